What follows belongs to an exercise in optimizing a design on an open flow for small area; a production flow would make more cautious choices. At most, simulation tests tie the RTL to the original design; equivalence was not proved. Order is by start time. A run may have started before the one above it ended, and the first run may already hold edits. Not every run is shown, and edits may drop behaviour that the tests do not exercise. Only the layout flow was run in runs 6 to 9, 11, 12 and 17; the RTL was not checked for function there. Power and IR drop assume default switching activity.

### flow/config.mk
export PLATFORM = sky130hd
export DESIGN_NAME = fir_avg_multi
export DESIGN_NICKNAME = fir_avg_multi
export VERILOG_FILES = /design/flow/design.v
export SDC_FILE = /design/flow/constraint.sdc
export NUM_CORES = 4
export LEC_CHECK = 0
export CAP_MARGIN = 20
export CORE_MARGIN = 2
export CORE_UTILIZATION = 40
export SLEW_MARGIN = 20
### flow/constraint.sdc
create_clock -name core_clock -period 7.0 [get_ports {clk}]
set_input_delay 1.4000 -clock core_clock [delete_from_list [all_inputs] [get_ports {clk}]]
set_output_delay 1.4000 -clock core_clock [all_outputs]
set_load 0.01 [all_outputs]
### flow/design.v
package fir_avg_pkg;
  localparam int W_DEF     = 24;
  localparam int LOG2N_DEF = 4;
  localparam int CH_DEF    = 2;
  localparam int ACC_W_DEF = W_DEF + LOG2N_DEF;
  typedef logic signed [ACC_W_DEF-1:0] acc_def_t;
endpackage
module fir_avg_delay_line
#(
  parameter int W     = fir_avg_pkg::W_DEF,
  parameter int LOG2N = fir_avg_pkg::LOG2N_DEF,
  parameter int CH    = fir_avg_pkg::CH_DEF
) (
  input  logic            clk,
  input  logic            reset,
  input  logic            clr,
  input  logic            we,
  input  logic [CH*W-1:0] din,
  output logic [CH*W-1:0] oldest
);
  localparam int N = 1 << LOG2N;
  logic [CH*W-1:0]  mem_q [N];
  logic [LOG2N-1:0] ptr_q;
  always_ff @(posedge clk or posedge reset) begin
    if (reset) begin
      for (int i = 0; i < N; i++) mem_q[i] <= '0;
      ptr_q <= '0;
    end else if (clr) begin
      for (int i = 0; i < N; i++) mem_q[i] <= '0;
      ptr_q <= '0;
    end else if (we) begin
      mem_q[ptr_q] <= din;
      ptr_q        <= ptr_q + LOG2N'(1);
    end
  end
  assign oldest = mem_q[ptr_q];
endmodule
module fir_avg_multi
#(
  parameter int W     = fir_avg_pkg::W_DEF,
  parameter int LOG2N = fir_avg_pkg::LOG2N_DEF,
  parameter int CH    = fir_avg_pkg::CH_DEF
) (
  input  logic            clk,
  input  logic            reset,
  input  logic            isValid,
  input  logic            flush,
  input  logic            bypass,
  input  logic [CH*W-1:0] dataIn,
  output logic [CH*W-1:0] dataOut,
  output logic            outValid,
  output logic            filled
);
  localparam int N  = 1 << LOG2N;
  localparam int AW = W + LOG2N;
  logic            accept;
  logic [CH*W-1:0] oldest;
  logic [LOG2N:0]  fill_q;
  logic [LOG2N:0]  fill_d;
  logic            filled_p1_q;
  logic            filled_p1_d;
  logic            vld_p1_q;
  logic            vld_p1_d;
  assign accept = isValid & ~flush;
  fir_avg_delay_line #(
    .W     (W),
    .LOG2N (LOG2N),
    .CH    (CH)
  ) u_delay_line (
    .clk    (clk),
    .reset  (reset),
    .clr    (flush),
    .we     (accept),
    .din    (dataIn),
    .oldest (oldest)
  );
  always_comb begin
    fill_d   = fill_q;
    vld_p1_d = accept;
    if (flush) begin
      fill_d = '0;
    end else if (accept && (fill_q != (LOG2N+1)'(N))) begin
      fill_d = fill_q + (LOG2N+1)'(1);
    end
    filled_p1_d = (fill_d == (LOG2N+1)'(N));
  end
  always_ff @(posedge clk or posedge reset) begin
    if (reset) begin
      fill_q      <= '0;
      filled_p1_q <= 1'b0;
      vld_p1_q    <= 1'b0;
    end else begin
      fill_q      <= fill_d;
      filled_p1_q <= filled_p1_d;
      vld_p1_q    <= vld_p1_d;
    end
  end
  assign outValid = vld_p1_q;
  assign filled   = filled_p1_q;
  for (genvar c = 0; c < CH; c++) begin : g_ch
    logic signed [W-1:0]  smp_p0;
    logic signed [W-1:0]  old_p0;
    logic signed [AW-1:0] acc_nxt_p0;
    logic signed [AW-1:0] avg_p0;
    logic signed [AW-1:0] acc_q;
    logic signed [AW-1:0] acc_d;
    logic signed [W-1:0]  dout_p1_q;
    logic signed [W-1:0]  dout_p1_d;
    assign smp_p0 = dataIn[c*W +: W];
    assign old_p0 = oldest[c*W +: W];
    always_comb begin
      acc_nxt_p0 = acc_q + AW'(smp_p0) - AW'(old_p0);
      avg_p0     = acc_nxt_p0 >>> LOG2N;
      acc_d      = acc_q;
      dout_p1_d  = dout_p1_q;
      if (flush) begin
        acc_d     = '0;
        dout_p1_d = '0;
      end else if (accept) begin
        acc_d     = acc_nxt_p0;
        dout_p1_d = bypass ? smp_p0 : avg_p0[W-1:0];
      end
    end
    always_ff @(posedge clk or posedge reset) begin
      if (reset) begin
        acc_q     <= '0;
        dout_p1_q <= '0;
      end else begin
        acc_q     <= acc_d;
        dout_p1_q <= dout_p1_d;
      end
    end
    assign dataOut[c*W +: W] = dout_p1_q;
  end
endmodule
### flow/run.sh
#!/bin/bash
# synth_recipe.tcl (not shown) runs the flow's synth.tcl, then flattens the netlist and writes it again
# the make line also repeats each setting of config.mk as NAME=value (left out here)
make -C /OpenROAD-flow-scripts/flow DESIGN_CONFIG=/design/flow/config.mk WORK_HOME=/design/flow/orfs CLKGATE_MAP_FILE= SYNTH_SCRIPT=/design/flow/synth_recipe.tcl finish
==> results of run 1 <==
## synth_stat cells (all sizes together) (17+ instances only)
| cell type | count | area (sq um) |
|---|---|---|
| inv | 57 | 214 |
| a22o | 85 | 744 |
| a221oi | 81 | 709 |
| xor2 | 25 | 219 |
| nand3 | 46 | 230 |
| a211oi | 44 | 335 |
| fa | 54 | 1080 |
| clkbuf | 444 | 1670 |
| a222oi | 43 | 430 |
| xnor2 | 27 | 236 |
| mux2 | 17 | 191 |
| a21oi | 845 | 4230 |
| mux2i | 83 | 831 |
| nand4 | 41 | 257 |
| ha | 64 | 801 |
| buf | 54 | 220 |
| o21ai | 121 | 606 |
| dfrtp | 883 | 22100 |
| nand2 | 1649 | 6190 |
| a21o | 30 | 225 |
| nor2 | 125 | 469 |
| a22oi | 82 | 616 |
| and3 | 35 | 219 |
## final cells by class
class	instances	share of cell area [%]
clock buffer	135	5.61
antenna	1	0.00501
sequential	883	44.3
clock inverter	35	0.862
inverter	58	0.444
tap	1488	3.73
multi-input combinational	3690	40.7
timing repair buffer	244	4.38
## per-stage QoR
stage	setup slack (ns)	power [mW]
2_1_floorplan	-6.54	8.72
3_3_place_gp	0.609	10.0
3_5_place_dp	0.603	10.0
4_1_cts	0.580	15.3
5_1_grt	0.250	16.1
6_report	0.400	15.3
## logic make-up (layout without fill, tap and decap cells)
family / after synthesis / after routing / synth area share, %
multiplexers: 100 / 100 / 2.31
other: 0 / 1 / 0
AO/OA/AOI/OAI: 1437 / 1437 / 19.9
buffers and inverters: 556 / 472 / 4.76
AND/OR/NAND/NOR: 1983 / 1983 / 17.9
flip-flops: 883 / 883 / 49.8
adder cells (fa/ha/maj): 118 / 118 / 4.24
XOR/XNOR: 52 / 52 / 1.03
## per-layer routing
layer,up-vias,share of wire [%],global-route usage (%)
met1,19700,40,41.8
met4,2,4.6,13.1
met3,445,11,6.23
met5,-,0.0075,0
li1,17200,-,-
met2,2427,44,46.4
## critical path, stage by stage, from the launching register on
cell and delay [ns]:
dfrtp_1 0.44, inv_1 0.13, ha_2 0.81, and2_2 0.93
a221o_1 0.28, a21oi_1 0.05, nand4_1 0.20, o21ai_0 0.15
fa_1 0.50, ha_1 0.32, a211oi_1 0.22, o21ai_1 0.25
o2111ai_1 0.54, a2111oi_0 0.23, buf_4 0.19, o41ai_1 0.50
o21ai_1 0.17, xor2_1 0.18, a221o_1 0.35
## where the power goes
part | internal [mW] | leakage [nW] | total (mW) | switching [mW]
clock | 3.07 | 1.57 | 5.29 | 2.21
combinational | 1.71 | 6.56 | 4.53 | 2.81
sequential | 5.34 | 12.2 | 5.50 | 0.167
## registers in the layout, indices dropped and copies added (netlist names)
name and cells:
u_delay_line.mem_q 768, g_ch.acc_q 56, g_ch.dout_p1_q 48, fill_q 5, u_delay_line.ptr_q 4, filled_p1_q 1
vld_p1_q 1
## final timing paths
check	from	end	slack, ns	depth (start not counted)
setup / recovery	u_delay_line.ptr_q[0]	g_ch[1].dout_p1_q[21]	0.40	18
hold / removal	g_ch[0].acc_q[25]	g_ch[0].acc_q[25]	0.49	2
setup reg to reg	u_delay_line.ptr_q[0]	g_ch[1].dout_p1_q[21]	0.40	18
hold reg to reg	g_ch[0].acc_q[25]	g_ch[0].acc_q[25]	0.49	2
max in group asynchronous	reset	g_ch[1].dout_p1_q[4]	3.97	4
min in group asynchronous	reset	g_ch[0].dout_p1_q[19]	1.31	2
==> flow_summary.toml, run 1 <==
[critical_path]
crit_type = "register to register"
critPathCaptureType = "register"
required_ns = 7.55
start_kind = "register"
cp.arrival_ns = 7.15
worst-path-max-fanout = 28

[sta]
report.final.slew_viol_count = 0
hold_viol_final = 0
rsz0062_at_grt = "no"
fin_crit_sh_pct = 94.3
setup_viol = 0
tns_ns = 0
slew_headroom_pct = 19.6
hold_ws_ns = 0.488
min_period_ns = 6.60
max_freq_ghz = 0.152
finalClockSkew_ns = 0.0344
worst_slew_pin_slew_ns = 1.21

[logic_synthesis]
yosys_warnings = 3
ys_seq_area_share_pct = 49.8
ys_ff_latch = 883
syn_avg_cell_area_sq_um = 8.64
netlist_area_sq_um = 44300
synthCells = 5129
synthFlopType = "dfrtp_1"
async_flop_share_pct = 100
synth_edf_count = 0
ys_types = 68

[route]
vias_per_cell = 6.08
routed_wl_um = 174000
drt_pre_antenna_iters = 6
drc = 0
antenna_left = 0
dr.first_iter.drc_count = 5335
via_count = 39700
wire_per_inst_um = 26.6

[cells_and_area]
layout_commonest_cell = "nand2_1"
syn_to_final_growth_pct = 12.6
stdcell_count = 6534
fin_area_sq_um = 49900
utilization_pct = 45.2
layout_common_cells = "nand2_1 (1,637), dfrtp_1 (881), a21oi_1 (845), buf_4 (134), o21ai_0 (118)"
drive_gt1_share_pct = 7.55
nets = 5143
multiInputGateArea_sq_um = 20300
regArea_sq_um = 22100
fillers = 10600

[die]
io_pins = 103
start_util_pct = 40.2
die_w_um = 337
rows = 122
core_area_sq_um = 110000
dieArea_sq_um = 114000
die_h_um = 337

[clocking]
htree_levels = 3
cts_buffers = 95
cts_buffer_depth = 3
clk-insertion-delay-late_ns = 0.69
clk_pin_slew_ns = 0.07
cts_tree = "built"
hold_buffers = 0
cts_setup_buffers = 0
ctsResizeCount = 0
cts.sinks = 883
root_buffer = "clkbuf_16"

[global_route]
track_usage_pct = 30.3
grt_pass1_vias = 38600
grt_pass1_wl_um = 259000
antenna_found_initial = 1
overflow = 0
grt_max_degree = 200

[status]
outcome = "timing/DRC/antenna clean"

[power]
p_leak_nw = 20.3
powerDensity_nw_per_um2 = 307
peakVddDrop_v = 0.000171

[flow_run]
max_cap_viol_count = 0

[placed_design]
hpwl_um = 102000
dp_cells = 6363
port_buffers = 102
dpl_cell_area_sq_um = 46700
routabilityCongestion = 0.875

[worst_hold_path]
worstHoldPathType = "register to register"
==> inputs of run 2 (changes only) <==
==> flow/design.v (replaced) <==
package fir_avg_pkg;
  localparam int W_DEF     = 24;
  localparam int LOG2N_DEF = 4;
  localparam int CH_DEF    = 2;
  localparam int ACC_W_DEF = W_DEF + LOG2N_DEF;
  typedef logic signed [ACC_W_DEF-1:0] acc_def_t;
endpackage
module fir_avg_delay_line
#(
  parameter int W     = fir_avg_pkg::W_DEF,
  parameter int LOG2N = fir_avg_pkg::LOG2N_DEF,
  parameter int CH    = fir_avg_pkg::CH_DEF
) (
  input  logic            clk,
  input  logic            we,
  input  logic [CH*W-1:0] din,
  output logic [CH*W-1:0] newest,
  output logic [CH*W-1:0] oldest
);
  localparam int N = 1 << LOG2N;
  logic [N-1:0][CH*W-1:0] sr_q;
  always_ff @(posedge clk) begin
    if (we) sr_q <= {sr_q[N-2:0], din};
  end
  assign newest = sr_q[0];
  assign oldest = sr_q[N-1];
endmodule
module fir_avg_multi
#(
  parameter int W     = fir_avg_pkg::W_DEF,
  parameter int LOG2N = fir_avg_pkg::LOG2N_DEF,
  parameter int CH    = fir_avg_pkg::CH_DEF
) (
  input  logic            clk,
  input  logic            reset,
  input  logic            isValid,
  input  logic            flush,
  input  logic            bypass,
  input  logic [CH*W-1:0] dataIn,
  output logic [CH*W-1:0] dataOut,
  output logic            outValid,
  output logic            filled
);
  localparam int N  = 1 << LOG2N;
  localparam int AW = W + LOG2N;
  logic            accept;
  logic [CH*W-1:0] newest;
  logic [CH*W-1:0] oldest;
  logic [LOG2N-1:0] cnt_q;
  logic             filled_q;
  logic             vld_q;
  logic             byp_q;
  assign accept = isValid & ~flush;
  fir_avg_delay_line #(
    .W     (W),
    .LOG2N (LOG2N),
    .CH    (CH)
  ) u_delay_line (
    .clk    (clk),
    .we     (accept),
    .din    (dataIn),
    .newest (newest),
    .oldest (oldest)
  );
  always_ff @(posedge clk or posedge reset) begin
    if (reset) begin
      cnt_q    <= '0;
      filled_q <= 1'b0;
      vld_q    <= 1'b0;
      byp_q    <= 1'b0;
    end else begin
      vld_q <= accept;
      if (flush) begin
        cnt_q    <= '0;
        filled_q <= 1'b0;
        byp_q    <= 1'b0;
      end else if (accept) begin
        cnt_q    <= cnt_q + LOG2N'(1);
        byp_q    <= bypass;
        if (cnt_q == LOG2N'(N-1)) filled_q <= 1'b1;
      end
    end
  end
  assign outValid = vld_q;
  assign filled   = filled_q;
  for (genvar c = 0; c < CH; c++) begin : g_ch
    logic signed [W-1:0]  smp;
    logic signed [W-1:0]  old;
    logic signed [AW-1:0] acc_q;
    logic signed [AW-1:0] acc_nxt;
    assign smp = accept ? dataIn[c*W +: W] : '0;
    assign old = (accept & filled_q) ? oldest[c*W +: W] : '0;
    assign acc_nxt = acc_q + AW'(smp) - AW'(old);
    always_ff @(posedge clk or posedge reset) begin
      if (reset) acc_q <= '0;
      else       acc_q <= flush ? '0 : acc_nxt;
    end
    assign dataOut[c*W +: W] = byp_q ? newest[c*W +: W] : acc_q[AW-1:LOG2N];
  end
endmodule
==> run 2 against run 1 <==
Largest power group unchanged. Still clean. Sequential cell count shrank 52. Final cell count shrank 54%. Sequential share of layout area up 25 points. Critical path type is now primary input to register. Highest routed layer unchanged. Critical path depth decreased by 4. Global-route usage fell by 17 points. Synthesized cell count fell by 66%.
==> flow_summary.toml, run 2 <==
[critical_path]
required_ns = 7.50
r2r_slack_ns = 2.82
start_kind = "primary input"
rr_endpoint = "g_ch[1].acc_q[24]"
crit_type = "primary input to register"
cp.arrival_ns = 5.96
worst-path-max-fanout = 49
ff2ff_path_depth = 13
regToRegStartpoint = "filled_q"
critPathCaptureType = "register"

[die]
die_w_um = 281
io_pins = 103
rows = 101
start_util_pct = 40.4
core_area_sq_um = 75900
dieArea_sq_um = 78900
die_h_um = 281

[global_route]
grt_pass1_vias = 14700
antenna_found_initial = 1
overflow = 0
grt_max_degree = 100
track_usage_pct = 13.7
grt_pass1_wl_um = 83800

[sta]
hold_viol_final = 0
fin_crit_sh_pct = 78.1
min_period_ns = 5.47
rsz0062_at_grt = "no"
finalClockSkew_ns = 0.0146
max_freq_ghz = 0.183
tns_ns = 0
report.final.slew_viol_count = 0
worst_slew_pin_slew_ns = 0.886
setup_viol = 0
slew_headroom_pct = 40.9

[logic_synthesis]
ys_seq_area_share_pct = 80.3
synthTopCellsByArea = "edfxtp_1 (75%), dfrtp_1 (5.1%), fa_1 (3.5%), ha_1 (2.4%), inv_1 (1.9%)"
synth_edf_count = 768
synthFlopType = "edfxtp_1"
yosysMostFrequentCell = "edfxtp_1"
ys_ff_latch = 831
syn_avg_cell_area_sq_um = 17.6
synthCells = 1747
async_flop_share_pct = 7.58
ys_types = 65
yosys_warnings = 2
synth_top_area_share_pct = 75.2
yosys-top-cells-count = "edfxtp_1 (768), inv_1 (158), nand2_1 (124)"
netlist_area_sq_um = 30700
yosysTopAreaCell = "edfxtp_1"

[power]
p_leak_nw = 12.9
powerDensity_nw_per_um2 = 375
seqPwrFrac_pct = 43.7
p_int_mw = 9.66
peakVddDrop_v = 0.000191
clock_power_share_pct = 32.5
swShare_pct = 28.0
combinationalPowerShare_pct = 23.8
p_switching_mw = 3.76

[status]
outcome = "timing/DRC/antenna clean"

[cells_and_area]
layout_commonest_cell = "edfxtp_1"
utilization_pct = 47.1
layout_common_cells = "edfxtp_1 (768), inv_1 (157), nand2_1 (124), clkdlybuf4s50_1 (101), clkbuf_16 (87)"
top_regs = "u_delay_line.sr_q (768), g_ch.acc_q (56), cnt_q (4)"
syn_to_final_growth_pct = 16.7
largest_register_ff_count = 768
drive_gt1_share_pct = 9.02
largest-register = "u_delay_line.sr_q"
nets = 2086
diodes = 0
fin_area_sq_um = 35800

[clocking]
cts_buffers = 82
cts_buffer_depth = 3
root_buffer = "clkbuf_16"
ctsResizeCount = 0
cts_setup_buffers = 0
cts_tree = "built"
htree_levels = 3
clk_pin_slew_ns = 0.06
clk-insertion-delay-late_ns = 0.61
cts.sinks = 831
hold_buffers = 0

[placed_design]
routabilityCongestion = 0.838
hpwl_um = 33500
dpl_cell_area_sq_um = 33100
port_buffers = 102

[route]
routed_wl_um = 54000
antenna_left = 0
dr.first_iter.drc_count = 1197
wire_per_inst_um = 17.9
drt_pre_antenna_iters = 5
via_count = 14500
drc = 0
vias_per_cell = 4.82

[worst_hold_path]
hold_start = "u_delay_line.sr_q[62]"
worstHoldPathType = "register to register"
hold_end = "u_delay_line.sr_q[110]"
whs_path_depth = 0

[flow_run]
max_cap_viol_count = 0
## run 2: worst max path at each step
stage                  from           endpoint  slack (ns)  cells after the start
floorplan           isValid  g_ch[1].acc_q[23]        0.46                     15
global placement    isValid  g_ch[0].acc_q[26]        1.08                     14
detailed placement  isValid  g_ch[0].acc_q[25]        0.88                     14
CTS                 isValid  g_ch[0].acc_q[25]        1.54                     14
global route        isValid  g_ch[1].acc_q[27]        1.28                     14
finish              isValid  g_ch[0].acc_q[25]        1.53                     14
## run 2: worst max-delay path, cell delays in order
cell and delay (ns):
clkdlybuf4s50_1 0.66, nor2b_4 0.45, buf_12 0.30, buf_4 0.48
nand2_1 0.16, fa_1 0.53, inv_1 0.04, ha_1 0.33
nand2_1 0.16, nor2_1 0.06, a2bb2oi_1 0.43, o31ai_1 0.27
o31ai_1 0.28, mux2_2 0.36
## run 2: cell families after synthesis
kind of cell / share of synthesized area (%)
flops: 80.3
simple gates: 5.20
compound gates: 4.36
buf+inv: 2.55
fa+ha+maj: 5.93
xor+xnor: 0.999
mux: 0.649
## run 2: final cells by class
cell class                      instances  area, sq um
Sequential cell                       831        24600
Tap cell                             1030         1290
Clock buffer                          107         2300
Timing Repair Buffer                  133         1320
Multi-Input combinational cell        714         5260
Inverter                              158          594
Fill cell                            6434        40100
Clock inverter                         42          390
## run 2: stage by stage
step	total power, mW	worst slack [ns]	hold slack [ns]	std cells
3_3_place_gp	9.13	1.08	0.400	2865
4_1_cts	13.6	1.54	0.406	3014
2_1_floorplan	8.23	0.459	0.400	1747
5_1_grt	14.2	1.28	0.412	3015
3_5_place_dp	9.17	0.882	0.405	2865
6_report	13.4	1.53	0.409	3015
## run 2: layer usage
layer / global-route usage [%] / part of all wire [%] / up-vias
li1: - / - / 6743
met1: 19.5 / 47 / 7408
met2: 21.5 / 47 / 285
met3: 3.08 / 4.7 / 86
met4: 3.57 / 2.0 / 2
met5: 0 / 0.015 / -
## run 2: power by group through the flow
stage	registers [mW]	logic (mW)	clock network (mW)
3_5_place_dp	5.97	3.20	0
2_1_floorplan	5.93	2.31	0
4_1_cts	5.88	3.22	4.49
3_3_place_gp	5.97	3.16	0
5_1_grt	5.90	3.61	4.67
6_report	5.87	3.19	4.36
==> inputs of run 3 (changes only) <==
--- a/flow/config.mk
+++ b/flow/config.mk
@@ -8,4 +8,6 @@
 export CAP_MARGIN = 20
 export CORE_MARGIN = 2
 export CORE_UTILIZATION = 40
+export CTS_BUF_LIST = sky130_fd_sc_hd__clkbuf_4
+export CTS_CLUSTER_SIZE = 30
 export SLEW_MARGIN = 20
==> run 3 against run 2 <==
Fmax grew 7.0%. Largest cell class unchanged. Die area is the same. Still clean on timing, DRC and antenna. Global-route usage grew 0.59 points. Combinational power is essentially flat. Sequential cell count is the same. Utilization is essentially flat. Routed wire length grew 3.1%.
==> flow_summary.toml, run 3 <==
[status]
outcome = "timing/DRC/antenna clean"

[worst_hold_path]
hold_start = "u_delay_line.sr_q[424]"
worstHoldPathType = "register to register"
whs_path_depth = 0
hold_end = "u_delay_line.sr_q[472]"

[global_route]
grt_max_degree = 100
overflow = 0
track_usage_pct = 14.3
grt_pass1_vias = 15800
grt_pass1_wl_um = 86900
antenna_found_initial = 3

[critical_path]
regToRegStartpoint = "filled_q"
path_cells = "clkdlybuf4s50_1, nor2b_4, buf_12, buf_4, nand2_1, fa_1, inv_1, ha_1, nand2_1, nor2_1, a2bb2oi_1, o31ai_1, o31ai_1, mux2_2"
crit_path_start = "isValid"
cp.arrival_ns = 5.99
ff2ff_path_depth = 13
worst-path-max-fanout = 49
cp_top_family = "buffers and inverters"
crit_type = "primary input to register"
r2r_slack_ns = 2.78
critPathCaptureType = "register"
start_kind = "primary input"
crit_buf_inv = 4
cp_slowest_stage_delay_ns = 0.66
required_ns = 7.88
rr_endpoint = "g_ch[1].acc_q[24]"
crit_path_top_delay_cell = "clkdlybuf4s50_1"

[cells_and_area]
top_regs = "u_delay_line.sr_q (768), g_ch.acc_q (56), cnt_q (4)"
syn_to_final_growth_pct = 16.7
fin_area_sq_um = 35800
layout_common_cells = "edfxtp_1 (768), clkbuf_4 (299), inv_1 (157), nand2_1 (124), clkdlybuf4s50_1 (101)"
drive_gt1_share_pct = 17.4
largest-register = "u_delay_line.sr_q"
nets = 2203
layout_commonest_cell = "edfxtp_1"
largest_register_ff_count = 768

[logic_synthesis]
ys_seq_area_share_pct = 80.3
synth_top_area_share_pct = 75.2
synthTopCellsByArea = "edfxtp_1 (75%), dfrtp_1 (5.1%), fa_1 (3.5%), ha_1 (2.4%), inv_1 (1.9%)"
yosysMostFrequentCell = "edfxtp_1"
syn_avg_cell_area_sq_um = 17.6
synth_comb_area_leader = "adder cells"
synth-compound-area-share_pct = 4.36
synth_edf_count = 768
async_flop_share_pct = 7.58
synthCells = 1747
ys_ff_latch = 831
yosys_warnings = 2
synthAdderAreaFrac_pct = 5.93
yosys-top-cells-count = "edfxtp_1 (768), inv_1 (158), nand2_1 (124)"
synth.area.mux_share_pct = 0.649
synthSimpleGateAreaFrac_pct = 5.20
netlist_area_sq_um = 30700
synthFlopType = "edfxtp_1"
yosysTopAreaCell = "edfxtp_1"
synth_xor_area_share_pct = 0.999
ys_types = 65

[placed_design]
routabilityCongestion = 0.838
hpwl_um = 33500
port_buffers = 102
dpl_cell_area_sq_um = 33100

[die]
rows = 101
dieArea_sq_um = 78900
io_pins = 103
die_h_um = 281
start_util_pct = 40.4
core_area_sq_um = 75900
die_w_um = 281

[route]
vias_per_cell = 4.72
via_count = 15300
wire_per_inst_um = 17.2
routed_wl_um = 55600
antenna_left = 0
dr.first_iter.drc_count = 1104
drt_pre_antenna_iters = 5
drc = 0

[sta]
hold_viol_final = 0
slew_headroom_pct = 33.6
rsz0062_at_grt = "no"
hold_ws_ns = 0.367
min_period_ns = 5.11
report.final.slew_viol_count = 0
max_freq_ghz = 0.196
finalClockSkew_ns = 0.0727
worst_slew_pin_slew_ns = 0.996
fin_crit_sh_pct = 73.0
setup_viol = 0
tns_ns = 0

[power]
p_leak_nw = 13.2
powerDensity_nw_per_um2 = 367
peakVddDrop_v = 0.000165

[clocking]
cts_buffer_depth = 3
htree_levels = 4
root_buffer = "clkbuf_4"
ctsResizeCount = 0
cts_setup_buffers = 0
hold_buffers = 0
clk_pin_slew_ns = 0.07
cts_buffers = 200
cts_tree = "built"
clk-insertion-delay-late_ns = 1.02
cts.sinks = 831

[flow_run]
max_cap_viol_count = 0
==> run 3: cell types whose count changed in the layout (fill, tap and decap cells not counted), sizes merged <==
cell	previous run	this run
diode	0	7
clkbuf	107	299
clkinvlp	5	3
bufinv	7	5
buf	32	31
inv	158	162
clkinv	30	60
==> run 3: per-layer routing <==
metal / vias to the layer above / track usage [%] / wire (um)
li1: 7130 / - / -
met1: 7693 / 19.5 / 25700
met2: 377 / 21.8 / 25900
met3: 98 / 4.18 / 3020
met4: 2 / 5.42 / 916
met5: - / 0 / 8
==> run 3: layout make-up <==
class	count	area (sq um)
fillers	6590	40100
repair buffers	132	1290
flip-flops and latches	831	24600
multi-input cells	714	5260
well taps	1030	1290
clock buffers	299	2240
diodes	7	17.5
clock inverters	72	468
inverters	158	594
==> run 3: how the worst max path moves through the flow <==
| stage | depth (start not counted) | slack, ns | to |
|---|---|---|---|
| finish | 14 | 1.89 | g_ch[0].acc_q[25] |
| detailed placement | 14 | 0.88 | g_ch[0].acc_q[25] |
| floorplan | 15 | 0.46 | g_ch[1].acc_q[23] |
| global route | 15 | 1.73 | g_ch[1].acc_q[26] |
| CTS | 14 | 2.01 | g_ch[0].acc_q[25] |
| global placement | 14 | 1.08 | g_ch[0].acc_q[26] |
==> run 3: kinds of logic (layout without fill, tap and decap cells) <==
group,Yosys count,count (layout)
AND/OR/NAND/NOR,336,336
flip-flops,831,831
buffers and inverters,202,661
adder cells (fa/ha/maj),113,113
XOR/XNOR,35,35
other,0,7
AO/OA/AOI/OAI,212,212
multiplexers,18,18
==> run 3: stage by stage <==
stage               total power, mW  cells  setup slack [ns]  util, %
floorplan                      8.23   1747             0.459        -
global placement               9.13   2865              1.08     43.6
detailed placement             9.17   2865             0.882     43.6
CTS                            13.4   3236              2.01     47.1
global route                   14.0   3243              1.73     47.2
finish                         13.1   3243              1.89     47.2
==> run 3: report_power, final <==
part / internal, mW / total, mW / switching [mW]
clock: 2.16 / 4.09 / 1.93
combinational: 1.33 / 3.19 / 1.86
sequential: 5.75 / 5.87 / 0.120
==> inputs of run 4 (changes only) <==
--- a/flow/config.mk
+++ b/flow/config.mk
@@ -8,6 +8,7 @@
 export CAP_MARGIN = 20
 export CORE_MARGIN = 2
 export CORE_UTILIZATION = 40
-export CTS_BUF_LIST = sky130_fd_sc_hd__clkbuf_4
-export CTS_CLUSTER_SIZE = 30
+export CTS_BUF_LIST = sky130_fd_sc_hd__clkbuf_8
+export CTS_CLUSTER_DIAMETER = 60
+export CTS_CLUSTER_SIZE = 20
 export SLEW_MARGIN = 20
==> run 4 against run 3 <==
Sequential power barely moved. Hold slack improved by 0.023 ns. First-iteration DRC count did not move. Synthesized cell count stayed put. Clock power is 44% lower. Clock skew fell by 0.035 ns. Die area unchanged. Count of clock-buffer cells in the layout down 242. Largest power group unchanged.
==> flow_summary.toml, run 4 <==
[status]
outcome = "timing/DRC/antenna clean"

[logic_synthesis]
yosysMostFrequentCell = "edfxtp_1"
yosysTopAreaCell = "edfxtp_1"
synthCells = 1747
ys_types = 65
synth_edf_count = 768
syn_avg_cell_area_sq_um = 17.6
synth_top_area_share_pct = 75.2
yosys-top-cells-count = "edfxtp_1 (768), inv_1 (158), nand2_1 (124)"
ys_seq_area_share_pct = 80.3
async_flop_share_pct = 7.58
ys_ff_latch = 831
synthFlopType = "edfxtp_1"
netlist_area_sq_um = 30700
synthTopCellsByArea = "edfxtp_1 (75%), dfrtp_1 (5.1%), fa_1 (3.5%), ha_1 (2.4%), inv_1 (1.9%)"
yosys_warnings = 2

[sta]
setup_viol = 0
slew_headroom_pct = 40.1
worst_slew_pin_slew_ns = 0.898
hold_viol_final = 0
finalClockSkew_ns = 0.0382
fin_crit_sh_pct = 76.9
min_period_ns = 5.38
report.final.slew_viol_count = 0
max_freq_ghz = 0.186
tns_ns = 0
rsz0062_at_grt = "no"

[die]
start_util_pct = 40.4
io_pins = 103
die_w_um = 281
die_h_um = 281
dieArea_sq_um = 78900
core_area_sq_um = 75900
rows = 101

[route]
drt_pre_antenna_iters = 5
dr.first_iter.drc_count = 1104
wire_per_inst_um = 17.8
routed_wl_um = 52900
drc = 0
via_count = 14300
vias_per_cell = 4.83
antenna_left = 0

[clocking]
root_buffer = "clkbuf_8"
cts.sinks = 831
clk_pin_slew_ns = 0.12
cts_tree = "built"
cts_setup_buffers = 0
hold_buffers = 0
clk-insertion-delay-late_ns = 0.70
cts_buffers = 53
htree_levels = 2
ctsResizeCount = 0
cts_buffer_depth = 3

[cells_and_area]
stdcell_count = 2965
nets = 2057
diodes = 0
syn_to_final_growth_pct = 11.3
top_regs = "u_delay_line.sr_q (768), g_ch.acc_q (56), cnt_q (4)"
largest-register = "u_delay_line.sr_q"
layout_common_cells = "edfxtp_1 (768), inv_1 (183), nand2_1 (124), clkdlybuf4s50_1 (101), o21ai_0 (75)"
largest_register_ff_count = 768
layout_commonest_cell = "edfxtp_1"
drive_gt1_share_pct = 7.03

[power]
peakVddDrop_v = 0.000192
seqPwrFrac_pct = 51.6
combinationalPowerShare_pct = 28.1
total_power_mw = 11.4
clock_power_share_pct = 20.3
p_int_mw = 7.88
p_switching_mw = 3.48
swShare_pct = 30.6
powerDensity_nw_per_um2 = 332
p_leak_nw = 12.2

[placed_design]
port_buffers = 102
dp_cells = 2865
routabilityCongestion = 0.838
hpwl_um = 33500

[critical_path]
cp_top_family = "buffers and inverters"
required_ns = 7.60
worst-path-max-fanout = 49
crit_type = "primary input to register"
cp_slowest_stage_delay_ns = 0.65
r2r_slack_ns = 2.79
cp.arrival_ns = 5.98
rr_endpoint = "g_ch[1].acc_q[20]"
start_kind = "primary input"
crit_path_top_delay_cell = "clkdlybuf4s50_1"
ff2ff_path_depth = 13
critPathCaptureType = "register"
crit_buf_inv = 4
path_cells = "clkdlybuf4s50_1, nor2b_4, buf_12, buf_4, nand2_1, fa_1, inv_1, ha_1, nand2_1, nor2_1, a2bb2oi_1, o31ai_1, o31ai_1, mux2_2"
regToRegStartpoint = "filled_q"

[worst_hold_path]
hold_end = "u_delay_line.sr_q[502]"
worstHoldPathType = "register to register"
hold_start = "u_delay_line.sr_q[454]"
whs_path_depth = 0

[flow_run]
max_cap_viol_count = 0

[global_route]
grt_max_degree = 100
antenna_found_initial = 1
grt_pass1_vias = 14300
overflow = 0
track_usage_pct = 13.4
grt_pass1_wl_um = 82100
## run 4: cell counts after synthesis
No cell type changed its count.
## run 4: worst max path at each step
stage	startpoint	to	slack, ns	cells past startpoint
finish	isValid	g_ch[0].acc_q[25]	1.62	14
global route	isValid	g_ch[1].acc_q[26]	1.37	15
CTS	isValid	g_ch[0].acc_q[25]	1.67	14
detailed placement	isValid	g_ch[0].acc_q[25]	0.88	14
global placement	isValid	g_ch[0].acc_q[26]	1.08	14
floorplan	isValid	g_ch[1].acc_q[23]	0.46	15
## run 4: power by group through the flow
stage	combinational [mW]	clock, mW	sequential, mW
after floorplan	2.31	0	5.93
after global placement	3.16	0	5.97
after detailed placement	3.20	0	5.97
after CTS	3.23	2.44	5.87
after global routing	3.61	2.59	5.89
final	3.19	2.30	5.86
## run 4: routing by layer
layer	GRT usage, %	up-vias	wire, um
met5	0	-	8
met1	19.1	7350	24900
met3	2.32	70	2240
li1	-	6650	-
met4	3.25	2	950
met2	21.4	238	24900
## run 4: worst reg2reg max path, delay by kind of cell (launching register included)
family          cells  cell delay (ns)
compound gates      6             1.44
fa+ha+maj           3             0.83
flops               1             0.78
buf+inv             2             0.43
mux                 1             0.34
simple gates        1             0.24
## run 4: through the flow
stage	area [sq um]	hold WS (ns)	setup slack, ns	utilization [%]
finish	34200	0.390	1.62	45.0
global route	34200	0.410	1.37	45.0
CTS	34100	0.400	1.67	44.9
detailed placement	33100	0.405	0.882	43.6
global placement	33100	0.400	1.08	43.6
floorplan	30700	0.400	0.459	-
## run 4: cell type report
type	instances	area [sq um]
multi-input combinational	714	5260
inverter	158	594
sequential	831	24600
fill	6600	41800
clock inverter	42	264
clock buffer	57	785
tap	1030	1290
timing repair buffer	133	1320
## run 4: logic make-up after synthesis
| group | after synthesis | synth area share (%) |
|---|---|---|
| and+or+nand+nor | 336 | 5.20 |
| adders and majority gates | 113 | 5.93 |
| buffers and inverters | 202 | 2.55 |
| xor gates and xnor gates | 35 | 0.999 |
| muxes | 18 | 0.649 |
| DFF | 831 | 80.3 |
| AOI/OAI and AO/OA | 212 | 4.36 |
==> inputs of run 5 (changes only) <==
--- a/flow/config.mk
+++ b/flow/config.mk
@@ -8,7 +8,7 @@
 export CAP_MARGIN = 20
 export CORE_MARGIN = 2
 export CORE_UTILIZATION = 40
-export CTS_BUF_LIST = sky130_fd_sc_hd__clkbuf_8
-export CTS_CLUSTER_DIAMETER = 60
-export CTS_CLUSTER_SIZE = 20
+export CTS_BUF_LIST = sky130_fd_sc_hd__clkbuf_16
+export CTS_CLUSTER_DIAMETER = 50
+export CTS_CLUSTER_SIZE = 30
 export SLEW_MARGIN = 20
==> run 5 against run 4 <==
Routed wire length increased by 0.79%. Synthesized area did not move. Critical path type unchanged. Register-to-register slack about the same. Hold slack better by 0.010 ns. Non-clock buffer count did not move. Utilization increased by 2.0 points. Sequential share of layout area decreased by 3.0 points. Cell area rose by 4.4%. Global-route usage increased by 0.22 points. First-iteration DRC count shrank 3.6%. Final cell count increased by 1.1%. Die area is the same.
==> flow_summary.toml, run 5 <==
[logic_synthesis]
async_flop_share_pct = 7.58
synth-compound-area-share_pct = 4.36
netlist_area_sq_um = 30700
yosysTopAreaCell = "edfxtp_1"
yosysMostFrequentCell = "edfxtp_1"
synthAdderAreaFrac_pct = 5.93
syn_avg_cell_area_sq_um = 17.6
ys_ff_latch = 831
synthTopCellsByArea = "edfxtp_1 (75%), dfrtp_1 (5.1%), fa_1 (3.5%), ha_1 (2.4%), inv_1 (1.9%)"
synth_comb_area_leader = "adder cells"
synth_xor_area_share_pct = 0.999
synth_edf_count = 768
yosys-top-cells-count = "edfxtp_1 (768), inv_1 (158), nand2_1 (124)"
synthCells = 1747
yosys_warnings = 2
ys_seq_area_share_pct = 80.3
ys_types = 65
synthFlopType = "edfxtp_1"
synthSimpleGateAreaFrac_pct = 5.20
synth.area.mux_share_pct = 0.649
synth_top_area_share_pct = 75.2

[cells_and_area]
fillers = 6440
largest-register = "u_delay_line.sr_q"
layout_commonest_cell = "edfxtp_1"
utilization_pct = 47.0
regArea_sq_um = 24600
largest_register_ff_count = 768
drive_gt1_share_pct = 9.60
layout_common_cells = "edfxtp_1 (768), inv_1 (160), nand2_1 (124), clkdlybuf4s50_1 (101), o21ai_0 (75)"
nets = 2076
multiInputGateArea_sq_um = 5260
syn_to_final_growth_pct = 16.2
diodes = 0
top_regs = "u_delay_line.sr_q (768), g_ch.acc_q (56), cnt_q (4)"

[clocking]
cts.sinks = 831
htree_levels = 3
cts_tree = "built"
cts_setup_buffers = 0
clk_pin_slew_ns = 0.08
root_buffer = "clkbuf_16"
cts_buffer_depth = 3
clk-insertion-delay-late_ns = 0.63
hold_buffers = 0
cts_buffers = 72
ctsResizeCount = 0

[placed_design]
port_buffers = 102
routabilityCongestion = 0.838
hpwl_um = 33500

[die]
start_util_pct = 40.4
rows = 101
core_area_sq_um = 75900
dieArea_sq_um = 78900
io_pins = 103
die_h_um = 281
die_w_um = 281

[critical_path]
start_kind = "primary input"
critPathCaptureType = "register"
cp_slowest_stage_delay_ns = 0.65
path_cells = "clkdlybuf4s50_1, nor2b_4, buf_12, buf_4, nand2_1, fa_1, inv_1, ha_1, nand2_1, nor2_1, a2bb2oi_1, o31ai_1, o31ai_1, mux2_2"
required_ns = 7.51
crit_path_top_delay_cell = "clkdlybuf4s50_1"
worst-path-max-fanout = 49
cp.arrival_ns = 5.96
crit_type = "primary input to register"

[sta]
hold_viol_final = 0
min_period_ns = 5.45
finalClockSkew_ns = 0.0315
worst_slew_pin_slew_ns = 0.887
max_freq_ghz = 0.184
slew_headroom_pct = 40.8
fin_crit_sh_pct = 77.8
tns_ns = 0
rsz0062_at_grt = "no"
report.final.slew_viol_count = 0
setup_viol = 0

[power]
powerDensity_nw_per_um2 = 370
peakVddDrop_v = 0.000210
p_leak_nw = 12.8

[worst_hold_path]
worstHoldPathType = "register to register"

[global_route]
overflow = 0
track_usage_pct = 13.6
grt_pass1_wl_um = 83300
antenna_found_initial = 1
grt_max_degree = 100
grt_pass1_vias = 14600

[route]
drc = 0
top_layer = "met5"
wl_met1_um = 24900
wl_met2_um = 25100
via_count = 14500
vias_per_cell = 4.83
drt_pre_antenna_iters = 8
wl_met3_um = 2220
antenna_left = 0
dr.first_iter.drc_count = 1064
routed_wl_um = 53300
wire_per_inst_um = 17.8

[flow_run]
max_cap_viol_count = 0

[status]
outcome = "timing/DRC/antenna clean"
run 5: critical path, delay by kind of cell:
kind,cells,cell delay (ns)
buf+inv,4,1.47
compound gates,3,1.00
fa+ha+maj,2,0.86
mux,1,0.36
simple gates,4,0.83
run 5: per-layer routing:
layer	vias up	global-route usage, %
met5	-	0
met4	2	3.63
met3	86	2.62
met2	260	21.5
met1	7415	19.3
li1	6732	-
run 5: worst paths after layout:
check | from | to | slack (ns) | cells past startpoint
setup / recovery | isValid | g_ch[0].acc_q[25] | 1.55 | 14
hold / removal | u_delay_line.sr_q[455] | u_delay_line.sr_q[503] | 0.40 | 0
setup reg to reg | filled_q | g_ch[1].acc_q[24] | 2.80 | 13
hold reg to reg | u_delay_line.sr_q[455] | u_delay_line.sr_q[503] | 0.40 | 0
max in group asynchronous | reset | g_ch[0].acc_q[18] | 5.16 | 4
min in group asynchronous | reset | g_ch[1].acc_q[3] | 1.23 | 3
run 5: cell families (layout without fill, tap and decap cells):
kind of cell	count (synthesis)	count (layout)
flip-flops	831	831
multiplexers	18	18
buffers and inverters	202	424
AND/OR/NAND/NOR	336	336
XOR/XNOR	35	35
adder cells (fa/ha/maj)	113	113
AO/OA/AOI/OAI	212	212
run 5: report_power, final:
part           leakage, nW  switching (mW)  total, mW  internal (mW)
logic                 3.59            1.86       3.19           1.34
registers             8.02           0.117       5.86           5.74
clock network         1.24            2.04       4.14           2.10
total                 12.8            4.01       13.2           9.18
run 5: final cells by class:
class,instances,area share [%]
flip-flops and latches,831,69.1
multi-input cells,714,14.8
clock buffers,74,5.19
repair buffers,133,3.68
well taps,1030,3.61
clock inverters,59,1.98
inverters,158,1.67
run 5: metrics by stage:
stage	worst slack [ns]	std cells	power, mW	hold WS [ns]	cell area (sq um)
finish	1.55	2999	13.2	0.400	35700
global route	1.28	2999	14.0	0.407	35700
detailed placement	0.882	2865	9.17	0.405	33100
CTS	1.55	2998	13.4	0.400	35600
floorplan	0.459	1747	8.23	0.400	30700
global placement	1.08	2865	9.13	0.400	33100
==> inputs of run 6 (changes only) <==
--- a/flow/design.v
+++ b/flow/design.v
@@ -43,6 +43,7 @@
 );
   localparam int N  = 1 << LOG2N;
   localparam int AW = W + LOG2N;
+  localparam int CIA_BLK = 7;
   logic            accept;
   logic [CH*W-1:0] newest;
   logic [CH*W-1:0] oldest;
@@ -88,9 +89,19 @@
     logic signed [W-1:0]  old;
     logic signed [AW-1:0] acc_q;
     logic signed [AW-1:0] acc_nxt;
-    assign smp = accept ? dataIn[c*W +: W] : '0;
-    assign old = (accept & filled_q) ? oldest[c*W +: W] : '0;
-    assign acc_nxt = acc_q + AW'(smp) - AW'(old);
+    assign smp = isValid ? dataIn[c*W +: W] : '0;
+    assign old = (isValid & filled_q) ? oldest[c*W +: W] : '0;
+    logic [AW-1:0] op_a, op_b, op_c, cs_s, cs_c;
+    assign op_a = acc_q;
+    assign op_b = {{LOG2N{smp[W-1]}}, smp};
+    assign op_c = ~{{LOG2N{old[W-1]}}, old};
+    assign cs_s = op_a ^ op_b ^ op_c;
+    assign cs_c = (op_a & op_b) | (op_a & op_c) | (op_b & op_c);
+    fir_avg_cia #(.AW(AW), .BLK(CIA_BLK)) u_cpa (
+      .a   (cs_s),
+      .b   ({cs_c[AW-2:0], 1'b1}),
+      .sum (acc_nxt)
+    );
     always_ff @(posedge clk or posedge reset) begin
       if (reset) acc_q <= '0;
       else       acc_q <= flush ? '0 : acc_nxt;
@@ -98,3 +109,35 @@
     assign dataOut[c*W +: W] = byp_q ? newest[c*W +: W] : acc_q[AW-1:LOG2N];
   end
 endmodule
+module fir_avg_cia
+#(
+  parameter int AW  = fir_avg_pkg::ACC_W_DEF,
+  parameter int BLK = 7
+) (
+  input  logic [AW-1:0] a,
+  input  logic [AW-1:0] b,
+  output logic [AW-1:0] sum
+);
+  localparam int NB = (AW + BLK - 1) / BLK;
+  logic [AW-1:0] s0;      
+  logic [AW-1:0] ones;    
+  logic [NB:0]   cb;      
+  assign cb[0] = 1'b0;
+  for (genvar j = 0; j < NB; j++) begin : g_blk
+    localparam int LO = j * BLK;
+    localparam int HI = (LO + BLK < AW) ? LO + BLK : AW;
+    logic [HI-LO:0] rc;
+    assign rc[0] = 1'b0;
+    for (genvar i = LO; i < HI; i++) begin : g_bit
+      assign s0[i]         = a[i] ^ b[i] ^ rc[i-LO];
+      assign rc[i-LO+1]    = (a[i] & b[i]) | (a[i] & rc[i-LO]) | (b[i] & rc[i-LO]);
+      if (i == LO) begin : g_first
+        assign ones[i] = 1'b1;
+      end else begin : g_next
+        assign ones[i] = ones[i-1] & s0[i-1];
+      end
+      assign sum[i] = s0[i] ^ (cb[j] & ones[i]);
+    end
+    assign cb[j+1] = rc[HI-LO] | (cb[j] & ones[HI-1] & s0[HI-1]);
+  end
+endmodule
--- a/flow/config.mk
+++ b/flow/config.mk
@@ -8,7 +8,7 @@
 export CAP_MARGIN = 20
 export CORE_MARGIN = 2
 export CORE_UTILIZATION = 40
-export CTS_BUF_LIST = sky130_fd_sc_hd__clkbuf_16
-export CTS_CLUSTER_DIAMETER = 50
-export CTS_CLUSTER_SIZE = 30
+export CTS_BUF_LIST = sky130_fd_sc_hd__clkbuf_8
+export CTS_CLUSTER_DIAMETER = 60
+export CTS_CLUSTER_SIZE = 20
 export SLEW_MARGIN = 20
==> run 6 against run 5 <==
Die area fell by 4.7%. Sequential cell count did not move. Count of clock-buffer cells in the layout fell by 12. Sequential share of layout area rose by 5.9 points. Total power fell by 18%. Non-clock buffer count fell by 3. First-iteration DRC count fell by 9.9%. Synthesized area fell by 4.8%. Routed wire length fell by 15%. Combinational power fell by about 30%. Clock power fell by 37%. Critical path type unchanged. Critical endpoint is now g_ch[1].acc_q[27]. Largest cell class unchanged.
==> flow_summary.toml, run 6 <==
[sta]
fin_crit_sh_pct = 95.3
hold_viol_final = 0
hold_ws_ns = 0.399
finalClockSkew_ns = 0.0314
setup_viol = 0
slew_headroom_pct = 32.7
tns_ns = 0
min_period_ns = 6.67
worst_slew_pin_slew_ns = 1.01
rsz0062_at_grt = "no"
report.final.slew_viol_count = 0
max_freq_ghz = 0.150

[route]
top_layer = "met4"
wl_met1_um = 22300
antenna_left = 0
drc = 0
wl_met3_um = 1820
routed_wl_um = 45500
dr.first_iter.drc_count = 959
wl_met2_um = 20200
drt_pre_antenna_iters = 6
wire_per_inst_um = 18.1
vias_per_cell = 4.57
via_count = 11500

[critical_path]
ff2ff_path_depth = 22
critPathCaptureType = "register"
crit_type = "primary input to register"
required_ns = 7.56
start_kind = "primary input"
worst-path-max-fanout = 5
cp.arrival_ns = 7.23

[cells_and_area]
stdcell_count = 2516
largest-register = "u_delay_line.sr_q"
syn_to_final_growth_pct = 12.4
fillers = 6179
nets = 1679
fin_area_sq_um = 32800
largest_register_ff_count = 768
layout_common_cells = "edfxtp_1 (768), fa_1 (100), clkdlybuf4s50_1 (100), inv_1 (87)"
top_regs = "u_delay_line.sr_q (768), g_ch.acc_q (56), cnt_q (4)"
diodes = 0
layout_commonest_cell = "edfxtp_1"
drive_gt1_share_pct = 10.5

[clocking]
hold_buffers = 0
cts_buffer_depth = 3
cts_buffers = 56
cts_tree = "built"
clk_pin_slew_ns = 0.12
htree_levels = 2
root_buffer = "clkbuf_8"
cts_setup_buffers = 0
cts.sinks = 831
ctsResizeCount = 0
clk-insertion-delay-late_ns = 0.69

[placed_design]
dp_cells = 2410
routabilityCongestion = 0.763
hpwl_um = 26500
dpl_cell_area_sq_um = 31600
port_buffers = 102

[logic_synthesis]
yosys_warnings = 2
ys_ff_latch = 831
syn_avg_cell_area_sq_um = 21.7
synth_top_area_share_pct = 78.9
synth_edf_count = 768
yosysMostFrequentCell = "edfxtp_1"
synthFlopType = "edfxtp_1"
yosys-top-cells-count = "edfxtp_1 (768), fa_1 (100), inv_1 (67)"
netlist_area_sq_um = 29200
synthCells = 1348
ys_seq_area_share_pct = 84.3
synthTopCellsByArea = "edfxtp_1 (79%), fa_1 (6.9%), dfrtp_1 (5.4%), mux2_2 (1.5%), and2_1 (1.0%)"
async_flop_share_pct = 7.58
ys_types = 33
yosysTopAreaCell = "edfxtp_1"

[die]
die_h_um = 274
io_pins = 103
dieArea_sq_um = 75200
rows = 99
start_util_pct = 40.2
core_area_sq_um = 72600
die_w_um = 274

[status]
outcome = "timing/DRC/antenna clean"

[flow_run]
max_cap_viol_count = 0

[global_route]
antenna_found_initial = 0
overflow = 0
grt_max_degree = 165
grt_pass1_vias = 11900
track_usage_pct = 12.1
grt_pass1_wl_um = 70000

[worst_hold_path]
whs_path_depth = 0
worstHoldPathType = "register to register"

[power]
peakVddDrop_v = 0.000176
p_leak_nw = 11.2
powerDensity_nw_per_um2 = 328
-- run 6: changes by cell type after synthesis, sizes merged, moves of 13 or more --
cell,previous run,this run
nand2,124,63
mux2,15,40
ha,59,17
a21oi,50,0
nor2,68,42
and2,8,47
a21o,20,0
o21ai,75,10
inv,158,67
fa,54,100
nor3,17,4
and3,52,8
clkbuf,43,16
-- run 6: per-stage QoR --
stage	power (mW)	util, %	setup WS [ns]
after floorplan	7.64	-	-6.89
after global placement	8.24	43.5	-0.357
after detailed placement	8.30	43.5	-0.394
after CTS	10.9	45.3	0.384
after global routing	11.4	45.3	0.0968
final	10.8	45.3	0.330
-- run 6: cell type report --
| cell class | instances | area [sq um] | area share (%) |
|---|---|---|---|
| Clock buffer | 62 | 853 | 2.60 |
| Clock inverter | 44 | 408 | 1.24 |
| Inverter | 67 | 254 | 0.773 |
| Multi-Input combinational cell | 423 | 4210 | 12.8 |
| Sequential cell | 831 | 24600 | 75.0 |
| Tap cell | 959 | 1200 | 3.65 |
| Timing Repair Buffer | 130 | 1280 | 3.89 |
-- run 6: critical path, cell delays in order --
cell,delay [ns]
clkdlybuf4s50_1,0.42
and2_1,0.17
fa_1,0.50
fa_1,0.47
fa_1,0.46
fa_1,0.47
fa_1,0.48
fa_1,0.42
inv_1,0.09
fa_1,0.19
and4b_1,0.23
and3_1,0.20
and2_1,0.16
ha_1,0.17
nand2b_1,0.18
nand4_1,0.19
nor2_1,0.07
ha_1,0.19
nor2b_2,0.23
nor4_1,0.11
nor2b_1,0.14
mux2_4,0.28
-- run 6: logic make-up after synthesis --
logic type | synth area share [%]
adders and majority gates | 7.58
DFF | 84.3
AOI/OAI and AO/OA | 0.296
xor gates and xnor gates | 1.11
and+or+nand+nor | 3.75
muxes | 1.64
buffers and inverters | 1.28
-- run 6: final timing paths --
| check | startpoint | endpoint | slack [ns] |
|---|---|---|---|
| setup / recovery | dataIn[24] | g_ch[1].acc_q[27] | 0.33 |
| hold / removal | u_delay_line.sr_q[362] | u_delay_line.sr_q[410] | 0.40 |
| setup reg to reg | filled_q | g_ch[1].acc_q[27] | 0.49 |
| hold reg to reg | u_delay_line.sr_q[362] | u_delay_line.sr_q[410] | 0.40 |
| max in group asynchronous | reset | byp_q | 4.97 |
| min in group asynchronous | reset | vld_q | 1.28 |
-- run 6: layer usage --
layer	vias up	track usage, %
li1	5237	-
met1	5995	18.4
met2	184	17.7
met3	71	2.44
met4	0	3.72
met5	-	0
-- run 6: report_power, final --
group          total (mW)  switching (mW)  leakage (nW)  internal (mW)
clock                2.61            1.58         0.717           1.03
combinational        2.23            1.13          2.48           1.09
sequential           5.93           0.178          8.02           5.75
==> inputs of run 7 (changes only) <==
==> flow/flow/run.sh (new file) <==
#!/bin/bash
# Layout flow: the standard ORFS flow (standard.sh, unchanged synthesis,
# floorplan, power grid and tap cells), with two settings of its own:
#  - port buffers are the smallest buffer (buf_1) instead of the flow's pick;
#  - clock tree: clkbuf_8 buffers in clusters of at most 20 sinks within
#    60 um, and no dummy loads at the leaves.
# make's full output goes to flow_make.log here; ORFS's per-step logs stay
# under orfs/logs/.
set -euo pipefail
bash standard.sh \
  BUFFER_PORTS_ARGS="-buffer_cell sky130_fd_sc_hd__buf_1" \
  CTS_ARGS="-sink_clustering_enable -repair_clock_nets -dont_use_dummy_load -buf_list sky130_fd_sc_hd__clkbuf_8 -sink_clustering_size 20 -sink_clustering_max_diameter 60" \
  finish > flow_make.log 2>&1
==> flow/standard.sh (new file) <==
#!/bin/bash
# synth_recipe.tcl (not shown) runs the flow's synth.tcl, then flattens the netlist and writes it again
# the make line also repeats each setting of config.mk as NAME=value (left out here)
make -C /OpenROAD-flow-scripts/flow DESIGN_CONFIG=/design/flow/config.mk WORK_HOME=/design/flow/orfs CLKGATE_MAP_FILE= SYNTH_SCRIPT=/design/flow/synth_recipe.tcl "${@:-finish}"
--- a/flow/config.mk
+++ b/flow/config.mk
@@ -8,7 +8,4 @@
 export CAP_MARGIN = 20
 export CORE_MARGIN = 2
 export CORE_UTILIZATION = 40
-export CTS_BUF_LIST = sky130_fd_sc_hd__clkbuf_8
-export CTS_CLUSTER_DIAMETER = 60
-export CTS_CLUSTER_SIZE = 20
 export SLEW_MARGIN = 20
removed: flow/run.sh
==> run 7 against run 6 <==
Still clean. Final cell count down 1.9%. Clock skew up 0.030 ns. First-iteration DRC count down 16%. Via count down 0.30%. Sequential share of layout area up 2.6 points. Critical endpoint is now g_ch[1].acc_q[25]. Highest routed layer is now met5.
==> flow_summary.toml, run 7 <==
[critical_path]
cp.arrival_ns = 7.02
worst-path-max-fanout = 6
ff2ff_path_depth = 25
crit_type = "primary input to register"
rr_endpoint = "g_ch[1].acc_q[25]"
start_kind = "primary input"
regToRegStartpoint = "filled_q"
required_ns = 7.47
r2r_slack_ns = 0.76
critPathCaptureType = "register"

[logic_synthesis]
synth_edf_count = 768
syn_avg_cell_area_sq_um = 21.7
synthTopCellsByArea = "edfxtp_1 (79%), fa_1 (6.9%), dfrtp_1 (5.4%), mux2_2 (1.5%), and2_1 (1.0%)"
yosys_warnings = 2
yosys-top-cells-count = "edfxtp_1 (768), fa_1 (100), inv_1 (67)"
synthCells = 1348
netlist_area_sq_um = 29200
async_flop_share_pct = 7.58
ys_types = 33
ys_ff_latch = 831
yosysMostFrequentCell = "edfxtp_1"
synth_top_area_share_pct = 78.9
synthFlopType = "edfxtp_1"
ys_seq_area_share_pct = 84.3
yosysTopAreaCell = "edfxtp_1"

[clocking]
htree_levels = 2
clk-insertion-delay-late_ns = 0.65
clk_pin_slew_ns = 0.11
cts_buffers = 57
root_buffer = "clkbuf_8"
cts_buffer_depth = 3
ctsResizeCount = 0
hold_buffers = 0
cts_setup_buffers = 0
cts_tree = "built"
cts.sinks = 831

[placed_design]
dpl_cell_area_sq_um = 31000
hpwl_um = 26700
dp_cells = 2409
routabilityCongestion = 0.760
port_buffers = 102

[route]
wire_per_inst_um = 18.3
vias_per_cell = 4.64
via_count = 11500
drc = 0
antenna_left = 0
drt_pre_antenna_iters = 5
routed_wl_um = 45100
dr.first_iter.drc_count = 802

[status]
outcome = "timing/DRC/antenna clean"

[power]
p_leak_nw = 10.6
peakVddDrop_v = 0.000146
powerDensity_nw_per_um2 = 320

[global_route]
antenna_found_initial = 2
grt_pass1_wl_um = 69400
grt_max_degree = 203
overflow = 0
track_usage_pct = 12.1
grt_pass1_vias = 11900

[cells_and_area]
nets = 1679
drive_gt1_share_pct = 9.02
largest_register_ff_count = 768
stdcell_count = 2467
layout_common_cells = "edfxtp_1 (768), fa_1 (100), buf_1 (100), inv_1 (66), dfrtp_1 (62)"
largest-register = "u_delay_line.sr_q"
layout_commonest_cell = "edfxtp_1"
fin_area_sq_um = 31800
syn_to_final_growth_pct = 8.69
fillers = 6339
top_regs = "u_delay_line.sr_q (768), g_ch.acc_q (56), cnt_q (4)"

[die]
rows = 99
core_area_sq_um = 72600
io_pins = 103
start_util_pct = 40.2
die_h_um = 274
die_w_um = 274
dieArea_sq_um = 75200

[sta]
min_period_ns = 6.55
fin_crit_sh_pct = 93.5
max_freq_ghz = 0.153
rsz0062_at_grt = "no"
hold_viol_final = 0
worst_slew_pin_slew_ns = 1.07
finalClockSkew_ns = 0.0614
report.final.slew_viol_count = 0
slew_headroom_pct = 28.6
setup_viol = 0

[worst_hold_path]
hold_start = "u_delay_line.sr_q[498]"
hold_end = "u_delay_line.sr_q[546]"
whs_path_depth = 0
worstHoldPathType = "register to register"

[flow_run]
max_cap_viol_count = 0
-- run 7: cell counts after synthesis --
Identical to the previous run, type by type.
-- run 7: final cells by class --
cell class                 count  area [sq um]  share of cell area (%)
timing repair buffer         129           656                    2.06
clock buffer                  57           785                    2.47
inverter                      67           254                   0.800
antenna                        1          2.50                 0.00788
tap                          959          1200                    3.78
sequential                   831         24600                    77.6
multi-input combinational    423          4210                    13.3
-- run 7: logic make-up after synthesis --
group | after synthesis | share of synthesized area [%]
flip-flops | 831 | 84.3
AND/OR/NAND/NOR | 212 | 3.75
adder cells (fa/ha/maj) | 117 | 7.58
buffers and inverters | 94 | 1.28
multiplexers | 42 | 1.64
XOR/XNOR | 37 | 1.11
AO/OA/AOI/OAI | 15 | 0.296
-- run 7: worst max path at each step --
| stage | cells past startpoint | to | start |
|---|---|---|---|
| after floorplan | 3 | vld_q | isValid |
| after detailed placement | 24 | g_ch[1].acc_q[27] | isValid |
| after global routing | 25 | g_ch[1].acc_q[25] | isValid |
| after global placement | 24 | g_ch[1].acc_q[27] | isValid |
| after CTS | 25 | g_ch[1].acc_q[25] | isValid |
| final | 25 | g_ch[1].acc_q[25] | isValid |
-- run 7: worst max-delay path, cell delays in order --
cell and delay [ns]:
clkbuf_4 0.14, and2_2 0.21, buf_4 0.17, nand2_1 0.08, fa_1 0.48, fa_1 0.42
fa_1 0.47, fa_1 0.47, fa_1 0.46, fa_1 0.42, inv_1 0.08, fa_1 0.20
and4b_1 0.23, and3_1 0.20, and2_1 0.16, ha_1 0.17, nand2b_1 0.17, nand4_1 0.18
nor2_1 0.08, ha_1 0.19, nor2b_2 0.19, buf_4 0.15, nor2_1 0.06, a31oi_1 0.18
nor3_1 0.06
-- run 7: power by group --
group,switching (mW),internal [mW]
clock,1.38,0.728
sequential,0.177,5.75
combinational,1.15,0.975
-- run 7: per-stage QoR --
stage	total power [mW]	TNS [ns]	hold slack, ns	worst slack (ns)	util [%]
after floorplan	7.64	-5012.47	0.400	-6.89	-
after global placement	8.12	-0.811	0.402	-0.134	42.7
after detailed placement	8.20	-1.84	0.405	-0.248	42.7
after CTS	10.4	0	0.343	0.478	43.7
after global routing	10.8	0	0.341	0.104	43.7
final	10.2	0	0.344	0.454	43.7
-- run 7: routing by layer --
layer / up-vias / global-route usage [%] / routed length (um)
met2: 179 / 17.9 / 20400
met4: 2 / 3.36 / 955
met1: 6021 / 18.2 / 22000
met3: 62 / 2.39 / 1760
li1: 5188 / - / -
met5: - / 0 / 13
==> inputs of run 8 (changes only) <==
==> flow/flow/run.sh (replaced) <==
#!/bin/bash
# Layout flow: the standard ORFS flow (standard.sh: unchanged synthesis,
# floorplan, power grid and tap cells) with its own port buffer and clock
# tree settings. make's full output goes to flow_make.log; ORFS's per-step
# logs stay under orfs/logs/.
set -euo pipefail
bash standard.sh \
  BUFFER_PORTS_ARGS="-buffer_cell sky130_fd_sc_hd__buf_1" \
  CTS_ARGS="-sink_clustering_enable -repair_clock_nets -dont_use_dummy_load -buf_list sky130_fd_sc_hd__clkbuf_4 -sink_clustering_size 10 -sink_clustering_max_diameter 40" \
   finish > flow_make.log 2>&1
==> run 8 against run 7 <==
Still clean. Total power grew 0.79%. Sequential cell count unchanged. Synthesized cell count did not move. Routed wire length grew 1.8%. Critical path depth decreased by 1. Worst setup slack better by 0.18 ns. Clock skew increased by 0.0023 ns. Global-route usage is 0.33 points higher. Via count rose by 2.7%.
==> flow_summary.toml, run 8 <==
[status]
outcome = "timing/DRC/antenna clean"

[critical_path]
crit_type = "primary input to register"
cp_slowest_stage_delay_ns = 0.48
critPathCaptureType = "register"
required_ns = 7.72
r2r_slack_ns = 0.81
crit_cells = 24
crit_path_top_delay_cell = "fa_1"
worst-path-max-fanout = 6
crit_buf_inv = 3
path_cells = "clkbuf_4, and2_2, buf_4, nand2_1, fa_1, fa_1, fa_1, fa_1, fa_1, fa_1, inv_1, fa_1, and4b_1, and3_1, and2_1, ha_1, nand2b_1, nand4_1, nor2_1, ha_1, nor2b_2, nor4_1, nor2b_1, mux2_4"
regToRegStartpoint = "filled_q"
ff2ff_path_depth = 24
cp_top_family = "adder cells"
cp.arrival_ns = 7.08
rr_endpoint = "g_ch[1].acc_q[27]"
cp_common_cell = "fa_1"
start_kind = "primary input"

[route]
antenna_left = 0
routed_wl_um = 45900
vias_per_cell = 4.66
via_count = 11800
drt_pre_antenna_iters = 4
wire_per_inst_um = 18.2
drc = 0
dr.first_iter.drc_count = 665

[cells_and_area]
largest_register_ff_count = 768
layout_commonest_cell = "edfxtp_1"
syn_to_final_growth_pct = 8.92
regArea_sq_um = 24600
top_regs = "u_delay_line.sr_q (768), g_ch.acc_q (56), cnt_q (4)"
fillers = 6391
fin_area_sq_um = 31800
layout_common_cells = "edfxtp_1 (768), clkbuf_4 (115), fa_1 (100), buf_1 (100), inv_1 (66)"
nets = 1735
multiInputGateArea_sq_um = 4210
utilization_pct = 43.8
drive_gt1_share_pct = 12.3
largest-register = "u_delay_line.sr_q"

[power]
peakVddDrop_v = 0.000132
p_leak_nw = 10.8
powerDensity_nw_per_um2 = 322

[logic_synthesis]
yosysTopAreaCell = "edfxtp_1"
yosysMostFrequentCell = "edfxtp_1"
yosys_warnings = 2
ys_seq_area_share_pct = 84.3
yosys-top-cells-count = "edfxtp_1 (768), fa_1 (100), inv_1 (67)"
synthTopCellsByArea = "edfxtp_1 (79%), fa_1 (6.9%), dfrtp_1 (5.4%), mux2_2 (1.5%), and2_1 (1.0%)"
ys_ff_latch = 831
netlist_area_sq_um = 29200
syn_avg_cell_area_sq_um = 21.7
synth_edf_count = 768
synthFlopType = "edfxtp_1"
async_flop_share_pct = 7.58
ys_types = 33
synthCells = 1348
synth_top_area_share_pct = 78.9

[flow_run]
max_cap_viol_count = 0

[worst_hold_path]
hold_start = "u_delay_line.sr_q[233]"
hold_end = "u_delay_line.sr_q[281]"
worstHoldPathType = "register to register"
whs_path_depth = 0

[global_route]
track_usage_pct = 12.4
grt_pass1_vias = 12400
overflow = 0
grt_pass1_wl_um = 70700
antenna_found_initial = 3
grt_max_degree = 203

[clocking]
ctsResizeCount = 0
cts.sinks = 831
hold_buffers = 0
cts_buffer_depth = 3
root_buffer = "clkbuf_4"
cts_buffers = 113
htree_levels = 3
clk_pin_slew_ns = 0.09
cts_tree = "built"
clk-insertion-delay-late_ns = 0.87
cts_setup_buffers = 0

[sta]
fin_crit_sh_pct = 90.9
tns_ns = 0
setup_ws_ns = 0.639
hold_viol_final = 0
min_period_ns = 6.36
finalClockSkew_ns = 0.0638
max_freq_ghz = 0.157
worst_slew_pin_slew_ns = 1.06
rsz0062_at_grt = "no"
report.final.slew_viol_count = 0
setup_viol = 0
slew_headroom_pct = 29.2

[placed_design]
routabilityCongestion = 0.760
place_ws_ns = -0.248
port_buffers = 102
dpl_cell_area_sq_um = 31000
hpwl_um = 26700

[die]
start_util_pct = 40.2
dieArea_sq_um = 75200
rows = 99
die_h_um = 274
io_pins = 103
core_area_sq_um = 72600
die_w_um = 274
run 8: cell families after synthesis:
family / share of synthesized area (%)
XOR/XNOR: 1.11
adder cells (fa/ha/maj): 7.58
buffers and inverters: 1.28
AO/OA/AOI/OAI: 0.296
multiplexers: 1.64
AND/OR/NAND/NOR: 3.75
flip-flops: 84.3
run 8: worst max path at each step:
stage / slack, ns / end / from
after detailed placement: -0.25 / g_ch[1].acc_q[27] / isValid
after CTS: 0.74 / g_ch[1].acc_q[27] / isValid
after global routing: 0.32 / g_ch[1].acc_q[24] / isValid
after global placement: -0.13 / g_ch[1].acc_q[27] / isValid
final: 0.64 / g_ch[1].acc_q[27] / isValid
after floorplan: -6.89 / vld_q / isValid
run 8: worst reg2reg max path, stage by stage, from the launching register on:
cell and delay, ns:
dfrtp_1 0.38, buf_4 0.18, and2_2 0.25, buf_4 0.17, nand2_1 0.10, fa_1 0.44, fa_1 0.42, fa_1 0.47
fa_1 0.47, fa_1 0.46, fa_1 0.42, inv_1 0.08, fa_1 0.20, and4b_1 0.23, and3_1 0.20, and2_1 0.16
ha_1 0.17, nand2b_1 0.17, nand4_1 0.17, nor2_1 0.07, ha_1 0.19, nor2b_2 0.19, nor4_1 0.09, nor2b_1 0.13
mux2_4 0.29
run 8: area by class of cell:
type,count,area share [%]
inverters,67,0.798
repair buffers,129,2.06
multi-input cells,423,13.2
clock buffers,113,2.67
flip-flops and latches,831,77.4
well taps,959,3.77
diodes,2,0.0157
run 8: power by group:
group	switching, mW	total, mW	internal [mW]
Combinational	1.15	2.13	0.977
Clock	1.45	2.19	0.736
Sequential	0.178	5.93	5.75
Total	2.78	10.2	7.46
run 8: per-layer routing:
metal | up-vias | routed length [um] | track usage [%]
met1 | 6079 | 22200 | 18.2
met2 | 245 | 20300 | 17.9
met4 | 2 | 1360 | 5.23
met3 | 86 | 2000 | 2.69
li1 | 5345 | - | -
met5 | - | 13 | 0
run 8: per-stage QoR:
step | std cells | hold WS, ns | power [mW]
after floorplan | 1348 | 0.400 | 7.64
after global placement | 2409 | 0.402 | 8.12
after detailed placement | 2409 | 0.405 | 8.20
after CTS | 2522 | 0.363 | 10.5
after global routing | 2524 | 0.351 | 10.9
final | 2524 | 0.363 | 10.2
==> inputs of run 9 (changes only) <==
--- a/flow/flow/run.sh
+++ b/flow/flow/run.sh
@@ -6,5 +6,5 @@
 set -euo pipefail
 bash standard.sh \
   BUFFER_PORTS_ARGS="-buffer_cell sky130_fd_sc_hd__buf_1" \
-  CTS_ARGS="-sink_clustering_enable -repair_clock_nets -dont_use_dummy_load -buf_list sky130_fd_sc_hd__clkbuf_4 -sink_clustering_size 10 -sink_clustering_max_diameter 40" \
+  CTS_ARGS="-sink_clustering_enable -repair_clock_nets -dont_use_dummy_load -buf_list sky130_fd_sc_hd__clkbuf_16 -sink_clustering_size 36 -sink_clustering_max_diameter 80" \
    finish > flow_make.log 2>&1
==> run 9 against run 8 <==
Critical endpoint is now g_ch[1].acc_q[24]. Global-route usage is 0.49 points lower. Worst setup slack worse by 0.29 ns. First-iteration DRC count is 35% higher. Largest cell class unchanged. Routed wire length is 3.0% lower. Still clean. Sequential power hardly changed. Die area stayed put. Critical path depth stayed put. Sequential share of layout area is 0.067 points lower. Clock skew is 0.0039 ns higher. Synthesized area stayed put. Critical path type unchanged.
==> flow_summary.toml, run 9 <==
[worst_hold_path]
worstHoldPathType = "register to register"
whs_path_depth = 0
hold_end = "u_delay_line.sr_q[546]"
hold_start = "u_delay_line.sr_q[498]"

[cells_and_area]
syn_to_final_growth_pct = 9.01
drive_gt1_share_pct = 7.68
layout_common_cells = "edfxtp_1 (768), fa_1 (100), buf_1 (100), inv_1 (66), dfrtp_1 (62)"
largest_register_ff_count = 768
diodes = 0
fillers = 6315
largest-register = "u_delay_line.sr_q"
layout_commonest_cell = "edfxtp_1"
nets = 1657
stdcell_count = 2444
top_regs = "u_delay_line.sr_q (768), g_ch.acc_q (56), cnt_q (4)"

[sta]
fin_crit_sh_pct = 95.0
setup_viol = 0
report.final.slew_viol_count = 0
min_period_ns = 6.65
hold_viol_final = 0
finalClockSkew_ns = 0.0677
worst_slew_pin_slew_ns = 1.06
max_freq_ghz = 0.150
rsz0062_at_grt = "no"
hold_ws_ns = 0.339
slew_headroom_pct = 29.0

[logic_synthesis]
synthCells = 1348
yosysTopAreaCell = "edfxtp_1"
synth_top_area_share_pct = 78.9
async_flop_share_pct = 7.58
syn_avg_cell_area_sq_um = 21.7
yosysMostFrequentCell = "edfxtp_1"
synthFlopType = "edfxtp_1"
netlist_area_sq_um = 29200
yosys-top-cells-count = "edfxtp_1 (768), fa_1 (100), inv_1 (67)"
synth_edf_count = 768
ys_ff_latch = 831
yosys_warnings = 2
ys_seq_area_share_pct = 84.3
synthTopCellsByArea = "edfxtp_1 (79%), fa_1 (6.9%), dfrtp_1 (5.4%), mux2_2 (1.5%), and2_1 (1.0%)"
ys_types = 33

[route]
routed_wl_um = 44600
via_count = 11400
drt_pre_antenna_iters = 5
wire_per_inst_um = 18.2
dr.first_iter.drc_count = 895
vias_per_cell = 4.66
drc = 0
antenna_left = 0

[critical_path]
ff2ff_path_depth = 24
cp.arrival_ns = 7.08
regToRegStartpoint = "filled_q"
r2r_slack_ns = 0.79
cp_common_cell = "fa_1"
rr_endpoint = "g_ch[1].acc_q[24]"
worst-path-max-fanout = 6
crit_cells = 24
critPathCaptureType = "register"
crit_type = "primary input to register"
crit_buf_inv = 5
crit_path_top_delay_cell = "fa_1"
required_ns = 7.43
path_cells = "clkbuf_4, and2_2, buf_4, nand2_1, fa_1, ha_1, fa_1, fa_1, fa_1, fa_1, fa_1, inv_1, fa_1, inv_1, ha_1, nand2b_1, nand4_1, nor2_1, ha_1, nor2b_4, buf_4, or3b_1, xor2_1, nor2_1"
start_kind = "primary input"
cp_top_family = "adder cells"
cp_slowest_stage_delay_ns = 0.47

[clocking]
root_buffer = "clkbuf_16"
htree_levels = 2
hold_buffers = 0
cts.sinks = 831
cts_tree = "built"
cts_setup_buffers = 0
clk_pin_slew_ns = 0.12
cts_buffers = 35
clk-insertion-delay-late_ns = 0.58
cts_buffer_depth = 3

[global_route]
grt_max_degree = 203
grt_pass1_vias = 11700
overflow = 0
grt_pass1_wl_um = 68300
track_usage_pct = 11.9
antenna_found_initial = 2

[die]
start_util_pct = 40.2
die_w_um = 274
dieArea_sq_um = 75200
die_h_um = 274
core_area_sq_um = 72600
io_pins = 103
rows = 99

[placed_design]
port_buffers = 102
routabilityCongestion = 0.760
dp_cells = 2409
hpwl_um = 26700

[power]
powerDensity_nw_per_um2 = 324
peakVddDrop_v = 0.000175
p_leak_nw = 10.7

[flow_run]
max_cap_viol_count = 0

[status]
outcome = "timing/DRC/antenna clean"
## run 9: cell counts after synthesis
Identical to the previous run, type by type.
## run 9: area by class of cell
| cell class | instances | area, sq um | share of cell area [%] |
|---|---|---|---|
| sequential | 831 | 24600 | 77.4 |
| multi-input combinational | 423 | 4220 | 13.2 |
| tap | 959 | 1200 | 3.77 |
| clock buffer | 35 | 876 | 2.75 |
| timing repair buffer | 129 | 656 | 2.06 |
| inverter | 67 | 254 | 0.798 |
## run 9: per-layer routing
layer / track usage (%) / vias to the layer above / wire [um]
met5: 0 / - / 10
met4: 3.26 / 2 / 1030
met3: 1.98 / 51 / 1450
met2: 17.7 / 156 / 20000
met1: 18.2 / 6033 / 22100
li1: - / 5151 / -
## run 9: worst reg2reg max path, stage by stage (launching register included)
cell and delay, ns:
dfrtp_1 0.36, buf_4 0.17, and2_2 0.22, buf_4 0.17
nand2_1 0.08, fa_1 0.39, ha_1 0.23, fa_1 0.45
fa_1 0.47, fa_1 0.47, fa_1 0.46, fa_1 0.43
inv_1 0.09, fa_1 0.38, inv_1 0.07, ha_1 0.13
nand2b_1 0.15, nand4_1 0.19, nor2_1 0.17, ha_1 0.21
nor2b_4 0.06, buf_4 0.14, or3b_1 0.38, xor2_1 0.15
nor2_1 0.06
## run 9: where the power goes
group / leakage, nW / internal (mW) / total (mW) / switching (mW)
combinational: 2.22 / 0.980 / 2.13 / 1.15
clock: 0.431 / 0.906 / 2.28 / 1.37
sequential: 8.02 / 5.75 / 5.93 / 0.178
total: 10.7 / 7.63 / 10.3 / 2.70
## run 9: logic make-up (layout without fill, tap and decap cells)
kind of cell	Yosys count	after routing	synth area share (%)
mux	42	42	1.64
fa+ha+maj	117	117	7.58
xor+xnor	37	37	1.11
flops	831	831	84.3
compound gates	15	15	0.296
buf+inv	94	231	1.28
simple gates	212	212	3.75
## run 9: timing repair
| item | CTS | global route |
|---|---|---|
| setup endpoints to repair | 0 | 1 |
| hold endpoints to repair | 0 | 0 |
| gates resized for setup | 0 | 1 |
## run 9: per-stage QoR
step	util [%]	worst slack (ns)	cell area [sq um]	power, mW	TNS (ns)
floorplan	-	-6.89	29300	7.64	-5012.47
global placement	42.7	-0.134	31000	8.12	-0.811
detailed placement	42.7	-0.248	31000	8.20	-1.84
CTS	43.9	0.367	31800	10.5	0
global route	43.9	0.0279	31800	11.0	0
finish	43.9	0.352	31800	10.3	0
## run 9: worst max path at each step
stage	startpoint	end	slack, ns
after floorplan	isValid	vld_q	-6.89
after global placement	isValid	g_ch[1].acc_q[27]	-0.13
after detailed placement	isValid	g_ch[1].acc_q[27]	-0.25
after CTS	isValid	g_ch[1].acc_q[25]	0.37
after global routing	isValid	g_ch[1].acc_q[27]	0.03
final	isValid	g_ch[1].acc_q[24]	0.35
==> inputs of run 10 (changes only) <==
--- a/flow/design.v
+++ b/flow/design.v
@@ -43,14 +43,15 @@
 );
   localparam int N  = 1 << LOG2N;
   localparam int AW = W + LOG2N;
-  localparam int CIA_BLK = 7;
+  localparam int CIA_BLK = 8;
   logic            accept;
   logic [CH*W-1:0] newest;
   logic [CH*W-1:0] oldest;
   logic [LOG2N-1:0] cnt_q;
   logic             filled_q;
   logic             vld_q;
-  logic             byp_q;
+  logic             sel_avg_q;  
+  logic             sel_smp_q;  
   assign accept = isValid & ~flush;
   fir_avg_delay_line #(
     .W     (W),
@@ -65,19 +66,22 @@
   );
   always_ff @(posedge clk or posedge reset) begin
     if (reset) begin
-      cnt_q    <= '0;
-      filled_q <= 1'b0;
-      vld_q    <= 1'b0;
-      byp_q    <= 1'b0;
+      cnt_q     <= '0;
+      filled_q  <= 1'b0;
+      vld_q     <= 1'b0;
+      sel_avg_q <= 1'b0;
+      sel_smp_q <= 1'b0;
     end else begin
-      vld_q <= accept;
+      vld_q  <= accept;
       if (flush) begin
-        cnt_q    <= '0;
-        filled_q <= 1'b0;
-        byp_q    <= 1'b0;
+        cnt_q     <= '0;
+        filled_q  <= 1'b0;
+        sel_avg_q <= 1'b0;
+        sel_smp_q <= 1'b0;
       end else if (accept) begin
-        cnt_q    <= cnt_q + LOG2N'(1);
-        byp_q    <= bypass;
+        cnt_q     <= cnt_q + LOG2N'(1);
+        sel_avg_q <= ~bypass;
+        sel_smp_q <= bypass;
         if (cnt_q == LOG2N'(N-1)) filled_q <= 1'b1;
       end
     end
@@ -85,16 +89,20 @@
   assign outValid = vld_q;
   assign filled   = filled_q;
   for (genvar c = 0; c < CH; c++) begin : g_ch
-    logic signed [W-1:0]  smp;
-    logic signed [W-1:0]  old;
+    logic                 smp_v;
+    logic                 old_v;
+    logic        [W-1:0]  smp_o;
+    logic        [W-1:0]  old_o;
     logic signed [AW-1:0] acc_q;
     logic signed [AW-1:0] acc_nxt;
-    assign smp = isValid ? dataIn[c*W +: W] : '0;
-    assign old = (isValid & filled_q) ? oldest[c*W +: W] : '0;
+    assign smp_v = isValid;
+    assign old_v = isValid & filled_q;
+    assign smp_o = {~(smp_v & dataIn[c*W+W-1]), {(W-1){smp_v}} & dataIn[c*W +: W-1]};
+    assign old_o = {~(old_v & oldest[c*W+W-1]), {(W-1){old_v}} & oldest[c*W +: W-1]};
     logic [AW-1:0] op_a, op_b, op_c, cs_s, cs_c;
     assign op_a = acc_q;
-    assign op_b = {{LOG2N{smp[W-1]}}, smp};
-    assign op_c = ~{{LOG2N{old[W-1]}}, old};
+    assign op_b = {{LOG2N{1'b0}}, smp_o};
+    assign op_c = ~{{LOG2N{1'b0}}, old_o};
     assign cs_s = op_a ^ op_b ^ op_c;
     assign cs_c = (op_a & op_b) | (op_a & op_c) | (op_b & op_c);
     fir_avg_cia #(.AW(AW), .BLK(CIA_BLK)) u_cpa (
@@ -106,7 +114,8 @@
       if (reset) acc_q <= '0;
       else       acc_q <= flush ? '0 : acc_nxt;
     end
-    assign dataOut[c*W +: W] = byp_q ? newest[c*W +: W] : acc_q[AW-1:LOG2N];
+    assign dataOut[c*W +: W] = ({W{sel_avg_q}} & acc_q[AW-1:LOG2N])
+                             | ({W{sel_smp_q}} & newest[c*W +: W]);
   end
 endmodule
 module fir_avg_cia
@@ -130,14 +139,14 @@
     assign rc[0] = 1'b0;
     for (genvar i = LO; i < HI; i++) begin : g_bit
       assign s0[i]         = a[i] ^ b[i] ^ rc[i-LO];
-      assign rc[i-LO+1]    = (a[i] & b[i]) | (a[i] & rc[i-LO]) | (b[i] & rc[i-LO]);
+      assign rc[i-LO+1]    = (a[i] & b[i]) | (rc[i-LO] & (a[i] ^ b[i]));
       if (i == LO) begin : g_first
         assign ones[i] = 1'b1;
       end else begin : g_next
-        assign ones[i] = ones[i-1] & s0[i-1];
+        assign ones[i] = &s0[i-1:LO];
       end
       assign sum[i] = s0[i] ^ (cb[j] & ones[i]);
     end
-    assign cb[j+1] = rc[HI-LO] | (cb[j] & ones[HI-1] & s0[HI-1]);
+    assign cb[j+1] = rc[HI-LO] | (cb[j] & (&s0[HI-1:LO]));
   end
 endmodule
==> flow/flow/run.sh (replaced) <==
#!/bin/bash
# Layout flow: the standard ORFS flow (standard.sh, unchanged synthesis,
# floorplan, power grid and tap cells), with two settings of its own:
#  - port buffers are the smallest buffer (buf_1) instead of the flow's pick;
#  - clock tree: clkbuf_8 buffers in clusters of at most 20 sinks within
#    60 um, and no dummy loads at the leaves.
# make's full output goes to flow_make.log here; ORFS's per-step logs stay
# under orfs/logs/.
set -euo pipefail
bash standard.sh \
  BUFFER_PORTS_ARGS="-buffer_cell sky130_fd_sc_hd__buf_1" \
  CTS_ARGS="-sink_clustering_enable -repair_clock_nets -dont_use_dummy_load -buf_list sky130_fd_sc_hd__clkbuf_8 -sink_clustering_size 20 -sink_clustering_max_diameter 60" \
  finish > flow_make.log 2>&1
==> run 10 against run 9 <==
Still clean on timing, DRC and antenna. Die area is 1.1% lower. Fmax grew 2.0%. Routed wire length rose by 5.2%. Sequential cell count rose by 1. Critical path type unchanged. Largest cell class unchanged. Highest routed layer unchanged.
==> flow_summary.toml, run 10 <==
[logic_synthesis]
ys_types = 36
syn_avg_cell_area_sq_um = 22.2
ys_ff_latch = 832
ys_seq_area_share_pct = 85.4
netlist_area_sq_um = 28900
synthFlopType = "edfxtp_1"
yosys-top-cells-count = "edfxtp_1 (768), fa_1 (94), dfrtp_1 (64)"
yosys_warnings = 2
yosysMostFrequentCell = "edfxtp_1"
synthCells = 1300
synth_edf_count = 768
synth_top_area_share_pct = 79.8
async_flop_share_pct = 7.69
yosysTopAreaCell = "edfxtp_1"
synthTopCellsByArea = "edfxtp_1 (80%), fa_1 (6.5%), dfrtp_1 (5.5%), a22o_1 (1.5%), and2_1 (1.1%)"

[critical_path]
critPathCaptureType = "register"
ff2ff_path_depth = 17
rr_endpoint = "g_ch[1].acc_q[26]"
path_cells = "clkbuf_2, and2_2, buf_12, nand2_1, fa_1, ha_1, fa_1, fa_1, fa_1, fa_1, fa_1, fa_1, fa_1, a41o_1, a41oi_4, buf_4, or3_1, a21oi_1"
cp.arrival_ns = 7.10
required_ns = 7.59
cp_slowest_stage_delay_ns = 0.58
r2r_slack_ns = 0.83
regToRegStartpoint = "filled_q"
crit_type = "primary input to register"
cp_common_cell = "fa_1"
worst-path-max-fanout = 9
start_kind = "primary input"
crit_path_top_delay_cell = "fa_1"

[worst_hold_path]
whs_path_depth = 0
hold_start = "u_delay_line.sr_q[117]"
worstHoldPathType = "register to register"
hold_end = "u_delay_line.sr_q[165]"

[die]
dieArea_sq_um = 74400
io_pins = 103
rows = 98
die_w_um = 273
start_util_pct = 40.4
core_area_sq_um = 71500
die_h_um = 273

[clocking]
ctsResizeCount = 0
cts_tree = "built"
clk_pin_slew_ns = 0.12
htree_levels = 2
cts_buffers = 56
cts_setup_buffers = 0
cts_buffer_depth = 3
cts.sinks = 832
root_buffer = "clkbuf_8"
clk-insertion-delay-late_ns = 0.71
hold_buffers = 0

[route]
via_count = 11500
antenna_left = 0
drc = 0
routed_wl_um = 46900
vias_per_cell = 4.78
drt_pre_antenna_iters = 5
wire_per_inst_um = 19.5
dr.first_iter.drc_count = 945

[power]
p_int_mw = 7.41
clock_power_share_pct = 20.9
p_leak_nw = 10.3
peakVddDrop_v = 0.000148
seqPwrFrac_pct = 59.0
powerDensity_nw_per_um2 = 322
combinationalPowerShare_pct = 20.1
total_power_mw = 10.1
swShare_pct = 26.7
p_switching_mw = 2.70

[status]
outcome = "timing/DRC/antenna clean"

[global_route]
overflow = 0
antenna_found_initial = 4
grt_pass1_vias = 12000
track_usage_pct = 12.7
grt_max_degree = 182
grt_pass1_wl_um = 71900

[placed_design]
port_buffers = 102
dpl_cell_area_sq_um = 30700
hpwl_um = 28500
routabilityCongestion = 0.779
place_ws_ns = -0.261
dp_cells = 2352

[sta]
setup_ws_ns = 0.484
tns_ns = 0
fin_crit_sh_pct = 93.1
worst_slew_pin_slew_ns = 1.01
slew_headroom_pct = 32.5
hold_ws_ns = 0.364
hold_viol_final = 0
report.final.slew_viol_count = 0
rsz0062_at_grt = "no"
min_period_ns = 6.52
finalClockSkew_ns = 0.0616
max_freq_ghz = 0.153
setup_viol = 0

[cells_and_area]
utilization_pct = 44.0
syn_to_final_growth_pct = 8.80
largest-register = "u_delay_line.sr_q"
top_regs = "u_delay_line.sr_q (768), g_ch.acc_q (56), cnt_q (4)"
drive_gt1_share_pct = 6.65
layout_commonest_cell = "edfxtp_1"
largest_register_ff_count = 768
stdcell_count = 2409
layout_common_cells = "edfxtp_1 (768), buf_1 (100), fa_1 (94), dfrtp_1 (62), nand2_1 (57)"
nets = 1620
fin_area_sq_um = 31400

[flow_run]
max_cap_viol_count = 0
==> run 10: cell types whose count changed after synthesis, moves of 5 or more <==
cell,change
clkbuf_1,+10
and4_1,+5
and2_1,+6
buf_2,-9
mux2_2,-38
o21ai_0,-6
inv_1,-51
fa_1,-6
a22o_1,+48
nand3_1,+6
==> run 10: logic make-up after synthesis <==
group | after synthesis | share of synthesized area (%)
xor+xnor | 36 | 1.09
flops | 832 | 85.4
fa+ha+maj | 107 | 7.08
compound gates | 65 | 1.93
buf+inv | 48 | 0.671
mux | 3 | 0.104
simple gates | 209 | 3.73
==> run 10: worst max path at each step <==
stage	cells past startpoint	end	slack [ns]	start
2_1_floorplan	2	vld_q	-6.76	isValid
3_3_place_gp	18	g_ch[0].acc_q[24]	-0.08	isValid
3_5_place_dp	18	g_ch[1].acc_q[26]	-0.26	isValid
4_1_cts	18	g_ch[1].acc_q[26]	0.52	isValid
5_1_grt	18	g_ch[1].acc_q[26]	0.26	isValid
6_report	18	g_ch[1].acc_q[26]	0.48	isValid
==> run 10: power by group through the flow <==
stage | logic, mW | registers, mW | clock network, mW
2_1_floorplan | 1.56 | 6.05 | 0
3_3_place_gp | 1.95 | 6.07 | 0
3_5_place_dp | 2.05 | 6.08 | 0
4_1_cts | 2.07 | 5.97 | 2.24
5_1_grt | 2.31 | 6.00 | 2.42
6_report | 2.03 | 5.97 | 2.11
==> run 10: area by class of cell <==
class / count / area (sq um)
inverters: 16 / 61.3
well taps: 950 / 1190
multi-input cells: 420 / 4040
fillers: 6062 / 40100
clock buffers: 56 / 771
diodes: 1 / 2.50
flip-flops and latches: 832 / 24700
repair buffers: 134 / 701
==> run 10: routing by layer <==
| layer | global-route usage (%) | part of all wire [%] |
|---|---|---|
| met1 | 19.4 | 48 |
| met3 | 2.50 | 4.4 |
| met4 | 4.14 | 3.0 |
| met5 | 0 | 0.064 |
| met2 | 18.3 | 44 |
==> run 10: worst max-delay path, delay by kind of cell <==
family | cells | cell delay, ns
AOI/OAI and AO/OA | 3 | 0.59
buffers and inverters | 3 | 0.41
adders and majority gates | 9 | 4.03
and+or+nand+nor | 3 | 0.67
==> inputs of run 11 (changes only) <==
--- a/flow/design.v
+++ b/flow/design.v
@@ -50,6 +50,7 @@
   logic [LOG2N-1:0] cnt_q;
   logic             filled_q;
   logic             vld_q;
+  logic             zero_q;     
   logic             sel_avg_q;  
   logic             sel_smp_q;  
   assign accept = isValid & ~flush;
@@ -69,10 +70,12 @@
       cnt_q     <= '0;
       filled_q  <= 1'b0;
       vld_q     <= 1'b0;
+      zero_q    <= 1'b1;
       sel_avg_q <= 1'b0;
       sel_smp_q <= 1'b0;
     end else begin
       vld_q  <= accept;
+      zero_q <= flush;
       if (flush) begin
         cnt_q     <= '0;
         filled_q  <= 1'b0;
@@ -100,7 +103,7 @@
     assign smp_o = {~(smp_v & dataIn[c*W+W-1]), {(W-1){smp_v}} & dataIn[c*W +: W-1]};
     assign old_o = {~(old_v & oldest[c*W+W-1]), {(W-1){old_v}} & oldest[c*W +: W-1]};
     logic [AW-1:0] op_a, op_b, op_c, cs_s, cs_c;
-    assign op_a = acc_q;
+    assign op_a = zero_q ? '0 : acc_q;
     assign op_b = {{LOG2N{1'b0}}, smp_o};
     assign op_c = ~{{LOG2N{1'b0}}, old_o};
     assign cs_s = op_a ^ op_b ^ op_c;
@@ -110,9 +113,8 @@
       .b   ({cs_c[AW-2:0], 1'b1}),
       .sum (acc_nxt)
     );
-    always_ff @(posedge clk or posedge reset) begin
-      if (reset) acc_q <= '0;
-      else       acc_q <= flush ? '0 : acc_nxt;
+    always_ff @(posedge clk) begin
+      acc_q <= acc_nxt;
     end
     assign dataOut[c*W +: W] = ({W{sel_avg_q}} & acc_q[AW-1:LOG2N])
                              | ({W{sel_smp_q}} & newest[c*W +: W]);
==> run 11 against run 10 <==
Still clean on timing, DRC and antenna. Combinational power down 17%. Via count up 0.13%. Worst setup slack better by 0.35 ns. Register-to-register slack improved by 0.17 ns. Final cell count rose by 0.91%. Largest power group unchanged.
==> flow_summary.toml, run 11 <==
[logic_synthesis]
ys_seq_area_share_pct = 84.4
yosys-top-cells-count = "edfxtp_1 (768), fa_1 (94), inv_1 (57)"
synth_top_area_share_pct = 79.8
synthSimpleGateAreaFrac_pct = 4.22
async_flop_share_pct = 1.08
yosysTopAreaCell = "edfxtp_1"
yosys_warnings = 2
ys_ff_latch = 833
yosysMostFrequentCell = "edfxtp_1"
synth_comb_area_leader = "adder cells"
synth_edf_count = 768
synthAdderAreaFrac_pct = 7.07
ys_types = 48
synth-compound-area-share_pct = 1.91
synth.area.mux_share_pct = 0.0693
syn_avg_cell_area_sq_um = 21.7
synthCells = 1335
synthTopCellsByArea = "edfxtp_1 (80%), fa_1 (6.5%), dfxtp_1 (3.9%), a22o_1 (1.5%), nand2b_1 (1.1%)"
synthFlopType = "edfxtp_1"
netlist_area_sq_um = 28900
synth_xor_area_share_pct = 1.12

[global_route]
track_usage_pct = 12.4
overflow = 0
grt_max_degree = 146
grt_pass1_wl_um = 70600
grt_pass1_vias = 11900
antenna_found_initial = 2

[power]
peakVddDrop_v = 0.000183
powerDensity_nw_per_um2 = 311
p_leak_nw = 10.5

[route]
routed_wl_um = 46000
dr.first_iter.drc_count = 1139
wire_per_inst_um = 18.9
drc = 0
drt_pre_antenna_iters = 5
vias_per_cell = 4.75
via_count = 11500
antenna_left = 0

[die]
io_pins = 103
start_util_pct = 40.4
die_h_um = 273
die_w_um = 273
core_area_sq_um = 71500
rows = 98
dieArea_sq_um = 74400

[flow_run]
max_cap_viol_count = 0

[clocking]
cts_buffer_depth = 3
htree_levels = 2
hold_buffers = 0
cts_tree = "built"
clk-insertion-delay-late_ns = 0.69
cts_setup_buffers = 0
ctsResizeCount = 0
cts.sinks = 833
clk_pin_slew_ns = 0.11
root_buffer = "clkbuf_8"
cts_buffers = 54

[placed_design]
place_ws_ns = 0.0845
hpwl_um = 28300
port_buffers = 102
routabilityCongestion = 0.766

[cells_and_area]
utilization_pct = 43.9
regArea_sq_um = 24400
drive_gt1_share_pct = 7.09
nets = 1643
multiInputGateArea_sq_um = 4170
diodes = 0
layout_commonest_cell = "edfxtp_1"
syn_to_final_growth_pct = 8.58
largest-register = "u_delay_line.sr_q"
fillers = 6063
top_regs = "u_delay_line.sr_q (768), g_ch.acc_q (56), cnt_q (4)"
largest_register_ff_count = 768
layout_common_cells = "edfxtp_1 (768), buf_1 (101), fa_1 (94), inv_1 (57)"

[sta]
setup_ws_ns = 0.835
worst_slew_pin_slew_ns = 0.788
finalClockSkew_ns = 0.0691
hold_viol_final = 0
rsz0062_at_grt = "no"
slew_headroom_pct = 47.5
fin_crit_sh_pct = 88.1
setup_viol = 0
max_freq_ghz = 0.162
report.final.slew_viol_count = 0
hold_ws_ns = 0.347
min_period_ns = 6.16

[critical_path]
worst-path-max-fanout = 10
required_ns = 7.57
start_kind = "primary input"
cp_common_cell = "fa_1"
crit_path_top_delay_cell = "fa_1"
critPathCaptureType = "register"
cp.arrival_ns = 6.73
path_cells = "clkbuf_4, buf_4, and3_1, fa_1, inv_1, ha_1, inv_1, fa_1, fa_1, fa_1, fa_1, fa_1, fa_1, fa_1, nor3_1, a31o_2, ha_1, xnor2_1"
cp_slowest_stage_delay_ns = 0.61
crit_type = "primary input to register"

[worst_hold_path]
worstHoldPathType = "register to register"

[status]
outcome = "timing/DRC/antenna clean"
run 11: cell count changes after synthesis, moves of 22 or more:
cell and delta:
dfrtp_1 -56, dfxtp_1 +56, nand2b_1 +46, and2_1 -42
inv_1 +41, and3_1 +32, nor2_1 -22
run 11: cell type report:
type                    instances  area share [%]
repair buffers                124            2.10
clock buffers                  54            2.37
flip-flops and latches        833            77.8
multi-input cells             413            13.3
well taps                     950            3.79
inverters                      57           0.682
run 11: worst paths after layout:
kind | from | end | slack [ns] | depth (start not counted)
hold / removal | u_delay_line.sr_q[253] | u_delay_line.sr_q[301] | 0.35 | 0
min in group asynchronous | reset | vld_q | 0.67 | 2
max in group asynchronous | reset | sel_smp_q | 5.98 | 2
setup / recovery | isValid | g_ch[1].acc_q[25] | 0.84 | 18
hold reg to reg | u_delay_line.sr_q[253] | u_delay_line.sr_q[301] | 0.35 | 0
setup reg to reg | zero_q | g_ch[1].acc_q[25] | 1.00 | 15
run 11: logic make-up after synthesis:
logic type,after synthesis
flip-flops,833
AND/OR/NAND/NOR,207
adder cells (fa/ha/maj),107
buffers and inverters,89
AO/OA/AOI/OAI,61
XOR/XNOR,36
multiplexers,2
run 11: layer usage:
metal  vias up  GRT usage [%]  share of wire, %  routed length (um)
li1       5201              -                 -                   -
met1      6073           18.9                49               22500
met2       192           18.1                44               20300
met3        74           2.45               4.3                1970
met4         0           3.66               2.5                1160
met5         -              0                 0                   0
run 11: metrics by stage:
stage | total power [mW] | TNS, ns | instance area [sq um] | std cells
floorplan | 7.43 | -4919.21 | 28900 | 1335
global placement | 7.78 | 0 | 30600 | 2376
detailed placement | 7.84 | 0 | 30600 | 2376
CTS | 9.93 | 0 | 31400 | 2430
global route | 10.3 | 0 | 31400 | 2431
finish | 9.77 | 0 | 31400 | 2431
run 11: power by group:
group | internal [mW] | switching (mW)
Clock | 0.692 | 1.37
Sequential | 5.82 | 0.201
Combinational | 0.762 | 0.930
run 11: worst max-delay path, delay by kind of cell:
kind	cells	cell delay, ns
AO/OA/AOI/OAI	1	0.26
XOR/XNOR	1	0.12
buffers and inverters	4	0.52
adder cells (fa/ha/maj)	10	4.18
AND/OR/NAND/NOR	2	0.23
==> inputs of run 12 (changes only) <==
--- a/flow/design.v
+++ b/flow/design.v
@@ -13,17 +13,38 @@
 ) (
   input  logic            clk,
   input  logic            we,
+  input  logic            hold,
   input  logic [CH*W-1:0] din,
   output logic [CH*W-1:0] newest,
   output logic [CH*W-1:0] oldest
 );
   localparam int N = 1 << LOG2N;
   logic [N-1:0][CH*W-1:0] sr_q;
+  logic [N-1:0][CH*W-1:0] sr_d;
+  fir_avg_sel #(.WIDTH(N*CH*W)) u_sel (
+    .s0 (we),
+    .d0 ({sr_q[N-2:0], din}),
+    .s1 (hold),
+    .d1 (sr_q),
+    .y  (sr_d)
+  );
   always_ff @(posedge clk) begin
-    if (we) sr_q <= {sr_q[N-2:0], din};
+    sr_q <= sr_d;
   end
   assign newest = sr_q[0];
   assign oldest = sr_q[N-1];
+endmodule
+module fir_avg_sel
+#(
+  parameter int WIDTH = 1
+) (
+  input  logic             s0,
+  input  logic [WIDTH-1:0] d0,
+  input  logic             s1,
+  input  logic [WIDTH-1:0] d1,
+  output logic [WIDTH-1:0] y
+);
+  assign y = ({WIDTH{s0}} & d0) | ({WIDTH{s1}} & d1);
 endmodule
 module fir_avg_multi
 #(
@@ -50,7 +71,6 @@
   logic [LOG2N-1:0] cnt_q;
   logic             filled_q;
   logic             vld_q;
-  logic             zero_q;     
   logic             sel_avg_q;  
   logic             sel_smp_q;  
   assign accept = isValid & ~flush;
@@ -61,6 +81,7 @@
   ) u_delay_line (
     .clk    (clk),
     .we     (accept),
+    .hold   (~isValid),
     .din    (dataIn),
     .newest (newest),
     .oldest (oldest)
@@ -70,12 +91,10 @@
       cnt_q     <= '0;
       filled_q  <= 1'b0;
       vld_q     <= 1'b0;
-      zero_q    <= 1'b1;
       sel_avg_q <= 1'b0;
       sel_smp_q <= 1'b0;
     end else begin
       vld_q  <= accept;
-      zero_q <= flush;
       if (flush) begin
         cnt_q     <= '0;
         filled_q  <= 1'b0;
@@ -103,7 +122,7 @@
     assign smp_o = {~(smp_v & dataIn[c*W+W-1]), {(W-1){smp_v}} & dataIn[c*W +: W-1]};
     assign old_o = {~(old_v & oldest[c*W+W-1]), {(W-1){old_v}} & oldest[c*W +: W-1]};
     logic [AW-1:0] op_a, op_b, op_c, cs_s, cs_c;
-    assign op_a = zero_q ? '0 : acc_q;
+    assign op_a = acc_q;
     assign op_b = {{LOG2N{1'b0}}, smp_o};
     assign op_c = ~{{LOG2N{1'b0}}, old_o};
     assign cs_s = op_a ^ op_b ^ op_c;
@@ -113,8 +132,9 @@
       .b   ({cs_c[AW-2:0], 1'b1}),
       .sum (acc_nxt)
     );
-    always_ff @(posedge clk) begin
-      acc_q <= acc_nxt;
+    always_ff @(posedge clk or posedge reset) begin
+      if (reset) acc_q <= '0;
+      else       acc_q <= flush ? '0 : acc_nxt;
     end
     assign dataOut[c*W +: W] = ({W{sel_avg_q}} & acc_q[AW-1:LOG2N])
                              | ({W{sel_smp_q}} & newest[c*W +: W]);
--- a/flow/config.mk
+++ b/flow/config.mk
@@ -9,3 +9,5 @@
 export CORE_MARGIN = 2
 export CORE_UTILIZATION = 40
 export SLEW_MARGIN = 20
+export SYNTH_HIERARCHICAL = 1
+export SYNTH_MINIMUM_KEEP_SIZE = 0
==> run 12 against run 11 <==
Sequential share of layout area is 23 points lower. First-iteration DRC count is 11% higher. Total power is 2.2% lower. Synthesized area is 3.7% higher. Cell area is 1.6% lower. Highest routed layer is now met5. Worst setup slack worse by 0.057 ns. Routed wire length is 28% higher. Still clean on timing, DRC and antenna. Die area is 3.7% higher. Count of clock-buffer cells in the layout is 6 higher. Final cell count is 34% higher. Utilization is 2.3 points lower. Critical path depth is 2 higher. Critical endpoint is now g_ch[0].acc_q[25].
==> flow_summary.toml, run 12 <==
[clocking]
cts_tree = "built"
cts.sinks = 832
root_buffer = "clkbuf_8"
cts_buffer_depth = 3
cts_setup_buffers = 0
clk_pin_slew_ns = 0.12
htree_levels = 2
ctsResizeCount = 0
clk-insertion-delay-late_ns = 0.73
hold_buffers = 0
cts_buffers = 60

[critical_path]
r2r_slack_ns = 1.10
crit_type = "primary input to register"
crit_buf_inv = 3
regToRegStartpoint = "filled_q"
cp_common_cell = "fa_1"
rr_endpoint = "g_ch[0].acc_q[25]"
worst-path-max-fanout = 14
crit_path_top_delay_cell = "fa_1"
cp_top_family = "adder cells"
cp.arrival_ns = 6.78
required_ns = 7.56
start_kind = "primary input"
path_cells = "clkbuf_2, and2_2, buf_4, nand2_1, fa_1, ha_1, fa_1, fa_1, fa_1, fa_1, fa_1, fa_1, inv_1, fa_1, nor4b_4, a31o_4, a31o_2, ha_1, xor2_1, nor2b_1"
ff2ff_path_depth = 19
cp_slowest_stage_delay_ns = 0.47
critPathCaptureType = "register"

[route]
dr.first_iter.drc_count = 1260
wire_per_inst_um = 18.0
vias_per_cell = 5.39
drt_pre_antenna_iters = 5
antenna_left = 0
drc = 0
via_count = 17600
routed_wl_um = 58600

[logic_synthesis]
ys_types = 41
synth_top_area_share_pct = 51.3
yosysTopAreaCell = "dfxtp_1"
ys_seq_area_share_pct = 56.6
yosysMostFrequentCell = "a22o_1"
yosys-top-cells-count = "a22o_1 (816), dfxtp_1 (768), buf_2 (152)"
synthTopCellsByArea = "dfxtp_1 (51%), a22o_1 (24%), fa_1 (6.3%), dfrtp_1 (5.3%), buf_4 (3.1%)"
synth_edf_count = 0
yosys_warnings = 8
syn_avg_cell_area_sq_um = 12.5
ys_ff_latch = 832
synthFlopType = "dfxtp_1"
netlist_area_sq_um = 30000
async_flop_share_pct = 7.69
synthCells = 2391

[die]
io_pins = 103
start_util_pct = 40.3
die_w_um = 278
die_h_um = 278
rows = 100
core_area_sq_um = 74300
dieArea_sq_um = 77200

[cells_and_area]
nets = 2447
largest_register_ff_count = 768
drive_gt1_share_pct = 4.56
layout_commonest_cell = "a22o_1"
fillers = 7050
top_regs = "u_delay_line.sr_q (768), g_ch.acc_q (56), cnt_q (4)"
syn_to_final_growth_pct = 3.03
largest-register = "u_delay_line.sr_q"
layout_common_cells = "a22o_1 (816), dfxtp_1 (768), buf_1 (100), fa_1 (94), inv_1 (84)"
stdcell_count = 3256

[sta]
rsz0062_at_grt = "no"
tns_ns = 0
setup_viol = 0
min_period_ns = 6.22
finalClockSkew_ns = 0.125
hold_viol_final = 0
max_freq_ghz = 0.161
report.final.slew_viol_count = 0
worst_slew_pin_slew_ns = 1.10
fin_crit_sh_pct = 88.9
slew_headroom_pct = 26.4

[power]
peakVddDrop_v = 0.000181
powerDensity_nw_per_um2 = 309
p_leak_nw = 12.2

[worst_hold_path]
hold_start = "u_delay_line.sr_q[680]"
worstHoldPathType = "register to register"
hold_end = "u_delay_line.sr_q[728]"
whs_path_depth = 1

[global_route]
grt_pass1_vias = 17400
overflow = 0
track_usage_pct = 14.9
grt_max_degree = 246
antenna_found_initial = 4
grt_pass1_wl_um = 95400

[flow_run]
max_cap_viol_count = 0

[placed_design]
hpwl_um = 36400
dp_cells = 3192
routabilityCongestion = 0.835
port_buffers = 102

[status]
outcome = "timing/DRC/antenna clean"
==> run 12: cell types whose count changed after synthesis, sizes merged, moves of 38 or more <==
cell    before  now
a22o        48  816
and3        40    2
buf          2  284
dfrtp        8   64
dfxtp       56  768
edfxtp     768    0
nand2b      51    4
==> run 12: stage by stage <==
stage / worst slack (ns) / util [%] / hold slack, ns / area, sq um / power [mW]
finish: 0.778 / 41.6 / 0.402 / 30900 / 9.55
global route: 0.604 / 41.6 / 0.400 / 30900 / 10.2
CTS: 0.820 / 41.5 / 0.390 / 30900 / 9.68
detailed placement: 0.00257 / 40.4 / 0.449 / 30100 / 7.49
global placement: 0.175 / 40.4 / 0.449 / 30100 / 7.39
floorplan: 0.688 / - / 0.440 / 30000 / 7.02
==> run 12: where the power goes <==
| part | switching, mW | leakage [nW] | internal [mW] | total [mW] |
|---|---|---|---|---|
| registers | 0.185 | 7.04 | 4.95 | 5.14 |
| logic | 1.17 | 4.73 | 1.07 | 2.25 |
| clock network | 1.41 | 0.431 | 0.762 | 2.17 |
==> run 12: how the worst max path moves through the flow <==
| stage | startpoint | to | depth (start not counted) |
|---|---|---|---|
| 6_report | isValid | g_ch[0].acc_q[25] | 20 |
| 5_1_grt | isValid | g_ch[1].acc_q[25] | 20 |
| 4_1_cts | isValid | g_ch[0].acc_q[25] | 20 |
| 3_5_place_dp | isValid | g_ch[0].acc_q[25] | 20 |
| 3_3_place_gp | isValid | g_ch[0].acc_q[25] | 20 |
| 2_1_floorplan | isValid | g_ch[0].acc_q[25] | 20 |
==> run 12: routing by layer <==
metal / track usage [%] / part of all wire (%)
met5: 0 / 0.022
met4: 4.98 / 2.8
met3: 2.50 / 4.5
met2: 22.3 / 44
met1: 21.9 / 49
==> run 12: cell type report <==
cell class | count | area (sq um) | share of cell area (%)
antenna | 4 | 10.0 | 0.0324
clock buffer | 60 | 826 | 2.67
inverter | 86 | 330 | 1.07
multi-input combinational | 1180 | 10900 | 35.2
sequential | 832 | 17000 | 55.0
tap | 969 | 1210 | 3.93
timing repair buffer | 125 | 658 | 2.13
==> run 12: cells by family (layout without fill, tap and decap cells) <==
family,after synthesis,after routing,synth area share (%)
AO/OA/AOI/OAI,828,828,24.2
XOR/XNOR,35,35,1.02
adder cells (fa/ha/maj),109,109,6.90
buffers and inverters,380,271,7.15
flip-flops,832,832,56.6
multiplexers,3,3,0.104
other,1,6,0.0125
AND/OR/NAND/NOR,203,203,3.96
==> inputs of run 13 (changes only) <==
--- a/flow/design.v
+++ b/flow/design.v
@@ -127,11 +127,31 @@
     assign op_c = ~{{LOG2N{1'b0}}, old_o};
     assign cs_s = op_a ^ op_b ^ op_c;
     assign cs_c = (op_a & op_b) | (op_a & op_c) | (op_b & op_c);
-    fir_avg_cia #(.AW(AW), .BLK(CIA_BLK)) u_cpa (
-      .a   (cs_s),
-      .b   ({cs_c[AW-2:0], 1'b1}),
-      .sum (acc_nxt)
-    );
+    localparam int NB = (AW + CIA_BLK - 1) / CIA_BLK;
+    logic [AW-1:0] cp_a, cp_b;
+    logic [AW-1:0] s0;      
+    logic [AW-1:0] ones;    
+    logic [NB:0]   cb;      
+    assign cp_a  = cs_s;
+    assign cp_b  = {cs_c[AW-2:0], 1'b1};
+    assign cb[0] = 1'b0;
+    for (genvar j = 0; j < NB; j++) begin : g_blk
+      localparam int LO = j * CIA_BLK;
+      localparam int HI = (LO + CIA_BLK < AW) ? LO + CIA_BLK : AW;
+      logic [HI-LO:0] rc;
+      assign rc[0] = 1'b0;
+      for (genvar i = LO; i < HI; i++) begin : g_bit
+        assign s0[i]      = cp_a[i] ^ cp_b[i] ^ rc[i-LO];
+        assign rc[i-LO+1] = (cp_a[i] & cp_b[i]) | (rc[i-LO] & (cp_a[i] ^ cp_b[i]));
+        if (i == LO) begin : g_first
+          assign ones[i] = 1'b1;
+        end else begin : g_next
+          assign ones[i] = &s0[i-1:LO];
+        end
+        assign acc_nxt[i] = s0[i] ^ (cb[j] & ones[i]);
+      end
+      assign cb[j+1] = rc[HI-LO] | (cb[j] & (&s0[HI-1:LO]));
+    end
     always_ff @(posedge clk or posedge reset) begin
       if (reset) acc_q <= '0;
       else       acc_q <= flush ? '0 : acc_nxt;
@@ -140,35 +160,3 @@
                              | ({W{sel_smp_q}} & newest[c*W +: W]);
   end
 endmodule
-module fir_avg_cia
-#(
-  parameter int AW  = fir_avg_pkg::ACC_W_DEF,
-  parameter int BLK = 7
-) (
-  input  logic [AW-1:0] a,
-  input  logic [AW-1:0] b,
-  output logic [AW-1:0] sum
-);
-  localparam int NB = (AW + BLK - 1) / BLK;
-  logic [AW-1:0] s0;      
-  logic [AW-1:0] ones;    
-  logic [NB:0]   cb;      
-  assign cb[0] = 1'b0;
-  for (genvar j = 0; j < NB; j++) begin : g_blk
-    localparam int LO = j * BLK;
-    localparam int HI = (LO + BLK < AW) ? LO + BLK : AW;
-    logic [HI-LO:0] rc;
-    assign rc[0] = 1'b0;
-    for (genvar i = LO; i < HI; i++) begin : g_bit
-      assign s0[i]         = a[i] ^ b[i] ^ rc[i-LO];
-      assign rc[i-LO+1]    = (a[i] & b[i]) | (rc[i-LO] & (a[i] ^ b[i]));
-      if (i == LO) begin : g_first
-        assign ones[i] = 1'b1;
-      end else begin : g_next
-        assign ones[i] = &s0[i-1:LO];
-      end
-      assign sum[i] = s0[i] ^ (cb[j] & ones[i]);
-    end
-    assign cb[j+1] = rc[HI-LO] | (cb[j] & (&s0[HI-1:LO]));
-  end
-endmodule
==> run 13 against run 12 <==
Still clean. Combinational power fell by 2%. Count of clock-buffer cells in the layout fell by 8. Critical path depth fell by 2. Highest routed layer is now met4.
==> flow_summary.toml, run 13 <==
[logic_synthesis]
synthAdderAreaFrac_pct = 6.92
synthFlopType = "dfxtp_1"
yosys_warnings = 8
synth_edf_count = 0
synth_top_area_share_pct = 52.1
synthTopCellsByArea = "dfxtp_1 (52%), a22o_1 (24%), fa_1 (6.4%), dfrtp_1 (5.4%), buf_4 (3.1%)"
async_flop_share_pct = 7.69
synthCells = 2330
ys_types = 42
yosys-top-cells-count = "a22o_1 (816), dfxtp_1 (768), buf_2 (142)"
synth.area.mux_share_pct = 0.0678
synthSimpleGateAreaFrac_pct = 3.50
yosysMostFrequentCell = "a22o_1"
syn_avg_cell_area_sq_um = 12.7
netlist_area_sq_um = 29500
synth-compound-area-share_pct = 24.6
ys_seq_area_share_pct = 57.5
synth_comb_area_leader = "compound AO/OA/AOI/OAI gates"
ys_ff_latch = 832
synth_xor_area_share_pct = 1.07
yosysTopAreaCell = "dfxtp_1"

[clocking]
cts_buffers = 52
htree_levels = 2
ctsResizeCount = 0
cts_buffer_depth = 3
root_buffer = "clkbuf_8"
clk-insertion-delay-late_ns = 0.70
cts.sinks = 832
clk_pin_slew_ns = 0.12
hold_buffers = 0
cts_setup_buffers = 0
cts_tree = "built"

[critical_path]
regToRegStartpoint = "filled_q"
critPathCaptureType = "register"
ff2ff_path_depth = 17
crit_cells = 18
crit_path_start = "isValid"
path_cells = "clkbuf_2, and2_2, buf_12, nand2_1, fa_1, ha_1, fa_1, fa_1, fa_1, fa_1, fa_1, fa_1, fa_1, a41oi_4, buf_4, nor4b_1, xnor2_1, nor2_1"
crit_type = "primary input to register"
crit_buf_inv = 3
cp_top_family = "adder cells"
r2r_slack_ns = 0.98
cp_slowest_stage_delay_ns = 0.62
start_kind = "primary input"
crit_end = "g_ch[0].acc_q[21]"
crit_path_top_delay_cell = "fa_1"
cp.arrival_ns = 6.93
cp_common_cell = "fa_1"
rr_endpoint = "g_ch[0].acc_q[21]"
worst-path-max-fanout = 15
required_ns = 7.52

[cells_and_area]
utilization_pct = 41.8
nets = 2390
fin_area_sq_um = 30500
layout_common_cells = "a22o_1 (816), dfxtp_1 (768), buf_1 (100), fa_1 (94), dfrtp_1 (64)"
drive_gt1_share_pct = 4.67
largest_register_ff_count = 768
syn_to_final_growth_pct = 3.26
largest-register = "u_delay_line.sr_q"
layout_commonest_cell = "a22o_1"
top_regs = "u_delay_line.sr_q (768), g_ch.acc_q (56), cnt_q (4)"

[die]
dieArea_sq_um = 76000
io_pins = 103
core_area_sq_um = 73000
die_h_um = 276
start_util_pct = 40.5
rows = 99
die_w_um = 276

[sta]
slew_headroom_pct = 27.3
rsz0062_at_grt = "no"
worst_slew_pin_slew_ns = 1.09
fin_crit_sh_pct = 91.6
setup_viol = 0
max_freq_ghz = 0.156
hold_ws_ns = 0.421
min_period_ns = 6.41
finalClockSkew_ns = 0.117
setup_ws_ns = 0.586
report.final.slew_viol_count = 0
hold_viol_final = 0

[placed_design]
place_ws_ns = -0.176
routabilityCongestion = 0.880
dpl_cell_area_sq_um = 29800
port_buffers = 102
hpwl_um = 35600

[route]
wire_per_inst_um = 17.9
antenna_left = 0
vias_per_cell = 5.38
via_count = 17200
dr.first_iter.drc_count = 1196
drc = 0
drt_pre_antenna_iters = 4
routed_wl_um = 57000

[flow_run]
max_cap_viol_count = 0

[global_route]
grt_pass1_vias = 17300
track_usage_pct = 14.7
grt_max_degree = 248
antenna_found_initial = 1
overflow = 0
grt_pass1_wl_um = 92100

[worst_hold_path]
worstHoldPathType = "register to register"

[power]
p_leak_nw = 11.7
powerDensity_nw_per_um2 = 308
total_power_mw = 9.40
peakVddDrop_v = 0.000214

[status]
outcome = "timing/DRC/antenna clean"
[run 13: through the flow]
stage | TNS [ns] | cells
after floorplan | 0 | 2330
after global placement | -0.158 | 3135
after detailed placement | -1.63 | 3135
after CTS | 0 | 3187
after global routing | 0 | 3188
final | 0 | 3188
[run 13: layout make-up]
class / instances / area [sq um]
Antenna cell: 1 / 2.50
Clock buffer: 52 / 716
Fill cell: 6817 / 42500
Inverter: 23 / 93.8
Multi-Input combinational cell: 1179 / 10700
Sequential cell: 832 / 17000
Tap cell: 959 / 1200
Timing Repair Buffer: 142 / 798
[run 13: report_power, final]
| group | total [mW] | internal (mW) | switching (mW) |
|---|---|---|---|
| Sequential | 5.14 | 4.95 | 0.187 |
| Combinational | 2.21 | 1.03 | 1.18 |
| Clock | 2.05 | 0.668 | 1.38 |
[run 13: how the worst min path moves through the flow]
stage / startpoint / to / slack [ns] / cells past startpoint
after floorplan: u_delay_line.sr_q[718] / u_delay_line.sr_q[718] / 0.44 / 1
after global placement: u_delay_line.sr_q[105] / u_delay_line.sr_q[105] / 0.45 / 1
after detailed placement: u_delay_line.sr_q[669] / u_delay_line.sr_q[669] / 0.45 / 1
after CTS: u_delay_line.sr_q[453] / u_delay_line.sr_q[501] / 0.40 / 1
after global routing: u_delay_line.sr_q[604] / u_delay_line.sr_q[652] / 0.44 / 1
final: u_delay_line.sr_q[453] / u_delay_line.sr_q[501] / 0.42 / 1
[run 13: layer usage]
| layer | up-vias | track usage (%) | routed length, um |
|---|---|---|---|
| li1 | 8283 | - | - |
| met1 | 8563 | 19.7 | 26100 |
| met2 | 227 | 24.2 | 27000 |
| met3 | 91 | 2.20 | 2080 |
| met4 | 0 | 5.36 | 1750 |
| met5 | - | 0 | 0 |
[run 13: kinds of logic after synthesis]
| kind of cell | count (synthesis) |
|---|---|
| AO/OA/AOI/OAI | 832 |
| flip-flops | 832 |
| buffers and inverters | 319 |
| AND/OR/NAND/NOR | 202 |
| adder cells (fa/ha/maj) | 107 |
| XOR/XNOR | 36 |
| multiplexers | 2 |
[run 13: worst register-to-register path: stages (launching register included)]
cell and delay (ns):
dfrtp_1 0.44, and2_2 0.23, buf_12 0.16, nand2_1 0.10, fa_1 0.44, ha_1 0.22, fa_1 0.45, fa_1 0.46
fa_1 0.46, fa_1 0.47, fa_1 0.46, fa_1 0.47, fa_1 0.62, a41oi_4 0.14, buf_4 0.19, nor4b_1 0.37
xnor2_1 0.17, nor2_1 0.05
==> inputs of run 14 (changes only) <==
--- a/flow/config.mk
+++ b/flow/config.mk
@@ -7,7 +7,7 @@
 export LEC_CHECK = 0
 export CAP_MARGIN = 20
 export CORE_MARGIN = 2
-export CORE_UTILIZATION = 40
+export CORE_UTILIZATION = 60
 export SLEW_MARGIN = 20
 export SYNTH_HIERARCHICAL = 1
 export SYNTH_MINIMUM_KEEP_SIZE = 0
==> run 14 against run 13 <==
Critical path depth is 1 higher. Synthesized area stayed put. Largest power group unchanged. Fmax is 1.8% lower.
==> flow_summary.toml, run 14 <==
[power]
peakVddDrop_v = 0.000260
total_power_mw = 9.35
seqPwrFrac_pct = 55.1
powerDensity_nw_per_um2 = 311
p_leak_nw = 11.7
p_switching_mw = 2.73
combinationalPowerShare_pct = 23.6
clock_power_share_pct = 21.4
p_int_mw = 6.62
swShare_pct = 29.2

[cells_and_area]
nets = 2385
layout_common_cells = "a22o_1 (816), dfxtp_1 (768), buf_1 (100), fa_1 (94), dfrtp_1 (64)"
utilization_pct = 61.6
syn_to_final_growth_pct = 1.75
largest_register_ff_count = 768
fillers = 3996
largest-register = "u_delay_line.sr_q"
drive_gt1_share_pct = 4.45
stdcell_count = 2888
fin_area_sq_um = 30000
top_regs = "u_delay_line.sr_q (768), g_ch.acc_q (56), cnt_q (4)"
layout_commonest_cell = "a22o_1"

[sta]
finalClockSkew_ns = 0.0741
min_period_ns = 6.53
hold_viol_final = 0
rsz0062_at_grt = "no"
setup_ws_ns = 0.467
tns_ns = 0
worst_slew_pin_slew_ns = 1.14
max_freq_ghz = 0.153
fin_crit_sh_pct = 93.3
hold_ws_ns = 0.470
slew_headroom_pct = 23.7
report.final.slew_viol_count = 0
setup_viol = 0

[clocking]
cts.sinks = 832
clk_pin_slew_ns = 0.11
hold_buffers = 0
cts_buffers = 50
cts_buffer_depth = 3
clk-insertion-delay-late_ns = 0.66
root_buffer = "clkbuf_8"
cts_setup_buffers = 0
ctsResizeCount = 0
cts_tree = "built"
htree_levels = 2

[route]
drc = 0
routed_wl_um = 58000
drt_pre_antenna_iters = 5
dr.first_iter.drc_count = 1282
vias_per_cell = 5.96
wire_per_inst_um = 20.1
via_count = 17200
antenna_left = 0

[critical_path]
worst-path-max-fanout = 14
required_ns = 7.51
regToRegStartpoint = "filled_q"
start_kind = "primary input"
cp.arrival_ns = 7.04
crit_path_start = "isValid"
critPathCaptureType = "register"
crit_type = "primary input to register"

[placed_design]
routabilityCongestion = 0.841
dp_cells = 2837
place_ws_ns = -0.252
dpl_cell_area_sq_um = 29400
port_buffers = 102
hpwl_um = 36900

[logic_synthesis]
netlist_area_sq_um = 29500
yosysMostFrequentCell = "a22o_1"
synth_edf_count = 0
yosys-top-cells-count = "a22o_1 (816), dfxtp_1 (768), buf_2 (142)"
synthFlopType = "dfxtp_1"
synthCells = 2330
ys_types = 42
syn_avg_cell_area_sq_um = 12.7
async_flop_share_pct = 7.69
yosysTopAreaCell = "dfxtp_1"
ys_seq_area_share_pct = 57.5
yosys_warnings = 8
ys_ff_latch = 832
synth_top_area_share_pct = 52.1
synthTopCellsByArea = "dfxtp_1 (52%), a22o_1 (24%), fa_1 (6.4%), dfrtp_1 (5.4%), buf_4 (3.1%)"

[die]
die_w_um = 226
rows = 81
die_h_um = 226
io_pins = 103
dieArea_sq_um = 51000
core_area_sq_um = 48700
start_util_pct = 60.6

[global_route]
grt_pass1_vias = 16700
track_usage_pct = 22.9
overflow = 0
antenna_found_initial = 1
grt_max_degree = 264
grt_pass1_wl_um = 92500

[worst_hold_path]
hold_start = "u_delay_line.sr_q[504]"
worstHoldPathType = "register to register"

[status]
outcome = "timing/DRC/antenna clean"

[flow_run]
max_cap_viol_count = 0
[run 14: power groups by stage]
stage                     combinational (mW)  clock, mW  sequential [mW]
after floorplan                         1.74          0             5.18
after global placement                  2.12          0             5.25
after detailed placement                2.20          0             5.26
after CTS                               2.22       2.10             5.15
after global routing                    2.49       2.26             5.18
final                                   2.20       2.00             5.15
[run 14: cells by family after synthesis]
family                   share of synthesized area, %
adder cells (fa/ha/maj)                          6.92
XOR/XNOR                                         1.07
buffers and inverters                            6.31
flip-flops                                       57.5
AO/OA/AOI/OAI                                    24.6
multiplexers                                   0.0678
AND/OR/NAND/NOR                                  3.50
[run 14: final timing paths]
path / endpoint / slack, ns / cells past startpoint
hold reg to reg: u_delay_line.sr_q[552] / 0.47 / 1
setup reg to reg: g_ch[1].acc_q[25] / 0.92 / 18
hold / removal: u_delay_line.sr_q[552] / 0.47 / 1
max in group asynchronous: g_ch[0].acc_q[18] / 5.35 / 3
min in group asynchronous: g_ch[1].acc_q[5] / 0.97 / 3
setup / recovery: g_ch[1].acc_q[25] / 0.47 / 19
[run 14: final cells by class]
class                      count  area (sq um)  share of cell area (%)
tap                          664           831                    2.77
inverter                      23          93.8                   0.312
clock buffer                  50           688                    2.29
timing repair buffer         139           751                    2.50
multi-input combinational   1179         10700                    35.6
sequential                   832         17000                    56.5
antenna                        1          2.50                 0.00833
[run 14: critical path, cell delays in order]
cell and delay [ns]:
clkbuf_2 0.12, and2_2 0.17, buf_12 0.16, nand2_1 0.08
fa_1 0.47, ha_1 0.23, fa_1 0.48, fa_1 0.47
fa_1 0.46, fa_1 0.46, fa_1 0.46, fa_1 0.47
fa_1 0.60, a31oi_2 0.14, nor4_2 0.32, a21o_1 0.17
ha_1 0.15, xor2_1 0.15, nor2_1 0.05
[run 14: routing by layer]
metal | wire length [um] | GRT usage, % | share of wire (%)
met5 | 0 | 0 | 0
met4 | 1990 | 8.12 | 3.4
met3 | 1940 | 3.45 | 3.3
met2 | 28400 | 38.1 | 49
met1 | 25600 | 30.4 | 44
==> inputs of run 15 (changes only) <==
--- a/flow/config.mk
+++ b/flow/config.mk
@@ -7,7 +7,7 @@
 export LEC_CHECK = 0
 export CAP_MARGIN = 20
 export CORE_MARGIN = 2
-export CORE_UTILIZATION = 60
+export CORE_UTILIZATION = 70
 export SLEW_MARGIN = 20
 export SYNTH_HIERARCHICAL = 1
 export SYNTH_MINIMUM_KEEP_SIZE = 0
==> run 15 against run 14 <==
Via count is 0.88% higher. Die area decreased by 14%. Critical path type unchanged. Cell area shrank 0.43%. Clock skew is 0.013 ns lower. Still clean. Largest power group unchanged.
==> flow_summary.toml, run 15 <==
[status]
outcome = "timing/DRC/antenna clean"

[critical_path]
regToRegStartpoint = "filled_q"
crit_end = "g_ch[0].acc_q[24]"
cp.arrival_ns = 6.95
crit_path_start = "isValid"
crit_type = "primary input to register"
ff2ff_path_depth = 17
rr_endpoint = "g_ch[0].acc_q[24]"
r2r_slack_ns = 0.92
required_ns = 7.48
critPathCaptureType = "register"
start_kind = "primary input"
worst-path-max-fanout = 13

[route]
wire_per_inst_um = 20.6
drt_pre_antenna_iters = 4
dr.first_iter.drc_count = 1266
top_layer = "met4"
antenna_left = 0
vias_per_cell = 6.27
wl_met3_um = 1950
via_count = 17400
drc = 0
wl_met2_um = 27600
routed_wl_um = 57000
wl_met1_um = 25000

[cells_and_area]
fillers = 2946
nets = 2388
layout_common_cells = "a22o_1 (816), dfxtp_1 (768), buf_1 (100), fa_1 (94), dfrtp_1 (64)"
diodes = 0
utilization_pct = 71.6
layout_commonest_cell = "a22o_1"
syn_to_final_growth_pct = 1.31
largest_register_ff_count = 768
largest-register = "u_delay_line.sr_q"
top_regs = "u_delay_line.sr_q (768), g_ch.acc_q (56), cnt_q (4)"
drive_gt1_share_pct = 4.58

[worst_hold_path]
worstHoldPathType = "register to register"

[global_route]
antenna_found_initial = 0
track_usage_pct = 26.1
grt_pass1_vias = 16900
grt_max_degree = 241
grt_pass1_wl_um = 91600
overflow = 0

[clocking]
cts.sinks = 832
hold_buffers = 0
clk_pin_slew_ns = 0.12
cts_tree = "built"
cts_setup_buffers = 0
cts_buffers = 51
ctsResizeCount = 0
cts_buffer_depth = 3
root_buffer = "clkbuf_8"
clk-insertion-delay-late_ns = 0.68
htree_levels = 2

[sta]
setup_viol = 0
fin_crit_sh_pct = 92.5
slew_headroom_pct = 29.2
setup_ws_ns = 0.525
worst_slew_pin_slew_ns = 1.06
min_period_ns = 6.48
max_freq_ghz = 0.154
hold_viol_final = 0
tns_ns = 0
rsz0062_at_grt = "no"
finalClockSkew_ns = 0.0610
report.final.slew_viol_count = 0

[logic_synthesis]
ys_ff_latch = 832
synth_comb_area_leader = "compound AO/OA/AOI/OAI gates"
yosysTopAreaCell = "dfxtp_1"
synth_top_area_share_pct = 52.1
ys_seq_area_share_pct = 57.5
synthSimpleGateAreaFrac_pct = 3.50
synthAdderAreaFrac_pct = 6.92
yosysMostFrequentCell = "a22o_1"
async_flop_share_pct = 7.69
netlist_area_sq_um = 29500
ys_types = 42
synthCells = 2330
synth_edf_count = 0
yosys-top-cells-count = "a22o_1 (816), dfxtp_1 (768), buf_2 (142)"
syn_avg_cell_area_sq_um = 12.7
synth.area.mux_share_pct = 0.0678
synthFlopType = "dfxtp_1"
yosys_warnings = 8
synth-compound-area-share_pct = 24.6
synthTopCellsByArea = "dfxtp_1 (52%), a22o_1 (24%), fa_1 (6.4%), dfrtp_1 (5.4%), buf_4 (3.1%)"
synth_xor_area_share_pct = 1.07

[die]
io_pins = 103
rows = 75
dieArea_sq_um = 43800
die_w_um = 209
die_h_um = 209
start_util_pct = 70.7
core_area_sq_um = 41800

[placed_design]
port_buffers = 102
place_ws_ns = -0.146
hpwl_um = 36700
routabilityCongestion = 0.869

[power]
powerDensity_nw_per_um2 = 311
peakVddDrop_v = 0.000219
p_leak_nw = 11.7
total_power_mw = 9.31

[flow_run]
max_cap_viol_count = 0
run 15: critical path, stage by stage:
cell,delay [ns]
clkbuf_2,0.11
and2_2,0.16
buf_12,0.14
nand2_1,0.08
fa_1,0.48
ha_1,0.23
fa_1,0.46
fa_1,0.47
fa_1,0.46
fa_1,0.46
fa_1,0.46
fa_1,0.47
fa_1,0.63
a41oi_4,0.12
o31a_1,0.35
inv_1,0.10
ha_1,0.23
nor2b_1,0.13
run 15: through the flow:
step	cell area, sq um	instances	hold WS, ns
5_1_grt	29900	2765	0.448
6_report	29900	2765	0.460
3_3_place_gp	29200	2714	0.452
4_1_cts	29900	2765	0.442
3_5_place_dp	29200	2714	0.454
2_1_floorplan	29500	2330	0.440
run 15: cell families after synthesis:
group | count (synthesis)
adder cells (fa/ha/maj) | 107
AND/OR/NAND/NOR | 202
flip-flops | 832
XOR/XNOR | 36
buffers and inverters | 319
multiplexers | 2
AO/OA/AOI/OAI | 832
run 15: power by group:
group	internal (mW)	total (mW)	switching, mW
clock network	0.657	2.00	1.34
logic	1.01	2.17	1.16
registers	4.95	5.14	0.190
total	6.62	9.31	2.70
run 15: layer usage:
layer | vias up | global-route usage [%]
li1 | 8233 | -
met1 | 8720 | 34.9
met2 | 286 | 42.9
met3 | 111 | 3.46
met4 | 0 | 11.5
met5 | - | 0
run 15: worst min path at each step:
stage | cells past startpoint | slack [ns] | startpoint | end
floorplan | 1 | 0.44 | u_delay_line.sr_q[718] | u_delay_line.sr_q[718]
global placement | 1 | 0.45 | u_delay_line.sr_q[202] | u_delay_line.sr_q[202]
detailed placement | 1 | 0.45 | u_delay_line.sr_q[468] | u_delay_line.sr_q[468]
CTS | 1 | 0.44 | u_delay_line.sr_q[663] | u_delay_line.sr_q[711]
global route | 1 | 0.45 | u_delay_line.sr_q[663] | u_delay_line.sr_q[711]
finish | 1 | 0.46 | u_delay_line.sr_q[663] | u_delay_line.sr_q[711]
run 15: area by class of cell:
type / count / area, sq um / share of cell area [%]
Multi-Input combinational cell: 1179 / 10700 / 35.8
Inverter: 23 / 93.8 / 0.314
Timing Repair Buffer: 141 / 766 / 2.56
Tap cell: 539 / 674 / 2.25
Clock buffer: 51 / 702 / 2.35
Sequential cell: 832 / 17000 / 56.8
==> inputs of run 16 (changes only) <==
--- a/flow/design.v
+++ b/flow/design.v
@@ -12,27 +12,50 @@
   parameter int CH    = fir_avg_pkg::CH_DEF
 ) (
   input  logic            clk,
+  input  logic            reset,
   input  logic            we,
   input  logic            hold,
   input  logic [CH*W-1:0] din,
   output logic [CH*W-1:0] newest,
-  output logic [CH*W-1:0] oldest
+  output logic [CH*W-1:0] oldest_raw,
+  output logic            inv
 );
   localparam int N = 1 << LOG2N;
-  logic [N-1:0][CH*W-1:0] sr_q;
-  logic [N-1:0][CH*W-1:0] sr_d;
-  fir_avg_sel #(.WIDTH(N*CH*W)) u_sel (
+  logic [CH*W-1:0]        sr0_q;    
+  logic [CH*W-1:0]        sr0_d;
+  logic [N-1:1][CH*W-1:0] sr_q;     
+  logic [N-1:1][CH*W-1:0] sr_d;
+  logic [N-1:1][CH*W-1:0] sr_in;    
+  logic                   inv_q;
+  always_ff @(posedge clk or posedge reset) begin
+    if (reset) inv_q <= 1'b0;
+    else       inv_q <= ~inv_q;
+  end
+  fir_avg_sel #(.WIDTH(CH*W)) u_sel0 (
     .s0 (we),
-    .d0 ({sr_q[N-2:0], din}),
+    .d0 (din),
     .s1 (hold),
-    .d1 (sr_q),
-    .y  (sr_d)
+    .d1 (sr0_q),
+    .y  (sr0_d)
+  );
+  assign sr_in[1] = sr0_q ^ {(CH*W){inv_q}};
+  for (genvar k = 2; k < N; k++) begin : g_in
+    assign sr_in[k] = sr_q[k-1];
+  end
+  fir_avg_sel_n #(.WIDTH((N-1)*CH*W)) u_sel (
+    .s0_n (~we),
+    .d0   (sr_in),
+    .s1_n (~hold),
+    .d1   (sr_q),
+    .y_n  (sr_d)
   );
   always_ff @(posedge clk) begin
-    sr_q <= sr_d;
-  end
-  assign newest = sr_q[0];
-  assign oldest = sr_q[N-1];
+    sr0_q <= sr0_d;
+    sr_q  <= sr_d;
+  end
+  assign newest     = sr0_q;
+  assign oldest_raw = sr_q[N-1];
+  assign inv        = inv_q;
 endmodule
 module fir_avg_sel
 #(
@@ -45,6 +68,18 @@
   output logic [WIDTH-1:0] y
 );
   assign y = ({WIDTH{s0}} & d0) | ({WIDTH{s1}} & d1);
+endmodule
+module fir_avg_sel_n
+#(
+  parameter int WIDTH = 1
+) (
+  input  logic             s0_n,
+  input  logic [WIDTH-1:0] d0,
+  input  logic             s1_n,
+  input  logic [WIDTH-1:0] d1,
+  output logic [WIDTH-1:0] y_n
+);
+  assign y_n = ~(({WIDTH{s0_n}} | d0) & ({WIDTH{s1_n}} | d1));
 endmodule
 module fir_avg_multi
 #(
@@ -67,7 +102,8 @@
   localparam int CIA_BLK = 8;
   logic            accept;
   logic [CH*W-1:0] newest;
-  logic [CH*W-1:0] oldest;
+  logic [CH*W-1:0] oldest_raw;
+  logic            inv;
   logic [LOG2N-1:0] cnt_q;
   logic             filled_q;
   logic             vld_q;
@@ -79,12 +115,14 @@
     .LOG2N (LOG2N),
     .CH    (CH)
   ) u_delay_line (
-    .clk    (clk),
-    .we     (accept),
-    .hold   (~isValid),
-    .din    (dataIn),
-    .newest (newest),
-    .oldest (oldest)
+    .clk        (clk),
+    .reset      (reset),
+    .we         (accept),
+    .hold       (~isValid),
+    .din        (dataIn),
+    .newest     (newest),
+    .oldest_raw (oldest_raw),
+    .inv        (inv)
   );
   always_ff @(posedge clk or posedge reset) begin
     if (reset) begin
@@ -120,7 +158,13 @@
     assign smp_v = isValid;
     assign old_v = isValid & filled_q;
     assign smp_o = {~(smp_v & dataIn[c*W+W-1]), {(W-1){smp_v}} & dataIn[c*W +: W-1]};
-    assign old_o = {~(old_v & oldest[c*W+W-1]), {(W-1){old_v}} & oldest[c*W +: W-1]};
+    logic old_v1, old_v0;
+    logic [W-1:0] old_raw, old_t;
+    assign old_v1  = old_v & ~inv;
+    assign old_v0  = old_v & inv;
+    assign old_raw = oldest_raw[c*W +: W];
+    assign old_t   = ({W{old_v1}} & old_raw) | ({W{old_v0}} & ~old_raw);
+    assign old_o   = {~old_t[W-1], old_t[W-2:0]};
     logic [AW-1:0] op_a, op_b, op_c, cs_s, cs_c;
     assign op_a = acc_q;
     assign op_b = {{LOG2N{1'b0}}, smp_o};
--- a/flow/config.mk
+++ b/flow/config.mk
@@ -7,7 +7,7 @@
 export LEC_CHECK = 0
 export CAP_MARGIN = 20
 export CORE_MARGIN = 2
-export CORE_UTILIZATION = 70
+export CORE_UTILIZATION = 60
 export SLEW_MARGIN = 20
 export SYNTH_HIERARCHICAL = 1
 export SYNTH_MINIMUM_KEEP_SIZE = 0
==> run 16 against run 15 <==
Still clean. Combinational power up 19%. Cell area down 2.2%. Fmax down 2.3%. Register-to-register slack worse by 0.55 ns. Clock skew up 0.036 ns. Critical path depth down 1. Critical endpoint unchanged.
==> flow_summary.toml, run 16 <==
[logic_synthesis]
synth-compound-area-share_pct = 19.2
synthCells = 2370
synth.area.mux_share_pct = 0.0699
synthAdderAreaFrac_pct = 7.14
ys_types = 45
synthSimpleGateAreaFrac_pct = 3.70
async_flop_share_pct = 7.80
synth_edf_count = 0
synth_comb_area_leader = "compound AO/OA/AOI/OAI gates"
yosys_warnings = 8
synth_top_area_share_pct = 53.7
yosysMostFrequentCell = "dfxtp_1"
syn_avg_cell_area_sq_um = 12.1
ys_ff_latch = 833
yosysTopAreaCell = "dfxtp_1"
netlist_area_sq_um = 28600
ys_seq_area_share_pct = 59.4
synthTopCellsByArea = "dfxtp_1 (54%), o22ai_1 (16%), fa_1 (6.6%), dfrtp_1 (5.7%), xor2_1 (3.3%)"
synthFlopType = "dfxtp_1"
yosys-top-cells-count = "dfxtp_1 (768), o22ai_1 (720), xor2_1 (107)"
synth_xor_area_share_pct = 4.01

[critical_path]
critPathCaptureType = "register"
cp_slowest_stage_delay_ns = 0.61
crit_buf_inv = 2
cp_common_cell = "fa_1"
start_kind = "register"
crit_path_top_delay_cell = "dfrtp_4"
r2r_slack_ns = 0.37
worst-path-max-fanout = 41
crit_type = "register to register"
cp_top_family = "adder cells"
required_ns = 7.51
path_cells = "buf_12, xnor2_1, nor2_1, fa_1, inv_1, fa_1, fa_1, fa_1, fa_1, fa_1, fa_1, fa_1, and4_1, and4_4, a41o_4, ha_1, nor2b_1"
cp.arrival_ns = 7.14

[power]
combinationalPowerShare_pct = 24.7
clock_power_share_pct = 19.3
seqPwrFrac_pct = 56.0
swShare_pct = 30.2
p_leak_nw = 11.1
p_switching_mw = 3.17
peakVddDrop_v = 0.000217
powerDensity_nw_per_um2 = 358
total_power_mw = 10.5
p_int_mw = 7.32

[cells_and_area]
top_regs = "u_delay_line.sr_q (720), g_ch.acc_q (56), u_delay_line.sr0_q (48)"
stdcell_count = 2969
layout_common_cells = "dfxtp_1 (768), o22ai_1 (720), xor2_1 (107), buf_1 (100), a22o_1 (96)"
syn_to_final_growth_pct = 2.17
largest_register_ff_count = 720
largest-register = "u_delay_line.sr_q"
regArea_sq_um = 17000
multiInputGateArea_sq_um = 9790
drive_gt1_share_pct = 4.67
diodes = 0
nets = 2516
layout_commonest_cell = "dfxtp_1"
fillers = 3967
utilization_pct = 61.7

[route]
dr.first_iter.drc_count = 1179
via_count = 17900
vias_per_cell = 6.02
drc = 0
antenna_left = 0
wire_per_inst_um = 20.5
routed_wl_um = 60900
drt_pre_antenna_iters = 5

[placed_design]
hpwl_um = 39900
port_buffers = 102
dp_cells = 2917
place_ws_ns = -0.165
routabilityCongestion = 0.885

[die]
core_area_sq_um = 47400
die_w_um = 222
start_util_pct = 60.4
rows = 80
io_pins = 103
dieArea_sq_um = 49500
die_h_um = 222

[sta]
max_freq_ghz = 0.151
hold_viol_final = 0
finalClockSkew_ns = 0.0974
setup_ws_ns = 0.369
report.final.slew_viol_count = 0
tns_ns = 0
rsz0062_at_grt = "no"
min_period_ns = 6.63
worst_slew_pin_slew_ns = 1.15
slew_headroom_pct = 23.6
fin_crit_sh_pct = 94.7
setup_viol = 0

[global_route]
overflow = 0
grt_max_degree = 210
grt_pass1_vias = 17300
antenna_found_initial = 0
grt_pass1_wl_um = 97000
track_usage_pct = 24.5

[clocking]
clk_pin_slew_ns = 0.12
cts_buffer_depth = 3
ctsResizeCount = 0
cts_buffers = 52
htree_levels = 2
root_buffer = "clkbuf_8"
cts_tree = "built"
hold_buffers = 0
cts_setup_buffers = 0
clk-insertion-delay-late_ns = 0.71
cts.sinks = 833

[flow_run]
max_cap_viol_count = 0

[worst_hold_path]
worstHoldPathType = "register to register"

[status]
outcome = "timing/DRC/antenna clean"
[run 16: cell types whose count changed in the layout (fill, tap and decap cells not counted), sizes merged, moves of 3 or more]
| cell | delta |
|---|---|
| o22ai | +720 |
| a22o | -720 |
| xor2 | +90 |
| nor2 | +11 |
| xnor2 | +5 |
| inv | +21 |
| and2 | -8 |
| nand2 | +3 |
[run 16: final timing paths]
| path | start | endpoint | depth (start not counted) |
|---|---|---|---|
| worst max register to register | u_delay_line.inv_q | g_ch[0].acc_q[24] | 17 |
| worst min-delay path | u_delay_line.sr_q[580] | u_delay_line.sr_q[628] | 1 |
| min in group asynchronous | reset | u_delay_line.inv_q | 2 |
| max in group asynchronous | reset | g_ch[1].acc_q[11] | 3 |
| worst max-delay path | u_delay_line.inv_q | g_ch[0].acc_q[24] | 17 |
| worst min register to register | u_delay_line.sr_q[580] | u_delay_line.sr_q[628] | 1 |
[run 16: worst reg2reg max path: stages, from the launching register on]
cell and delay, ns:
dfrtp_4 0.61, buf_12 0.26, xnor2_1 0.49, nor2_1 0.13, fa_1 0.52, inv_1 0.06, fa_1 0.45, fa_1 0.47
fa_1 0.48, fa_1 0.47, fa_1 0.47, fa_1 0.46, fa_1 0.44, and4_1 0.25, and4_4 0.23, a41o_4 0.28
ha_1 0.27, nor2b_1 0.14
[run 16: area by class of cell]
type | instances | area share (%)
sequential | 833 | 58.1
multi-input combinational | 1281 | 33.5
timing repair buffer | 143 | 2.71
tap | 615 | 2.63
clock buffer | 52 | 2.45
inverter | 45 | 0.646
[run 16: metal layers]
layer  GRT usage (%)  wire length (um)  share of wire (%)  up-vias
met3            4.32              2580                4.2       71
met5               0                 0                  0        -
met4            5.24              1000                1.6        0
li1                -                 -                  -     8669
met1            35.5             29100                 48     8831
met2            38.7             28200                 46      293
[run 16: logic make-up (layout without fill, tap and decap cells)]
family,count (synthesis),after routing
AOI/OAI and AO/OA,834,834
xor gates and xnor gates,131,131
and+or+nand+nor,207,207
buffers and inverters,256,240
muxes,2,2
adders and majority gates,107,107
DFF,833,833
[run 16: power by group through the flow]
| stage | combinational (mW) | clock, mW | sequential [mW] |
|---|---|---|---|
| finish | 2.59 | 2.02 | 5.88 |
| global route | 2.89 | 2.26 | 5.96 |
| CTS | 2.59 | 2.11 | 5.88 |
| detailed placement | 2.57 | 0 | 5.98 |
| global placement | 2.49 | 0 | 5.97 |
| floorplan | 2.05 | 0 | 5.82 |
[run 16: through the flow]
stage          hold WS, ns  instance area (sq um)
6_report             0.412                  29300
4_1_cts              0.413                  29300
3_3_place_gp         0.430                  28500
5_1_grt              0.419                  29300
3_5_place_dp         0.431                  28500
2_1_floorplan        0.423                  28600
==> inputs of run 17 (changes only) <==
--- a/flow/design.v
+++ b/flow/design.v
@@ -159,12 +159,16 @@
     assign old_v = isValid & filled_q;
     assign smp_o = {~(smp_v & dataIn[c*W+W-1]), {(W-1){smp_v}} & dataIn[c*W +: W-1]};
     logic old_v1, old_v0;
-    logic [W-1:0] old_raw, old_t;
-    assign old_v1  = old_v & ~inv;
-    assign old_v0  = old_v & inv;
-    assign old_raw = oldest_raw[c*W +: W];
-    assign old_t   = ({W{old_v1}} & old_raw) | ({W{old_v0}} & ~old_raw);
-    assign old_o   = {~old_t[W-1], old_t[W-2:0]};
+    logic [W-1:0] old_t_n;
+    assign old_v1 = old_v & ~inv;
+    assign old_v0 = old_v & inv;
+    fir_avg_mux_n #(.WIDTH(W)) u_old (
+      .s   (oldest_raw[c*W +: W]),
+      .d1  (old_v1),
+      .d0  (old_v0),
+      .y_n (old_t_n)
+    );
+    assign old_o = {old_t_n[W-1], ~old_t_n[W-2:0]};
     logic [AW-1:0] op_a, op_b, op_c, cs_s, cs_c;
     assign op_a = acc_q;
     assign op_b = {{LOG2N{1'b0}}, smp_o};
@@ -204,3 +208,16 @@
                              | ({W{sel_smp_q}} & newest[c*W +: W]);
   end
 endmodule
+module fir_avg_mux_n
+#(
+  parameter int WIDTH = 1
+) (
+  input  logic [WIDTH-1:0] s,
+  input  logic             d1,
+  input  logic             d0,
+  output logic [WIDTH-1:0] y_n
+);
+  for (genvar i = 0; i < WIDTH; i++) begin : g_bit
+    assign y_n[i] = ~(s[i] ? d1 : d0);
+  end
+endmodule
==> run 17 against run 16 <==
Synthesized area grew 1.0%. Global-route usage fell by 1.2 points. Clock power about the same. Utilization up 0.26 points. Synthesized cell count grew 2.4%. Non-clock buffer count up 1. Worst setup slack better by 0.11 ns. Sequential cell count did not move. Via count is 1.6% higher. Total power increased by 1.3%. Register-to-register slack better by 0.56 ns. Sequential share of layout area down 0.49 points. Largest power group unchanged.
==> flow_summary.toml, run 17 <==
[clocking]
cts_buffers = 52
ctsResizeCount = 0
htree_levels = 2
hold_buffers = 0
cts_setup_buffers = 0
cts.sinks = 833
cts_tree = "built"
clk-insertion-delay-late_ns = 0.68
clk_pin_slew_ns = 0.11
cts_buffer_depth = 3
root_buffer = "clkbuf_8"

[critical_path]
start_kind = "primary input"
crit_path_top_delay_cell = "fa_1"
required_ns = 7.57
ff2ff_path_depth = 15
cp.arrival_ns = 7.10
cp_slowest_stage_delay_ns = 0.59
worst-path-max-fanout = 29
regToRegStartpoint = "u_delay_line.inv_q"
cp_common_cell = "fa_1"
crit_type = "primary input to register"
critPathCaptureType = "register"
r2r_slack_ns = 0.93
rr_endpoint = "g_ch[0].acc_q[23]"
path_cells = "clkbuf_2, and3_4, mux2i_1, fa_1, ha_1, fa_1, fa_1, fa_1, fa_1, fa_2, fa_1, fa_1, a31oi_4, buf_4, or4_1, a21oi_1"

[power]
peakVddDrop_v = 0.000278
total_power_mw = 10.6
combinationalPowerShare_pct = 25.7
p_switching_mw = 3.26
clock_power_share_pct = 19.1
powerDensity_nw_per_um2 = 360
p_leak_nw = 11.7
swShare_pct = 30.7
p_int_mw = 7.35
seqPwrFrac_pct = 55.2

[sta]
slew_headroom_pct = 36.5
setup_viol = 0
fin_crit_sh_pct = 93.2
worst_slew_pin_slew_ns = 0.952
hold_ws_ns = 0.409
setup_ws_ns = 0.478
max_freq_ghz = 0.153
tns_ns = 0
report.final.slew_viol_count = 0
rsz0062_at_grt = "no"
finalClockSkew_ns = 0.0553
hold_viol_final = 0
min_period_ns = 6.52

[logic_synthesis]
synth_comb_area_leader = "compound AO/OA/AOI/OAI gates"
synth_xor_area_share_pct = 2.15
synthCells = 2427
yosys_warnings = 8
synthAdderAreaFrac_pct = 7.07
synth_edf_count = 0
yosysMostFrequentCell = "dfxtp_1"
synthTopCellsByArea = "dfxtp_1 (53%), o22ai_1 (16%), fa_1 (6.5%), dfrtp_1 (5.6%), a22o_1 (2.9%)"
ys_ff_latch = 833
synthSimpleGateAreaFrac_pct = 2.76
yosys-top-cells-count = "dfxtp_1 (768), o22ai_1 (720), inv_1 (142)"
synth_top_area_share_pct = 53.1
async_flop_share_pct = 7.80
ys_types = 44
synth-compound-area-share_pct = 19.6
netlist_area_sq_um = 28900
syn_avg_cell_area_sq_um = 11.9
synthFlopType = "dfxtp_1"
synth.area.mux_share_pct = 1.81
ys_seq_area_share_pct = 58.8
yosysTopAreaCell = "dfxtp_1"

[worst_hold_path]
whs_path_depth = 1
worstHoldPathType = "register to register"
hold_start = "u_delay_line.sr_q[165]"
hold_end = "u_delay_line.sr_q[213]"

[cells_and_area]
layout_commonest_cell = "dfxtp_1"
fin_area_sq_um = 29500
largest_register_ff_count = 720
nets = 2575
fillers = 3937
layout_common_cells = "dfxtp_1 (768), o22ai_1 (720), inv_1 (138), buf_1 (100), a22o_1 (96)"
largest-register = "u_delay_line.sr_q"
syn_to_final_growth_pct = 2.00
drive_gt1_share_pct = 4.85
top_regs = "u_delay_line.sr_q (720), g_ch.acc_q (56), u_delay_line.sr0_q (48)"

[placed_design]
hpwl_um = 37700
port_buffers = 102
dpl_cell_area_sq_um = 28800
routabilityCongestion = 0.891
place_ws_ns = -0.229

[route]
antenna_left = 0
routed_wl_um = 58500
vias_per_cell = 5.99
wire_per_inst_um = 19.3
drt_pre_antenna_iters = 7
drc = 0
dr.first_iter.drc_count = 1520
via_count = 18100

[global_route]
grt_pass1_wl_um = 93700
overflow = 0
track_usage_pct = 23.3
antenna_found_initial = 1
grt_pass1_vias = 17200
grt_max_degree = 180

[die]
die_h_um = 224
start_util_pct = 60.7
rows = 80
core_area_sq_um = 47600
io_pins = 103
die_w_um = 224
dieArea_sq_um = 50000

[flow_run]
max_cap_viol_count = 0

[status]
outcome = "timing/DRC/antenna clean"
[run 17: changes by cell type after synthesis, sizes merged, moves of 8 or more]
cell,before,now
or4,0,8
a21oi,5,15
mux2i,2,50
xor2,107,61
inv,45,142
xnor2,24,10
nand2,59,44
and2,44,23
nor2,51,29
[run 17: critical path: cells and delay by family]
family          cells  cell delay (ns)
mux                 1             0.18
compound gates      2             0.26
simple gates        2             0.93
buf+inv             2             0.31
fa+ha+maj           9             4.00
[run 17: layout make-up]
cell class                 count  area [sq um]  area share, %
timing repair buffer         144           788           2.67
sequential                   833         17000           57.6
antenna                        1          2.50        0.00848
inverter                     142           549           1.86
multi-input combinational   1242          9680           32.8
clock buffer                  52           716           2.43
tap                          615           769           2.61
[run 17: logic make-up (layout without fill, tap and decap cells)]
kind of cell	Yosys count	in the layout
fa+ha+maj	107	107
compound gates	859	859
xor+xnor	71	71
mux	52	52
other cells	0	1
buf+inv	352	338
flops	833	833
simple gates	153	153
[run 17: worst max-delay path by stage]
stage,start,to,slack [ns],cells past startpoint
after floorplan,isValid,g_ch[0].acc_q[22],0.005,18
after global placement,isValid,g_ch[0].acc_q[23],-0.07,16
after detailed placement,isValid,g_ch[0].acc_q[22],-0.23,16
after CTS,isValid,g_ch[0].acc_q[23],0.54,16
after global routing,isValid,g_ch[0].acc_q[20],0.25,16
final,isValid,g_ch[0].acc_q[23],0.48,16
[run 17: layer usage]
layer,wire length (um),track usage (%),vias to the layer above
li1,-,-,8862
met1,31000,38.3,8814
met2,22500,30.2,387
met3,3630,5.57,81
met4,1350,6.28,0
met5,0,0,-
[run 17: through the flow]
stage               util [%]  cells
floorplan                  -   2427
global placement        60.4   2976
detailed placement      60.4   2976
CTS                     61.9   3028
global route            61.9   3029
finish                  61.9   3029
[run 17: power by group through the flow]
stage | Clock (mW) | Combinational [mW] | Sequential (mW)
6_report | 2.02 | 2.73 | 5.87
5_1_grt | 2.26 | 3.10 | 5.94
4_1_cts | 2.11 | 2.73 | 5.86
3_5_place_dp | 0 | 2.71 | 5.96
3_3_place_gp | 0 | 2.59 | 5.95
2_1_floorplan | 0 | 2.12 | 5.80
==> inputs of run 18 (changes only) <==
--- a/flow/design.v
+++ b/flow/design.v
@@ -107,6 +107,7 @@
   logic [LOG2N-1:0] cnt_q;
   logic             filled_q;
   logic             vld_q;
+  logic             zero_q;     
   logic             sel_avg_q;  
   logic             sel_smp_q;  
   assign accept = isValid & ~flush;
@@ -129,10 +130,12 @@
       cnt_q     <= '0;
       filled_q  <= 1'b0;
       vld_q     <= 1'b0;
+      zero_q    <= 1'b1;
       sel_avg_q <= 1'b0;
       sel_smp_q <= 1'b0;
     end else begin
       vld_q  <= accept;
+      zero_q <= flush;
       if (flush) begin
         cnt_q     <= '0;
         filled_q  <= 1'b0;
@@ -159,18 +162,14 @@
     assign old_v = isValid & filled_q;
     assign smp_o = {~(smp_v & dataIn[c*W+W-1]), {(W-1){smp_v}} & dataIn[c*W +: W-1]};
     logic old_v1, old_v0;
-    logic [W-1:0] old_t_n;
-    assign old_v1 = old_v & ~inv;
-    assign old_v0 = old_v & inv;
-    fir_avg_mux_n #(.WIDTH(W)) u_old (
-      .s   (oldest_raw[c*W +: W]),
-      .d1  (old_v1),
-      .d0  (old_v0),
-      .y_n (old_t_n)
-    );
-    assign old_o = {old_t_n[W-1], ~old_t_n[W-2:0]};
+    logic [W-1:0] old_raw, old_t;
+    assign old_v1  = old_v & ~inv;
+    assign old_v0  = old_v & inv;
+    assign old_raw = oldest_raw[c*W +: W];
+    assign old_t   = ({W{old_v1}} & old_raw) | ({W{old_v0}} & ~old_raw);
+    assign old_o   = {~old_t[W-1], old_t[W-2:0]};
     logic [AW-1:0] op_a, op_b, op_c, cs_s, cs_c;
-    assign op_a = acc_q;
+    assign op_a = zero_q ? '0 : acc_q;
     assign op_b = {{LOG2N{1'b0}}, smp_o};
     assign op_c = ~{{LOG2N{1'b0}}, old_o};
     assign cs_s = op_a ^ op_b ^ op_c;
@@ -200,24 +199,10 @@
       end
       assign cb[j+1] = rc[HI-LO] | (cb[j] & (&s0[HI-1:LO]));
     end
-    always_ff @(posedge clk or posedge reset) begin
-      if (reset) acc_q <= '0;
-      else       acc_q <= flush ? '0 : acc_nxt;
+    always_ff @(posedge clk) begin
+      acc_q <= acc_nxt;
     end
     assign dataOut[c*W +: W] = ({W{sel_avg_q}} & acc_q[AW-1:LOG2N])
                              | ({W{sel_smp_q}} & newest[c*W +: W]);
   end
 endmodule
-module fir_avg_mux_n
-#(
-  parameter int WIDTH = 1
-) (
-  input  logic [WIDTH-1:0] s,
-  input  logic             d1,
-  input  logic             d0,
-  output logic [WIDTH-1:0] y_n
-);
-  for (genvar i = 0; i < WIDTH; i++) begin : g_bit
-    assign y_n[i] = ~(s[i] ? d1 : d0);
-  end
-endmodule
--- a/flow/flow/run.sh
+++ b/flow/flow/run.sh
@@ -9,5 +9,5 @@
 set -euo pipefail
 bash standard.sh \
   BUFFER_PORTS_ARGS="-buffer_cell sky130_fd_sc_hd__buf_1" \
-  CTS_ARGS="-sink_clustering_enable -repair_clock_nets -dont_use_dummy_load -buf_list sky130_fd_sc_hd__clkbuf_8 -sink_clustering_size 20 -sink_clustering_max_diameter 60" \
+  CTS_ARGS="-sink_clustering_enable -repair_clock_nets -dont_use_dummy_load -buf_list sky130_fd_sc_hd__clkbuf_8 -sink_clustering_size 16 -sink_clustering_max_diameter 60" \
   finish > flow_make.log 2>&1
==> run 18 against run 17 <==
Synthesized cell count down 0.95%. Final cell count decreased by 1.1%. Via count decreased by 1.6%. Die area down 1.4%. Global-route usage grew 1.1 points. Count of clock-buffer cells in the layout increased by 8. First-iteration DRC count decreased by 26%. Critical path depth grew 2. Critical endpoint is now g_ch[0].acc_q[23]. Largest power group unchanged. Highest routed layer unchanged.
==> flow_summary.toml, run 18 <==
[critical_path]
critPathCaptureType = "register"
cp_top_family = "adder cells"
ff2ff_path_depth = 15
worst-path-max-fanout = 18
path_cells = "clkbuf_2, and2_1, buf_4, nand2_1, fa_1, inv_1, fa_1, fa_1, fa_1, fa_1, fa_1, fa_1, inv_1, fa_1, a41oi_2, or2_1, nor2_1, xnor2_1"
cp.arrival_ns = 7.01
regToRegStartpoint = "u_delay_line.inv_q"
crit_buf_inv = 4
crit_type = "primary input to register"
start_kind = "primary input"
cp_slowest_stage_delay_ns = 0.55
r2r_slack_ns = 0.73
cp_common_cell = "fa_1"
crit_path_top_delay_cell = "fa_1"
required_ns = 7.54
rr_endpoint = "g_ch[0].acc_q[27]"
crit_cells = 18

[sta]
hold_viol_final = 0
fin_crit_sh_pct = 92.4
slew_headroom_pct = 27.1
min_period_ns = 6.47
report.final.slew_viol_count = 0
worst_slew_pin_slew_ns = 1.09
rsz0062_at_grt = "no"
max_freq_ghz = 0.155
finalClockSkew_ns = 0.109
setup_viol = 0

[clocking]
cts_tree = "built"
ctsResizeCount = 0
hold_buffers = 0
cts_setup_buffers = 0
cts.sinks = 834
htree_levels = 2
clk-insertion-delay-late_ns = 0.73
cts_buffer_depth = 3
clk_pin_slew_ns = 0.10
cts_buffers = 60
root_buffer = "clkbuf_8"

[logic_synthesis]
async_flop_share_pct = 1.20
netlist_area_sq_um = 28500
ys_ff_latch = 834
synthCells = 2404
syn_avg_cell_area_sq_um = 11.9
synth_top_area_share_pct = 57.8
synth_edf_count = 0
yosys_warnings = 8
synthFlopType = "dfxtp_1"
ys_types = 47
yosys-top-cells-count = "dfxtp_1 (824), o22ai_1 (721), xor2_1 (102)"
ys_seq_area_share_pct = 58.7
yosysTopAreaCell = "dfxtp_1"
synthTopCellsByArea = "dfxtp_1 (58%), o22ai_1 (16%), fa_1 (6.6%), xor2_1 (3.1%), a22o_1 (2.9%)"
yosysMostFrequentCell = "dfxtp_1"

[cells_and_area]
layout_common_cells = "dfxtp_1 (824), o22ai_1 (721), xor2_1 (102), buf_1 (101), a22o_1 (96)"
nets = 2551
fillers = 3847
drive_gt1_share_pct = 4.56
largest-register = "u_delay_line.sr_q"
utilization_pct = 62.5
top_regs = "u_delay_line.sr_q (720), g_ch.acc_q (56), u_delay_line.sr0_q (48)"
largest_register_ff_count = 720
layout_commonest_cell = "dfxtp_1"
stdcell_count = 2997
syn_to_final_growth_pct = 2.40

[die]
rows = 79
die_w_um = 222
core_area_sq_um = 46800
start_util_pct = 61.0
die_h_um = 222
io_pins = 103
dieArea_sq_um = 49300

[worst_hold_path]
whs_path_depth = 1
hold_start = "u_delay_line.sr_q[310]"
worstHoldPathType = "register to register"
hold_end = "u_delay_line.sr_q[358]"

[global_route]
grt_pass1_wl_um = 96500
grt_max_degree = 174
overflow = 0
track_usage_pct = 24.5
antenna_found_initial = 1
grt_pass1_vias = 17100

[power]
powerDensity_nw_per_um2 = 348
peakVddDrop_v = 0.000206
p_leak_nw = 11.1
total_power_mw = 10.2

[route]
dr.first_iter.drc_count = 1125
antenna_left = 0
routed_wl_um = 61100
via_count = 17800
drc = 0
wire_per_inst_um = 20.4
drt_pre_antenna_iters = 5
vias_per_cell = 5.96

[placed_design]
hpwl_um = 40000
port_buffers = 102
dp_cells = 2936
routabilityCongestion = 0.902

[status]
outcome = "timing/DRC/antenna clean"

[flow_run]
max_cap_viol_count = 0
-- run 18: changes by cell type in the layout (fill, tap and decap cells not counted), sizes merged, moves of 22 or more --
cell	delta
inv	-58
and2	+22
mux2i	-48
dfxtp	+56
dfrtp	-56
xor2	+41
nor2b	+25
-- run 18: layout make-up --
class                      instances  area [sq um]  share of cell area (%)
inverter                          83           327                    1.12
sequential                       834         16800                    57.3
timing repair buffer             136           752                    2.57
antenna                            1          2.50                 0.00857
multi-input combinational       1276          9800                    33.5
clock buffer                      60           826                    2.83
tap                              607           759                    2.60
-- run 18: kinds of logic after synthesis --
family / share of synthesized area (%)
AO/OA/AOI/OAI: 19.1
XOR/XNOR: 4.02
adder cells (fa/ha/maj): 7.17
buffers and inverters: 6.99
flip-flops: 58.7
multiplexers: 0.0702
AND/OR/NAND/NOR: 3.93
-- run 18: how the worst max path moves through the flow --
| stage | slack [ns] | from | end |
|---|---|---|---|
| CTS | 0.60 | isValid | g_ch[0].acc_q[27] |
| floorplan | 0.18 | isValid | g_ch[1].acc_q[25] |
| global placement | -0.05 | isValid | g_ch[0].acc_q[23] |
| finish | 0.53 | isValid | g_ch[0].acc_q[23] |
| global route | 0.31 | isValid | g_ch[0].acc_q[23] |
| detailed placement | -0.16 | isValid | g_ch[0].acc_q[27] |
-- run 18: power breakdown --
| part | internal [mW] | switching (mW) | leakage [nW] |
|---|---|---|---|
| combinational | 1.02 | 1.09 | 3.62 |
| sequential | 5.48 | 0.435 | 7.06 |
| clock | 0.764 | 1.38 | 0.431 |
-- run 18: metal layers --
layer,vias to the layer above,GRT usage [%],wire [um]
met5,-,0,0
met4,0,8.33,1840
met3,102,3.59,2670
met2,359,37.3,27000
met1,8649,35.8,29600
li1,8738,-,-
-- run 18: per-stage QoR --
step | instance area (sq um) | setup TNS, ns | setup WS [ns] | hold slack [ns]
floorplan | 28500 | 0 | 0.183 | 0.422
global placement | 28400 | -0.239 | -0.0529 | 0.431
detailed placement | 28400 | -1.18 | -0.156 | 0.431
CTS | 29200 | 0 | 0.599 | 0.323
global route | 29200 | 0 | 0.309 | 0.343
finish | 29200 | 0 | 0.535 | 0.331
==> inputs of run 19 (changes only) <==
--- a/flow/flow/run.sh
+++ b/flow/flow/run.sh
@@ -9,5 +9,5 @@
 set -euo pipefail
 bash standard.sh \
   BUFFER_PORTS_ARGS="-buffer_cell sky130_fd_sc_hd__buf_1" \
-  CTS_ARGS="-sink_clustering_enable -repair_clock_nets -dont_use_dummy_load -buf_list sky130_fd_sc_hd__clkbuf_8 -sink_clustering_size 16 -sink_clustering_max_diameter 60" \
+  CTS_ARGS="-sink_clustering_enable -repair_clock_nets -dont_use_dummy_load -buf_list \"sky130_fd_sc_hd__clkbuf_8 sky130_fd_sc_hd__clkbuf_16\" -sink_clustering_size 24 -sink_clustering_max_diameter 60" \
   finish > flow_make.log 2>&1
==> run 19 against run 18 <==
The run now fails in clock tree synthesis. Synthesized area did not move. Synthesized cell count did not move.
==> flow_summary.toml, run 19 <==
[die]
start_util_pct = 61.0
rows = 79
die_h_um = 222
die_w_um = 222
io_pins = 103

[logic_synthesis]
ys_seq_area_share_pct = 58.7
synthCells = 2404
synthFlopType = "dfxtp_1"
ys_types = 47
synth_edf_count = 0
netlist_area_sq_um = 28500
synthTopCellsByArea = "dfxtp_1 (58%), o22ai_1 (16%), fa_1 (6.6%), xor2_1 (3.1%), a22o_1 (2.9%)"
yosysMostFrequentCell = "dfxtp_1"
yosys-top-cells-count = "dfxtp_1 (824), o22ai_1 (721), xor2_1 (102)"
async_flop_share_pct = 1.20
syn_avg_cell_area_sq_um = 11.9
ys_ff_latch = 834
yosys_warnings = 8
yosysTopAreaCell = "dfxtp_1"
synth_top_area_share_pct = 57.8

[placed_design]
routabilityCongestion = 0.902
port_buffers = 102
hpwl_um = 40000
dp_cells = 2936

[status]
stop_stage = "clock tree synthesis"
error_line = "[ERROR STA-0564] clock_tree_synthesis positional arguments not supported."
outcome = "did not finish"
-- run 19: cell counts after synthesis --
Identical to the previous run, type by type.
-- run 19: how the worst min path moves through the flow --
stage,startpoint,end,slack (ns)
detailed placement,u_delay_line.sr_q[628],u_delay_line.sr_q[676],0.43
global placement,u_delay_line.sr_q[317],u_delay_line.sr_q[365],0.43
floorplan,u_delay_line.sr_q[718],u_delay_line.sr_q[718],0.42
-- run 19: power groups by stage --
stage / registers [mW] / logic (mW) / clock network [mW]
2_1_floorplan: 5.85 / 1.68 / 0
3_3_place_gp: 6.01 / 2.02 / 0
3_5_place_dp: 6.01 / 2.10 / 0
-- run 19: per-stage QoR --
stage	utilization (%)	setup slack [ns]	area [sq um]
3_5_place_dp	60.7	-0.156	28400
2_1_floorplan	-	0.183	28500
3_3_place_gp	60.7	-0.0529	28400
-- run 19: cells by family after synthesis --
group | share of synthesized area (%)
flip-flops | 58.7
AO/OA/AOI/OAI | 19.1
buffers and inverters | 6.99
AND/OR/NAND/NOR | 3.93
XOR/XNOR | 4.02
adder cells (fa/ha/maj) | 7.17
multiplexers | 0.0702
==> inputs of run 20 (changes only) <==
--- a/flow/flow/run.sh
+++ b/flow/flow/run.sh
@@ -9,5 +9,5 @@
 set -euo pipefail
 bash standard.sh \
   BUFFER_PORTS_ARGS="-buffer_cell sky130_fd_sc_hd__buf_1" \
-  CTS_ARGS="-sink_clustering_enable -repair_clock_nets -dont_use_dummy_load -buf_list \"sky130_fd_sc_hd__clkbuf_8 sky130_fd_sc_hd__clkbuf_16\" -sink_clustering_size 24 -sink_clustering_max_diameter 60" \
+  CTS_ARGS="-sink_clustering_enable -repair_clock_nets -dont_use_dummy_load -buf_list {sky130_fd_sc_hd__clkbuf_8 sky130_fd_sc_hd__clkbuf_16} -sink_clustering_size 24 -sink_clustering_max_diameter 60" \
   finish > flow_make.log 2>&1
==> run 20 against run 19 <==
Now clean on timing, DRC and antenna. Synthesized area unchanged. Synthesized cell count unchanged.
==> flow_summary.toml, run 20 <==
[status]
outcome = "timing/DRC/antenna clean"

[flow_run]
max_cap_viol_count = 0

[logic_synthesis]
yosys_warnings = 8
syn_avg_cell_area_sq_um = 11.9
ys_types = 47
synth_top_area_share_pct = 57.8
synthFlopType = "dfxtp_1"
yosysMostFrequentCell = "dfxtp_1"
yosys-top-cells-count = "dfxtp_1 (824), o22ai_1 (721), xor2_1 (102)"
yosysTopAreaCell = "dfxtp_1"
async_flop_share_pct = 1.20
netlist_area_sq_um = 28500
synthTopCellsByArea = "dfxtp_1 (58%), o22ai_1 (16%), fa_1 (6.6%), xor2_1 (3.1%), a22o_1 (2.9%)"
ys_ff_latch = 834
ys_seq_area_share_pct = 58.7
synthCells = 2404
synth_edf_count = 0

[die]
dieArea_sq_um = 49300
io_pins = 103
core_area_sq_um = 46800
die_h_um = 222
die_w_um = 222
rows = 79
start_util_pct = 61.0

[sta]
setup_ws_ns = 0.440
fin_crit_sh_pct = 93.7
setup_viol = 0
worst_slew_pin_slew_ns = 1.10
finalClockSkew_ns = 0.0848
min_period_ns = 6.56
hold_ws_ns = 0.402
hold_viol_final = 0
slew_headroom_pct = 26.9
tns_ns = 0
max_freq_ghz = 0.152
rsz0062_at_grt = "no"
report.final.slew_viol_count = 0

[critical_path]
cp_top_family = "adder cells"
start_kind = "primary input"
ff2ff_path_depth = 15
required_ns = 7.45
cp_common_cell = "fa_1"
critPathCaptureType = "register"
crit_type = "primary input to register"
crit_path_top_delay_cell = "fa_1"
cp.arrival_ns = 7.01
cp_slowest_stage_delay_ns = 0.55
crit_cells = 18
worst-path-max-fanout = 18
crit_buf_inv = 4
path_cells = "clkbuf_2, and2_1, buf_4, nand2_1, fa_1, inv_1, fa_1, fa_1, fa_1, fa_1, fa_1, fa_1, inv_1, fa_1, a41oi_2, or2_1, nor2_1, xnor2_1"

[clocking]
cts.sinks = 834
htree_levels = 2
cts_buffer_depth = 3
hold_buffers = 0
cts_buffers = 47
cts_setup_buffers = 0
root_buffer = "clkbuf_16"
cts_tree = "built"
clk-insertion-delay-late_ns = 0.62
ctsResizeCount = 0
clk_pin_slew_ns = 0.07

[cells_and_area]
largest_register_ff_count = 720
largest-register = "u_delay_line.sr_q"
top_regs = "u_delay_line.sr_q (720), g_ch.acc_q (56), u_delay_line.sr0_q (48)"
layout_commonest_cell = "dfxtp_1"
diodes = 0
syn_to_final_growth_pct = 3.62
nets = 2538
layout_common_cells = "dfxtp_1 (824), o22ai_1 (721), xor2_1 (102), buf_1 (101), a22o_1 (96)"
drive_gt1_share_pct = 4.04

[placed_design]
place_ws_ns = -0.156
routabilityCongestion = 0.902
port_buffers = 102
hpwl_um = 40000

[power]
clock_power_share_pct = 24.6
p_switching_mw = 2.97
p_int_mw = 7.69
swShare_pct = 27.8
seqPwrFrac_pct = 55.5
p_leak_nw = 11.3
powerDensity_nw_per_um2 = 361
combinationalPowerShare_pct = 19.9
peakVddDrop_v = 0.000257
total_power_mw = 10.7

[route]
dr.first_iter.drc_count = 1180
routed_wl_um = 61100
antenna_left = 0
via_count = 17900
vias_per_cell = 5.99
drt_pre_antenna_iters = 7
wire_per_inst_um = 20.5
drc = 0

[global_route]
track_usage_pct = 24.5
grt_pass1_wl_um = 96600
grt_pass1_vias = 17100
overflow = 0
antenna_found_initial = 1
grt_max_degree = 174

[worst_hold_path]
worstHoldPathType = "register to register"
whs_path_depth = 1
==> run 20: cell counts after synthesis <==
No cell type changed its count.
==> run 20: metrics by stage <==
stage          utilization [%]  cell area, sq um  instances
2_1_floorplan                -             28500       2404
3_3_place_gp              60.7             28400       2936
3_5_place_dp              60.7             28400       2936
4_1_cts                   63.2             29600       2983
5_1_grt                   63.2             29600       2983
6_report                  63.2             29600       2983
==> run 20: final timing paths <==
path / startpoint / end / slack [ns]
setup reg to reg: u_delay_line.inv_q / g_ch[0].acc_q[27] / 0.75
hold reg to reg: u_delay_line.sr_q[310] / u_delay_line.sr_q[358] / 0.40
hold / removal: u_delay_line.sr_q[310] / u_delay_line.sr_q[358] / 0.40
setup / recovery: isValid / g_ch[0].acc_q[23] / 0.44
max in group asynchronous: reset / zero_q / 5.88
min in group asynchronous: reset / u_delay_line.inv_q / 0.67
==> run 20: cell families (layout without fill, tap and decap cells) <==
logic type	Yosys count	in the layout	share of synthesized area (%)
buffers and inverters	294	266	6.99
AND/OR/NAND/NOR	207	207	3.93
AO/OA/AOI/OAI	829	829	19.1
XOR/XNOR	131	131	4.02
flip-flops	834	834	58.7
adder cells (fa/ha/maj)	107	107	7.17
multiplexers	2	2	0.0702
==> run 20: per-layer routing <==
| layer | part of all wire [%] | track usage [%] |
|---|---|---|
| met2 | 45 | 37.6 |
| met1 | 48 | 35.9 |
| met5 | 0 | 0 |
| met4 | 3.0 | 7.93 |
| met3 | 4.2 | 3.41 |
==> run 20: layout make-up <==
cell class | count | area (sq um)
Clock buffer | 47 | 1180
Fill cell | 3788 | 17200
Inverter | 83 | 327
Multi-Input combinational cell | 1276 | 9800
Sequential cell | 834 | 16800
Tap cell | 607 | 759
Timing Repair Buffer | 136 | 752
==> run 20: power groups by stage <==
stage	clock [mW]	sequential (mW)	combinational, mW
6_report	2.62	5.92	2.12
5_1_grt	2.86	5.99	2.37
4_1_cts	2.71	5.91	2.12
3_5_place_dp	0	6.01	2.10
3_3_place_gp	0	6.01	2.02
2_1_floorplan	0	5.85	1.68
==> run 20: worst reg2reg max path, cell delays in order, from the launching register on <==
cell	delay (ns)
dfrtp_4	0.77
xor2_1	0.36
nand2_1	0.15
fa_1	0.57
ha_1	0.13
inv_1	0.05
fa_1	0.45
fa_1	0.47
fa_1	0.46
fa_1	0.46
fa_1	0.46
fa_1	0.46
fa_1	0.53
o41ai_2	0.52
nand3_1	0.17
xnor2_1	0.15
==> inputs of run 21 (changes only) <==
--- a/flow/flow/run.sh
+++ b/flow/flow/run.sh
@@ -9,5 +9,5 @@
 set -euo pipefail
 bash standard.sh \
   BUFFER_PORTS_ARGS="-buffer_cell sky130_fd_sc_hd__buf_1" \
-  CTS_ARGS="-sink_clustering_enable -repair_clock_nets -dont_use_dummy_load -buf_list {sky130_fd_sc_hd__clkbuf_8 sky130_fd_sc_hd__clkbuf_16} -sink_clustering_size 24 -sink_clustering_max_diameter 60" \
+  CTS_ARGS="-sink_clustering_enable -repair_clock_nets -dont_use_dummy_load -buf_list sky130_fd_sc_hd__clkbuf_8 -sink_clustering_size 20 -sink_clustering_max_diameter 60" \
   finish > flow_make.log 2>&1
==> run 21 against run 20 <==
Still clean on timing, DRC and antenna. Critical path depth did not move. Combinational power barely moved. Cell area fell by 1.6%. Critical endpoint unchanged.
==> flow_summary.toml, run 21 <==
[status]
outcome = "timing/DRC/antenna clean"

[critical_path]
crit_type = "primary input to register"
r2r_slack_ns = 0.74
required_ns = 7.54
critPathCaptureType = "register"
ff2ff_path_depth = 15
crit_path_top_delay_cell = "fa_1"
regToRegStartpoint = "u_delay_line.inv_q"
worst-path-max-fanout = 18
rr_endpoint = "g_ch[0].acc_q[27]"
cp.arrival_ns = 7.00
cp_top_family = "adder cells"
start_kind = "primary input"
cp_common_cell = "fa_1"
cp_slowest_stage_delay_ns = 0.55
crit_buf_inv = 4
path_cells = "clkbuf_2, and2_1, buf_4, nand2_1, fa_1, inv_1, fa_1, fa_1, fa_1, fa_1, fa_1, fa_1, inv_1, fa_1, a41oi_2, or2_1, nor2_1, xnor2_1"

[route]
drc = 0
antenna_left = 0
via_count = 17800
dr.first_iter.drc_count = 1081
vias_per_cell = 5.96
routed_wl_um = 60800
drt_pre_antenna_iters = 5
wire_per_inst_um = 20.3

[power]
swShare_pct = 28.7
powerDensity_nw_per_um2 = 346
peakVddDrop_v = 0.000192
p_switching_mw = 2.89
seqPwrFrac_pct = 58.8
p_int_mw = 7.17
clock_power_share_pct = 20.2
combinationalPowerShare_pct = 21.0
p_leak_nw = 11.0

[logic_synthesis]
yosysMostFrequentCell = "dfxtp_1"
ys_seq_area_share_pct = 58.7
synth_xor_area_share_pct = 4.02
synthTopCellsByArea = "dfxtp_1 (58%), o22ai_1 (16%), fa_1 (6.6%), xor2_1 (3.1%), a22o_1 (2.9%)"
synth_edf_count = 0
yosys_warnings = 8
synthAdderAreaFrac_pct = 7.17
async_flop_share_pct = 1.20
ys_types = 47
syn_avg_cell_area_sq_um = 11.9
synthCells = 2404
netlist_area_sq_um = 28500
ys_ff_latch = 834
yosysTopAreaCell = "dfxtp_1"
synthFlopType = "dfxtp_1"
synth_top_area_share_pct = 57.8
synth_comb_area_leader = "compound AO/OA/AOI/OAI gates"
synthSimpleGateAreaFrac_pct = 3.93
synth.area.mux_share_pct = 0.0702
synth-compound-area-share_pct = 19.1
yosys-top-cells-count = "dfxtp_1 (824), o22ai_1 (721), xor2_1 (102)"

[sta]
finalClockSkew_ns = 0.0758
rsz0062_at_grt = "no"
worst_slew_pin_slew_ns = 1.09
setup_viol = 0
max_freq_ghz = 0.155
report.final.slew_viol_count = 0
slew_headroom_pct = 27.4
min_period_ns = 6.47
hold_viol_final = 0
fin_crit_sh_pct = 92.4
setup_ws_ns = 0.532

[global_route]
grt_pass1_vias = 17100
grt_max_degree = 174
grt_pass1_wl_um = 96500
antenna_found_initial = 1
track_usage_pct = 24.4
overflow = 0

[clocking]
cts_tree = "built"
cts_setup_buffers = 0
htree_levels = 2
ctsResizeCount = 0
clk_pin_slew_ns = 0.12
cts_buffer_depth = 3
root_buffer = "clkbuf_8"
cts.sinks = 834
hold_buffers = 0
clk-insertion-delay-late_ns = 0.67
cts_buffers = 52

[cells_and_area]
multiInputGateArea_sq_um = 9800
drive_gt1_share_pct = 4.24
largest_register_ff_count = 720
layout_commonest_cell = "dfxtp_1"
regArea_sq_um = 16800
diodes = 0
layout_common_cells = "dfxtp_1 (824), o22ai_1 (721), xor2_1 (102), buf_1 (101), a22o_1 (96)"
fin_area_sq_um = 29100
fillers = 3846
largest-register = "u_delay_line.sr_q"
top_regs = "u_delay_line.sr_q (720), g_ch.acc_q (56), u_delay_line.sr0_q (48)"
syn_to_final_growth_pct = 2.00
nets = 2543

[placed_design]
port_buffers = 102
routabilityCongestion = 0.902
dpl_cell_area_sq_um = 28400
place_ws_ns = -0.156
hpwl_um = 40000

[worst_hold_path]
whs_path_depth = 1
hold_end = "u_delay_line.sr_q[358]"
worstHoldPathType = "register to register"
hold_start = "u_delay_line.sr_q[310]"

[die]
io_pins = 103
die_w_um = 222
dieArea_sq_um = 49300
start_util_pct = 61.0
die_h_um = 222
core_area_sq_um = 46800
rows = 79

[flow_run]
max_cap_viol_count = 0
run 21: cell counts after synthesis:
No cell type changed its count.
run 21: power groups by stage:
stage	combinational [mW]	sequential (mW)	clock, mW
floorplan	1.68	5.85	0
global placement	2.02	6.01	0
detailed placement	2.10	6.01	0
CTS	2.12	5.91	2.11
global route	2.36	5.99	2.27
finish	2.11	5.91	2.03
run 21: cell type report:
type | count | share of cell area, %
clock buffer | 52 | 2.46
sequential | 834 | 57.6
multi-input combinational | 1276 | 33.7
inverter | 83 | 1.12
tap | 607 | 2.61
timing repair buffer | 136 | 2.58
run 21: kinds of logic after synthesis:
group | after synthesis
AO/OA/AOI/OAI | 829
multiplexers | 2
XOR/XNOR | 131
AND/OR/NAND/NOR | 207
flip-flops | 834
adder cells (fa/ha/maj) | 107
buffers and inverters | 294
run 21: metrics by stage:
step | TNS, ns | instances | power [mW] | utilization (%) | hold slack (ns)
6_report | 0 | 2988 | 10.1 | 62.2 | 0.376
5_1_grt | 0 | 2988 | 10.6 | 62.2 | 0.391
4_1_cts | 0 | 2988 | 10.1 | 62.2 | 0.362
3_5_place_dp | -1.18 | 2936 | 8.11 | 60.7 | 0.431
3_3_place_gp | -0.239 | 2936 | 8.02 | 60.7 | 0.431
2_1_floorplan | 0 | 2404 | 7.53 | - | 0.422
run 21: metal layers:
metal	vias up	GRT usage [%]	share of wire, %
li1	8715	-	-
met3	91	3.46	4.3
met4	0	7.89	2.8
met5	-	0	0
met1	8656	35.9	48
met2	354	37.4	45
run 21: how the worst max path moves through the flow:
stage,from,endpoint,slack (ns),cells after the start
6_report,isValid,g_ch[0].acc_q[23],0.53,18
2_1_floorplan,isValid,g_ch[1].acc_q[25],0.18,19
4_1_cts,isValid,g_ch[0].acc_q[27],0.58,16
5_1_grt,isValid,g_ch[0].acc_q[23],0.30,18
3_5_place_dp,isValid,g_ch[0].acc_q[27],-0.16,16
3_3_place_gp,isValid,g_ch[0].acc_q[23],-0.05,18
==> inputs of run 22 (changes only) <==
--- a/flow/design.v
+++ b/flow/design.v
@@ -31,8 +31,7 @@
     if (reset) inv_q <= 1'b0;
     else       inv_q <= ~inv_q;
   end
-  fir_avg_sel #(.WIDTH(CH*W)) u_sel0 (
-    .s0 (we),
+  fir_avg_sel_or #(.WIDTH(CH*W)) u_sel0 (
     .d0 (din),
     .s1 (hold),
     .d1 (sr0_q),
@@ -57,17 +56,16 @@
   assign oldest_raw = sr_q[N-1];
   assign inv        = inv_q;
 endmodule
-module fir_avg_sel
+module fir_avg_sel_or
 #(
   parameter int WIDTH = 1
 ) (
-  input  logic             s0,
   input  logic [WIDTH-1:0] d0,
   input  logic             s1,
   input  logic [WIDTH-1:0] d1,
   output logic [WIDTH-1:0] y
 );
-  assign y = ({WIDTH{s0}} & d0) | ({WIDTH{s1}} & d1);
+  assign y = d0 | ({WIDTH{s1}} & d1);
 endmodule
 module fir_avg_sel_n
 #(
@@ -101,6 +99,7 @@
   localparam int AW = W + LOG2N;
   localparam int CIA_BLK = 8;
   logic            accept;
+  logic [CH*W-1:0] din_g;       
   logic [CH*W-1:0] newest;
   logic [CH*W-1:0] oldest_raw;
   logic            inv;
@@ -111,6 +110,7 @@
   logic             sel_avg_q;  
   logic             sel_smp_q;  
   assign accept = isValid & ~flush;
+  assign din_g  = {(CH*W){isValid}} & dataIn;
   fir_avg_delay_line #(
     .W     (W),
     .LOG2N (LOG2N),
@@ -118,9 +118,9 @@
   ) u_delay_line (
     .clk        (clk),
     .reset      (reset),
-    .we         (accept),
+    .we         (isValid),
     .hold       (~isValid),
-    .din        (dataIn),
+    .din        (din_g),
     .newest     (newest),
     .oldest_raw (oldest_raw),
     .inv        (inv)
@@ -160,7 +160,7 @@
     logic signed [AW-1:0] acc_nxt;
     assign smp_v = isValid;
     assign old_v = isValid & filled_q;
-    assign smp_o = {~(smp_v & dataIn[c*W+W-1]), {(W-1){smp_v}} & dataIn[c*W +: W-1]};
+    assign smp_o = {~din_g[c*W+W-1], din_g[c*W +: W-1]};
     logic old_v1, old_v0;
     logic [W-1:0] old_raw, old_t;
     assign old_v1  = old_v & ~inv;
==> run 22 against run 21 <==
Die area fell by 0.27%. Largest power group unchanged. Critical path depth up 1. Hold slack better by 0.038 ns. Worst setup slack got worse by 0.033 ns. Utilization is essentially flat.
==> flow_summary.toml, run 22 <==
[sta]
report.final.slew_viol_count = 0
hold_viol_final = 0
tns_ns = 0
slew_headroom_pct = 35.5
hold_ws_ns = 0.414
rsz0062_at_grt = "no"
worst_slew_pin_slew_ns = 0.967
finalClockSkew_ns = 0.0862
min_period_ns = 6.50
fin_crit_sh_pct = 92.9
setup_viol = 0
max_freq_ghz = 0.154

[logic_synthesis]
yosys-top-cells-count = "dfxtp_1 (824), o22ai_1 (720), fa_1 (94), inv_1 (94), xor2_1 (93)"
yosysMostFrequentCell = "dfxtp_1"
netlist_area_sq_um = 28500
synthTopCellsByArea = "dfxtp_1 (58%), o22ai_1 (16%), fa_1 (6.6%), xor2_1 (2.9%), buf_6 (1.8%)"
syn_avg_cell_area_sq_um = 11.8
yosysTopAreaCell = "dfxtp_1"
yosys_warnings = 8
ys_types = 48
ys_seq_area_share_pct = 58.9
synthCells = 2407
async_flop_share_pct = 1.20
ys_ff_latch = 834
synth_edf_count = 0
synth_top_area_share_pct = 58.0
synthFlopType = "dfxtp_1"

[critical_path]
path_cells = "clkbuf_2, buf_4, nand2_1, nor2_1, fa_1, inv_1, ha_1, inv_1, fa_1, fa_1, fa_1, fa_1, fa_1, fa_1, nor4_1, a31oi_1, buf_4, o41ai_4, ha_1"
crit_path_top_delay_cell = "fa_1"
crit_type = "primary input to register"
start_kind = "primary input"
critPathCaptureType = "register"
cp.arrival_ns = 6.99
cp_slowest_stage_delay_ns = 0.51
required_ns = 7.49
worst-path-max-fanout = 8
cp_common_cell = "fa_1"

[clocking]
cts_tree = "built"
cts_buffer_depth = 3
cts.sinks = 834
cts_setup_buffers = 0
clk_pin_slew_ns = 0.11
root_buffer = "clkbuf_8"
clk-insertion-delay-late_ns = 0.69
cts_buffers = 52
hold_buffers = 0
ctsResizeCount = 0
htree_levels = 2

[global_route]
grt_pass1_vias = 16900
antenna_found_initial = 2
track_usage_pct = 24.0
grt_pass1_wl_um = 94500
grt_max_degree = 203
overflow = 0

[route]
via_count = 17700
drt_pre_antenna_iters = 5
wire_per_inst_um = 19.9
antenna_left = 0
drc = 0
routed_wl_um = 59600
dr.first_iter.drc_count = 1311
vias_per_cell = 5.91

[die]
io_pins = 103
die_h_um = 222
die_w_um = 222
dieArea_sq_um = 49200
core_area_sq_um = 46700
rows = 79
start_util_pct = 61.0

[status]
outcome = "timing/DRC/antenna clean"

[cells_and_area]
layout_commonest_cell = "dfxtp_1"
nets = 2548
largest-register = "u_delay_line.sr_q"
layout_common_cells = "dfxtp_1 (824), o22ai_1 (720), buf_1 (101), fa_1 (94), xor2_1 (93)"
fillers = 3832
drive_gt1_share_pct = 3.94
largest_register_ff_count = 720
top_regs = "u_delay_line.sr_q (720), g_ch.acc_q (56), u_delay_line.sr0_q (48)"
syn_to_final_growth_pct = 2.10

[placed_design]
hpwl_um = 39300
routabilityCongestion = 0.895
port_buffers = 102

[power]
seqPwrFrac_pct = 59.4
total_power_mw = 10.3
peakVddDrop_v = 0.000206
p_switching_mw = 2.98
swShare_pct = 28.9
clock_power_share_pct = 19.7
combinationalPowerShare_pct = 20.8
p_leak_nw = 11.2
p_int_mw = 7.32
powerDensity_nw_per_um2 = 355

[flow_run]
max_cap_viol_count = 0

[worst_hold_path]
worstHoldPathType = "register to register"
[run 22: changes by cell type after synthesis, sizes merged, moves of 5 or more]
| cell | previous run | this run |
|---|---|---|
| buf | 150 | 144 |
| a21o | 0 | 48 |
| a22o | 96 | 48 |
| and2 | 45 | 40 |
| xor2 | 102 | 93 |
| nor2 | 29 | 34 |
| xnor2 | 29 | 37 |
| inv | 83 | 94 |
[run 22: cells by family after synthesis]
group / count (synthesis) / share of synthesized area (%)
mux: 2 / 0.0704
buf+inv: 298 / 6.95
xor+xnor: 130 / 4.00
simple gates: 206 / 3.91
fa+ha+maj: 107 / 7.18
compound gates: 830 / 19.0
flops: 834 / 58.9
[run 22: cell type report]
cell class	instances	area, sq um	share of cell area (%)
Antenna cell	2	5.00	0.0172
Inverter	94	368	1.27
Multi-Input combinational cell	1275	9730	33.5
Sequential cell	834	16800	57.7
Timing Repair Buffer	131	722	2.49
Clock buffer	52	716	2.46
Tap cell	607	759	2.61
[run 22: worst paths after layout]
path | startpoint | endpoint | slack (ns) | cells after the start
max | isValid | g_ch[1].acc_q[24] | 0.50 | 19
min | u_delay_line.sr_q[5] | u_delay_line.sr_q[53] | 0.41 | 1
max reg2reg | u_delay_line.inv_q | g_ch[1].acc_q[24] | 0.63 | 17
min reg2reg | u_delay_line.sr_q[5] | u_delay_line.sr_q[53] | 0.41 | 1
max in group asynchronous | reset | zero_q | 5.91 | 2
min in group asynchronous | reset | u_delay_line.inv_q | 0.63 | 2
[run 22: stage by stage]
stage          std cells  setup WS [ns]  utilization, %  cell area (sq um)
2_1_floorplan       2407         0.0414               -              28500
3_3_place_gp        2940        -0.0301            60.7              28300
3_5_place_dp        2940         -0.109            60.7              28300
4_1_cts             2992          0.544            62.2              29000
5_1_grt             2995          0.281            62.3              29100
6_report            2995          0.499            62.3              29100
[run 22: worst max-delay path: cells and delay by family]
kind / cells / cell delay, ns
AOI/OAI and AO/OA: 2 / 0.50
buffers and inverters: 5 / 0.62
adders and majority gates: 9 / 3.67
and+or+nand+nor: 3 / 0.81
[run 22: metal layers]
metal | up-vias | GRT usage [%] | share of wire, %
met5 | - | 0.489 | 0
met4 | 0 | 8.15 | 2.9
met3 | 88 | 3.55 | 4.3
met2 | 287 | 35.3 | 44
met1 | 8611 | 36.1 | 49
li1 | 8703 | - | -
[run 22: power by group through the flow]
| stage | sequential (mW) | clock (mW) | combinational, mW |
|---|---|---|---|
| floorplan | 6.02 | 0 | 1.76 |
| finish | 6.13 | 2.04 | 2.15 |
| CTS | 6.12 | 2.12 | 2.16 |
| global route | 6.22 | 2.28 | 2.41 |
| detailed placement | 6.22 | 0 | 2.14 |
| global placement | 6.21 | 0 | 2.07 |
==> inputs of run 23 (changes only) <==
--- a/flow/config.mk
+++ b/flow/config.mk
@@ -7,7 +7,8 @@
 export LEC_CHECK = 0
 export CAP_MARGIN = 20
 export CORE_MARGIN = 2
-export CORE_UTILIZATION = 60
+export CORE_UTILIZATION = 70
+export PLACE_DENSITY = 0.8
 export SLEW_MARGIN = 20
 export SYNTH_HIERARCHICAL = 1
 export SYNTH_MINIMUM_KEEP_SIZE = 0
==> run 23 against run 22 <==
Hold slack got worse by 0.0095 ns. Routed wire length fell by 5.1%. Critical path type unchanged. Register-to-register slack better by 0.14 ns. Fmax up 0.94%. Worst setup slack better by 0.061 ns. Utilization grew 10 points. Total power down 0.70%. Clock skew is 0.0013 ns higher. Combinational power is essentially flat. Critical path depth increased by 2. Critical endpoint is now g_ch[0].acc_q[25].
==> flow_summary.toml, run 23 <==
[global_route]
grt_pass1_wl_um = 90200
antenna_found_initial = 2
grt_max_degree = 246
overflow = 0
track_usage_pct = 26.8
grt_pass1_vias = 17100

[logic_synthesis]
ys_seq_area_share_pct = 58.9
synth_edf_count = 0
async_flop_share_pct = 1.20
syn_avg_cell_area_sq_um = 11.8
ys_ff_latch = 834
yosysTopAreaCell = "dfxtp_1"
yosys-top-cells-count = "dfxtp_1 (824), o22ai_1 (720), fa_1 (94), inv_1 (94), xor2_1 (93)"
synthCells = 2407
netlist_area_sq_um = 28500
ys_types = 48
yosysMostFrequentCell = "dfxtp_1"
yosys_warnings = 8
synth_top_area_share_pct = 58.0
synthFlopType = "dfxtp_1"
synthTopCellsByArea = "dfxtp_1 (58%), o22ai_1 (16%), fa_1 (6.6%), xor2_1 (2.9%), buf_6 (1.8%)"

[clocking]
cts_tree = "built"
cts_buffer_depth = 3
cts_setup_buffers = 0
clk-insertion-delay-late_ns = 0.68
hold_buffers = 0
cts_buffers = 49
root_buffer = "clkbuf_8"
ctsResizeCount = 0
htree_levels = 2
cts.sinks = 834
clk_pin_slew_ns = 0.11

[sta]
report.final.slew_viol_count = 0
fin_crit_sh_pct = 92.0
rsz0062_at_grt = "no"
max_freq_ghz = 0.155
hold_ws_ns = 0.405
setup_ws_ns = 0.559
finalClockSkew_ns = 0.0875
worst_slew_pin_slew_ns = 1.09
min_period_ns = 6.44
hold_viol_final = 0
slew_headroom_pct = 27.6
setup_viol = 0

[cells_and_area]
top_regs = "u_delay_line.sr_q (720), g_ch.acc_q (56), u_delay_line.sr0_q (48)"
diodes = 0
layout_commonest_cell = "dfxtp_1"
layout_common_cells = "dfxtp_1 (824), o22ai_1 (720), buf_1 (101), fa_1 (94), xor2_1 (93)"
nets = 2544
largest-register = "u_delay_line.sr_q"
syn_to_final_growth_pct = 1.45
largest_register_ff_count = 720
drive_gt1_share_pct = 3.78
fin_area_sq_um = 28900
fillers = 2778
stdcell_count = 2907
utilization_pct = 72.3

[die]
core_area_sq_um = 39900
start_util_pct = 71.3
rows = 73
io_pins = 103
dieArea_sq_um = 42300
die_h_um = 206
die_w_um = 206

[power]
p_int_mw = 7.29
clock_power_share_pct = 19.2
seqPwrFrac_pct = 59.8
combinationalPowerShare_pct = 21.0
p_switching_mw = 2.95
powerDensity_nw_per_um2 = 355
swShare_pct = 28.8
p_leak_nw = 11.2
peakVddDrop_v = 0.000247

[route]
via_count = 17900
drc = 0
routed_wl_um = 56500
wire_per_inst_um = 19.4
vias_per_cell = 6.15
drt_pre_antenna_iters = 5
dr.first_iter.drc_count = 1415
antenna_left = 0

[worst_hold_path]
worstHoldPathType = "register to register"

[critical_path]
cp_common_cell = "fa_1"
cp_top_family = "adder cells"
start_kind = "primary input"
cp_slowest_stage_delay_ns = 0.46
cp.arrival_ns = 6.97
required_ns = 7.53
crit_buf_inv = 6
crit_path_top_delay_cell = "fa_1"
critPathCaptureType = "register"
path_cells = "clkbuf_2, buf_4, nand2_1, buf_4, nor2_1, fa_1, inv_1, ha_1, inv_1, fa_1, fa_1, fa_1, fa_1, fa_1, fa_1, inv_1, fa_1, a41oi_2, o21ai_1, ha_1, xnor2_1"
crit_type = "primary input to register"
worst-path-max-fanout = 7

[flow_run]
max_cap_viol_count = 0

[status]
outcome = "timing/DRC/antenna clean"

[placed_design]
dpl_cell_area_sq_um = 28200
dp_cells = 2858
hpwl_um = 37300
place_ws_ns = -0.131
port_buffers = 102
routabilityCongestion = 0.881
[run 23: cell count changes in the layout (fill, tap and decap cells not counted), sizes merged]
cell,previous run,this run
inv,94,93
diode,2,0
clkbuf,53,50
buf,130,129
clkinv,0,1
[run 23: final timing paths]
check | from | endpoint | slack [ns] | cells after the start
setup / recovery | isValid | g_ch[0].acc_q[25] | 0.56 | 21
min in group asynchronous | reset | u_delay_line.inv_q | 0.56 | 2
hold reg to reg | u_delay_line.sr_q[377] | u_delay_line.sr_q[425] | 0.40 | 1
max in group asynchronous | reset | sel_smp_q | 6.01 | 2
setup reg to reg | zero_q | g_ch[0].acc_q[24] | 0.77 | 14
hold / removal | u_delay_line.sr_q[377] | u_delay_line.sr_q[425] | 0.40 | 1
[run 23: power by group through the flow]
stage	Sequential, mW	Clock [mW]	Combinational, mW
after floorplan	6.02	0	1.76
after global placement	6.18	0	2.03
after detailed placement	6.20	0	2.14
after CTS	6.11	2.02	2.15
after global routing	6.21	2.18	2.41
final	6.12	1.97	2.15
[run 23: worst register-to-register path: cells and delay by family, from the launching register on]
kind	cells	cell delay (ns)
simple gates	2	0.67
fa+ha+maj	10	4.20
compound gates	1	0.23
buf+inv	1	0.06
flops	1	0.92
[run 23: layout make-up]
class                   count  area (sq um)  area share (%)
flip-flops and latches    834         16800            58.0
repair buffers            130           682            2.36
multi-input cells        1275          9730            33.7
well taps                 525           657            2.28
inverters                  94           373            1.29
clock buffers              49           674            2.34
[run 23: logic make-up after synthesis]
group                    after synthesis  synth area share [%]
AO/OA/AOI/OAI                        830                  19.0
XOR/XNOR                             130                  4.00
adder cells (fa/ha/maj)              107                  7.18
buffers and inverters                298                  6.95
flip-flops                           834                  58.9
multiplexers                           2                0.0704
AND/OR/NAND/NOR                      206                  3.91
[run 23: routing by layer]
metal  wire [um]  global-route usage [%]  up-vias  part of all wire [%]
met5          11                       0        -                 0.019
met4        1770                    9.74        2                   3.1
met3        2860                    4.26      109                   5.1
met2       25300                    40.4      406                    45
met1       26600                    39.2     8700                    47
li1            -                       -     8666                     -
[run 23: stage by stage]
stage	total power, mW	setup TNS (ns)
6_report	10.2	0
3_3_place_gp	8.21	0
4_1_cts	10.3	0
2_1_floorplan	7.78	0
5_1_grt	10.8	0
3_5_place_dp	8.34	-0.419
==> inputs of run 24 (changes only) <==
--- a/flow/config.mk
+++ b/flow/config.mk
@@ -7,8 +7,8 @@
 export LEC_CHECK = 0
 export CAP_MARGIN = 20
 export CORE_MARGIN = 2
-export CORE_UTILIZATION = 70
-export PLACE_DENSITY = 0.8
+export CORE_UTILIZATION = 60
+export GPL_TIMING_DRIVEN = 0
 export SLEW_MARGIN = 20
 export SYNTH_HIERARCHICAL = 1
 export SYNTH_MINIMUM_KEEP_SIZE = 0
==> run 24 against run 23 <==
Critical path type unchanged. Die area is 16% higher. Still clean. Worst setup slack got worse by 0.34 ns. Synthesized cell count stayed put. Fmax shrank 5.0%. Non-clock buffer count is 176 higher. Total power is 3.3% higher. Cell area increased by 5.3%. Combinational power grew 5%. Critical path depth fell by 1. Count of clock-buffer cells in the layout is 5 higher. Largest cell class unchanged.
==> flow_summary.toml, run 24 <==
[power]
total_power_mw = 10.6
clock_power_share_pct = 19.8
p_leak_nw = 12.0
p_int_mw = 7.40
powerDensity_nw_per_um2 = 348
seqPwrFrac_pct = 58.9
combinationalPowerShare_pct = 21.3
swShare_pct = 30.0
p_switching_mw = 3.17
peakVddDrop_v = 0.000221

[sta]
worst_slew_pin_slew_ns = 0.728
tns_ns = 0
rsz0062_at_grt = "no"
max_freq_ghz = 0.147
setup_viol = 0
fin_crit_sh_pct = 96.9
finalClockSkew_ns = 0.0641
slew_headroom_pct = 51.5
setup_ws_ns = 0.217
min_period_ns = 6.78
report.final.slew_viol_count = 0
hold_viol_final = 0

[worst_hold_path]
hold_start = "u_delay_line.sr_q[50]"
worstHoldPathType = "register to register"
whs_path_depth = 1
hold_end = "u_delay_line.sr_q[98]"

[logic_synthesis]
yosys_warnings = 8
synthFlopType = "dfxtp_1"
ys_types = 48
synthTopCellsByArea = "dfxtp_1 (58%), o22ai_1 (16%), fa_1 (6.6%), xor2_1 (2.9%), buf_6 (1.8%)"
async_flop_share_pct = 1.20
ys_seq_area_share_pct = 58.9
syn_avg_cell_area_sq_um = 11.8
synthCells = 2407
synth_top_area_share_pct = 58.0
ys_ff_latch = 834
synth_edf_count = 0
yosysTopAreaCell = "dfxtp_1"
yosysMostFrequentCell = "dfxtp_1"
netlist_area_sq_um = 28500
yosys-top-cells-count = "dfxtp_1 (824), o22ai_1 (720), fa_1 (94), inv_1 (94), xor2_1 (93)"

[clocking]
hold_buffers = 0
clk_pin_slew_ns = 0.11
cts_buffers = 54
clk-insertion-delay-late_ns = 0.70
cts_tree = "built"
ctsResizeCount = 6
cts.sinks = 834
htree_levels = 2
cts_buffer_depth = 3
cts_setup_buffers = 0
root_buffer = "clkbuf_8"

[status]
outcome = "timing/DRC/antenna clean"

[route]
antenna_left = 0
routed_wl_um = 74200
vias_per_cell = 6.07
drt_pre_antenna_iters = 5
wire_per_inst_um = 23.4
via_count = 19300
dr.first_iter.drc_count = 1421
drc = 0

[cells_and_area]
layout_common_cells = "dfxtp_1 (824), o22ai_1 (720), buf_1 (106), inv_1 (94), fa_1 (94)"
layout_commonest_cell = "dfxtp_1"
regArea_sq_um = 16700
top_regs = "u_delay_line.sr_q (720), g_ch.acc_q (56), u_delay_line.sr0_q (48)"
utilization_pct = 65.1
largest_register_ff_count = 720
diodes = 0
nets = 2725
stdcell_count = 3170
largest-register = "u_delay_line.sr_q"
multiInputGateArea_sq_um = 9770
drive_gt1_share_pct = 9.72
syn_to_final_growth_pct = 6.81
fillers = 3740

[global_route]
overflow = 0
grt_pass1_vias = 19000
grt_pass1_wl_um = 113000
grt_max_degree = 21
antenna_found_initial = 1
track_usage_pct = 29.9

[critical_path]
rr_endpoint = "g_ch[0].acc_q[25]"
cp_slowest_stage_delay_ns = 0.49
r2r_slack_ns = 0.33
crit_type = "primary input to register"
crit_buf_inv = 5
worst-path-max-fanout = 10
path_cells = "buf_1, buf_2, nand2_2, nor2_2, fa_1, inv_1, ha_1, inv_1, fa_1, fa_1, fa_1, fa_1, fa_1, fa_1, inv_1, fa_1, a41oi_4, or3_4, o41a_1, nor2_1"
start_kind = "primary input"
crit_path_top_delay_cell = "fa_1"
cp_top_family = "adder cells"
cp_common_cell = "fa_1"
crit_path_start = "isValid"
cp.arrival_ns = 7.39
critPathCaptureType = "register"
regToRegStartpoint = "zero_q"
ff2ff_path_depth = 17
required_ns = 7.61

[placed_design]
routabilityCongestion = 0.921
place_ws_ns = -1.33
port_buffers = 102
dp_cells = 3116
hpwl_um = 56100

[die]
die_w_um = 222
rows = 79
start_util_pct = 61.0
dieArea_sq_um = 49200
io_pins = 103
core_area_sq_um = 46700
die_h_um = 222

[flow_run]
max_cap_viol_count = 0
run 24: cells by family after synthesis:
kind of cell / count (synthesis) / share of synthesized area [%]
AOI/OAI and AO/OA: 830 / 19.0
muxes: 2 / 0.0704
DFF: 834 / 58.9
buffers and inverters: 298 / 6.95
and+or+nand+nor: 206 / 3.91
adders and majority gates: 107 / 7.18
xor gates and xnor gates: 130 / 4.00
run 24: cell type report:
cell class | instances | share of cell area [%]
flip-flops and latches | 834 | 55.1
multi-input cells | 1275 | 32.1
plain buffers | 204 | 5.39
well taps | 607 | 2.50
clock buffers | 54 | 2.45
repair buffers | 102 | 1.26
inverters | 94 | 1.16
run 24: power groups by stage:
stage                     logic, mW  registers, mW  clock network [mW]
after global placement         2.11           6.30                   0
after detailed placement       2.20           6.31                   0
after floorplan                1.76           6.02                   0
final                          2.25           6.23                2.09
after global routing           2.52           6.29                2.30
after CTS                      2.22           6.21                2.13
run 24: how the worst max path moves through the flow:
stage	end	cells after the start
floorplan	g_ch[1].acc_q[25]	19
global placement	g_ch[1].acc_q[25]	20
detailed placement	g_ch[1].acc_q[25]	20
CTS	g_ch[0].acc_q[25]	17
global route	g_ch[0].acc_q[25]	18
finish	g_ch[0].acc_q[22]	20
run 24: layer usage:
metal | GRT usage, % | routed length, um
met1 | 42.0 | 33800
met2 | 46.9 | 33400
met5 | 0 | 13
met4 | 9.85 | 2500
met3 | 5.41 | 4480
run 24: per-stage QoR:
step | area (sq um) | hold WS (ns)
global placement | 29600 | 0.434
finish | 30400 | 0.402
detailed placement | 29600 | 0.431
floorplan | 28500 | 0.422
CTS | 30400 | 0.401
global route | 30400 | 0.419
==> inputs of run 25 (changes only) <==
--- a/flow/flow/run.sh
+++ b/flow/flow/run.sh
@@ -9,5 +9,5 @@
 set -euo pipefail
 bash standard.sh \
   BUFFER_PORTS_ARGS="-buffer_cell sky130_fd_sc_hd__buf_1" \
-  CTS_ARGS="-sink_clustering_enable -repair_clock_nets -dont_use_dummy_load -buf_list sky130_fd_sc_hd__clkbuf_8 -sink_clustering_size 20 -sink_clustering_max_diameter 60" \
+  CTS_ARGS="-sink_clustering_enable -repair_clock_nets -dont_use_dummy_load -buf_list sky130_fd_sc_hd__clkbuf_8 -sink_clustering_size 18 -sink_clustering_max_diameter 60" \
   finish > flow_make.log 2>&1
--- a/flow/config.mk
+++ b/flow/config.mk
@@ -7,8 +7,8 @@
 export LEC_CHECK = 0
 export CAP_MARGIN = 20
 export CORE_MARGIN = 2
-export CORE_UTILIZATION = 60
-export GPL_TIMING_DRIVEN = 0
+export CORE_UTILIZATION = 70
+export PLACE_DENSITY = 0.8
 export SLEW_MARGIN = 20
 export SYNTH_HIERARCHICAL = 1
 export SYNTH_MINIMUM_KEEP_SIZE = 0
==> run 25 against run 24 <==
Count of clock-buffer cells in the layout unchanged. Sequential cell count stayed put. Worst setup slack improved by 0.29 ns. Die area down 14%. Total power decreased by 2.4%. Sequential share of layout area is 2.8 points higher. Combinational power shrank 4%. Critical path depth grew 1. Clock skew up 0.033 ns. Largest cell class unchanged. Highest routed layer unchanged.
==> flow_summary.toml, run 25 <==
[sta]
setup_viol = 0
hold_viol_final = 0
slew_headroom_pct = 31.1
finalClockSkew_ns = 0.0968
min_period_ns = 6.49
worst_slew_pin_slew_ns = 1.03
tns_ns = 0
fin_crit_sh_pct = 92.8
hold_ws_ns = 0.388
rsz0062_at_grt = "no"
max_freq_ghz = 0.154
report.final.slew_viol_count = 0

[logic_synthesis]
ys_ff_latch = 834
synth_top_area_share_pct = 58.0
netlist_area_sq_um = 28500
syn_avg_cell_area_sq_um = 11.8
yosys_warnings = 8
yosysTopAreaCell = "dfxtp_1"
synthFlopType = "dfxtp_1"
synthTopCellsByArea = "dfxtp_1 (58%), o22ai_1 (16%), fa_1 (6.6%), xor2_1 (2.9%), buf_6 (1.8%)"
ys_seq_area_share_pct = 58.9
ys_types = 48
yosys-top-cells-count = "dfxtp_1 (824), o22ai_1 (720), fa_1 (94), inv_1 (94), xor2_1 (93)"
yosysMostFrequentCell = "dfxtp_1"
async_flop_share_pct = 1.20
synth_edf_count = 0
synthCells = 2407

[global_route]
grt_pass1_vias = 17200
grt_pass1_wl_um = 90300
grt_max_degree = 246
track_usage_pct = 26.7
overflow = 0
antenna_found_initial = 2

[placed_design]
hpwl_um = 37300
port_buffers = 102
routabilityCongestion = 0.881
dpl_cell_area_sq_um = 28200

[route]
dr.first_iter.drc_count = 1476
vias_per_cell = 6.15
via_count = 17900
antenna_left = 0
routed_wl_um = 56700
drt_pre_antenna_iters = 5
wire_per_inst_um = 19.5
drc = 0

[die]
die_w_um = 206
dieArea_sq_um = 42300
io_pins = 103
start_util_pct = 71.3
rows = 73
die_h_um = 206
core_area_sq_um = 39900

[cells_and_area]
top_regs = "u_delay_line.sr_q (720), g_ch.acc_q (56), u_delay_line.sr0_q (48)"
largest-register = "u_delay_line.sr_q"
fin_area_sq_um = 28900
nets = 2549
layout_common_cells = "dfxtp_1 (824), o22ai_1 (720), buf_1 (101), fa_1 (94), xor2_1 (93)"
largest_register_ff_count = 720
fillers = 2753
drive_gt1_share_pct = 3.98
layout_commonest_cell = "dfxtp_1"
syn_to_final_growth_pct = 1.70
utilization_pct = 72.5
multiInputGateArea_sq_um = 9730
regArea_sq_um = 16800

[clocking]
cts_setup_buffers = 0
cts_buffers = 54
cts_buffer_depth = 3
hold_buffers = 0
cts_tree = "built"
cts.sinks = 834
clk-insertion-delay-late_ns = 0.69
ctsResizeCount = 0
root_buffer = "clkbuf_8"
htree_levels = 2
clk_pin_slew_ns = 0.10

[critical_path]
cp_common_cell = "fa_1"
crit_path_top_delay_cell = "fa_1"
crit_path_start = "isValid"
cp_slowest_stage_delay_ns = 0.47
critPathCaptureType = "register"
worst-path-max-fanout = 7
cp.arrival_ns = 6.99
regToRegStartpoint = "zero_q"
start_kind = "primary input"
ff2ff_path_depth = 15
required_ns = 7.50
path_cells = "clkbuf_2, buf_4, nand2_1, buf_4, nor2_1, fa_1, inv_1, ha_1, inv_1, fa_1, fa_1, fa_1, fa_1, fa_1, fa_1, inv_1, fa_1, a41oi_2, o21ai_1, ha_1, xnor2_1"
crit_type = "primary input to register"

[flow_run]
max_cap_viol_count = 0

[worst_hold_path]
whs_path_depth = 1
hold_start = "u_delay_line.sr_q[505]"
worstHoldPathType = "register to register"

[power]
peakVddDrop_v = 0.000252
p_leak_nw = 11.2
powerDensity_nw_per_um2 = 356

[status]
outcome = "timing/DRC/antenna clean"
-- run 25: cell counts after synthesis --
No cell type changed its count.
-- run 25: path summary, 6_finish.rpt --
path	to	slack [ns]
hold / removal	u_delay_line.sr_q[553]	0.39
max in group asynchronous	zero_q	5.98
hold reg to reg	u_delay_line.sr_q[553]	0.39
setup / recovery	g_ch[0].acc_q[25]	0.51
setup reg to reg	g_ch[0].acc_q[25]	0.80
min in group asynchronous	u_delay_line.inv_q	0.60
-- run 25: cell type report --
class	instances	area share, %
inverters	94	1.29
clock buffers	54	2.57
flip-flops and latches	834	57.9
diodes	1	0.00865
repair buffers	130	2.36
well taps	525	2.27
multi-input cells	1275	33.6
-- run 25: power breakdown --
| part | leakage, nW | total (mW) | switching, mW | internal, mW |
|---|---|---|---|---|
| sequential | 7.07 | 6.12 | 0.517 | 5.60 |
| clock | 0.388 | 2.04 | 1.35 | 0.693 |
| combinational | 3.78 | 2.15 | 1.10 | 1.05 |
-- run 25: logic make-up (layout without fill, tap and decap cells) --
logic type	count (synthesis)	in the layout	share of synthesized area [%]
buffers and inverters	298	278	6.95
flip-flops	834	834	58.9
AND/OR/NAND/NOR	206	206	3.91
multiplexers	2	2	0.0704
adder cells (fa/ha/maj)	107	107	7.18
AO/OA/AOI/OAI	830	830	19.0
XOR/XNOR	130	130	4.00
other	0	1	0
-- run 25: metrics by stage --
step | power [mW] | worst slack [ns] | std cells
floorplan | 7.78 | 0.0414 | 2407
global placement | 8.21 | 0.0217 | 2858
detailed placement | 8.34 | -0.131 | 2858
CTS | 10.3 | 0.543 | 2912
global route | 10.9 | 0.204 | 2912
finish | 10.3 | 0.506 | 2913
-- run 25: routing by layer --
layer	wire length, um	GRT usage, %	up-vias	share of wire, %
met5	10	0	-	0.018
met4	1610	9.15	2	2.8
met3	2680	3.99	96	4.7
met2	25500	40.7	353	45
met1	26900	39.3	8762	47
li1	-	-	8694	-
-- run 25: critical path, delay by kind of cell --
| kind | cells | cell delay, ns |
|---|---|---|
| fa+ha+maj | 10 | 3.99 |
| simple gates | 2 | 0.24 |
| compound gates | 2 | 0.50 |
| buf+inv | 6 | 0.74 |
| xor+xnor | 1 | 0.13 |
==> inputs of run 26 (changes only) <==
--- a/flow/flow/run.sh
+++ b/flow/flow/run.sh
@@ -9,5 +9,5 @@
 set -euo pipefail
 bash standard.sh \
   BUFFER_PORTS_ARGS="-buffer_cell sky130_fd_sc_hd__buf_1" \
-  CTS_ARGS="-sink_clustering_enable -repair_clock_nets -dont_use_dummy_load -buf_list sky130_fd_sc_hd__clkbuf_8 -sink_clustering_size 18 -sink_clustering_max_diameter 60" \
+  CTS_ARGS="-sink_clustering_enable -repair_clock_nets -dont_use_dummy_load -buf_list sky130_fd_sc_hd__clkbuf_8 -sink_clustering_size 20 -sink_clustering_max_diameter 45" \
   finish > flow_make.log 2>&1
==> run 26 against run 25 <==
Combinational power about the same. Synthesized area stayed put. Clock power up about 10%. Critical endpoint unchanged. Largest cell class unchanged. Largest power group unchanged.
==> flow_summary.toml, run 26 <==
[critical_path]
worst-path-max-fanout = 7
r2r_slack_ns = 0.77
crit_path_top_delay_cell = "fa_1"
cp_top_family = "adder cells"
critPathCaptureType = "register"
start_kind = "primary input"
required_ns = 7.51
path_cells = "clkbuf_2, buf_4, nand2_1, buf_4, nor2_1, fa_1, inv_1, ha_1, inv_1, fa_1, fa_1, fa_1, fa_1, fa_1, fa_1, inv_1, fa_1, a41oi_2, o21ai_1, ha_1, xnor2_1"
ff2ff_path_depth = 15
crit_buf_inv = 6
rr_endpoint = "g_ch[0].acc_q[25]"
regToRegStartpoint = "zero_q"
crit_type = "primary input to register"
cp.arrival_ns = 6.98
cp_slowest_stage_delay_ns = 0.46
cp_common_cell = "fa_1"

[route]
drt_pre_antenna_iters = 5
dr.first_iter.drc_count = 1428
wire_per_inst_um = 19.5
vias_per_cell = 6.17
routed_wl_um = 57000
via_count = 18000
drc = 0
antenna_left = 0

[global_route]
track_usage_pct = 27.0
grt_max_degree = 246
grt_pass1_wl_um = 90600
antenna_found_initial = 2
overflow = 0
grt_pass1_vias = 17300

[logic_synthesis]
netlist_area_sq_um = 28500
synthFlopType = "dfxtp_1"
async_flop_share_pct = 1.20
ys_ff_latch = 834
yosys_warnings = 8
yosysMostFrequentCell = "dfxtp_1"
syn_avg_cell_area_sq_um = 11.8
yosysTopAreaCell = "dfxtp_1"
ys_seq_area_share_pct = 58.9
synthTopCellsByArea = "dfxtp_1 (58%), o22ai_1 (16%), fa_1 (6.6%), xor2_1 (2.9%), buf_6 (1.8%)"
synth_edf_count = 0
yosys-top-cells-count = "dfxtp_1 (824), o22ai_1 (720), fa_1 (94), inv_1 (94), xor2_1 (93)"
synth_top_area_share_pct = 58.0
ys_types = 48
synthCells = 2407

[clocking]
htree_levels = 3
cts_setup_buffers = 0
ctsResizeCount = 0
clk_pin_slew_ns = 0.12
root_buffer = "clkbuf_8"
cts_buffers = 66
clk-insertion-delay-late_ns = 0.66
hold_buffers = 0
cts.sinks = 834
cts_tree = "built"
cts_buffer_depth = 3

[die]
start_util_pct = 71.3
die_w_um = 206
rows = 73
dieArea_sq_um = 42300
core_area_sq_um = 39900
die_h_um = 206
io_pins = 103

[worst_hold_path]
hold_end = "u_delay_line.sr_q[546]"
whs_path_depth = 1
worstHoldPathType = "register to register"
hold_start = "u_delay_line.sr_q[498]"

[power]
peakVddDrop_v = 0.000211
total_power_mw = 10.5
p_leak_nw = 11.3
powerDensity_nw_per_um2 = 361

[placed_design]
hpwl_um = 37300
port_buffers = 102
dpl_cell_area_sq_um = 28200
routabilityCongestion = 0.881

[cells_and_area]
fin_area_sq_um = 29100
diodes = 0
layout_commonest_cell = "dfxtp_1"
syn_to_final_growth_pct = 2.27
nets = 2561
layout_common_cells = "dfxtp_1 (824), o22ai_1 (720), buf_1 (101), fa_1 (94), xor2_1 (93)"
largest_register_ff_count = 720
largest-register = "u_delay_line.sr_q"
drive_gt1_share_pct = 4.46
top_regs = "u_delay_line.sr_q (720), g_ch.acc_q (56), u_delay_line.sr0_q (48)"

[flow_run]
max_cap_viol_count = 0

[sta]
setup_viol = 0
fin_crit_sh_pct = 92.4
finalClockSkew_ns = 0.0829
slew_headroom_pct = 29.8
max_freq_ghz = 0.155
hold_ws_ns = 0.366
report.final.slew_viol_count = 0
hold_viol_final = 0
worst_slew_pin_slew_ns = 1.05
min_period_ns = 6.46
rsz0062_at_grt = "no"

[status]
outcome = "timing/DRC/antenna clean"
## run 26: cell counts after synthesis
No cell type changed its count.
## run 26: layout make-up
cell class	count	area [sq um]
Sequential cell	834	16800
Fill cell	2748	10800
Multi-Input combinational cell	1275	9730
Clock buffer	66	908
Timing Repair Buffer	130	682
Tap cell	525	657
Inverter	94	373
## run 26: stage by stage
stage	cells	util, %	setup slack, ns	TNS, ns
final	2924	72.9	0.535	0
after global routing	2924	72.9	0.261	0
after CTS	2924	72.9	0.557	0
after detailed placement	2858	70.6	-0.131	-0.419
after global placement	2858	70.6	0.0217	0
after floorplan	2407	-	0.0414	0
## run 26: cell families (layout without fill, tap and decap cells)
logic type | Yosys count | count (layout) | share of synthesized area (%)
buf+inv | 298 | 290 | 6.95
fa+ha+maj | 107 | 107 | 7.18
compound gates | 830 | 830 | 19.0
mux | 2 | 2 | 0.0704
xor+xnor | 130 | 130 | 4.00
flops | 834 | 834 | 58.9
simple gates | 206 | 206 | 3.91
## run 26: where the power goes
part	switching, mW	internal (mW)	leakage [nW]	total [mW]
sequential	0.518	5.60	7.07	6.12
combinational	1.10	1.05	3.78	2.15
clock	1.40	0.848	0.475	2.25
total	3.01	7.50	11.3	10.5
## run 26: how the worst max path moves through the flow
stage | startpoint | end | cells after the start
3_5_place_dp | isValid | g_ch[0].acc_q[25] | 21
3_3_place_gp | isValid | g_ch[0].acc_q[25] | 21
2_1_floorplan | isValid | g_ch[1].acc_q[25] | 19
4_1_cts | isValid | g_ch[0].acc_q[25] | 21
6_report | isValid | g_ch[0].acc_q[25] | 21
5_1_grt | isValid | g_ch[0].acc_q[25] | 21
## run 26: metal layers
metal  global-route usage, %  share of wire (%)  up-vias  routed length, um
li1                        -                  -     8681                  -
met1                    38.8                 47     8815              26700
met2                    40.1                 44      408              25100
met3                    5.35                5.2      128               2990
met4                    10.8                3.8        2               2160
met5                       0              0.018        -                 10
==> inputs of run 27 (changes only) <==
--- a/flow/design.v
+++ b/flow/design.v
@@ -156,7 +156,7 @@
     logic                 old_v;
     logic        [W-1:0]  smp_o;
     logic        [W-1:0]  old_o;
-    logic signed [AW-1:0] acc_q;
+    logic        [AW-1:0] acc_n_q;    
     logic signed [AW-1:0] acc_nxt;
     assign smp_v = isValid;
     assign old_v = isValid & filled_q;
@@ -169,7 +169,7 @@
     assign old_t   = ({W{old_v1}} & old_raw) | ({W{old_v0}} & ~old_raw);
     assign old_o   = {~old_t[W-1], old_t[W-2:0]};
     logic [AW-1:0] op_a, op_b, op_c, cs_s, cs_c;
-    assign op_a = zero_q ? '0 : acc_q;
+    assign op_a = ~(acc_n_q | {AW{zero_q}});
     assign op_b = {{LOG2N{1'b0}}, smp_o};
     assign op_c = ~{{LOG2N{1'b0}}, old_o};
     assign cs_s = op_a ^ op_b ^ op_c;
@@ -200,9 +200,9 @@
       assign cb[j+1] = rc[HI-LO] | (cb[j] & (&s0[HI-1:LO]));
     end
     always_ff @(posedge clk) begin
-      acc_q <= acc_nxt;
+      acc_n_q <= ~acc_nxt;
     end
-    assign dataOut[c*W +: W] = ({W{sel_avg_q}} & acc_q[AW-1:LOG2N])
+    assign dataOut[c*W +: W] = ({W{sel_avg_q}} & ~acc_n_q[AW-1:LOG2N])
                              | ({W{sel_smp_q}} & newest[c*W +: W]);
   end
 endmodule
--- a/flow/flow/run.sh
+++ b/flow/flow/run.sh
@@ -9,5 +9,5 @@
 set -euo pipefail
 bash standard.sh \
   BUFFER_PORTS_ARGS="-buffer_cell sky130_fd_sc_hd__buf_1" \
-  CTS_ARGS="-sink_clustering_enable -repair_clock_nets -dont_use_dummy_load -buf_list sky130_fd_sc_hd__clkbuf_8 -sink_clustering_size 20 -sink_clustering_max_diameter 45" \
+  CTS_ARGS="-sink_clustering_enable -repair_clock_nets -dont_use_dummy_load -buf_list sky130_fd_sc_hd__clkbuf_8 -sink_clustering_size 18 -sink_clustering_max_diameter 60" \
   finish > flow_make.log 2>&1
==> run 27 against run 26 <==
Combinational power hardly changed. Synthesized cell count is 1.0% higher. Register-to-register slack worse by 0.19 ns. Critical endpoint is now g_ch[1].acc_n_q[20]. Highest routed layer is now met4.
==> flow_summary.toml, run 27 <==
[logic_synthesis]
ys_ff_latch = 834
synth_xor_area_share_pct = 4.08
synthAdderAreaFrac_pct = 7.22
yosys-top-cells-count = "dfxtp_1 (824), o22ai_1 (720), xor2_1 (114)"
async_flop_share_pct = 1.20
yosys_warnings = 8
syn_avg_cell_area_sq_um = 11.6
yosysMostFrequentCell = "dfxtp_1"
synth_edf_count = 0
netlist_area_sq_um = 28300
synth.area.mux_share_pct = 0.0707
synthSimpleGateAreaFrac_pct = 4.23
yosysTopAreaCell = "dfxtp_1"
synthCells = 2431
ys_types = 47
synth_top_area_share_pct = 58.3
ys_seq_area_share_pct = 59.2
synth-compound-area-share_pct = 18.6
synth_comb_area_leader = "compound AO/OA/AOI/OAI gates"
synthTopCellsByArea = "dfxtp_1 (58%), o22ai_1 (16%), fa_1 (6.6%), xor2_1 (3.5%), buf_6 (1.9%)"
synthFlopType = "dfxtp_1"

[die]
dieArea_sq_um = 42100
start_util_pct = 71.1
core_area_sq_um = 39800
die_h_um = 205
die_w_um = 205
rows = 73
io_pins = 103

[critical_path]
start_kind = "primary input"
cp.arrival_ns = 6.98
crit_type = "primary input to register"
required_ns = 7.51
critPathCaptureType = "register"
worst-path-max-fanout = 6

[global_route]
antenna_found_initial = 0
track_usage_pct = 26.8
grt_pass1_wl_um = 90200
grt_max_degree = 229
overflow = 0
grt_pass1_vias = 17300

[sta]
worst_slew_pin_slew_ns = 1.14
rsz0062_at_grt = "no"
finalClockSkew_ns = 0.0662
tns_ns = 0
slew_headroom_pct = 24.1
min_period_ns = 6.47
setup_viol = 0
hold_ws_ns = 0.407
max_freq_ghz = 0.155
fin_crit_sh_pct = 92.4
hold_viol_final = 0
report.final.slew_viol_count = 0

[power]
p_leak_nw = 11.0
total_power_mw = 10.3
powerDensity_nw_per_um2 = 359
peakVddDrop_v = 0.000252

[route]
dr.first_iter.drc_count = 1491
via_count = 17900
routed_wl_um = 56300
wire_per_inst_um = 19.2
vias_per_cell = 6.09
antenna_left = 0
drt_pre_antenna_iters = 5
drc = 0

[clocking]
cts.sinks = 834
cts_setup_buffers = 0
cts_buffers = 55
root_buffer = "clkbuf_8"
clk-insertion-delay-late_ns = 0.68
cts_buffer_depth = 3
clk_pin_slew_ns = 0.10
ctsResizeCount = 0
htree_levels = 2
hold_buffers = 0
cts_tree = "built"

[cells_and_area]
largest_register_ff_count = 720
nets = 2572
syn_to_final_growth_pct = 1.57
top_regs = "u_delay_line.sr_q (720), g_ch.acc_n_q (56), u_delay_line.sr0_q (48)"
diodes = 0
utilization_pct = 72.2
drive_gt1_share_pct = 4.44
layout_common_cells = "dfxtp_1 (824), o22ai_1 (720), xor2_1 (114), nand2_1 (108), buf_1 (101)"
stdcell_count = 2935
largest-register = "u_delay_line.sr_q"
layout_commonest_cell = "dfxtp_1"

[placed_design]
hpwl_um = 37000
dp_cells = 2880
routabilityCongestion = 0.917
port_buffers = 102

[flow_run]
max_cap_viol_count = 0

[worst_hold_path]
worstHoldPathType = "register to register"

[status]
outcome = "timing/DRC/antenna clean"
[run 27: cell types whose count changed after synthesis, moves of 13 or more]
cell      before  now
nor2_1        34   59
a22o_1        48    0
xnor2_1       37   18
or2_2          0   13
nand2b_1      14    1
xor2_1        93  114
o21ai_0        1   50
inv_1         94   56
nand2_1       55  108
nor2b_1       46    1
[run 27: worst max-delay path, stage by stage]
cell,delay (ns)
clkbuf_2,0.16
nand2_1,0.29
nor2_1,0.13
fa_1,0.51
inv_1,0.04
ha_1,0.19
fa_1,0.45
fa_1,0.46
fa_1,0.46
fa_1,0.46
fa_1,0.46
fa_1,0.46
fa_1,0.57
nand2_1,0.09
o31ai_4,0.34
buf_4,0.20
nand4_1,0.13
xor2_1,0.18
[run 27: routing by layer]
layer / GRT usage, % / vias to the layer above / share of wire [%]
met5: 0 / - / 0
met4: 10.9 / 0 / 3.8
met3: 4.09 / 107 / 4.7
met2: 42.6 / 374 / 47
met1: 37.0 / 8621 / 45
li1: - / 8759 / -
[run 27: path summary, 6_finish.rpt]
| path | slack (ns) | startpoint | endpoint | cells past startpoint |
|---|---|---|---|---|
| setup / recovery | 0.53 | isValid | g_ch[1].acc_n_q[20] | 18 |
| hold / removal | 0.41 | u_delay_line.sr_q[343] | u_delay_line.sr_q[391] | 1 |
| setup reg to reg | 0.58 | u_delay_line.inv_q | g_ch[0].acc_n_q[25] | 15 |
| hold reg to reg | 0.41 | u_delay_line.sr_q[343] | u_delay_line.sr_q[391] | 1 |
| max in group asynchronous | 6.00 | reset | zero_q | 2 |
| min in group asynchronous | 0.56 | reset | u_delay_line.inv_q | 2 |
[run 27: final cells by class]
class	count	area [sq um]
inverter	56	225
clock buffer	55	757
timing repair buffer	132	672
fill	2935	11100
multi-input combinational	1333	9690
sequential	834	16800
tap	525	657
[run 27: cell families after synthesis]
family	count (synthesis)
adder cells (fa/ha/maj)	107
AO/OA/AOI/OAI	834
multiplexers	2
XOR/XNOR	132
AND/OR/NAND/NOR	258
flip-flops	834
buffers and inverters	264
[run 27: through the flow]
| stage | setup slack [ns] | cell area, sq um |
|---|---|---|
| floorplan | 0.0983 | 28300 |
| global placement | 0.0159 | 28000 |
| detailed placement | -0.163 | 28000 |
| CTS | 0.566 | 28700 |
| global route | 0.321 | 28700 |
| finish | 0.532 | 28700 |
[run 27: report_power, final]
group	switching (mW)	total [mW]	internal (mW)	leakage, nW
combinational	1.16	2.18	1.02	3.53
clock	1.35	2.05	0.705	0.395
sequential	0.495	6.10	5.60	7.07
==> inputs of run 28 (changes only) <==
--- a/flow/flow/run.sh
+++ b/flow/flow/run.sh
@@ -9,5 +9,5 @@
 set -euo pipefail
 bash standard.sh \
   BUFFER_PORTS_ARGS="-buffer_cell sky130_fd_sc_hd__buf_1" \
-  CTS_ARGS="-sink_clustering_enable -repair_clock_nets -dont_use_dummy_load -buf_list sky130_fd_sc_hd__clkbuf_8 -sink_clustering_size 18 -sink_clustering_max_diameter 60" \
+  CTS_ARGS="-sink_clustering_enable -repair_clock_nets -dont_use_dummy_load -buf_list sky130_fd_sc_hd__clkbuf_8 -sink_clustering_size 20 -sink_clustering_max_diameter 60" \
   finish > flow_make.log 2>&1
==> run 28 against run 27 <==
Hold slack gained 0.0078 ns. Clock power decreased by 3%. Still clean on timing, DRC and antenna. Utilization is 0.17 points lower. Sequential share of layout area increased by 0.14 points. Fmax hardly changed. Count of clock-buffer cells in the layout is 5 lower. Synthesized area did not move. Final cell count is 0.17% lower.
==> flow_summary.toml, run 28 <==
[status]
outcome = "timing/DRC/antenna clean"

[sta]
slew_headroom_pct = 26.1
worst_slew_pin_slew_ns = 1.11
fin_crit_sh_pct = 92.4
setup_viol = 0
rsz0062_at_grt = "no"
max_freq_ghz = 0.155
hold_viol_final = 0
hold_ws_ns = 0.415
tns_ns = 0
report.final.slew_viol_count = 0
min_period_ns = 6.47
finalClockSkew_ns = 0.0764

[power]
total_power_mw = 10.3
peakVddDrop_v = 0.000263
powerDensity_nw_per_um2 = 358
p_leak_nw = 11.0

[logic_synthesis]
synth_top_area_share_pct = 58.3
synthCells = 2431
ys_ff_latch = 834
ys_types = 47
syn_avg_cell_area_sq_um = 11.6
ys_seq_area_share_pct = 59.2
async_flop_share_pct = 1.20
synth_edf_count = 0
netlist_area_sq_um = 28300
yosysMostFrequentCell = "dfxtp_1"
yosys-top-cells-count = "dfxtp_1 (824), o22ai_1 (720), xor2_1 (114)"
synthFlopType = "dfxtp_1"
yosysTopAreaCell = "dfxtp_1"
yosys_warnings = 8
synthTopCellsByArea = "dfxtp_1 (58%), o22ai_1 (16%), fa_1 (6.6%), xor2_1 (3.5%), buf_6 (1.9%)"

[clocking]
cts_setup_buffers = 0
cts_buffers = 50
ctsResizeCount = 0
cts_tree = "built"
cts.sinks = 834
root_buffer = "clkbuf_8"
hold_buffers = 0
clk_pin_slew_ns = 0.11
htree_levels = 2
cts_buffer_depth = 3
clk-insertion-delay-late_ns = 0.69

[die]
io_pins = 103
start_util_pct = 71.1
rows = 73
dieArea_sq_um = 42100
die_h_um = 205
core_area_sq_um = 39800
die_w_um = 205

[route]
via_count = 17800
vias_per_cell = 6.09
dr.first_iter.drc_count = 1286
routed_wl_um = 56000
antenna_left = 0
drt_pre_antenna_iters = 5
drc = 0
wire_per_inst_um = 19.1

[global_route]
track_usage_pct = 26.7
grt_use_met3_pct = 5.22
met1_usage_pct = 36.6
grt_pass1_vias = 17200
busiest_layer = "met2"
antenna_found_initial = 0
grt_pass1_wl_um = 89700
overflow = 0
grt_max_degree = 229
met2_usage_pct = 42.5

[cells_and_area]
largest-register = "u_delay_line.sr_q"
utilization_pct = 72.0
layout_common_cells = "dfxtp_1 (824), o22ai_1 (720), xor2_1 (114), nand2_1 (108), buf_1 (101)"
top_regs = "u_delay_line.sr_q (720), g_ch.acc_n_q (56), u_delay_line.sr0_q (48)"
drive_gt1_share_pct = 4.24
syn_to_final_growth_pct = 1.33
diodes = 0
largest_register_ff_count = 720
nets = 2567
fillers = 2936
layout_commonest_cell = "dfxtp_1"

[critical_path]
required_ns = 7.52
worst-path-max-fanout = 6
critPathCaptureType = "register"
cp.arrival_ns = 6.99
crit_type = "primary input to register"
start_kind = "primary input"

[placed_design]
routabilityCongestion = 0.917
hpwl_um = 37000
port_buffers = 102

[worst_hold_path]
worstHoldPathType = "register to register"

[flow_run]
max_cap_viol_count = 0
run 28: cell counts after synthesis:
Identical to the previous run, type by type.
run 28: cells by family (layout without fill, tap and decap cells):
family | count (synthesis) | after routing | synth area share (%)
compound gates | 834 | 834 | 18.6
flops | 834 | 834 | 59.2
buf+inv | 264 | 238 | 6.60
simple gates | 258 | 258 | 4.23
xor+xnor | 132 | 132 | 4.08
fa+ha+maj | 107 | 107 | 7.22
mux | 2 | 2 | 0.0707
run 28: path summary, 6_finish.rpt:
path | slack [ns] | startpoint | cells after the start | to
setup / recovery | 0.53 | isValid | 18 | g_ch[1].acc_n_q[20]
hold / removal | 0.41 | u_delay_line.sr_q[95] | 1 | u_delay_line.sr_q[143]
setup reg to reg | 0.56 | u_delay_line.inv_q | 15 | g_ch[0].acc_n_q[25]
hold reg to reg | 0.41 | u_delay_line.sr_q[95] | 1 | u_delay_line.sr_q[143]
max in group asynchronous | 6.01 | reset | 2 | zero_q
min in group asynchronous | 0.55 | reset | 2 | u_delay_line.inv_q
run 28: report_power, final:
| group | leakage (nW) | switching (mW) | total, mW | internal, mW |
|---|---|---|---|---|
| clock network | 0.359 | 1.34 | 1.99 | 0.645 |
| logic | 3.53 | 1.16 | 2.18 | 1.02 |
| registers | 7.07 | 0.493 | 6.10 | 5.60 |
| total | 11.0 | 2.99 | 10.3 | 7.26 |
run 28: final cells by class:
type | instances | area (sq um) | share of cell area (%)
flip-flops and latches | 834 | 16800 | 58.4
multi-input cells | 1333 | 9690 | 33.8
clock buffers | 50 | 688 | 2.40
repair buffers | 132 | 672 | 2.34
well taps | 525 | 657 | 2.29
inverters | 56 | 225 | 0.785
run 28: worst max-delay path, stage by stage:
cell and delay (ns):
clkbuf_2 0.16, nand2_1 0.29, nor2_1 0.13, fa_1 0.51
inv_1 0.04, ha_1 0.19, fa_1 0.46, fa_1 0.46
fa_1 0.46, fa_1 0.46, fa_1 0.46, fa_1 0.46
fa_1 0.57, nand2_1 0.09, o31ai_4 0.34, buf_4 0.20
nand4_1 0.13, xor2_1 0.17
run 28: stage by stage:
stage / cell area [sq um] / std cells / setup slack (ns)
after floorplan: 28300 / 2431 / 0.0983
after global placement: 28000 / 2880 / 0.0159
after detailed placement: 28000 / 2880 / -0.163
after CTS: 28700 / 2930 / 0.544
after global routing: 28700 / 2930 / 0.326
final: 28700 / 2930 / 0.530
run 28: layer usage:
| metal | part of all wire [%] | vias up |
|---|---|---|
| li1 | - | 8746 |
| met1 | 46 | 8686 |
| met2 | 47 | 314 |
| met3 | 4.5 | 101 |
| met4 | 3.4 | 0 |
| met5 | 0 | - |
==> inputs of run 29 (changes only) <==
--- a/flow/design.v
+++ b/flow/design.v
@@ -15,14 +15,14 @@
   input  logic            reset,
   input  logic            we,
   input  logic            hold,
-  input  logic [CH*W-1:0] din,
-  output logic [CH*W-1:0] newest,
+  input  logic [CH*W-1:0] din_n,
+  output logic [CH*W-1:0] newest_n,
   output logic [CH*W-1:0] oldest_raw,
   output logic            inv
 );
   localparam int N = 1 << LOG2N;
-  logic [CH*W-1:0]        sr0_q;    
-  logic [CH*W-1:0]        sr0_d;
+  logic [CH*W-1:0]        sr0_n_q;  
+  logic [CH*W-1:0]        sr0_n_d;
   logic [N-1:1][CH*W-1:0] sr_q;     
   logic [N-1:1][CH*W-1:0] sr_d;
   logic [N-1:1][CH*W-1:0] sr_in;    
@@ -31,13 +31,13 @@
     if (reset) inv_q <= 1'b0;
     else       inv_q <= ~inv_q;
   end
-  fir_avg_sel_or #(.WIDTH(CH*W)) u_sel0 (
-    .d0 (din),
-    .s1 (hold),
-    .d1 (sr0_q),
-    .y  (sr0_d)
+  fir_avg_sel0_n #(.WIDTH(CH*W)) u_sel0 (
+    .d0_n (din_n),
+    .s1_n (~hold),
+    .d1   (sr0_n_q),
+    .y    (sr0_n_d)
   );
-  assign sr_in[1] = sr0_q ^ {(CH*W){inv_q}};
+  assign sr_in[1] = ~sr0_n_q ^ {(CH*W){inv_q}};
   for (genvar k = 2; k < N; k++) begin : g_in
     assign sr_in[k] = sr_q[k-1];
   end
@@ -49,23 +49,23 @@
     .y_n  (sr_d)
   );
   always_ff @(posedge clk) begin
-    sr0_q <= sr0_d;
+    sr0_n_q <= sr0_n_d;
     sr_q  <= sr_d;
   end
-  assign newest     = sr0_q;
+  assign newest_n   = sr0_n_q;
   assign oldest_raw = sr_q[N-1];
   assign inv        = inv_q;
 endmodule
-module fir_avg_sel_or
+module fir_avg_sel0_n
 #(
   parameter int WIDTH = 1
 ) (
-  input  logic [WIDTH-1:0] d0,
-  input  logic             s1,
+  input  logic [WIDTH-1:0] d0_n,
+  input  logic             s1_n,
   input  logic [WIDTH-1:0] d1,
   output logic [WIDTH-1:0] y
 );
-  assign y = d0 | ({WIDTH{s1}} & d1);
+  assign y = d0_n & ({WIDTH{s1_n}} | d1);
 endmodule
 module fir_avg_sel_n
 #(
@@ -100,7 +100,7 @@
   localparam int CIA_BLK = 8;
   logic            accept;
   logic [CH*W-1:0] din_g;       
-  logic [CH*W-1:0] newest;
+  logic [CH*W-1:0] newest_n;
   logic [CH*W-1:0] oldest_raw;
   logic            inv;
   logic [LOG2N-1:0] cnt_q;
@@ -120,8 +120,8 @@
     .reset      (reset),
     .we         (isValid),
     .hold       (~isValid),
-    .din        (din_g),
-    .newest     (newest),
+    .din_n      (~din_g),
+    .newest_n   (newest_n),
     .oldest_raw (oldest_raw),
     .inv        (inv)
   );
@@ -203,6 +203,6 @@
       acc_n_q <= ~acc_nxt;
     end
     assign dataOut[c*W +: W] = ({W{sel_avg_q}} & ~acc_n_q[AW-1:LOG2N])
-                             | ({W{sel_smp_q}} & newest[c*W +: W]);
-  end
-endmodule
+                             | ({W{sel_smp_q}} & ~newest_n[c*W +: W]);
+  end
+endmodule
==> run 29 against run 28 <==
Total power is 0.38% higher. Hold slack got worse by 0.021 ns. Die area decreased by 0.45%. Utilization barely moved. Critical path type unchanged. Largest cell class unchanged.
==> flow_summary.toml, run 29 <==
[cells_and_area]
largest-register = "u_delay_line.sr_q"
top_regs = "u_delay_line.sr_q (720), g_ch.acc_n_q (56), u_delay_line.sr0_n_q (48)"
syn_to_final_growth_pct = 1.62
layout_common_cells = "dfxtp_1 (824), o22ai_1 (768), buf_1 (101), nand2_1 (97), fa_1 (93)"
diodes = 0
nets = 2554
largest_register_ff_count = 720
stdcell_count = 2917
drive_gt1_share_pct = 5.02
layout_commonest_cell = "dfxtp_1"

[critical_path]
crit_cells = 17
cp_slowest_stage_delay_ns = 0.55
rr_endpoint = "g_ch[1].acc_n_q[25]"
crit_path_start = "isValid"
cp_common_cell = "fa_1"
r2r_slack_ns = 0.53
critPathCaptureType = "register"
path_cells = "clkbuf_2, and2_1, buf_4, nand2_1, fa_1, fa_1, fa_1, fa_1, fa_1, fa_1, fa_1, fa_1, and4_1, a41o_1, a31o_2, ha_1, xor2_1"
worst-path-max-fanout = 7
crit_buf_inv = 2
crit_end = "g_ch[0].acc_n_q[25]"
start_kind = "primary input"
crit_path_top_delay_cell = "fa_1"
cp.arrival_ns = 7.13
required_ns = 7.51
crit_type = "primary input to register"
cp_top_family = "adder cells"
ff2ff_path_depth = 15
regToRegStartpoint = "u_delay_line.inv_q"

[clocking]
clk-insertion-delay-late_ns = 0.69
htree_levels = 2
cts.sinks = 834
cts_buffers = 51
cts_tree = "built"
ctsResizeCount = 0
root_buffer = "clkbuf_8"
cts_buffer_depth = 3
clk_pin_slew_ns = 0.11
cts_setup_buffers = 0
hold_buffers = 0

[die]
dieArea_sq_um = 41900
die_h_um = 205
io_pins = 103
rows = 73
core_area_sq_um = 39700
die_w_um = 205
start_util_pct = 70.9

[logic_synthesis]
synthCells = 2407
yosys-top-cells-count = "dfxtp_1 (824), o22ai_1 (768), nand2_1 (97)"
synth_edf_count = 0
netlist_area_sq_um = 28200
synth_top_area_share_pct = 58.6
ys_ff_latch = 834
syn_avg_cell_area_sq_um = 11.7
async_flop_share_pct = 1.20
yosysMostFrequentCell = "dfxtp_1"
ys_types = 45
synthFlopType = "dfxtp_1"
yosys_warnings = 8
yosysTopAreaCell = "dfxtp_1"
synthTopCellsByArea = "dfxtp_1 (59%), o22ai_1 (17%), fa_1 (6.7%), xnor2_1 (2.2%), xor2_1 (2.0%)"
ys_seq_area_share_pct = 59.4

[power]
powerDensity_nw_per_um2 = 360
peakVddDrop_v = 0.000249
p_leak_nw = 10.9

[sta]
max_freq_ghz = 0.151
report.final.slew_viol_count = 0
hold_viol_final = 0
fin_crit_sh_pct = 94.6
setup_ws_ns = 0.381
rsz0062_at_grt = "no"
setup_viol = 0
finalClockSkew_ns = 0.0782
worst_slew_pin_slew_ns = 1.12
min_period_ns = 6.62
slew_headroom_pct = 25.6

[worst_hold_path]
whs_path_depth = 1
worstHoldPathType = "register to register"

[global_route]
antenna_found_initial = 1
track_usage_pct = 27.3
grt_pass1_wl_um = 91300
grt_pass1_vias = 17200
overflow = 0
grt_max_degree = 238

[status]
outcome = "timing/DRC/antenna clean"

[route]
wire_per_inst_um = 19.6
vias_per_cell = 6.13
via_count = 17900
drc = 0
dr.first_iter.drc_count = 1532
antenna_left = 0
drt_pre_antenna_iters = 5
routed_wl_um = 57300

[placed_design]
dp_cells = 2866
place_ws_ns = -0.260
hpwl_um = 38100
routabilityCongestion = 0.909
port_buffers = 102

[flow_run]
max_cap_viol_count = 0
-- run 29: changes by cell type in the layout (fill, tap and decap cells not counted), sizes merged, moves of 47 or more --
cell | previous run | this run
o21ai | 50 | 1
o22ai | 720 | 768
xnor2 | 18 | 71
a21o | 50 | 1
xor2 | 114 | 65
o21a | 1 | 48
-- run 29: worst min path at each step --
stage	startpoint	end	slack [ns]
finish	u_delay_line.sr_q[573]	u_delay_line.sr_q[621]	0.39
global route	u_delay_line.sr_q[383]	u_delay_line.sr_q[431]	0.42
CTS	u_delay_line.sr_q[573]	u_delay_line.sr_q[621]	0.38
detailed placement	u_delay_line.sr_q[423]	u_delay_line.sr_q[471]	0.43
global placement	u_delay_line.sr_q[356]	u_delay_line.sr_q[404]	0.43
floorplan	u_delay_line.sr_q[718]	u_delay_line.sr_q[718]	0.42
-- run 29: kinds of logic after synthesis --
group | after synthesis | share of synthesized area, %
AOI/OAI and AO/OA | 826 | 18.7
xor gates and xnor gates | 136 | 4.23
adders and majority gates | 107 | 7.26
buffers and inverters | 299 | 7.10
DFF | 834 | 59.4
muxes | 2 | 0.0711
and+or+nand+nor | 203 | 3.24
-- run 29: layer usage --
metal,part of all wire [%],vias to the layer above,track usage [%],routed length (um)
li1,-,8687,-,-
met1,47,8735,40.4,27000
met2,47,386,42.5,26800
met3,4.2,80,3.98,2410
met4,1.9,2,6.31,1070
met5,0.023,-,0,13
-- run 29: worst reg2reg max path, stage by stage (launching register included) --
cell	delay, ns
dfrtp_4	0.60
buf_4	0.56
xor2_1	0.39
nand2_1	0.14
fa_1	0.50
ha_1	0.22
fa_1	0.46
fa_1	0.46
fa_1	0.48
fa_1	0.49
fa_1	0.46
fa_1	0.46
fa_1	0.56
a31o_2	0.27
ha_1	0.20
xor2_1	0.14
-- run 29: metrics by stage --
stage	instance area, sq um	util [%]	setup TNS, ns	power [mW]	hold slack (ns)
detailed placement	27900	70.3	-1.61	8.36	0.432
floorplan	28200	-	0	7.76	0.423
CTS	28600	72.1	0	10.3	0.384
global route	28600	72.1	0	10.9	0.415
global placement	27900	70.3	-0.527	8.24	0.431
finish	28600	72.1	0	10.3	0.393
-- run 29: final cells by class --
class	instances	area [sq um]
Inverter	91	357
Sequential cell	834	16800
Clock buffer	51	702
Multi-Input combinational cell	1274	9430
Timing Repair Buffer	142	734
Tap cell	525	657
Fill cell	2805	11100
-- run 29: report_power, final --
| part | switching (mW) | internal (mW) |
|---|---|---|
| Sequential | 0.518 | 5.60 |
| Combinational | 1.12 | 1.05 |
| Clock | 1.35 | 0.657 |
==> inputs of run 30 (changes only) <==
--- a/flow/config.mk
+++ b/flow/config.mk
@@ -5,10 +5,10 @@
 export SDC_FILE = /design/flow/constraint.sdc
 export NUM_CORES = 4
 export LEC_CHECK = 0
-export CAP_MARGIN = 20
+export CAP_MARGIN = 0
 export CORE_MARGIN = 2
 export CORE_UTILIZATION = 70
 export PLACE_DENSITY = 0.8
-export SLEW_MARGIN = 20
+export SLEW_MARGIN = 0
 export SYNTH_HIERARCHICAL = 1
 export SYNTH_MINIMUM_KEEP_SIZE = 0
==> run 30 against run 29 <==
Sequential cell count unchanged. Global-route usage is the same. Non-clock buffer count unchanged. Critical path depth did not move. Die area stayed put. Clock power barely moved. Cell area unchanged. Critical path type unchanged. Largest power group unchanged.
==> flow_summary.toml, run 30 <==
[worst_hold_path]
worstHoldPathType = "register to register"
whs_path_depth = 1

[die]
die_w_um = 205
dieArea_sq_um = 41900
io_pins = 103
die_h_um = 205
start_util_pct = 70.9
core_area_sq_um = 39700
rows = 73

[critical_path]
crit_path_top_delay_cell = "fa_1"
start_kind = "primary input"
cp_common_cell = "fa_1"
path_cells = "clkbuf_2, and2_1, buf_4, nand2_1, fa_1, fa_1, fa_1, fa_1, fa_1, fa_1, fa_1, fa_1, and4_1, a41o_1, a31o_2, ha_1, xor2_1"
crit_type = "primary input to register"
required_ns = 7.51
cp.arrival_ns = 7.13
worst-path-max-fanout = 7
ff2ff_path_depth = 15
cp_slowest_stage_delay_ns = 0.55
critPathCaptureType = "register"

[cells_and_area]
nets = 2554
fin_area_sq_um = 28600
drive_gt1_share_pct = 5.02
largest_register_ff_count = 720
top_regs = "u_delay_line.sr_q (720), g_ch.acc_n_q (56), u_delay_line.sr0_n_q (48)"
largest-register = "u_delay_line.sr_q"
fillers = 2805
layout_common_cells = "dfxtp_1 (824), o22ai_1 (768), buf_1 (101), nand2_1 (97), fa_1 (93)"
diodes = 0
stdcell_count = 2917
multiInputGateArea_sq_um = 9430
layout_commonest_cell = "dfxtp_1"
syn_to_final_growth_pct = 1.62
regArea_sq_um = 16800

[sta]
tns_ns = 0
report.final.slew_viol_count = 0
finalClockSkew_ns = 0.0782
rsz0062_at_grt = "no"
worst_slew_pin_slew_ns = 1.12
hold_viol_final = 0
min_period_ns = 6.62
max_freq_ghz = 0.151
setup_viol = 0
slew_headroom_pct = 25.6
fin_crit_sh_pct = 94.6

[clocking]
clk_pin_slew_ns = 0.11
cts_buffer_depth = 3
root_buffer = "clkbuf_8"
cts_tree = "built"
cts.sinks = 834
cts_buffers = 51
hold_buffers = 0
htree_levels = 2
clk-insertion-delay-late_ns = 0.69
ctsResizeCount = 0
cts_setup_buffers = 0

[route]
dr.first_iter.drc_count = 1532
vias_per_cell = 6.13
drc = 0
via_count = 17900
wire_per_inst_um = 19.6
drt_pre_antenna_iters = 5
antenna_left = 0
routed_wl_um = 57300

[global_route]
antenna_found_initial = 1
grt_pass1_wl_um = 91300
track_usage_pct = 27.3
overflow = 0
grt_pass1_vias = 17200
grt_max_degree = 238

[logic_synthesis]
synthFlopType = "dfxtp_1"
netlist_area_sq_um = 28200
yosys_warnings = 8
yosysTopAreaCell = "dfxtp_1"
ys_seq_area_share_pct = 59.4
synth_top_area_share_pct = 58.6
synthCells = 2407
yosys-top-cells-count = "dfxtp_1 (824), o22ai_1 (768), nand2_1 (97)"
ys_types = 45
syn_avg_cell_area_sq_um = 11.7
yosysMostFrequentCell = "dfxtp_1"
async_flop_share_pct = 1.20
ys_ff_latch = 834
synthTopCellsByArea = "dfxtp_1 (59%), o22ai_1 (17%), fa_1 (6.7%), xnor2_1 (2.2%), xor2_1 (2.0%)"
synth_edf_count = 0

[placed_design]
dpl_cell_area_sq_um = 27900
routabilityCongestion = 0.909
port_buffers = 102
hpwl_um = 38100
dp_cells = 2866

[power]
p_leak_nw = 10.9
powerDensity_nw_per_um2 = 360
clock_power_share_pct = 19.5
swShare_pct = 29.0
peakVddDrop_v = 0.000249
combinationalPowerShare_pct = 21.1
p_switching_mw = 2.99
p_int_mw = 7.31
seqPwrFrac_pct = 59.4

[flow_run]
max_cap_viol_count = 0

[status]
outcome = "timing/DRC/antenna clean"
run 30: cell counts in the layout (fill, tap and decap cells not counted):
Identical to the previous run, type by type.
run 30: kinds of logic (layout without fill, tap and decap cells):
kind of cell	count (synthesis)	after routing	share of synthesized area [%]
xor gates and xnor gates	136	136	4.23
buffers and inverters	299	284	7.10
adders and majority gates	107	107	7.26
AOI/OAI and AO/OA	826	826	18.7
muxes	2	2	0.0711
and+or+nand+nor	203	203	3.24
DFF	834	834	59.4
run 30: cell type report:
cell class	instances	share of cell area, %
clock buffer	51	2.45
inverter	91	1.25
multi-input combinational	1274	32.9
sequential	834	58.5
tap	525	2.29
timing repair buffer	142	2.57
run 30: power by group through the flow:
| stage | logic, mW | clock network [mW] | registers [mW] |
|---|---|---|---|
| 6_report | 2.17 | 2.00 | 6.12 |
| 5_1_grt | 2.44 | 2.20 | 6.21 |
| 4_1_cts | 2.17 | 2.05 | 6.11 |
| 2_1_floorplan | 1.73 | 0 | 6.03 |
| 3_5_place_dp | 2.15 | 0 | 6.21 |
| 3_3_place_gp | 2.06 | 0 | 6.19 |
run 30: path summary, 6_finish.rpt:
path | from | endpoint | slack [ns]
setup / recovery | isValid | g_ch[0].acc_n_q[25] | 0.38
hold / removal | u_delay_line.sr_q[573] | u_delay_line.sr_q[621] | 0.39
setup reg to reg | u_delay_line.inv_q | g_ch[1].acc_n_q[25] | 0.53
hold reg to reg | u_delay_line.sr_q[573] | u_delay_line.sr_q[621] | 0.39
max in group asynchronous | reset | zero_q | 5.94
min in group asynchronous | reset | u_delay_line.inv_q | 0.65
run 30: per-layer routing:
metal	track usage, %	part of all wire [%]	wire length (um)
met4	6.31	1.9	1070
met1	40.4	47	27000
met5	0	0.023	13
met3	3.98	4.2	2410
met2	42.5	47	26800
run 30: critical path, delay by kind of cell:
| family | cells | cell delay [ns] |
|---|---|---|
| AND/OR/NAND/NOR | 3 | 0.58 |
| AO/OA/AOI/OAI | 2 | 0.58 |
| adder cells (fa/ha/maj) | 9 | 4.04 |
| XOR/XNOR | 1 | 0.14 |
| buffers and inverters | 2 | 0.38 |
run 30: through the flow:
step	util (%)	setup WS [ns]	total power, mW	hold WS [ns]
finish	72.1	0.381	10.3	0.393
CTS	72.1	0.408	10.3	0.384
detailed placement	70.3	-0.260	8.36	0.432
global route	72.1	0.244	10.9	0.415
global placement	70.3	-0.133	8.24	0.431
floorplan	-	0.00805	7.76	0.423
==> inputs of run 31 (changes only) <==
--- a/flow/config.mk
+++ b/flow/config.mk
@@ -5,10 +5,10 @@
 export SDC_FILE = /design/flow/constraint.sdc
 export NUM_CORES = 4
 export LEC_CHECK = 0
-export CAP_MARGIN = 0
+export CAP_MARGIN = 10
 export CORE_MARGIN = 2
 export CORE_UTILIZATION = 70
 export PLACE_DENSITY = 0.8
-export SLEW_MARGIN = 0
+export SLEW_MARGIN = 10
 export SYNTH_HIERARCHICAL = 1
 export SYNTH_MINIMUM_KEEP_SIZE = 0
==> run 31 against run 30 <==
Cell area unchanged. Sequential cell count unchanged. Register-to-register slack about the same. Largest cell class unchanged. Non-clock buffer count unchanged. Synthesized area unchanged. Fmax unchanged. Utilization unchanged. Still clean. First-iteration DRC count unchanged. Critical path depth unchanged. Clock power about the same. Critical endpoint unchanged. Hold slack unchanged.
==> flow_summary.toml, run 31 <==
[global_route]
track_usage_pct = 27.3
overflow = 0
antenna_found_initial = 1
grt_pass1_wl_um = 91300
grt_pass1_vias = 17200
grt_max_degree = 238

[clocking]
cts_setup_buffers = 0
clk_pin_slew_ns = 0.11
hold_buffers = 0
cts_buffer_depth = 3
cts_buffers = 51
cts.sinks = 834
clk-insertion-delay-late_ns = 0.69
htree_levels = 2
root_buffer = "clkbuf_8"
ctsResizeCount = 0
cts_tree = "built"

[sta]
slew_headroom_pct = 25.6
worst_slew_pin_slew_ns = 1.12
min_period_ns = 6.62
rsz0062_at_grt = "no"
hold_viol_final = 0
report.final.slew_viol_count = 0
setup_viol = 0
fin_crit_sh_pct = 94.6
finalClockSkew_ns = 0.0782
max_freq_ghz = 0.151

[die]
start_util_pct = 70.9
core_area_sq_um = 39700
die_w_um = 205
io_pins = 103
dieArea_sq_um = 41900
rows = 73
die_h_um = 205

[power]
seqPwrFrac_pct = 59.4
peakVddDrop_v = 0.000249
p_int_mw = 7.31
total_power_mw = 10.3
p_leak_nw = 10.9
clock_power_share_pct = 19.5
combinationalPowerShare_pct = 21.1
swShare_pct = 29.0
powerDensity_nw_per_um2 = 360
p_switching_mw = 2.99

[placed_design]
port_buffers = 102
dpl_cell_area_sq_um = 27900
routabilityCongestion = 0.909
hpwl_um = 38100

[cells_and_area]
diodes = 0
layout_commonest_cell = "dfxtp_1"
fillers = 2805
largest-register = "u_delay_line.sr_q"
fin_area_sq_um = 28600
top_regs = "u_delay_line.sr_q (720), g_ch.acc_n_q (56), u_delay_line.sr0_n_q (48)"
largest_register_ff_count = 720
drive_gt1_share_pct = 5.02
layout_common_cells = "dfxtp_1 (824), o22ai_1 (768), buf_1 (101), nand2_1 (97), fa_1 (93)"
syn_to_final_growth_pct = 1.62
utilization_pct = 72.1
nets = 2554

[logic_synthesis]
yosysTopAreaCell = "dfxtp_1"
synthFlopType = "dfxtp_1"
async_flop_share_pct = 1.20
yosysMostFrequentCell = "dfxtp_1"
synth_edf_count = 0
yosys_warnings = 8
synthTopCellsByArea = "dfxtp_1 (59%), o22ai_1 (17%), fa_1 (6.7%), xnor2_1 (2.2%), xor2_1 (2.0%)"
netlist_area_sq_um = 28200
ys_seq_area_share_pct = 59.4
ys_types = 45
synth_top_area_share_pct = 58.6
yosys-top-cells-count = "dfxtp_1 (824), o22ai_1 (768), nand2_1 (97)"
synthCells = 2407
ys_ff_latch = 834
syn_avg_cell_area_sq_um = 11.7

[route]
routed_wl_um = 57300
drt_pre_antenna_iters = 5
drc = 0
vias_per_cell = 6.13
via_count = 17900
wire_per_inst_um = 19.6
dr.first_iter.drc_count = 1532
antenna_left = 0

[critical_path]
cp_common_cell = "fa_1"
regToRegStartpoint = "u_delay_line.inv_q"
crit_path_top_delay_cell = "fa_1"
required_ns = 7.51
cp.arrival_ns = 7.13
start_kind = "primary input"
crit_type = "primary input to register"
cp_slowest_stage_delay_ns = 0.55
cp_top_family = "adder cells"
crit_buf_inv = 2
critPathCaptureType = "register"
path_cells = "clkbuf_2, and2_1, buf_4, nand2_1, fa_1, fa_1, fa_1, fa_1, fa_1, fa_1, fa_1, fa_1, and4_1, a41o_1, a31o_2, ha_1, xor2_1"
worst-path-max-fanout = 7
r2r_slack_ns = 0.53
crit_path_start = "isValid"

[worst_hold_path]
hold_start = "u_delay_line.sr_q[573]"
worstHoldPathType = "register to register"

[flow_run]
max_cap_viol_count = 0

[status]
outcome = "timing/DRC/antenna clean"
==> run 31: cell counts in the layout (fill, tap and decap cells not counted) <==
Identical to the previous run, type by type.
==> run 31: cells by family after synthesis <==
logic type	after synthesis	synth area share, %
mux	2	0.0711
flops	834	59.4
compound gates	826	18.7
xor+xnor	136	4.23
fa+ha+maj	107	7.26
simple gates	203	3.24
buf+inv	299	7.10
==> run 31: cell type report <==
class                           instances  area, sq um  share of cell area [%]
Clock buffer                           51          702                    2.45
Timing Repair Buffer                  142          734                    2.57
Multi-Input combinational cell       1274         9430                    32.9
Sequential cell                       834        16800                    58.5
Inverter                               91          357                    1.25
Tap cell                              525          657                    2.29
==> run 31: per-stage QoR <==
stage / cells / setup WS [ns] / hold WS, ns / TNS [ns]
3_3_place_gp: 2866 / -0.133 / 0.431 / -0.527
6_report: 2917 / 0.381 / 0.393 / 0
5_1_grt: 2917 / 0.244 / 0.415 / 0
4_1_cts: 2917 / 0.408 / 0.384 / 0
3_5_place_dp: 2866 / -0.260 / 0.432 / -1.61
2_1_floorplan: 2407 / 0.00805 / 0.423 / 0
==> run 31: routing by layer <==
layer | track usage (%) | share of wire, % | vias up
met5 | 0 | 0.023 | -
met4 | 6.31 | 1.9 | 2
met3 | 3.98 | 4.2 | 80
met2 | 42.5 | 47 | 386
met1 | 40.4 | 47 | 8735
li1 | - | - | 8687
==> run 31: final timing paths <==
path | to | cells after the start
hold reg to reg | u_delay_line.sr_q[621] | 1
hold / removal | u_delay_line.sr_q[621] | 1
setup / recovery | g_ch[0].acc_n_q[25] | 17
setup reg to reg | g_ch[1].acc_n_q[25] | 15
min in group asynchronous | u_delay_line.inv_q | 2
max in group asynchronous | zero_q | 2
==> run 31: worst reg2reg max path, stage by stage, from the launching register on <==
cell and delay (ns):
dfrtp_4 0.60, buf_4 0.56, xor2_1 0.39, nand2_1 0.14, fa_1 0.50, ha_1 0.22
fa_1 0.46, fa_1 0.46, fa_1 0.48, fa_1 0.49, fa_1 0.46, fa_1 0.46
fa_1 0.56, a31o_2 0.27, ha_1 0.20, xor2_1 0.14
==> run 31: power by group through the flow <==
stage	clock [mW]	sequential, mW	combinational, mW
2_1_floorplan	0	6.03	1.73
3_3_place_gp	0	6.19	2.06
3_5_place_dp	0	6.21	2.15
4_1_cts	2.05	6.11	2.17
5_1_grt	2.20	6.21	2.44
6_report	2.00	6.12	2.17
==> inputs of run 32 (changes only) <==
==> flow/flow/run.sh (replaced) <==
#!/bin/bash
set -euo pipefail
bash standard.sh \
  BUFFER_PORTS_ARGS="-buffer_cell sky130_fd_sc_hd__buf_1" \
  CTS_ARGS="-sink_clustering_enable -repair_clock_nets -dont_use_dummy_load -buf_list sky130_fd_sc_hd__clkbuf_8 -sink_clustering_size 20 -sink_clustering_max_diameter 60" \
  PRE_GLOBAL_PLACE_TCL="$PWD/flow/rm_buf.tcl" \
  finish > flow_make.log 2>&1
==> flow/flow/rm_buf.tcl (new file) <==
# Before global placement: remove the buffers synthesis inserted (the
# timing-driven placement does this itself; this flow places without it).
remove_buffers
--- a/flow/config.mk
+++ b/flow/config.mk
@@ -5,10 +5,11 @@
 export SDC_FILE = /design/flow/constraint.sdc
 export NUM_CORES = 4
 export LEC_CHECK = 0
-export CAP_MARGIN = 10
+export CAP_MARGIN = 20
 export CORE_MARGIN = 2
 export CORE_UTILIZATION = 70
+export GPL_TIMING_DRIVEN = 0
 export PLACE_DENSITY = 0.8
-export SLEW_MARGIN = 10
+export SLEW_MARGIN = 20
 export SYNTH_HIERARCHICAL = 1
 export SYNTH_MINIMUM_KEEP_SIZE = 0
==> run 32 against run 31 <==
Still clean. Final cell count down 0.69%. Count of clock-buffer cells in the layout decreased by 1. Clock power hardly changed.
==> flow_summary.toml, run 32 <==
[status]
outcome = "timing/DRC/antenna clean"

[placed_design]
dpl_cell_area_sq_um = 28000
hpwl_um = 35200
routabilityCongestion = 0.905
port_buffers = 102
dp_cells = 2842

[logic_synthesis]
ys_ff_latch = 834
synth_edf_count = 0
ys_types = 45
netlist_area_sq_um = 28200
syn_avg_cell_area_sq_um = 11.7
yosysTopAreaCell = "dfxtp_1"
synthFlopType = "dfxtp_1"
synthCells = 2407
synthTopCellsByArea = "dfxtp_1 (59%), o22ai_1 (17%), fa_1 (6.7%), xnor2_1 (2.2%), xor2_1 (2.0%)"
async_flop_share_pct = 1.20
yosys_warnings = 8
ys_seq_area_share_pct = 59.4
synth_top_area_share_pct = 58.6
yosysMostFrequentCell = "dfxtp_1"
yosys-top-cells-count = "dfxtp_1 (824), o22ai_1 (768), nand2_1 (97)"

[critical_path]
worst-path-max-fanout = 29
start_kind = "primary input"
crit_type = "primary input to register"
regToRegStartpoint = "u_delay_line.inv_q"
r2r_slack_ns = 0.37
cp_common_cell = "fa_1"
cp_slowest_stage_delay_ns = 0.57
ff2ff_path_depth = 18
crit_buf_inv = 3
cp_top_family = "adder cells"
critPathCaptureType = "register"
crit_path_top_delay_cell = "fa_1"
cp.arrival_ns = 7.34
required_ns = 7.54
rr_endpoint = "g_ch[1].acc_n_q[25]"
path_cells = "buf_12, buf_16, nand2_2, nor2_1, fa_1, inv_1, ha_1, fa_1, fa_1, fa_1, fa_1, fa_1, fa_1, fa_1, a41oi_4, and4b_2, a31o_2, ha_1, xor2_1"

[clocking]
cts_tree = "built"
hold_buffers = 0
clk_pin_slew_ns = 0.11
cts_buffers = 50
root_buffer = "clkbuf_8"
cts_buffer_depth = 3
cts.sinks = 834
clk-insertion-delay-late_ns = 0.69
htree_levels = 2

[power]
seqPwrFrac_pct = 59.6
powerDensity_nw_per_um2 = 354
p_switching_mw = 2.93
clock_power_share_pct = 19.4
combinationalPowerShare_pct = 21.0
p_int_mw = 7.27
p_leak_nw = 11.0
total_power_mw = 10.2
swShare_pct = 28.7
peakVddDrop_v = 0.000257

[cells_and_area]
fin_area_sq_um = 28800
syn_to_final_growth_pct = 2.17
largest-register = "u_delay_line.sr_q"
fillers = 2807
drive_gt1_share_pct = 4.55
nets = 2534
layout_common_cells = "dfxtp_1 (824), o22ai_1 (768), buf_1 (101), nand2_1 (96), fa_1 (92)"
stdcell_count = 2897
multiInputGateArea_sq_um = 9450
layout_commonest_cell = "dfxtp_1"
top_regs = "u_delay_line.sr_q (720), g_ch.acc_n_q (56), u_delay_line.sr0_n_q (48)"
diodes = 0
largest_register_ff_count = 720
regArea_sq_um = 16800

[sta]
rsz0062_at_grt = "no"
report.final.slew_viol_count = 0
min_period_ns = 6.80
hold_viol_final = 0
fin_crit_sh_pct = 97.2
max_freq_ghz = 0.147
finalClockSkew_ns = 0.0731
slew_headroom_pct = 50.6
worst_slew_pin_slew_ns = 0.740
setup_viol = 0

[route]
routed_wl_um = 54400
vias_per_cell = 6.14
wire_per_inst_um = 18.8
dr.first_iter.drc_count = 1264
via_count = 17800
drt_pre_antenna_iters = 5
drc = 0
antenna_left = 0

[die]
io_pins = 103
die_h_um = 205
rows = 73
start_util_pct = 70.9
die_w_um = 205
core_area_sq_um = 39700
dieArea_sq_um = 41900

[worst_hold_path]
hold_start = "u_delay_line.sr_q[49]"
whs_path_depth = 1
hold_end = "u_delay_line.sr_q[97]"
worstHoldPathType = "register to register"

[flow_run]
max_cap_viol_count = 0

[global_route]
track_usage_pct = 26.1
grt_max_degree = 165
overflow = 0
grt_pass1_vias = 17600
grt_pass1_wl_um = 88500
antenna_found_initial = 2
-- run 32: layer usage --
metal  global-route usage, %  share of wire (%)
met4                    10.2                3.7
met1                    36.5                 46
met5                       0              0.044
met2                    40.3                 46
met3                    4.79                4.9
-- run 32: power groups by stage --
| stage | Combinational, mW | Sequential [mW] | Clock, mW |
|---|---|---|---|
| detailed placement | 2.10 | 6.17 | 0 |
| floorplan | 1.73 | 6.03 | 0 |
| finish | 2.14 | 6.08 | 1.98 |
| global route | 2.40 | 6.17 | 2.22 |
| global placement | 2.09 | 6.18 | 0 |
| CTS | 2.12 | 6.07 | 2.04 |
-- run 32: cell families (layout without fill, tap and decap cells) --
| family | count (synthesis) | count (layout) | share of synthesized area, % |
|---|---|---|---|
| xor gates and xnor gates | 136 | 136 | 4.23 |
| muxes | 2 | 2 | 0.0711 |
| adders and majority gates | 107 | 107 | 7.26 |
| AOI/OAI and AO/OA | 826 | 826 | 18.7 |
| buffers and inverters | 299 | 264 | 7.10 |
| DFF | 834 | 834 | 59.4 |
| and+or+nand+nor | 203 | 203 | 3.24 |
-- run 32: how the worst max path moves through the flow --
stage,depth (start not counted),slack (ns),end,startpoint
after CTS,19,0.04,g_ch[1].acc_n_q[25],isValid
after global placement,4,-12.99,u_delay_line.sr_q[718],isValid
final,19,0.20,g_ch[1].acc_n_q[25],isValid
after global routing,18,0.01,g_ch[0].acc_n_q[25],isValid
after floorplan,20,0.008,g_ch[1].acc_n_q[25],isValid
after detailed placement,19,-1.36,g_ch[1].acc_n_q[25],isValid
-- run 32: area by class of cell --
class / instances / area share [%]
Multi-Input combinational cell: 1274 / 32.8
Sequential cell: 834 / 58.2
Timing Repair Buffer: 123 / 3.05
Clock buffer: 50 / 2.39
Tap cell: 525 / 2.28
Inverter: 91 / 1.24
-- run 32: repair_timing --
| item | 4_1_cts | 5_1_grt |
|---|---|---|
| gates cloned | 1 | 0 |
| pin swaps | 0 | 2 |
| gates resized for setup | 6 | 6 |
| setup buffers | 1 | 3 |
| setup endpoints to repair | 24 | 4 |
-- run 32: worst reg2reg max path: cells and delay by family, from the launching register on --
kind | cells | cell delay, ns
XOR/XNOR | 2 | 0.31
flip-flops | 1 | 0.71
AO/OA/AOI/OAI | 2 | 0.51
AND/OR/NAND/NOR | 2 | 0.38
buffers and inverters | 2 | 0.36
adder cells (fa/ha/maj) | 10 | 4.27
-- run 32: stage by stage --
| step | util [%] | worst slack (ns) | hold WS, ns | TNS [ns] |
|---|---|---|---|---|
| global placement | 69.4 | -12.99 | 0.431 | -9537.15 |
| detailed placement | 70.4 | -1.36 | 0.433 | -30.94 |
| global route | 72.4 | 0.0102 | 0.423 | 0 |
| floorplan | - | 0.00805 | 0.423 | 0 |
| finish | 72.4 | 0.197 | 0.395 | 0 |
| CTS | 72.3 | 0.0391 | 0.401 | 0 |
==> inputs of run 33 (changes only) <==
==> flow/flow/run.sh (replaced) <==
#!/bin/bash
# Layout flow: the standard ORFS flow (standard.sh, unchanged synthesis,
# floorplan, power grid and tap cells), with two settings of its own:
#  - port buffers are the smallest buffer (buf_1) instead of the flow's pick;
#  - clock tree: clkbuf_8 buffers in clusters of at most 20 sinks within
#    60 um, and no dummy loads at the leaves.
# make's full output goes to flow_make.log here; ORFS's per-step logs stay
# under orfs/logs/.
set -euo pipefail
bash standard.sh \
  BUFFER_PORTS_ARGS="-buffer_cell sky130_fd_sc_hd__buf_1" \
  CTS_ARGS="-sink_clustering_enable -repair_clock_nets -dont_use_dummy_load -buf_list sky130_fd_sc_hd__clkbuf_4 -sink_clustering_size 12 -sink_clustering_max_diameter 40" \
  finish > flow_make.log 2>&1
--- a/flow/config.mk
+++ b/flow/config.mk
@@ -8,7 +8,6 @@
 export CAP_MARGIN = 20
 export CORE_MARGIN = 2
 export CORE_UTILIZATION = 70
-export GPL_TIMING_DRIVEN = 0
 export PLACE_DENSITY = 0.8
 export SLEW_MARGIN = 20
 export SYNTH_HIERARCHICAL = 1
removed: flow/flow/rm_buf.tcl
==> run 33 against run 32 <==
Fmax rose by 4.6%. Sequential power increased by 0.7%. First-iteration DRC count increased by 26%. Still clean. Cell area is 0.56% lower. Count of clock-buffer cells in the layout is 41 higher. Largest cell class unchanged. Total power is 0.68% higher. Critical path depth is 2 lower. Critical endpoint is now g_ch[0].acc_n_q[25].
==> flow_summary.toml, run 33 <==
[status]
outcome = "timing/DRC/antenna clean"

[sta]
hold_ws_ns = 0.343
worst_slew_pin_slew_ns = 1.12
setup_viol = 0
hold_viol_final = 0
min_period_ns = 6.51
slew_headroom_pct = 25.3
finalClockSkew_ns = 0.109
setup_ws_ns = 0.494
fin_crit_sh_pct = 92.9
rsz0062_at_grt = "no"
report.final.slew_viol_count = 0
max_freq_ghz = 0.154

[clocking]
cts_tree = "built"
clk_pin_slew_ns = 0.11
cts_buffer_depth = 3
clk-insertion-delay-late_ns = 0.83
hold_buffers = 0
htree_levels = 3
root_buffer = "clkbuf_4"
cts_setup_buffers = 0
cts_buffers = 91
cts.sinks = 834
ctsResizeCount = 0

[cells_and_area]
layout_common_cells = "dfxtp_1 (824), o22ai_1 (768), buf_1 (101), nand2_1 (97), fa_1 (93)"
layout_commonest_cell = "dfxtp_1"
largest-register = "u_delay_line.sr_q"
largest_register_ff_count = 720
syn_to_final_growth_pct = 1.60
top_regs = "u_delay_line.sr_q (720), g_ch.acc_n_q (56), u_delay_line.sr0_n_q (48)"
nets = 2594
drive_gt1_share_pct = 6.58

[route]
drc = 0
vias_per_cell = 6.11
wire_per_inst_um = 19.4
dr.first_iter.drc_count = 1588
antenna_left = 0
routed_wl_um = 57600
via_count = 18100
drt_pre_antenna_iters = 5

[placed_design]
hpwl_um = 38100
port_buffers = 102
routabilityCongestion = 0.909
place_ws_ns = -0.260

[logic_synthesis]
synthCells = 2407
async_flop_share_pct = 1.20
synth_edf_count = 0
syn_avg_cell_area_sq_um = 11.7
ys_seq_area_share_pct = 59.4
netlist_area_sq_um = 28200
yosysTopAreaCell = "dfxtp_1"
ys_ff_latch = 834
yosysMostFrequentCell = "dfxtp_1"
synthTopCellsByArea = "dfxtp_1 (59%), o22ai_1 (17%), fa_1 (6.7%), xnor2_1 (2.2%), xor2_1 (2.0%)"
synthFlopType = "dfxtp_1"
yosys-top-cells-count = "dfxtp_1 (824), o22ai_1 (768), nand2_1 (97)"
ys_types = 45
yosys_warnings = 8
synth_top_area_share_pct = 58.6

[critical_path]
path_cells = "clkbuf_2, and2_1, buf_4, nand2_1, fa_1, fa_1, fa_1, fa_1, fa_1, fa_1, fa_1, fa_1, and4_1, a41o_1, a31o_2, ha_1, xor2_1"
ff2ff_path_depth = 15
cp.arrival_ns = 7.15
regToRegStartpoint = "u_delay_line.inv_q"
start_kind = "primary input"
cp_common_cell = "fa_1"
crit_type = "primary input to register"
worst-path-max-fanout = 7
critPathCaptureType = "register"
crit_buf_inv = 2
cp_top_family = "adder cells"
r2r_slack_ns = 0.57
rr_endpoint = "g_ch[1].acc_n_q[25]"
crit_path_top_delay_cell = "fa_1"
cp_slowest_stage_delay_ns = 0.55
required_ns = 7.64

[worst_hold_path]
whs_path_depth = 1
hold_start = "u_delay_line.sr_q[554]"
hold_end = "u_delay_line.sr_q[602]"
worstHoldPathType = "register to register"

[flow_run]
max_cap_viol_count = 0

[die]
rows = 73
dieArea_sq_um = 41900
die_w_um = 205
start_util_pct = 70.9
core_area_sq_um = 39700
io_pins = 103
die_h_um = 205

[global_route]
track_usage_pct = 27.6
overflow = 0
grt_pass1_vias = 17500
antenna_found_initial = 2
grt_pass1_wl_um = 92200
grt_max_degree = 238

[power]
peakVddDrop_v = 0.000221
p_leak_nw = 11.0
powerDensity_nw_per_um2 = 359
==> run 33: cell counts after synthesis <==
No cell type changed its count.
==> run 33: layout make-up <==
type                    instances  area [sq um]
diodes                          5          12.5
clock buffers                  91           683
fillers                      2836         11100
inverters                      91           357
multi-input cells            1274          9430
flip-flops and latches        834         16800
well taps                     525           657
repair buffers                142           734
==> run 33: logic make-up after synthesis <==
group,Yosys count,share of synthesized area (%)
buf+inv,299,7.10
mux,2,0.0711
compound gates,826,18.7
flops,834,59.4
fa+ha+maj,107,7.26
xor+xnor,136,4.23
simple gates,203,3.24
==> run 33: through the flow <==
| stage | power (mW) | util [%] | std cells | TNS, ns | cell area (sq um) |
|---|---|---|---|---|---|
| floorplan | 7.76 | - | 2407 | 0 | 28200 |
| global placement | 8.24 | 70.3 | 2866 | -0.527 | 27900 |
| detailed placement | 8.36 | 70.3 | 2866 | -1.61 | 27900 |
| CTS | 10.3 | 72.0 | 2957 | 0 | 28600 |
| global route | 10.9 | 72.0 | 2962 | 0 | 28600 |
| finish | 10.3 | 72.0 | 2962 | 0 | 28600 |
==> run 33: power by group <==
| part | total [mW] | switching, mW | internal, mW |
|---|---|---|---|
| clock network | 1.97 | 1.38 | 0.599 |
| registers | 6.12 | 0.518 | 5.60 |
| logic | 2.17 | 1.13 | 1.05 |
==> run 33: routing by layer <==
metal	vias to the layer above	track usage (%)	routed length (um)	share of wire (%)
li1	8799	-	-	-
met1	8795	40.2	27100	47
met2	400	43.0	26900	47
met3	92	4.36	2440	4.2
met4	0	7.84	1120	1.9
met5	-	0	0	0
==> run 33: worst max path at each step <==
stage	start	end	cells past startpoint
4_1_cts	isValid	g_ch[0].acc_n_q[25]	17
3_5_place_dp	isValid	g_ch[0].acc_n_q[25]	17
6_report	isValid	g_ch[0].acc_n_q[25]	17
3_3_place_gp	isValid	g_ch[0].acc_n_q[25]	17
5_1_grt	u_delay_line.inv_q	g_ch[0].acc_n_q[27]	16
2_1_floorplan	isValid	g_ch[1].acc_n_q[25]	20
==> run 33: worst reg2reg max path, cell delays in order, from the launching register on <==
cell and delay [ns]:
dfrtp_4 0.59, buf_4 0.55, xor2_1 0.40, nand2_1 0.14, fa_1 0.50, ha_1 0.22, fa_1 0.46, fa_1 0.46
fa_1 0.48, fa_1 0.49, fa_1 0.46, fa_1 0.46, fa_1 0.57, a31o_2 0.28, ha_1 0.20, xor2_1 0.14

-- separate check: timing with driven ports --
No port has a modelled driver above. Below, the same layouts with a new extraction and two added sets of constraints. Step 1, drivers: a clkbuf_16 drives clk and a buf_2 each remaining input, both assumed. Step 2, shift: input delay + t, output delay - t, t = (earliest + latest rising clock arrival at the registers) / 2. This alone moves slack from input paths to output paths. a / b / c = no drivers / after step 1 / after step 2; a / b = the first two.
run	t (ns)	setup slack, ns	worst hold slack (ns)	worst register clock-pin slew, ns	pins driven straight from the clock port
run 1	0.746	0.400 / 0.400 / 0.400	0.488 / 0.488 / 0.488	0.07 / 0.07	1
run 2	0.665	1.534 / 1.522 / 0.857	0.409 / 0.409 / 0.409	0.07 / 0.07	1
run 3	1.038	1.890 / 1.872 / 0.835	0.367 / 0.367 / 0.367	0.09 / 0.09	1
run 4	0.734	1.619 / 1.604 / 0.870	0.390 / 0.390 / 0.390	0.12 / 0.12	1
run 5	0.672	1.551 / 1.537 / 0.865	0.400 / 0.400 / 0.400	0.09 / 0.09	1
run 6	0.724	0.330 / 0.330 / -0.395	0.399 / 0.399 / 0.399	0.12 / 0.12	1
run 7	0.694	0.454 / 0.374 / -0.320	0.344 / 0.344 / 0.344	0.12 / 0.12	1
run 8	0.882	0.639 / 0.559 / -0.323	0.363 / 0.363 / 0.363	0.11 / 0.11	1
run 9	0.607	0.352 / 0.288 / -0.319	0.339 / 0.339 / 0.339	0.12 / 0.12	1
run 10	0.707	0.484 / 0.439 / -0.268	0.364 / 0.364 / 0.364	0.12 / 0.12	1
run 11	0.710	0.835 / 0.862 / 0.152	0.347 / 0.347 / 0.347	0.12 / 0.12	1
run 12	0.710	0.778 / 0.811 / 0.101	0.402 / 0.402 / 0.402	0.12 / 0.12	1
run 13	0.677	0.586 / 0.598 / -0.080	0.421 / 0.421 / 0.421	0.12 / 0.12	1
run 14	0.692	0.467 / 0.500 / -0.191	0.470 / 0.470 / 0.470	0.12 / 0.12	1
run 15	0.697	0.525 / 0.553 / -0.144	0.460 / 0.460 / 0.460	0.12 / 0.12	1
run 16	0.714	0.369 / 0.369 / -0.243	0.412 / 0.412 / 0.412	0.12 / 0.12	1
run 17	0.711	0.478 / 0.509 / -0.202	0.409 / 0.409 / 0.409	0.12 / 0.12	1
run 18	0.730	0.535 / 0.562 / -0.168	0.331 / 0.331 / 0.331	0.10 / 0.10	1
run 20	0.643	0.440 / 0.474 / -0.169	0.402 / 0.402 / 0.402	0.10 / 0.10	1
run 21	0.701	0.532 / 0.559 / -0.142	0.376 / 0.376 / 0.376	0.12 / 0.12	1
run 22	0.708	0.499 / 0.532 / -0.176	0.414 / 0.414 / 0.414	0.12 / 0.12	1
run 23	0.697	0.559 / 0.588 / -0.109	0.405 / 0.405 / 0.405	0.12 / 0.12	1
run 24	0.735	0.217 / 0.252 / -0.483	0.402 / 0.402 / 0.402	0.12 / 0.12	1
run 25	0.697	0.506 / 0.531 / -0.166	0.388 / 0.388 / 0.388	0.11 / 0.11	1
run 26	0.664	0.535 / 0.557 / -0.107	0.366 / 0.366 / 0.366	0.12 / 0.12	1
run 27	0.702	0.532 / 0.568 / -0.134	0.407 / 0.407 / 0.407	0.11 / 0.11	1
run 28	0.707	0.530 / 0.556 / -0.140	0.415 / 0.415 / 0.415	0.12 / 0.12	1
run 29	0.706	0.381 / 0.414 / -0.292	0.393 / 0.393 / 0.393	0.12 / 0.12	1
run 30	0.706	0.381 / 0.414 / -0.292	0.393 / 0.393 / 0.393	0.12 / 0.12	1
run 31	0.706	0.381 / 0.414 / -0.292	0.393 / 0.393 / 0.393	0.12 / 0.12	1
run 32	0.705	0.197 / 0.191 / -0.514	0.395 / 0.395 / 0.395	0.12 / 0.12	1
run 33	0.835	0.494 / 0.526 / -0.309	0.343 / 0.343 / 0.343	0.12 / 0.12	1
Met with ideal ports but missed after step 2: setup timing in 25 of these runs. For run 3, which loses most, drivers alone change the setup slack by -0.018 ns; drivers and shift together by -1.055 ns.
